Source: an optimization exercise on an open RTL-to-GDS flow (aim: small area). Production flows keep margins and buffers that such runs may drop. Where RTL was checked, it was by simulation tests only, not by an equivalence proof against the original. Order is by start time. A run may have started before the one above it ended, and the first run may already hold edits. Not every run is shown, and edits may drop behaviour that the tests do not exercise. No functional check of the RTL was part of runs 3 to 7, 9, 12 and 13. Power and IR drop assume default switching activity.

[flow/design.v]
module fract_resampler #(
    parameter int WIDTH   = 16,
    parameter int PHASE_W = 12,
    parameter int SR_BASE = 192
) (
    input  logic                 i_clk,
    input  logic                 i_rst_n,
    input  logic                 i_clear,
    input  logic [WIDTH-1:0]     i_din_i,
    input  logic [WIDTH-1:0]     i_din_q,
    input  logic                 i_din_vld,
    output logic                 o_rdy,
    output logic [2*WIDTH-1:0]   o_tdata,
    output logic                 o_tvalid,
    input  logic                 i_rdy,
    input  logic                 i_set_stb,
    input  logic [7:0]           i_set_addr,
    input  logic [31:0]          i_set_data,
    output logic [31:0]          o_out_cnt
);
    localparam int PROD_W = WIDTH + PHASE_W + 2;
    localparam logic [PHASE_W:0] STEP_ONE = {1'b1, {PHASE_W{1'b0}}};
    localparam logic signed [PROD_W-1:0] HALF = PROD_W'(1) << (PHASE_W - 1);
    typedef struct packed {
        logic [WIDTH-1:0] i;
        logic [WIDTH-1:0] q;
    } iq_t;
    typedef enum logic [2:0] {S_FILL, S_CALC, S_OUT, S_LOAD, S_BYP} state_t;
    logic [1:0] rst_sync;
    logic       rst_int_n;
    state_t                     state;
    logic                       bypass;
    logic [PHASE_W:0]           step;
    logic [PHASE_W:0]           step_new;
    logic [PHASE_W-1:0]         mu;
    logic [PHASE_W:0]           mu_sum;
    logic signed [PHASE_W:0]    mu_s;
    iq_t                        x0;
    iq_t                        x1;
    iq_t                        din;
    logic signed [WIDTH:0]      diff_i;
    logic signed [WIDTH:0]      diff_q;
    logic signed [PROD_W-1:0]   prod_i;
    logic signed [PROD_W-1:0]   prod_q;
    logic signed [PROD_W-1:0]   prod_nxt_i;
    logic signed [PROD_W-1:0]   prod_nxt_q;
    logic [WIDTH-1:0]           y_i;
    logic [WIDTH-1:0]           y_q;
    logic                       fill_cnt;
    logic                       out_vld;
    logic [31:0]                out_cnt;
    logic                       in_xfer;
    logic                       out_xfer;
    logic                       step_wr;
    logic                       mode_wr;
    logic                       byp_next;
    logic                       cnt_clr;
    logic                       do_clr;
    always_ff @(posedge i_clk or negedge i_rst_n) begin
        if (!i_rst_n) begin
            rst_sync <= 2'b00;
        end else begin
            rst_sync <= {rst_sync[0], 1'b1};
        end
    end
    assign rst_int_n = rst_sync[1];
    assign din      = {i_din_i, i_din_q};
    assign o_rdy    = (state == S_FILL) || (state == S_LOAD) ||
                      ((state == S_BYP) && (!out_vld || i_rdy));
    assign in_xfer  = i_din_vld && o_rdy;
    assign out_xfer = out_vld && i_rdy;
    assign step_wr  = i_set_stb && (i_set_addr == 8'(SR_BASE));
    assign mode_wr  = i_set_stb && (i_set_addr == 8'(SR_BASE + 1));
    assign byp_next = mode_wr ? i_set_data[0] : bypass;
    assign cnt_clr  = i_clear || (mode_wr && i_set_data[1]);
    assign do_clr   = cnt_clr || (mode_wr && (i_set_data[0] != bypass));
    always_comb begin
        step_new = i_set_data[PHASE_W:0];
        if (i_set_data == 32'd0) begin
            step_new = (PHASE_W+1)'(1);
        end else if (i_set_data > 32'(STEP_ONE)) begin
            step_new = STEP_ONE;
        end
    end
    assign diff_i     = $signed({x1.i[WIDTH-1], x1.i}) - $signed({x0.i[WIDTH-1], x0.i});
    assign diff_q     = $signed({x1.q[WIDTH-1], x1.q}) - $signed({x0.q[WIDTH-1], x0.q});
    assign mu_s       = $signed({1'b0, mu});
    assign prod_nxt_i = PROD_W'(diff_i) * PROD_W'(mu_s);
    assign prod_nxt_q = PROD_W'(diff_q) * PROD_W'(mu_s);
    assign mu_sum     = {1'b0, mu} + step;
    assign y_i = x0.i + WIDTH'((prod_i + HALF) >>> PHASE_W);
    assign y_q = x0.q + WIDTH'((prod_q + HALF) >>> PHASE_W);
    assign o_tdata   = out_vld ? {y_i, y_q} : '0;
    assign o_tvalid  = out_vld;
    assign o_out_cnt = out_cnt;
    always_ff @(posedge i_clk or negedge rst_int_n) begin
        if (!rst_int_n) begin
            state    <= S_FILL;
            bypass   <= 1'b0;
            step     <= STEP_ONE;
            mu       <= '0;
            x0       <= '0;
            x1       <= '0;
            prod_i   <= '0;
            prod_q   <= '0;
            fill_cnt <= 1'b0;
            out_vld  <= 1'b0;
            out_cnt  <= '0;
        end else begin
            if (step_wr) begin
                step <= step_new;
            end
            if (mode_wr) begin
                bypass <= i_set_data[0];
            end
            if (cnt_clr) begin
                out_cnt <= '0;
            end else if (out_xfer) begin
                out_cnt <= out_cnt + 32'd1;
            end
            if (do_clr) begin
                state    <= byp_next ? S_BYP : S_FILL;
                mu       <= '0;
                x0       <= '0;
                x1       <= '0;
                prod_i   <= '0;
                prod_q   <= '0;
                fill_cnt <= 1'b0;
                out_vld  <= 1'b0;
            end else begin
                case (state)
                    S_FILL: begin
                        if (in_xfer) begin
                            x0       <= x1;
                            x1       <= din;
                            fill_cnt <= 1'b1;
                            if (fill_cnt) begin
                                fill_cnt <= 1'b0;
                                mu       <= '0;
                                state    <= S_CALC;
                            end
                        end
                    end
                    S_CALC: begin
                        prod_i  <= prod_nxt_i;
                        prod_q  <= prod_nxt_q;
                        out_vld <= 1'b1;
                        state   <= S_OUT;
                    end
                    S_OUT: begin
                        if (out_xfer) begin
                            out_vld <= 1'b0;
                            mu      <= mu_sum[PHASE_W-1:0];
                            state   <= mu_sum[PHASE_W] ? S_LOAD : S_CALC;
                        end
                    end
                    S_LOAD: begin
                        if (in_xfer) begin
                            x0    <= x1;
                            x1    <= din;
                            state <= S_CALC;
                        end
                    end
                    S_BYP: begin
                        if (in_xfer) begin
                            x0      <= din;
                            out_vld <= 1'b1;
                        end else if (out_xfer) begin
                            out_vld <= 1'b0;
                        end
                    end
                    default: begin
                        state <= S_FILL;
                    end
                endcase
            end
        end
    end
endmodule
[flow/run.sh]
#!/bin/bash
# synth_recipe.tcl (not shown) runs the flow's synth.tcl, then flattens the netlist and writes it again
# the make line also repeats each setting of config.mk as NAME=value (left out here)
make -C /OpenROAD-flow-scripts/flow DESIGN_CONFIG=/design/flow/config.mk WORK_HOME=/design/flow/orfs CLKGATE_MAP_FILE= SYNTH_SCRIPT=/design/flow/synth_recipe.tcl finish
[flow/config.mk]
export PLATFORM = sky130hd
export DESIGN_NAME = fract_resampler
export DESIGN_NICKNAME = fract_resampler
export VERILOG_FILES = /design/flow/design.v
export SDC_FILE = /design/flow/constraint.sdc
export NUM_CORES = 4
export LEC_CHECK = 0
export CAP_MARGIN = 20
export CORE_MARGIN = 2
export CORE_UTILIZATION = 40
export SLEW_MARGIN = 20
[flow/constraint.sdc]
create_clock -name core_clock -period 9.5 [get_ports {i_clk}]
set_input_delay 1.9000 -clock core_clock [delete_from_list [all_inputs] [get_ports {i_clk}]]
set_output_delay 1.9000 -clock core_clock [all_outputs]
set_load 0.01 [all_outputs]
==> impl_metrics.tcl, run 1 <==
set metrics [dict create \
    synth-edff-count 0 \
    hold_class "reg -> async" \
    row_count 92 \
    final-max-slew-violation-count 0 \
    ys_types 80 \
    grt_max_degree 74 \
    drt_iter0_markers 1063 \
    final.setup.tns_ps 0 \
    root_buffer "clkbuf_16" \
    synth_flop_cell "dfrtp_1" \
    worst-slew-pin-transition_ps 1130 \
    hold_violations 0 \
    postLayoutCellArea_um2 28600 \
    synthArstFlopShare_pct 100 \
    seq_area_frac_synth_pct 15.9 \
    synth_simple_gate_area_share_pct 19.0 \
    reg2reg_from "x1[16]$_DFFE_PN0P_" \
    clk_path_buf_depth 2 \
    post_dp_cell_area_um2 28000 \
    synth_top_area_share_pct 28.0 \
    startpoint_type "register" \
    post_cts_resized 0 \
    cts.sinks 163 \
    syn_nets 3618 \
    fin_skew_ps 20.9 \
    hold_buffers 0 \
    dieArea_um2 66200 \
    ys_top_cells_by_area "fa_1 28%, dfrtp_1 16%, ha_1 9.7%" \
    grt_use_total_pct 21.7 \
    diodes 0 \
    portBuffers 143 \
    worstSetupEndpointType "register" \
    first_pass_iters 7 \
    min_period_over_period_pct 87.9 \
    globalplace.congestion 0.855 \
    wire_per_inst_um 17.6 \
    dieHeight_um 257 \
    synthCells 2982 \
    numCtsBuffers 17 \
    grt_pass1_wl_um 116000 \
    drc 0 \
    grt_pass1_vias 22283 \
    yosys_warnings 1 \
    arrival_ps 8710 \
    synthMuxAreaShare_pct 1.42 \
    max_stage_delay_ps 870 \
    yosysMostFrequentCell "inv_1" \
    netlist_top_cells_count "537 x inv_1, 359 x fa_1, 333 x nand2_1" \
    synth_top_area_cell "fa_1" \
    synth_xor_area_share_pct 5.12 \
    htreeDepth 4 \
    worstPathRequired_ps 9860 \
    critical_path_class "reg -> reg" \
    rsz0062_at_grt "false" \
    dp_hpwl_um 54300 \
    max_freq_mhz 120 \
    tritoncts "built" \
    ys_ff_latch 163 \
    initial_core_util_pct 40.6 \
    core_um2 63300 \
    fin_nets 3693 \
    vias_per_cell 5.24 \
    maxCapViolCount 0 \
    vdd_ir_drop_max_v 0.000141 \
    ioPinCount 144 \
    post-route-min-period_ps 8350 \
    drive_gt1_share_pct 3.75 \
    cpMostUsedCell "fa_1" \
    finalWirelength_um 69000 \
    synth_comb_area_leader "adder cells" \
    via_count 20524 \
    area_growth_pct 11.5 \
    critPathSlowestCell "o31ai_2" \
    cts.clk_slew.worst_paths_ps 80 \
    setup_violations 0 \
    grt_remaining_overflow 0 \
    powerDensity_nw_per_um2 84.2 \
    clock_latency_ps 460 \
    grt_antenna_before_repair 2 \
    synth_adder_area_share_pct 37.7 \
    timing.hold.ws_ps 318 \
    ant_nets 0 \
    outcome "complete, no violations" \
    crit_fanout 17 \
    p_leak_nw 13.8 \
    die_w_um 257 \
    avgSynthCellArea_um2 8.61 \
    synth_area_um2 25700 \
    synth_compound_area_share_pct 11.1 \
    relSlewSlack_pct 24.3 \
    cts_setup_buffers 0 \
    setup.worst_path.start "x1[16]$_DFFE_PN0P_" \
]
## area by class of cell
type                            count  area (um2)
Tap cell                          846        1060
Clock buffer                       18         429
Multi-Input combinational cell   2149       19100
Timing Repair Buffer              189        1780
Fill cell                        6248       34700
Clock inverter                     14         156
Inverter                          537        2020
Sequential cell                   163        4090
## where the power goes
part / switching (mW) / internal [mW]
Sequential: 0.0346 / 0.725
Combinational: 0.647 / 0.295
Clock: 0.356 / 0.353
## logic make-up after synthesis
kind of cell    Yosys count
compound gates          425
simple gates            982
xor+xnor                147
mux                      36
buf+inv                 670
fa+ha+maj               558
flops                   163
other cells               1
## metrics by stage
step           std cells  setup WS (ps)  utilization, %  power [mW]
2_1_floorplan       2982           2170               -        1.32
3_3_place_gp        3884           1340            44.3        1.70
3_5_place_dp        3884           1180            44.3        1.72
4_1_cts             3916           1140            45.2        2.43
5_1_grt             3916            590            45.2        2.54
6_report            3916           1150            45.2        2.41
## final timing paths
path | endpoint | slack (ps) | cells after the start
max in group asynchronous | prod_q[15]$_DFFE_PN0P_ | 7050 | 2
worst max register to register | prod_i[27]$_DFFE_PN0P_ | 1150 | 28
worst min register to register | out_cnt[9]$_DFFE_PN0P_ | 320 | 0
worst min-delay path | out_cnt[9]$_DFFE_PN0P_ | 320 | 0
worst max-delay path | prod_i[27]$_DFFE_PN0P_ | 1150 | 28
min in group core_clock | rst_sync[1]$_DFF_PN0_ | 370 | 0
## critical path: cells and delay by family (launching register included)
kind | cells | cell delay (ps)
flip-flops | 1 | 380
AO/OA/AOI/OAI | 8 | 2530
AND/OR/NAND/NOR | 8 | 1470
buffers and inverters | 4 | 500
adder cells (fa/ha/maj) | 8 | 3350
## cells in the final DEF (no fill, tap or decap), drive strengths merged, types with 46 or more instances in the layout
cell and n:
a21oi 119, and2 175, buf 46, clkdlybuf4s50 143, dfrtp 162, fa 359, ha 199, inv 545
nand2 333, nand3 51, nor2 165, nor3 57, o21ai 74, xnor2 102
## layer usage
layer / track usage (%) / up-vias / routed length, um
met5: 0 / - / 0
li1: - / 9647 / -
met4: 5.33 / 0 / 1210
met2: 40.5 / 398 / 36400
met3: 2.10 / 78 / 2190
met1: 26.8 / 10401 / 29200
## sequential cells by signal, summed over array words and instances (netlist names)
register	count
rst_sync	2
mu	12
bypass	1
state	3
x0	32
out_cnt	32
out_vld	1
fill_cnt	1
prod_q	17
step	13
prod_i	17
x1	32
==> run 2, diff against run 1 <==
==> flow/design.v (replaced) <==
module fract_resampler #(
    parameter int WIDTH   = 16,
    parameter int PHASE_W = 12,
    parameter int SR_BASE = 192
) (
    input  logic                 i_clk,
    input  logic                 i_rst_n,
    input  logic                 i_clear,
    input  logic [WIDTH-1:0]     i_din_i,
    input  logic [WIDTH-1:0]     i_din_q,
    input  logic                 i_din_vld,
    output logic                 o_rdy,
    output logic [2*WIDTH-1:0]   o_tdata,
    output logic                 o_tvalid,
    input  logic                 i_rdy,
    input  logic                 i_set_stb,
    input  logic [7:0]           i_set_addr,
    input  logic [31:0]          i_set_data,
    output logic [31:0]          o_out_cnt
);
    localparam logic [PHASE_W:0] STEP_ONE = {1'b1, {PHASE_W{1'b0}}};
    localparam int SUM_W = WIDTH + PHASE_W;    
    localparam int NROW  = PHASE_W / 2;        
    localparam int ROW_W = WIDTH + 2;
    localparam logic [1:0] P_FILL0 = 2'b00;
    localparam logic [1:0] P_FILL1 = 2'b01;
    localparam logic [1:0] P_LOAD  = 2'b10;
    localparam logic [1:0] P_CALC  = 2'b11;
    localparam logic [SUM_W-1:0] SUM_K = SUM_W'(3 << (PHASE_W - 1))
        - SUM_W'(((1 << (2 * NROW)) - 1) / 3 * (1 << (ROW_W - 1)));
    logic [1:0] rst_sync;
    logic       rst_int_n;
    logic [1:0]                 ph;
    logic                       bypass;
    logic                       out_vld;
    logic [PHASE_W:0]           step;
    logic [PHASE_W:0]           step_new;
    logic [PHASE_W-1:0]         mu;
    logic [PHASE_W:0]           mu_sum;
    logic [WIDTH-1:0]           x1_i, x1_q;
    logic [WIDTH:0]             d_i, d_q;
    logic [WIDTH:0]             dn_i, dn_q;
    logic [WIDTH-1:0]           y_i;
    logic                       sel_i;
    logic [WIDTH-1:0]           base;
    logic [WIDTH:0]             dsel;
    logic [PHASE_W+1:0]         mu_x;
    logic                       neg_top;
    logic [SUM_W-1:0]           sum;
    logic [WIDTH-1:0]           y_out;
    logic [31:0]                out_cnt;
    logic                       in_xfer;
    logic                       out_xfer;
    logic                       step_wr;
    logic                       mode_wr;
    logic                       byp_next;
    logic                       cnt_clr;
    logic                       do_clr;
    always_ff @(posedge i_clk or negedge i_rst_n) begin
        if (!i_rst_n) begin
            rst_sync <= 2'b00;
        end else begin
            rst_sync <= {rst_sync[0], 1'b1};
        end
    end
    assign rst_int_n = rst_sync[1];
    assign o_rdy    = bypass ? (!out_vld || i_rdy) : (!out_vld && (ph != P_CALC));
    assign in_xfer  = i_din_vld && o_rdy;
    assign out_xfer = out_vld && i_rdy;
    assign step_wr  = i_set_stb && (i_set_addr == 8'(SR_BASE));
    assign mode_wr  = i_set_stb && (i_set_addr == 8'(SR_BASE + 1));
    assign byp_next = mode_wr ? i_set_data[0] : bypass;
    assign cnt_clr  = i_clear || (mode_wr && i_set_data[1]);
    assign do_clr   = cnt_clr || (mode_wr && (i_set_data[0] != bypass));
    always_comb begin
        step_new = i_set_data[PHASE_W:0];
        if (i_set_data == 32'd0) begin
            step_new = (PHASE_W+1)'(1);
        end else if (i_set_data > 32'(STEP_ONE)) begin
            step_new = STEP_ONE;
        end
    end
    function automatic logic [WIDTH:0] sub_ripple(input logic [WIDTH:0] a, input logic [WIDTH:0] b);
        logic c;
        c = 1'b1;
        for (int i = 0; i <= WIDTH; i++) begin
            sub_ripple[i] = a[i] ^ ~b[i] ^ c;
            c = (a[i] & ~b[i]) | (a[i] & c) | (~b[i] & c);
        end
    endfunction
    function automatic logic [PHASE_W:0] add_ripple(input logic [PHASE_W-1:0] a, input logic [PHASE_W:0] b);
        logic c;
        c = 1'b0;
        for (int i = 0; i < PHASE_W; i++) begin
            add_ripple[i] = a[i] ^ b[i] ^ c;
            c = (a[i] & b[i]) | (a[i] & c) | (b[i] & c);
        end
        add_ripple[PHASE_W] = b[PHASE_W] | c;
    endfunction
    function automatic logic [31:0] inc_ripple(input logic [31:0] a);
        logic c;
        c = 1'b1;
        for (int i = 0; i < 32; i++) begin
            inc_ripple[i] = a[i] ^ c;
            c = a[i] & c;
        end
    endfunction
    assign mu_sum = add_ripple(mu, step);
    assign dn_i = sub_ripple({i_din_i[WIDTH-1], i_din_i}, {x1_i[WIDTH-1], x1_i});
    assign dn_q = sub_ripple({i_din_q[WIDTH-1], i_din_q}, {x1_q[WIDTH-1], x1_q});
    assign sel_i = !out_vld && (ph == P_CALC);
    assign base  = sel_i ? x1_i : x1_q;
    assign dsel  = sel_i ? d_i : d_q;
    assign mu_x  = {1'b0, mu, 1'b0};
    assign neg_top = !mu[PHASE_W-1] && !bypass;
    logic b_one1, b_two2, b_neg3, pp4, pp5, pp6, pp7, pp8, pp9, pp10, pp11, pp12, pp13, pp14, pp15, pp16, pp17, pp18, pp19, pp20, pp21, b_one22, b_two23, b_neg24, pp25, pp26, pp27, pp28, pp29, pp30, pp31, pp32, pp33, pp34, pp35, pp36, pp37, pp38, pp39, pp40, pp41, pp42, b_one43, b_two44, b_neg45, pp46, pp47, pp48, pp49, pp50, pp51, pp52, pp53, pp54, pp55, pp56, pp57, pp58, pp59, pp60, pp61, pp62, pp63, b_one64, b_two65, b_neg66, pp67, pp68, pp69, pp70, pp71, pp72, pp73, pp74, pp75, pp76, pp77, pp78, pp79, pp80, pp81, pp82, pp83, pp84, b_one85, b_two86, b_neg87, pp88, pp89, pp90, pp91, pp92, pp93, pp94, pp95, pp96, pp97, pp98, pp99, pp100, pp101, pp102, pp103, pp104, pp105, b_one106, b_two107, b_neg108, pp109, pp110, pp111, pp112, pp113, pp114, pp115, pp116, pp117, pp118, pp119, pp120, pp121, pp122, pp123, pp124, pp125, pp126, pl127, pl128, pl129, pl130, pl131, pl132, pl133, pl134, pl135, pl136, pl137, pl138, pl139, pl140, pl141, pl142, s143, c144, s145, c146, s147, c148, s149, c150, s151, c152, s153, c154, s155, c156, s157, c158, s159, c160, s161, c162, s163, c164, s165, c166, s167, c168, s169, c170, s171, c172, s173, c174, s175, c176, s177, c178, s179, c180, s181, c182, s183, c184, s185, c186, s187, c188, s189, c190, s191, c192, s193, c194, s195, c196, s197, c198, s199, c200, s201, c202, s203, c204, s205, c206, s207, c208, s209, c210, s211, c212, s213, c214, s215, c216, s217, c218, s219, c220, s221, c222, s223, c224, s225, c226, s227, c228, s229, c230, s231, c232, s233, c234, s235, c236, s237, c238, s239, c240, s241, c242, s243, c244, s245, c246, s247, c248, s249, c250, s251, c252, s253, c254, s255, c256, s257, c258, s259, c260, s261, c262, s263, c264, s265, c266, s267, c268, s269, c270, s271, c272, s273, c274, s275, c276, s277, c278, s279, c280, s281, c282, s283, c284, s285, c286, s287, c288, s289, c290, s291, c292, s293, c294, s295, c296, s297, c298, s299, c300, s301, c302, s303, c304, s305, c306, s307, c308, s309, c310, s311, c312, s313, c314, s315, c316, s317, c318, s319, c320, s321, c322, s323, c324, s325, c326, s327, c328, s329, c330, s331, c332, s333, c334, s335, c336, s337, c338, s339, c340, s341, c342, s343, c344, s345, c346, s347, c348, s349, c350, s351, c352, s353, c354, s355, c356, s357, c358, s359, c360, s361, c362, s363, c364, s365, c366, rc367, rc368, rc369, rc370, rc371, rc372, rc373, rc374, rc375, rc376, rc377, rc378, g379, p380, g381, p382, g383, p384, g385, p386, g387, p388, g389, p390, g391, p392, g393, p394, g395, p396, g397, p398, g399, p400, g401, p402, g403, p404, g405, p406, g407, p408, g409, p410, G411, P412, G413, P414, G415, P416, G417, P418, G419, P420, G421, P422, G423, P424, G425, P426, G427, P428, G429, P430, G431, P432, G433, P434, G435, P436, G437, P438, G439, P440, G441, P442, G443, P444, G445, P446, G447, P448, G449, P450, G451, P452, G453, P454, G455, P456, G457, P458, G459, P460, G461, P462, G463, P464;
    assign b_one1 = mu_x[1] ^ mu_x[0];
    assign b_two2 = (mu_x[2] & ~mu_x[1] & ~mu_x[0]) | (~mu_x[2] & mu_x[1] & mu_x[0]);
    assign b_neg3 = mu_x[2];
    assign pp4 = ((b_one1 & dsel[0])) ^ b_neg3;
    assign pp5 = ((b_one1 & dsel[1]) | (b_two2 & dsel[0])) ^ b_neg3;
    assign pp6 = ((b_one1 & dsel[2]) | (b_two2 & dsel[1])) ^ b_neg3;
    assign pp7 = ((b_one1 & dsel[3]) | (b_two2 & dsel[2])) ^ b_neg3;
    assign pp8 = ((b_one1 & dsel[4]) | (b_two2 & dsel[3])) ^ b_neg3;
    assign pp9 = ((b_one1 & dsel[5]) | (b_two2 & dsel[4])) ^ b_neg3;
    assign pp10 = ((b_one1 & dsel[6]) | (b_two2 & dsel[5])) ^ b_neg3;
    assign pp11 = ((b_one1 & dsel[7]) | (b_two2 & dsel[6])) ^ b_neg3;
    assign pp12 = ((b_one1 & dsel[8]) | (b_two2 & dsel[7])) ^ b_neg3;
    assign pp13 = ((b_one1 & dsel[9]) | (b_two2 & dsel[8])) ^ b_neg3;
    assign pp14 = ((b_one1 & dsel[10]) | (b_two2 & dsel[9])) ^ b_neg3;
    assign pp15 = ((b_one1 & dsel[11]) | (b_two2 & dsel[10])) ^ b_neg3;
    assign pp16 = ((b_one1 & dsel[12]) | (b_two2 & dsel[11])) ^ b_neg3;
    assign pp17 = ((b_one1 & dsel[13]) | (b_two2 & dsel[12])) ^ b_neg3;
    assign pp18 = ((b_one1 & dsel[14]) | (b_two2 & dsel[13])) ^ b_neg3;
    assign pp19 = ((b_one1 & dsel[15]) | (b_two2 & dsel[14])) ^ b_neg3;
    assign pp20 = ((b_one1 & dsel[16]) | (b_two2 & dsel[15])) ^ b_neg3;
    assign pp21 = ~(((b_one1 & dsel[16]) | (b_two2 & dsel[16])) ^ b_neg3);
    assign b_one22 = mu_x[3] ^ mu_x[2];
    assign b_two23 = (mu_x[4] & ~mu_x[3] & ~mu_x[2]) | (~mu_x[4] & mu_x[3] & mu_x[2]);
    assign b_neg24 = mu_x[4];
    assign pp25 = ((b_one22 & dsel[0])) ^ b_neg24;
    assign pp26 = ((b_one22 & dsel[1]) | (b_two23 & dsel[0])) ^ b_neg24;
    assign pp27 = ((b_one22 & dsel[2]) | (b_two23 & dsel[1])) ^ b_neg24;
    assign pp28 = ((b_one22 & dsel[3]) | (b_two23 & dsel[2])) ^ b_neg24;
    assign pp29 = ((b_one22 & dsel[4]) | (b_two23 & dsel[3])) ^ b_neg24;
    assign pp30 = ((b_one22 & dsel[5]) | (b_two23 & dsel[4])) ^ b_neg24;
    assign pp31 = ((b_one22 & dsel[6]) | (b_two23 & dsel[5])) ^ b_neg24;
    assign pp32 = ((b_one22 & dsel[7]) | (b_two23 & dsel[6])) ^ b_neg24;
    assign pp33 = ((b_one22 & dsel[8]) | (b_two23 & dsel[7])) ^ b_neg24;
    assign pp34 = ((b_one22 & dsel[9]) | (b_two23 & dsel[8])) ^ b_neg24;
    assign pp35 = ((b_one22 & dsel[10]) | (b_two23 & dsel[9])) ^ b_neg24;
    assign pp36 = ((b_one22 & dsel[11]) | (b_two23 & dsel[10])) ^ b_neg24;
    assign pp37 = ((b_one22 & dsel[12]) | (b_two23 & dsel[11])) ^ b_neg24;
    assign pp38 = ((b_one22 & dsel[13]) | (b_two23 & dsel[12])) ^ b_neg24;
    assign pp39 = ((b_one22 & dsel[14]) | (b_two23 & dsel[13])) ^ b_neg24;
    assign pp40 = ((b_one22 & dsel[15]) | (b_two23 & dsel[14])) ^ b_neg24;
    assign pp41 = ((b_one22 & dsel[16]) | (b_two23 & dsel[15])) ^ b_neg24;
    assign pp42 = ~(((b_one22 & dsel[16]) | (b_two23 & dsel[16])) ^ b_neg24);
    assign b_one43 = mu_x[5] ^ mu_x[4];
    assign b_two44 = (mu_x[6] & ~mu_x[5] & ~mu_x[4]) | (~mu_x[6] & mu_x[5] & mu_x[4]);
    assign b_neg45 = mu_x[6];
    assign pp46 = ((b_one43 & dsel[0])) ^ b_neg45;
    assign pp47 = ((b_one43 & dsel[1]) | (b_two44 & dsel[0])) ^ b_neg45;
    assign pp48 = ((b_one43 & dsel[2]) | (b_two44 & dsel[1])) ^ b_neg45;
    assign pp49 = ((b_one43 & dsel[3]) | (b_two44 & dsel[2])) ^ b_neg45;
    assign pp50 = ((b_one43 & dsel[4]) | (b_two44 & dsel[3])) ^ b_neg45;
    assign pp51 = ((b_one43 & dsel[5]) | (b_two44 & dsel[4])) ^ b_neg45;
    assign pp52 = ((b_one43 & dsel[6]) | (b_two44 & dsel[5])) ^ b_neg45;
    assign pp53 = ((b_one43 & dsel[7]) | (b_two44 & dsel[6])) ^ b_neg45;
    assign pp54 = ((b_one43 & dsel[8]) | (b_two44 & dsel[7])) ^ b_neg45;
    assign pp55 = ((b_one43 & dsel[9]) | (b_two44 & dsel[8])) ^ b_neg45;
    assign pp56 = ((b_one43 & dsel[10]) | (b_two44 & dsel[9])) ^ b_neg45;
    assign pp57 = ((b_one43 & dsel[11]) | (b_two44 & dsel[10])) ^ b_neg45;
    assign pp58 = ((b_one43 & dsel[12]) | (b_two44 & dsel[11])) ^ b_neg45;
    assign pp59 = ((b_one43 & dsel[13]) | (b_two44 & dsel[12])) ^ b_neg45;
    assign pp60 = ((b_one43 & dsel[14]) | (b_two44 & dsel[13])) ^ b_neg45;
    assign pp61 = ((b_one43 & dsel[15]) | (b_two44 & dsel[14])) ^ b_neg45;
    assign pp62 = ((b_one43 & dsel[16]) | (b_two44 & dsel[15])) ^ b_neg45;
    assign pp63 = ~(((b_one43 & dsel[16]) | (b_two44 & dsel[16])) ^ b_neg45);
    assign b_one64 = mu_x[7] ^ mu_x[6];
    assign b_two65 = (mu_x[8] & ~mu_x[7] & ~mu_x[6]) | (~mu_x[8] & mu_x[7] & mu_x[6]);
    assign b_neg66 = mu_x[8];
    assign pp67 = ((b_one64 & dsel[0])) ^ b_neg66;
    assign pp68 = ((b_one64 & dsel[1]) | (b_two65 & dsel[0])) ^ b_neg66;
    assign pp69 = ((b_one64 & dsel[2]) | (b_two65 & dsel[1])) ^ b_neg66;
    assign pp70 = ((b_one64 & dsel[3]) | (b_two65 & dsel[2])) ^ b_neg66;
    assign pp71 = ((b_one64 & dsel[4]) | (b_two65 & dsel[3])) ^ b_neg66;
    assign pp72 = ((b_one64 & dsel[5]) | (b_two65 & dsel[4])) ^ b_neg66;
    assign pp73 = ((b_one64 & dsel[6]) | (b_two65 & dsel[5])) ^ b_neg66;
    assign pp74 = ((b_one64 & dsel[7]) | (b_two65 & dsel[6])) ^ b_neg66;
    assign pp75 = ((b_one64 & dsel[8]) | (b_two65 & dsel[7])) ^ b_neg66;
    assign pp76 = ((b_one64 & dsel[9]) | (b_two65 & dsel[8])) ^ b_neg66;
    assign pp77 = ((b_one64 & dsel[10]) | (b_two65 & dsel[9])) ^ b_neg66;
    assign pp78 = ((b_one64 & dsel[11]) | (b_two65 & dsel[10])) ^ b_neg66;
    assign pp79 = ((b_one64 & dsel[12]) | (b_two65 & dsel[11])) ^ b_neg66;
    assign pp80 = ((b_one64 & dsel[13]) | (b_two65 & dsel[12])) ^ b_neg66;
    assign pp81 = ((b_one64 & dsel[14]) | (b_two65 & dsel[13])) ^ b_neg66;
    assign pp82 = ((b_one64 & dsel[15]) | (b_two65 & dsel[14])) ^ b_neg66;
    assign pp83 = ((b_one64 & dsel[16]) | (b_two65 & dsel[15])) ^ b_neg66;
    assign pp84 = ~(((b_one64 & dsel[16]) | (b_two65 & dsel[16])) ^ b_neg66);
    assign b_one85 = mu_x[9] ^ mu_x[8];
    assign b_two86 = (mu_x[10] & ~mu_x[9] & ~mu_x[8]) | (~mu_x[10] & mu_x[9] & mu_x[8]);
    assign b_neg87 = mu_x[10];
    assign pp88 = ((b_one85 & dsel[0])) ^ b_neg87;
    assign pp89 = ((b_one85 & dsel[1]) | (b_two86 & dsel[0])) ^ b_neg87;
    assign pp90 = ((b_one85 & dsel[2]) | (b_two86 & dsel[1])) ^ b_neg87;
    assign pp91 = ((b_one85 & dsel[3]) | (b_two86 & dsel[2])) ^ b_neg87;
    assign pp92 = ((b_one85 & dsel[4]) | (b_two86 & dsel[3])) ^ b_neg87;
    assign pp93 = ((b_one85 & dsel[5]) | (b_two86 & dsel[4])) ^ b_neg87;
    assign pp94 = ((b_one85 & dsel[6]) | (b_two86 & dsel[5])) ^ b_neg87;
    assign pp95 = ((b_one85 & dsel[7]) | (b_two86 & dsel[6])) ^ b_neg87;
    assign pp96 = ((b_one85 & dsel[8]) | (b_two86 & dsel[7])) ^ b_neg87;
    assign pp97 = ((b_one85 & dsel[9]) | (b_two86 & dsel[8])) ^ b_neg87;
    assign pp98 = ((b_one85 & dsel[10]) | (b_two86 & dsel[9])) ^ b_neg87;
    assign pp99 = ((b_one85 & dsel[11]) | (b_two86 & dsel[10])) ^ b_neg87;
    assign pp100 = ((b_one85 & dsel[12]) | (b_two86 & dsel[11])) ^ b_neg87;
    assign pp101 = ((b_one85 & dsel[13]) | (b_two86 & dsel[12])) ^ b_neg87;
    assign pp102 = ((b_one85 & dsel[14]) | (b_two86 & dsel[13])) ^ b_neg87;
    assign pp103 = ((b_one85 & dsel[15]) | (b_two86 & dsel[14])) ^ b_neg87;
    assign pp104 = ((b_one85 & dsel[16]) | (b_two86 & dsel[15])) ^ b_neg87;
    assign pp105 = ~(((b_one85 & dsel[16]) | (b_two86 & dsel[16])) ^ b_neg87);
    assign b_one106 = mu_x[11] ^ mu_x[10];
    assign b_two107 = (mu_x[12] & ~mu_x[11] & ~mu_x[10]) | (~mu_x[12] & mu_x[11] & mu_x[10]);
    assign b_neg108 = mu_x[12];
    assign pp109 = ((b_one106 & dsel[0])) ^ b_neg108;
    assign pp110 = ((b_one106 & dsel[1]) | (b_two107 & dsel[0])) ^ b_neg108;
    assign pp111 = ((b_one106 & dsel[2]) | (b_two107 & dsel[1])) ^ b_neg108;
    assign pp112 = ((b_one106 & dsel[3]) | (b_two107 & dsel[2])) ^ b_neg108;
    assign pp113 = ((b_one106 & dsel[4]) | (b_two107 & dsel[3])) ^ b_neg108;
    assign pp114 = ((b_one106 & dsel[5]) | (b_two107 & dsel[4])) ^ b_neg108;
    assign pp115 = ((b_one106 & dsel[6]) | (b_two107 & dsel[5])) ^ b_neg108;
    assign pp116 = ((b_one106 & dsel[7]) | (b_two107 & dsel[6])) ^ b_neg108;
    assign pp117 = ((b_one106 & dsel[8]) | (b_two107 & dsel[7])) ^ b_neg108;
    assign pp118 = ((b_one106 & dsel[9]) | (b_two107 & dsel[8])) ^ b_neg108;
    assign pp119 = ((b_one106 & dsel[10]) | (b_two107 & dsel[9])) ^ b_neg108;
    assign pp120 = ((b_one106 & dsel[11]) | (b_two107 & dsel[10])) ^ b_neg108;
    assign pp121 = ((b_one106 & dsel[12]) | (b_two107 & dsel[11])) ^ b_neg108;
    assign pp122 = ((b_one106 & dsel[13]) | (b_two107 & dsel[12])) ^ b_neg108;
    assign pp123 = ((b_one106 & dsel[14]) | (b_two107 & dsel[13])) ^ b_neg108;
    assign pp124 = ((b_one106 & dsel[15]) | (b_two107 & dsel[14])) ^ b_neg108;
    assign pp125 = ((b_one106 & dsel[16]) | (b_two107 & dsel[15])) ^ b_neg108;
    assign pp126 = ~(((b_one106 & dsel[16]) | (b_two107 & dsel[16])) ^ b_neg108);
    assign pl127 = ~(dsel[0] & neg_top);
    assign pl128 = ~(dsel[1] & neg_top);
    assign pl129 = ~(dsel[2] & neg_top);
    assign pl130 = ~(dsel[3] & neg_top);
    assign pl131 = ~(dsel[4] & neg_top);
    assign pl132 = ~(dsel[5] & neg_top);
    assign pl133 = ~(dsel[6] & neg_top);
    assign pl134 = ~(dsel[7] & neg_top);
    assign pl135 = ~(dsel[8] & neg_top);
    assign pl136 = ~(dsel[9] & neg_top);
    assign pl137 = ~(dsel[10] & neg_top);
    assign pl138 = ~(dsel[11] & neg_top);
    assign pl139 = ~(dsel[12] & neg_top);
    assign pl140 = ~(dsel[13] & neg_top);
    assign pl141 = ~(dsel[14] & neg_top);
    assign pl142 = ~(dsel[15] & neg_top);
    assign s143 = pp14 ^ pp33;
    assign c144 = pp14 & pp33;
    assign s145 = pp15 ^ pp34 ^ pp53;
    assign c146 = (pp15 & pp34) | (pp15 & pp53) | (pp34 & pp53);
    assign s147 = pp16 ^ pp35 ^ pp54;
    assign c148 = (pp16 & pp35) | (pp16 & pp54) | (pp35 & pp54);
    assign s149 = pp73 ^ pp92 ^ pp111;
    assign c150 = (pp73 & pp92) | (pp73 & pp111) | (pp92 & pp111);
    assign s151 = pp17 ^ pp36 ^ pp55;
    assign c152 = (pp17 & pp36) | (pp17 & pp55) | (pp36 & pp55);
    assign s153 = pp74 ^ pp93 ^ pp112;
    assign c154 = (pp74 & pp93) | (pp74 & pp112) | (pp93 & pp112);
    assign s155 = pp18 ^ pp37 ^ pp56;
    assign c156 = (pp18 & pp37) | (pp18 & pp56) | (pp37 & pp56);
    assign s157 = pp75 ^ pp94 ^ pp113;
    assign c158 = (pp75 & pp94) | (pp75 & pp113) | (pp94 & pp113);
    assign s159 = pp19 ^ pp38 ^ pp57;
    assign c160 = (pp19 & pp38) | (pp19 & pp57) | (pp38 & pp57);
    assign s161 = pp76 ^ pp95 ^ pp114;
    assign c162 = (pp76 & pp95) | (pp76 & pp114) | (pp95 & pp114);
    assign s163 = pp20 ^ pp39 ^ pp58;
    assign c164 = (pp20 & pp39) | (pp20 & pp58) | (pp39 & pp58);
    assign s165 = pp77 ^ pp96 ^ pp115;
    assign c166 = (pp77 & pp96) | (pp77 & pp115) | (pp96 & pp115);
    assign s167 = pp21 ^ pp40 ^ pp59;
    assign c168 = (pp21 & pp40) | (pp21 & pp59) | (pp40 & pp59);
    assign s169 = pp78 ^ pp97 ^ pp116;
    assign c170 = (pp78 & pp97) | (pp78 & pp116) | (pp97 & pp116);
    assign s171 = pl132 ^ base[5];
    assign c172 = pl132 & base[5];
    assign s173 = pp41 ^ pp60 ^ pp79;
    assign c174 = (pp41 & pp60) | (pp41 & pp79) | (pp60 & pp79);
    assign s175 = pp98 ^ pp117 ^ pl133;
    assign c176 = (pp98 & pp117) | (pp98 & pl133) | (pp117 & pl133);
    assign s177 = base[6] ^ 1'b1;
    assign c178 = base[6] & 1'b1;
    assign s179 = pp42 ^ pp61 ^ pp80;
    assign c180 = (pp42 & pp61) | (pp42 & pp80) | (pp61 & pp80);
    assign s181 = pp99 ^ pp118 ^ pl134;
    assign c182 = (pp99 & pp118) | (pp99 & pl134) | (pp118 & pl134);
    assign s183 = pp62 ^ pp81 ^ pp100;
    assign c184 = (pp62 & pp81) | (pp62 & pp100) | (pp81 & pp100);
    assign s185 = pp119 ^ pl135;
    assign c186 = pp119 & pl135;
    assign s187 = pp63 ^ pp82 ^ pp101;
    assign c188 = (pp63 & pp82) | (pp63 & pp101) | (pp82 & pp101);
    assign s189 = pp83 ^ pp102;
    assign c190 = pp83 & pp102;
    assign s191 = pp10 ^ pp29;
    assign c192 = pp10 & pp29;
    assign s193 = pp11 ^ pp30;
    assign c194 = pp11 & pp30;
    assign s195 = pp12 ^ pp31 ^ pp50;
    assign c196 = (pp12 & pp31) | (pp12 & pp50) | (pp31 & pp50);
    assign s197 = pp69 ^ pp88;
    assign c198 = pp69 & pp88;
    assign s199 = pp13 ^ pp32 ^ pp51;
    assign c200 = (pp13 & pp32) | (pp13 & pp51) | (pp32 & pp51);
    assign s201 = pp70 ^ pp89;
    assign c202 = pp70 & pp89;
    assign s203 = s143 ^ pp52 ^ pp71;
    assign c204 = (s143 & pp52) | (s143 & pp71) | (pp52 & pp71);
    assign s205 = pp90 ^ pp109 ^ b_neg108;
    assign c206 = (pp90 & pp109) | (pp90 & b_neg108) | (pp109 & b_neg108);
    assign s207 = c144 ^ s145 ^ pp72;
    assign c208 = (c144 & s145) | (c144 & pp72) | (s145 & pp72);
    assign s209 = pp91 ^ pp110 ^ 1'b1;
    assign c210 = (pp91 & pp110) | (pp91 & 1'b1) | (pp110 & 1'b1);
    assign s211 = c146 ^ s147 ^ s149;
    assign c212 = (c146 & s147) | (c146 & s149) | (s147 & s149);
    assign s213 = pl127 ^ base[0] ^ 1'b1;
    assign c214 = (pl127 & base[0]) | (pl127 & 1'b1) | (base[0] & 1'b1);
    assign s215 = c148 ^ c150 ^ s151;
    assign c216 = (c148 & c150) | (c148 & s151) | (c150 & s151);
    assign s217 = s153 ^ pl128 ^ base[1];
    assign c218 = (s153 & pl128) | (s153 & base[1]) | (pl128 & base[1]);
    assign s219 = c152 ^ c154 ^ s155;
    assign c220 = (c152 & c154) | (c152 & s155) | (c154 & s155);
    assign s221 = s157 ^ pl129 ^ base[2];
    assign c222 = (s157 & pl129) | (s157 & base[2]) | (pl129 & base[2]);
    assign s223 = c156 ^ c158 ^ s159;
    assign c224 = (c156 & c158) | (c156 & s159) | (c158 & s159);
    assign s225 = s161 ^ pl130 ^ base[3];
    assign c226 = (s161 & pl130) | (s161 & base[3]) | (pl130 & base[3]);
    assign s227 = c160 ^ c162 ^ s163;
    assign c228 = (c160 & c162) | (c160 & s163) | (c162 & s163);
    assign s229 = s165 ^ pl131 ^ base[4];
    assign c230 = (s165 & pl131) | (s165 & base[4]) | (pl131 & base[4]);
    assign s231 = c164 ^ c166 ^ s167;
    assign c232 = (c164 & c166) | (c164 & s167) | (c166 & s167);
    assign s233 = s169 ^ s171 ^ 1'b1;
    assign c234 = (s169 & s171) | (s169 & 1'b1) | (s171 & 1'b1);
    assign s235 = c168 ^ c170 ^ c172;
    assign c236 = (c168 & c170) | (c168 & c172) | (c170 & c172);
    assign s237 = s173 ^ s175 ^ s177;
    assign c238 = (s173 & s175) | (s173 & s177) | (s175 & s177);
    assign s239 = c174 ^ c176 ^ c178;
    assign c240 = (c174 & c176) | (c174 & c178) | (c176 & c178);
    assign s241 = s179 ^ s181 ^ base[7];
    assign c242 = (s179 & s181) | (s179 & base[7]) | (s181 & base[7]);
    assign s243 = c180 ^ c182 ^ s183;
    assign c244 = (c180 & c182) | (c180 & s183) | (c182 & s183);
    assign s245 = s185 ^ base[8] ^ 1'b1;
    assign c246 = (s185 & base[8]) | (s185 & 1'b1) | (base[8] & 1'b1);
    assign s247 = c184 ^ c186 ^ s187;
    assign c248 = (c184 & c186) | (c184 & s187) | (c186 & s187);
    assign s249 = pp120 ^ pl136 ^ base[9];
    assign c250 = (pp120 & pl136) | (pp120 & base[9]) | (pl136 & base[9]);
    assign s251 = c188 ^ s189 ^ pp121;
    assign c252 = (c188 & s189) | (c188 & pp121) | (s189 & pp121);
    assign s253 = pl137 ^ base[10] ^ 1'b1;
    assign c254 = (pl137 & base[10]) | (pl137 & 1'b1) | (base[10] & 1'b1);
    assign s255 = c190 ^ pp84 ^ pp103;
    assign c256 = (c190 & pp84) | (c190 & pp103) | (pp84 & pp103);
    assign s257 = pp122 ^ pl138 ^ base[11];
    assign c258 = (pp122 & pl138) | (pp122 & base[11]) | (pl138 & base[11]);
    assign s259 = pp104 ^ pp123 ^ pl139;
    assign c260 = (pp104 & pp123) | (pp104 & pl139) | (pp123 & pl139);
    assign s261 = base[12] ^ 1'b1;
    assign c262 = base[12] & 1'b1;
    assign s263 = pp105 ^ pp124 ^ pl140;
    assign c264 = (pp105 & pp124) | (pp105 & pl140) | (pp124 & pl140);
    assign s265 = pp125 ^ pl141;
    assign c266 = pp125 & pl141;
    assign s267 = pp8 ^ pp27;
    assign c268 = pp8 & pp27;
    assign s269 = pp9 ^ pp28;
    assign c270 = pp9 & pp28;
    assign s271 = s191 ^ pp48 ^ pp67;
    assign c272 = (s191 & pp48) | (s191 & pp67) | (pp48 & pp67);
    assign s273 = c192 ^ s193 ^ pp49;
    assign c274 = (c192 & s193) | (c192 & pp49) | (s193 & pp49);
    assign s275 = c194 ^ s195 ^ s197;
    assign c276 = (c194 & s195) | (c194 & s197) | (s195 & s197);
    assign s277 = c196 ^ c198 ^ s199;
    assign c278 = (c196 & c198) | (c196 & s199) | (c198 & s199);
    assign s279 = c200 ^ c202 ^ s203;
    assign c280 = (c200 & c202) | (c200 & s203) | (c202 & s203);
    assign s281 = c204 ^ c206 ^ s207;
    assign c282 = (c204 & c206) | (c204 & s207) | (c206 & s207);
    assign s283 = c208 ^ c210 ^ s211;
    assign c284 = (c208 & c210) | (c208 & s211) | (c210 & s211);
    assign s285 = c212 ^ c214 ^ s215;
    assign c286 = (c212 & c214) | (c212 & s215) | (c214 & s215);
    assign s287 = c216 ^ c218 ^ s219;
    assign c288 = (c216 & c218) | (c216 & s219) | (c218 & s219);
    assign s289 = c220 ^ c222 ^ s223;
    assign c290 = (c220 & c222) | (c220 & s223) | (c222 & s223);
    assign s291 = c224 ^ c226 ^ s227;
    assign c292 = (c224 & c226) | (c224 & s227) | (c226 & s227);
    assign s293 = c228 ^ c230 ^ s231;
    assign c294 = (c228 & c230) | (c228 & s231) | (c230 & s231);
    assign s295 = c232 ^ c234 ^ s235;
    assign c296 = (c232 & c234) | (c232 & s235) | (c234 & s235);
    assign s297 = c236 ^ c238 ^ s239;
    assign c298 = (c236 & c238) | (c236 & s239) | (c238 & s239);
    assign s299 = c240 ^ c242 ^ s243;
    assign c300 = (c240 & c242) | (c240 & s243) | (c242 & s243);
    assign s301 = c244 ^ c246 ^ s247;
    assign c302 = (c244 & c246) | (c244 & s247) | (c246 & s247);
    assign s303 = c248 ^ c250 ^ s251;
    assign c304 = (c248 & c250) | (c248 & s251) | (c250 & s251);
    assign s305 = c252 ^ c254 ^ s255;
    assign c306 = (c252 & c254) | (c252 & s255) | (c254 & s255);
    assign s307 = c256 ^ c258 ^ s259;
    assign c308 = (c256 & c258) | (c256 & s259) | (c258 & s259);
    assign s309 = c260 ^ c262 ^ s263;
    assign c310 = (c260 & c262) | (c260 & s263) | (c262 & s263);
    assign s311 = c264 ^ s265 ^ base[14];
    assign c312 = (c264 & s265) | (c264 & base[14]) | (s265 & base[14]);
    assign s313 = c266 ^ pp126 ^ pl142;
    assign c314 = (c266 & pp126) | (c266 & pl142) | (pp126 & pl142);
    assign s315 = pp6 ^ pp25;
    assign c316 = pp6 & pp25;
    assign s317 = pp7 ^ pp26;
    assign c318 = pp7 & pp26;
    assign s319 = s267 ^ pp46 ^ b_neg45;
    assign c320 = (s267 & pp46) | (s267 & b_neg45) | (pp46 & b_neg45);
    assign s321 = c268 ^ s269 ^ pp47;
    assign c322 = (c268 & s269) | (c268 & pp47) | (s269 & pp47);
    assign s323 = c270 ^ s271 ^ b_neg66;
    assign c324 = (c270 & s271) | (c270 & b_neg66) | (s271 & b_neg66);
    assign s325 = c272 ^ s273 ^ pp68;
    assign c326 = (c272 & s273) | (c272 & pp68) | (s273 & pp68);
    assign s327 = c274 ^ s275 ^ b_neg87;
    assign c328 = (c274 & s275) | (c274 & b_neg87) | (s275 & b_neg87);
    assign s329 = c276 ^ s277 ^ s201;
    assign c330 = (c276 & s277) | (c276 & s201) | (s277 & s201);
    assign s331 = c278 ^ s279 ^ s205;
    assign c332 = (c278 & s279) | (c278 & s205) | (s279 & s205);
    assign s333 = c280 ^ s281 ^ s209;
    assign c334 = (c280 & s281) | (c280 & s209) | (s281 & s209);
    assign s335 = c282 ^ s283 ^ s213;
    assign c336 = (c282 & s283) | (c282 & s213) | (s283 & s213);
    assign s337 = c284 ^ s285 ^ s217;
    assign c338 = (c284 & s285) | (c284 & s217) | (s285 & s217);
    assign s339 = c286 ^ s287 ^ s221;
    assign c340 = (c286 & s287) | (c286 & s221) | (s287 & s221);
    assign s341 = c288 ^ s289 ^ s225;
    assign c342 = (c288 & s289) | (c288 & s225) | (s289 & s225);
    assign s343 = c290 ^ s291 ^ s229;
    assign c344 = (c290 & s291) | (c290 & s229) | (s291 & s229);
    assign s345 = c292 ^ s293 ^ s233;
    assign c346 = (c292 & s293) | (c292 & s233) | (s293 & s233);
    assign s347 = c294 ^ s295 ^ s237;
    assign c348 = (c294 & s295) | (c294 & s237) | (s295 & s237);
    assign s349 = c296 ^ s297 ^ s241;
    assign c350 = (c296 & s297) | (c296 & s241) | (s297 & s241);
    assign s351 = c298 ^ s299 ^ s245;
    assign c352 = (c298 & s299) | (c298 & s245) | (s299 & s245);
    assign s353 = c300 ^ s301 ^ s249;
    assign c354 = (c300 & s301) | (c300 & s249) | (s301 & s249);
    assign s355 = c302 ^ s303 ^ s253;
    assign c356 = (c302 & s303) | (c302 & s253) | (s303 & s253);
    assign s357 = c304 ^ s305 ^ s257;
    assign c358 = (c304 & s305) | (c304 & s257) | (s305 & s257);
    assign s359 = c306 ^ s307 ^ s261;
    assign c360 = (c306 & s307) | (c306 & s261) | (s307 & s261);
    assign s361 = c308 ^ s309 ^ base[13];
    assign c362 = (c308 & s309) | (c308 & base[13]) | (s309 & base[13]);
    assign s363 = c310 ^ s311 ^ 1'b1;
    assign c364 = (c310 & s311) | (c310 & 1'b1) | (s311 & 1'b1);
    assign s365 = c312 ^ s313 ^ base[15];
    assign c366 = (c312 & s313) | (c312 & base[15]) | (s313 & base[15]);
    assign rc367 = (pp4 & b_neg3) | (pp4 & 1'b0) | (b_neg3 & 1'b0);
    assign rc368 = (pp5 & 1'b0) | (pp5 & rc367) | (1'b0 & rc367);
    assign rc369 = (s315 & b_neg24) | (s315 & rc368) | (b_neg24 & rc368);
    assign rc370 = (c316 & s317) | (c316 & rc369) | (s317 & rc369);
    assign rc371 = (c318 & s319) | (c318 & rc370) | (s319 & rc370);
    assign rc372 = (c320 & s321) | (c320 & rc371) | (s321 & rc371);
    assign rc373 = (c322 & s323) | (c322 & rc372) | (s323 & rc372);
    assign rc374 = (c324 & s325) | (c324 & rc373) | (s325 & rc373);
    assign rc375 = (c326 & s327) | (c326 & rc374) | (s327 & rc374);
    assign rc376 = (c328 & s329) | (c328 & rc375) | (s329 & rc375);
    assign rc377 = (c330 & s331) | (c330 & rc376) | (s331 & rc376);
    assign rc378 = (c332 & s333) | (c332 & rc377) | (s333 & rc377);
    assign g379 = c334 & s335;
    assign p380 = c334 ^ s335;
    assign g381 = c336 & s337;
    assign p382 = c336 ^ s337;
    assign g383 = c338 & s339;
    assign p384 = c338 ^ s339;
    assign g385 = c340 & s341;
    assign p386 = c340 ^ s341;
    assign g387 = c342 & s343;
    assign p388 = c342 ^ s343;
    assign g389 = c344 & s345;
    assign p390 = c344 ^ s345;
    assign g391 = c346 & s347;
    assign p392 = c346 ^ s347;
    assign g393 = c348 & s349;
    assign p394 = c348 ^ s349;
    assign g395 = c350 & s351;
    assign p396 = c350 ^ s351;
    assign g397 = c352 & s353;
    assign p398 = c352 ^ s353;
    assign g399 = c354 & s355;
    assign p400 = c354 ^ s355;
    assign g401 = c356 & s357;
    assign p402 = c356 ^ s357;
    assign g403 = c358 & s359;
    assign p404 = c358 ^ s359;
    assign g405 = c360 & s361;
    assign p406 = c360 ^ s361;
    assign g407 = c362 & s363;
    assign p408 = c362 ^ s363;
    assign g409 = c364 & s365;
    assign p410 = c364 ^ s365;
    assign G411 = g379 | (p380 & rc378);
    assign P412 = p380 & 1'b0;
    assign G413 = g383 | (p384 & g381);
    assign P414 = p384 & p382;
    assign G415 = g387 | (p388 & g385);
    assign P416 = p388 & p386;
    assign G417 = g391 | (p392 & g389);
    assign P418 = p392 & p390;
    assign G419 = g395 | (p396 & g393);
    assign P420 = p396 & p394;
    assign G421 = g399 | (p400 & g397);
    assign P422 = p400 & p398;
    assign G423 = g403 | (p404 & g401);
    assign P424 = p404 & p402;
    assign G425 = g407 | (p408 & g405);
    assign P426 = p408 & p406;
    assign G427 = G413 | (P414 & G411);
    assign P428 = P414 & P412;
    assign G429 = G417 | (P418 & G415);
    assign P430 = P418 & P416;
    assign G431 = G421 | (P422 & G419);
    assign P432 = P422 & P420;
    assign G433 = G425 | (P426 & G423);
    assign P434 = P426 & P424;
    assign G435 = G429 | (P430 & G427);
    assign P436 = P430 & P428;
    assign G437 = G433 | (P434 & G431);
    assign P438 = P434 & P432;
    assign G439 = G437 | (P438 & G435);
    assign P440 = P438 & P436;
    assign G441 = G431 | (P432 & G435);
    assign P442 = P432 & P436;
    assign G443 = G415 | (P416 & G427);
    assign P444 = P416 & P428;
    assign G445 = G419 | (P420 & G435);
    assign P446 = P420 & P436;
    assign G447 = G423 | (P424 & G441);
    assign P448 = P424 & P442;
    assign G449 = g381 | (p382 & G411);
    assign P450 = p382 & P412;
    assign G451 = g385 | (p386 & G427);
    assign P452 = p386 & P428;
    assign G453 = g389 | (p390 & G443);
    assign P454 = p390 & P444;
    assign G455 = g393 | (p394 & G435);
    assign P456 = p394 & P436;
    assign G457 = g397 | (p398 & G445);
    assign P458 = p398 & P446;
    assign G459 = g401 | (p402 & G441);
    assign P460 = p402 & P442;
    assign G461 = g405 | (p406 & G447);
    assign P462 = p406 & P448;
    assign G463 = g409 | (p410 & G439);
    assign P464 = p410 & P440;
    assign sum[12] = p380 ^ rc378;
    assign sum[13] = p382 ^ G411;
    assign sum[14] = p384 ^ G449;
    assign sum[15] = p386 ^ G427;
    assign sum[16] = p388 ^ G451;
    assign sum[17] = p390 ^ G443;
    assign sum[18] = p392 ^ G453;
    assign sum[19] = p394 ^ G435;
    assign sum[20] = p396 ^ G455;
    assign sum[21] = p398 ^ G445;
    assign sum[22] = p400 ^ G457;
    assign sum[23] = p402 ^ G441;
    assign sum[24] = p404 ^ G459;
    assign sum[25] = p406 ^ G447;
    assign sum[26] = p408 ^ G461;
    assign sum[27] = p410 ^ G439;
    assign y_out = sum[PHASE_W +: WIDTH];
    assign o_tdata   = {y_i, y_out};
    assign o_tvalid  = out_vld;
    assign o_out_cnt = out_cnt;
    always_ff @(posedge i_clk) begin
        if (in_xfer) begin
            x1_i <= i_din_i;
            x1_q <= i_din_q;
            d_i  <= dn_i;
            d_q  <= dn_q;
        end
        if (sel_i) begin
            y_i <= y_out;
        end else if (bypass && in_xfer) begin
            y_i <= i_din_i;
        end
    end
    always_ff @(posedge i_clk or negedge rst_int_n) begin
        if (!rst_int_n) begin
            mu <= '0;
        end else begin
            if (do_clr || (!bypass && !out_vld && (ph == P_FILL1) && in_xfer)) begin
                mu <= '0;
            end else if (!bypass && out_xfer) begin
                mu <= mu_sum[PHASE_W-1:0];
            end
        end
    end
    always_ff @(posedge i_clk or negedge rst_int_n) begin
        if (!rst_int_n) begin
            ph       <= P_FILL0;
            bypass   <= 1'b0;
            step     <= STEP_ONE;
            out_vld  <= 1'b0;
            out_cnt  <= '0;
        end else begin
            if (step_wr) begin
                step <= step_new;
            end
            if (mode_wr) begin
                bypass <= i_set_data[0];
            end
            if (cnt_clr) begin
                out_cnt <= '0;
            end else if (out_xfer) begin
                out_cnt <= inc_ripple(out_cnt);
            end
            if (do_clr) begin
                ph      <= P_FILL0;
                out_vld <= 1'b0;
            end else if (bypass) begin
                if (in_xfer) begin
                    out_vld <= 1'b1;
                end else if (out_xfer) begin
                    out_vld <= 1'b0;
                end
            end else if (out_vld) begin
                if (i_rdy) begin
                    out_vld <= 1'b0;
                    ph      <= mu_sum[PHASE_W] ? P_LOAD : P_CALC;
                end
            end else begin
                case (ph)
                    P_FILL0: if (in_xfer) ph <= P_FILL1;
                    P_FILL1: if (in_xfer) ph <= P_CALC;
                    P_LOAD:  if (in_xfer) ph <= P_CALC;
                    default: out_vld <= 1'b1;
                endcase
            end
        end
    end
endmodule
--- a/flow/config.mk
+++ b/flow/config.mk
@@ -5,6 +5,7 @@
 export SDC_FILE = /design/flow/constraint.sdc
 export NUM_CORES = 4
 export LEC_CHECK = 0
+export ABC_AREA = 1
 export CAP_MARGIN = 20
 export CORE_MARGIN = 2
 export CORE_UTILIZATION = 40
==> run 2 against run 1 <==
Effect of this change: design area is 47% lower; final cell count shrank 53%; synthesized cell count shrank 56%; via count fell by 56%; maximum frequency fell by 7.9%; total power is 16% lower; sequential share of layout area is 13 points higher; wire length down 58%; critical path type is now reg -> out; highest routed layer unchanged.
==> impl_metrics.tcl, run 2 <==
set metrics [dict create \
    outcome "complete, no violations" \
    syn_nets 1583 \
    min_period_over_period_pct 95.4 \
    netlist_top_cells_count "221 x inv_1, 199 x nand2_1, 138 x fa_1" \
    largestRegisters "out_cnt (32), d_i (17), d_q (17)" \
    clock_latency_ps 450 \
    hold_depth 0 \
    portBuffers 143 \
    synth_top_area_cell "fa_1" \
    post_dp_cell_area_um2 14400 \
    grt_pass1_vias 9748 \
    synth-edff-count 82 \
    worstSetupEndpointType "output pin" \
    area_growth_pct 20.1 \
    synth_flop_cell "edfxtp_1" \
    globalplace.congestion 0.862 \
    hold_buffers 0 \
    yosys_warnings 1 \
    arrival_ps 7160 \
    largest_register_ffs 32 \
    crit_fanout 31 \
    wire_per_inst_um 15.8 \
    postLayoutCellArea_um2 15000 \
    powerDensity_nw_per_um2 134 \
    setup_slack_ps 438 \
    numCtsBuffers 17 \
    cts.clk_slew.worst_paths_ps 70 \
    synthCells 1298 \
    finalWirelength_um 29100 \
    fin_skew_ps 16.3 \
    power.total_mw 2.02 \
    ys_types 44 \
    ys_top_cells_by_area "fa_1 22%, edfxtp_1 20%, dfrtp_1 12%" \
    dp_slack_ps 306 \
    cts.sinks 145 \
    critical_path_class "reg -> out" \
    top_register "out_cnt" \
    tritoncts "built" \
    worstPathRequired_ps 7600 \
    avgSynthCellArea_um2 9.64 \
    p_sw_mw 0.659 \
    die_w_um 181 \
    grt_pass1_wl_um 49400 \
    comb_power_share_pct 30.8 \
    grt_remaining_overflow 0 \
    dieHeight_um 181 \
    dp_hpwl_um 22000 \
    final_cell_mix "219 x inv_1, 198 x nand2_1, 143 x clkdlybuf4s50_1, 138 x fa_1, 110 x xor2_1" \
    seq_power_share_pct 36.3 \
    synth_area_um2 12500 \
    diodes 0 \
    p_clk_share_pct 32.9 \
    root_buffer "clkbuf_16" \
    p_leak_nw 6.81 \
    first_pass_iters 5 \
    via_count 9110 \
    worst-slew-pin-transition_ps 952 \
    hold_class "reg -> reg" \
    sw_frac_of_total_pct 32.6 \
    yosysMostFrequentCell "inv_1" \
    maxCapViolCount 0 \
    synthArstFlopShare_pct 43.4 \
    clk_path_buf_depth 2 \
    ant_nets 0 \
    relSlewSlack_pct 36.4 \
    setup_violations 0 \
    vdd_ir_drop_max_v 0.000134 \
    final-max-slew-violation-count 0 \
    startpoint_type "register" \
    post-route-min-period_ps 9060 \
    grt_antenna_before_repair 0 \
    htreeDepth 4 \
    max_freq_mhz 110 \
    ioPinCount 144 \
    cell_internal_pwr_mw 1.36 \
    core_um2 30700 \
    fin_nets 1721 \
    drive_gt1_share_pct 7.59 \
    synth_top_area_share_pct 22.1 \
    drt_iter0_markers 435 \
    drc 0 \
    grt_max_degree 62 \
    seq_area_frac_synth_pct 32.3 \
    hold_violations 0 \
    ys_ff_latch 145 \
    rsz0062_at_grt "false" \
    vias_per_cell 4.94 \
    final.setup.tns_ps 0 \
    initial_core_util_pct 40.8 \
    final_common_cell "inv_1" \
    grt_use_total_pct 18.7 \
    r2r_cells 17 \
    row_count 64 \
    dieArea_um2 32700 \
]
-- run 2: final timing paths --
path,end,startpoint,slack (ps)
worst max-delay path,o_tdata[14],ph[0]$_DFFE_PN0P_,440
worst min register to register,rst_sync[1]$_DFF_PN0_,rst_sync[0]$_DFF_PN0_,350
min in group asynchronous,out_cnt[4]$_DFFE_PN0P_,rst_sync[1]$_DFF_PN0_,430
max in group asynchronous,rst_sync[1]$_DFF_PN0_,i_rst_n,7750
worst max register to register,d_i[15]$_DFFE_PP_,x1_i[0]$_DFFE_PP_,2410
worst min-delay path,rst_sync[1]$_DFF_PN0_,rst_sync[0]$_DFF_PN0_,350
-- run 2: repair_timing --
action | in CTS | in global routing
resized for setup | 0 | 4
setup endpoints to repair | 0 | 4
setup buffers | 0 | 5
-- run 2: area by class of cell --
type,instances,area [um2]
fillers,2913,15600
multi-input cells,862,7330
flip-flops and latches,145,4040
repair buffers,180,1720
inverters,230,867
well taps,396,495
clock buffers,19,454
clock inverters,13,114
-- run 2: worst max-delay path: stages (launching register included) --
cell and delay [ps]:
dfrtp_1 400, ha_1 280, nand2_4 120, buf_12 210, nand2_1 90, nand2_1 220, clkinvlp_4 220, nor2_1 110
inv_1 70, a21oi_1 130, o21ai_0 140, fa_1 480, fa_1 530, fa_1 550, inv_1 60, fa_1 460
ha_1 360, a21o_1 210, a221oi_1 300, nand2_2 170, nand2_1 100, nand2_1 90, nand3_1 90, nand2_1 70
fa_1 460, xor2_2 190, clkdlybuf4s50_1 570
-- run 2: power by group through the flow --
stage / sequential [mW] / clock [mW] / combinational, mW
after floorplan: 0.746 / 0 / 0.366
after global placement: 0.744 / 0 / 0.614
after detailed placement: 0.744 / 0 / 0.624
after CTS: 0.732 / 0.683 / 0.629
after global routing: 0.736 / 0.706 / 0.704
final: 0.732 / 0.665 / 0.622
-- run 2: per-stage QoR --
stage,util [%],cells,hold WS [ps]
2_1_floorplan,-,1298,331
3_3_place_gp,47.0,1808,339
3_5_place_dp,47.0,1808,341
4_1_cts,48.8,1840,357
5_1_grt,49.0,1845,368
6_report,49.0,1845,353
-- run 2: cell families after synthesis --
logic type | Yosys count | synth area share, %
other | 1 | 0.0300
buffers and inverters | 291 | 9.25
muxes | 12 | 0.960
AOI/OAI and AO/OA | 223 | 10.4
adders and majority gates | 207 | 29.0
xor gates and xnor gates | 113 | 7.91
and+or+nand+nor | 306 | 10.2
DFF | 145 | 32.3
-- run 2: metal layers --
metal,global-route usage [%],routed length (um),vias to the layer above
li1,-,-,4454
met2,31.0,14200,183
met3,4.70,1730,19
met1,24.5,12900,4454
met4,4.74,336,0
met5,0,0,-
==> run 3, diff against run 2 <==
--- a/flow/design.v
+++ b/flow/design.v
@@ -37,7 +37,7 @@
     logic [PHASE_W:0]           step_new;
     logic [PHASE_W-1:0]         mu;
     logic [PHASE_W:0]           mu_sum;
-    logic [WIDTH-1:0]           x1_i, x1_q;
+    logic [WIDTH-1:0]           nx1_i, nx1_q;    
     logic [WIDTH:0]             d_i, d_q;
     logic [WIDTH:0]             dn_i, dn_q;
     logic [WIDTH-1:0]           y_i;
@@ -80,12 +80,12 @@
             step_new = STEP_ONE;
         end
     end
-    function automatic logic [WIDTH:0] sub_ripple(input logic [WIDTH:0] a, input logic [WIDTH:0] b);
+    function automatic logic [WIDTH:0] sub_ripple(input logic [WIDTH:0] a, input logic [WIDTH:0] nb);
         logic c;
         c = 1'b1;
         for (int i = 0; i <= WIDTH; i++) begin
-            sub_ripple[i] = a[i] ^ ~b[i] ^ c;
-            c = (a[i] & ~b[i]) | (a[i] & c) | (~b[i] & c);
+            sub_ripple[i] = a[i] ^ nb[i] ^ c;
+            c = (a[i] & nb[i]) | (a[i] & c) | (nb[i] & c);
         end
     endfunction
     function automatic logic [PHASE_W:0] add_ripple(input logic [PHASE_W-1:0] a, input logic [PHASE_W:0] b);
@@ -106,10 +106,10 @@
         end
     endfunction
     assign mu_sum = add_ripple(mu, step);
-    assign dn_i = sub_ripple({i_din_i[WIDTH-1], i_din_i}, {x1_i[WIDTH-1], x1_i});
-    assign dn_q = sub_ripple({i_din_q[WIDTH-1], i_din_q}, {x1_q[WIDTH-1], x1_q});
+    assign dn_i = sub_ripple({i_din_i[WIDTH-1], i_din_i}, {nx1_i[WIDTH-1], nx1_i});
+    assign dn_q = sub_ripple({i_din_q[WIDTH-1], i_din_q}, {nx1_q[WIDTH-1], nx1_q});
     assign sel_i = !out_vld && (ph == P_CALC);
-    assign base  = sel_i ? x1_i : x1_q;
+    assign base  = ~(sel_i ? nx1_i : nx1_q);
     assign dsel  = sel_i ? d_i : d_q;
     assign mu_x  = {1'b0, mu, 1'b0};
     assign neg_top = !mu[PHASE_W-1] && !bypass;
@@ -600,8 +600,8 @@
     assign o_out_cnt = out_cnt;
     always_ff @(posedge i_clk) begin
         if (in_xfer) begin
-            x1_i <= i_din_i;
-            x1_q <= i_din_q;
+            nx1_i <= ~i_din_i;
+            nx1_q <= ~i_din_q;
             d_i  <= dn_i;
             d_q  <= dn_q;
         end
@@ -611,15 +611,11 @@
             y_i <= i_din_i;
         end
     end
-    always_ff @(posedge i_clk or negedge rst_int_n) begin
-        if (!rst_int_n) begin
+    always_ff @(posedge i_clk) begin
+        if (do_clr || (!bypass && !out_vld && (ph == P_FILL1) && in_xfer)) begin
             mu <= '0;
-        end else begin
-            if (do_clr || (!bypass && !out_vld && (ph == P_FILL1) && in_xfer)) begin
-                mu <= '0;
-            end else if (!bypass && out_xfer) begin
-                mu <= mu_sum[PHASE_W-1:0];
-            end
+        end else if (!bypass && out_xfer) begin
+            mu <= mu_sum[PHASE_W-1:0];
         end
     end
     always_ff @(posedge i_clk or negedge rst_int_n) begin
==> flow/flow/run.sh (new file) <==
#!/bin/bash
# The standard layout, except that the port buffers use the smallest buffer cell
# (buffer_ports otherwise picks sky130_fd_sc_hd__clkdlybuf4s50_1). make's full output goes to
# flow_make.log here; each ORFS step also keeps its own log under orfs/logs/.
set -euo pipefail
bash standard.sh "BUFFER_PORTS_ARGS=-buffer_cell sky130_fd_sc_hd__buf_1" finish > flow_make.log 2>&1
==> flow/standard.sh (new file) <==
#!/bin/bash
# synth_recipe.tcl (not shown) runs the flow's synth.tcl, then flattens the netlist and writes it again
# the make line also repeats each setting of config.mk as NAME=value (left out here)
make -C /OpenROAD-flow-scripts/flow DESIGN_CONFIG=/design/flow/config.mk WORK_HOME=/design/flow/orfs CLKGATE_MAP_FILE= SYNTH_SCRIPT=/design/flow/synth_recipe.tcl "${@:-finish}"
removed: flow/run.sh
==> run 3 against run 2 <==
Effect of this change: wire length is 1.5% higher; clock power is 6.0% higher; register-to-register slack better by 130 ps; critical endpoint unchanged; largest cell class unchanged; largest power group is now combinational logic.
==> impl_metrics.tcl, run 3 <==
set metrics [dict create \
    outcome "complete, no violations" \
    setup_violations 0 \
    p_leak_nw 6.10 \
    seq_power_share_pct 26.2 \
    synthCells 1252 \
    postLayoutCellArea_um2 13900 \
    clock_latency_ps 440 \
    root_buffer "clkbuf_16" \
    post_dp_cell_area_um2 13200 \
    relSlewSlack_pct 37.9 \
    drive_gt1_share_pct 6.80 \
    area_growth_pct 13.4 \
    ys_ff_latch 145 \
    largestRegisters "out_cnt (32), d_i (17), d_q (17)" \
    grt_max_degree 69 \
    wl_met2_um 14100 \
    die_w_um 179 \
    cts_setup_buffers 0 \
    drc 0 \
    vias_per_cell 5.10 \
    cts.sinks 145 \
    wl_met3_um 1790 \
    top_register "out_cnt" \
    reg2reg_to "d_i[15]$_DFFE_PP_" \
    avgSynthCellArea_um2 9.76 \
    synth_top_area_share_pct 22.6 \
    worst-r2r-setup-slack_ps 2540 \
    wire_per_inst_um 16.5 \
    grt_pass1_wl_um 48200 \
    netlist_top_cells_count "222 x nand2_1, 171 x inv_1, 138 x fa_1" \
    hold_buffers 0 \
    final-max-slew-violation-count 0 \
    final_cell_mix "221 x nand2_1, 170 x inv_1, 143 x buf_1, 138 x fa_1, 95 x xor2_1" \
    worstPathRequired_ps 7600 \
    clk_path_buf_depth 2 \
    routed.top_layer "met5" \
    r2r_cells 18 \
    initial_core_util_pct 40.3 \
    synth_area_um2 12200 \
    arrival_ps 7080 \
    via_count 9142 \
    globalplace.congestion 0.906 \
    dp_hpwl_um 22300 \
    ioPinCount 144 \
    row_count 64 \
    power.total_mw 3.07 \
    post_cts_resized 0 \
    numCtsBuffers 17 \
    yosys_warnings 1 \
    first_pass_iters 5 \
    cell_internal_pwr_mw 1.73 \
    ant_nets 0 \
    timing.hold.ws_ps 117 \
    met1_length_um 13000 \
    grt_use_total_pct 19.5 \
    vdd_ir_drop_max_v 0.000224 \
    rsz0062_at_grt "false" \
    reg2reg_from "nx1_i[0]$_DFFE_PP_" \
    largest_register_ffs 32 \
    ys_types 50 \
    critical_path_class "reg -> out" \
    p_clk_share_pct 23.0 \
    crit_fanout 36 \
    diodes 0 \
    seq_area_frac_synth_pct 32.6 \
    htreeDepth 4 \
    syn_nets 1537 \
    fin_skew_ps 11.4 \
    synth_flop_cell "edfxtp_1" \
    dieArea_um2 32000 \
    powerDensity_nw_per_um2 222 \
    dieHeight_um 179 \
    grt_pass1_vias 9201 \
    post-route-min-period_ps 8980 \
    maxCapViolCount 0 \
    final.setup.tns_ps 0 \
    yosysMostFrequentCell "nand2_1" \
    startpoint_type "register" \
    portBuffers 143 \
    p_sw_mw 1.34 \
    sw_frac_of_total_pct 43.7 \
    cts.clk_slew.worst_paths_ps 70 \
    grt_antenna_before_repair 1 \
    comb_power_share_pct 50.9 \
    grt_remaining_overflow 0 \
    final_common_cell "nand2_1" \
    worst-slew-pin-transition_ps 931 \
    synth_top_area_cell "fa_1" \
    hold_class "reg -> async" \
    worstSetupEndpointType "output pin" \
    drt_iter0_markers 582 \
    synthArstFlopShare_pct 35.2 \
    ys_top_cells_by_area "fa_1 23%, edfxtp_1 20%, dfrtp_1 10%" \
    max_freq_mhz 111 \
    hold_violations 0 \
    tritoncts "built" \
    min_period_over_period_pct 94.5 \
    fin_nets 1670 \
    finalWirelength_um 29600 \
    core_um2 30300 \
    synth-edff-count 82 \
]
==> run 3: changes by cell type after synthesis, sizes merged, moves of 11 or more <==
cell   change
inv       -48
nand2     +25
nand3     +21
o22ai     -18
xor2      -15
or2       -13
dfrtp     -12
dfxtp     +12
nor2      -11
==> run 3: through the flow <==
step / setup slack (ps) / instances / util [%]
4_1_cts: 467 / 1794 / 45.7
6_report: 523 / 1794 / 45.7
2_1_floorplan: 1340 / 1252 / -
3_5_place_dp: 801 / 1762 / 43.6
5_1_grt: 95.6 / 1794 / 45.7
3_3_place_gp: 869 / 1761 / 43.5
==> run 3: worst max path at each step <==
| stage | startpoint | slack (ps) | depth (start not counted) | endpoint |
|---|---|---|---|---|
| final | ph[0]$_DFFE_PN0P_ | 520 | 25 | o_tdata[14] |
| after global routing | ph[0]$_DFFE_PN0P_ | 100 | 25 | o_tdata[14] |
| after CTS | ph[0]$_DFFE_PN0P_ | 470 | 23 | o_tdata[14] |
| after detailed placement | i_din_i[0] | 800 | 19 | d_i[15]$_DFFE_PP_ |
| after global placement | i_din_i[0] | 870 | 19 | d_i[15]$_DFFE_PP_ |
| after floorplan | i_din_i[0] | 1340 | 18 | d_i[15]$_DFFE_PP_ |
==> run 3: power groups by stage <==
stage | combinational, mW | sequential [mW] | clock [mW]
5_1_grt | 1.76 | 0.814 | 0.751
6_report | 1.56 | 0.805 | 0.705
3_5_place_dp | 1.56 | 0.818 | 0
2_1_floorplan | 1.08 | 0.816 | 0
4_1_cts | 1.58 | 0.806 | 0.725
3_3_place_gp | 1.54 | 0.817 | 0
==> run 3: per-layer routing <==
layer  GRT usage, %  vias up
li1               -     4392
met1           26.5     4434
met4           6.33        2
met3           4.11       55
met5              0        -
met2           31.0      259
==> run 3: cells by family after synthesis <==
group / after synthesis / synth area share [%]
simple gates: 330 / 11.2
buf+inv: 242 / 7.78
compound gates: 215 / 10.5
fa+ha+maj: 207 / 29.7
flops: 145 / 32.6
xor+xnor: 99 / 7.15
mux: 13 / 1.06
other cells: 1 / 0.0307
==> run 3: worst max-delay path: stages (launching register included) <==
cell      delay [ps]
dfrtp_1          410
ha_1             290
nand2_4          450
mux2i_1          250
buf_4            240
nor2_1            60
a221oi_1         310
fa_1             520
fa_1             520
fa_1             510
fa_1             510
inv_1             50
a22oi_1          140
a21oi_1          120
fa_1             490
nand3_1          110
nand2_1          120
nand4_1          100
nand2_1          150
nand3_1          140
o21bai_1         120
nand3_1          100
nand2_1           90
fa_1             440
xor2_1           190
buf_1            170
==> run 3: final cells by class <==
type / count / area [um2]
clock inverters: 15 / 186
inverters: 184 / 691
clock buffers: 17 / 425
fillers: 2894 / 16500
multi-input cells: 865 / 7300
flip-flops and latches: 145 / 3980
repair buffers: 172 / 774
well taps: 396 / 495
==> run 4, diff against run 3 <==
==> flow/flow/run.sh (replaced) <==
#!/bin/bash
set -euo pipefail
bash standard.sh "BUFFER_PORTS_ARGS=-buffer_cell sky130_fd_sc_hd__buf_1" "CTS_ARGS=-sink_clustering_enable -repair_clock_nets -dont_use_dummy_load" finish > flow_make.log 2>&1
==> run 4 against run 3 <==
Effect of this change: hold slack got worse by 1.6 ps; total power decreased by 5.2%; maximum frequency increased by 0.11%; first-iteration DRC count increased by 2.1%; die area unchanged; area after synthesis unchanged; worst setup slack improved by 9.8 ps; wire length decreased by 0.36%; critical path type unchanged; critical endpoint unchanged; largest power group unchanged; highest routed layer unchanged.
==> impl_metrics.tcl, run 4 <==
set metrics [dict create \
    seq_power_share_pct 27.7 \
    grt_antenna_before_repair 1 \
    startpoint_type "register" \
    max_freq_mhz 112 \
    hold_class "reg -> async" \
    fin_skew_ps 30.2 \
    diodes 0 \
    min_period_over_period_pct 94.4 \
    dieArea_um2 32000 \
    p_leak_nw 6.01 \
    r2r_cells 18 \
    cts_setup_buffers 0 \
    portBuffers 143 \
    avgSynthCellArea_um2 9.76 \
    gr-max-usage-layer "met2" \
    core_um2 30300 \
    fin_nets 1670 \
    reg2reg_to "d_q[15]$_DFFE_PP_" \
    grt_pass1_wl_um 48200 \
    wire_per_inst_um 16.6 \
    globalplace.congestion 0.906 \
    p_sw_mw 1.27 \
    final_common_cell "nand2_1" \
    rsz0062_at_grt "false" \
    ys_types 50 \
    drive_gt1_share_pct 5.78 \
    grt_remaining_overflow 0 \
    synth_area_um2 12200 \
    outcome "complete, no violations" \
    cts.sinks 145 \
    die_w_um 179 \
    yosysMostFrequentCell "nand2_1" \
    grt_max_degree 69 \
    arrival_ps 7070 \
    numCtsBuffers 17 \
    gr-usage-met3_pct 3.86 \
    sw_frac_of_total_pct 43.7 \
    worstPathRequired_ps 7600 \
    hold_violations 0 \
    post-route-min-period_ps 8970 \
    post_cts_resized 0 \
    ys_ff_latch 145 \
    first_pass_iters 5 \
    worstSetupEndpointType "output pin" \
    initial_core_util_pct 40.3 \
    largest_register_ffs 32 \
    clk_path_buf_depth 2 \
    use_met2_pct 31.0 \
    clock_latency_ps 440 \
    final-max-slew-violation-count 0 \
    dp_hpwl_um 22300 \
    via_count 9104 \
    critical_path_class "reg -> out" \
    htreeDepth 4 \
    yosys_warnings 1 \
    hold_buffers 0 \
    reg2reg_from "nx1_q[0]$_DFFE_PP_" \
    synthArstFlopShare_pct 35.2 \
    comb_power_share_pct 53.7 \
    final_cell_mix "221 x nand2_1, 170 x inv_1, 143 x buf_1, 138 x fa_1, 95 x xor2_1" \
    netlist_top_cells_count "222 x nand2_1, 171 x inv_1, 138 x fa_1" \
    cell_internal_pwr_mw 1.64 \
    root_buffer "clkbuf_16" \
    p_clk_share_pct 18.6 \
    cts.clk_slew.worst_paths_ps 70 \
    dieHeight_um 179 \
    drc 0 \
    timing.hold.ws_ps 116 \
    finalWirelength_um 29500 \
    syn_nets 1537 \
    drt_iter0_markers 594 \
    cpMostUsedCell "fa_1" \
    largestRegisters "out_cnt (32), d_i (17), d_q (17)" \
    final.setup.tns_ps 0 \
    setup_violations 0 \
    worst-slew-pin-transition_ps 941 \
    max_stage_delay_ps 520 \
    area_growth_pct 11.8 \
    synth_top_area_share_pct 22.6 \
    seq_area_frac_synth_pct 32.6 \
    critPathSlowestCell "fa_1" \
    synthCells 1252 \
    row_count 64 \
    tritoncts "built" \
    ant_nets 0 \
    grt_pass1_vias 9203 \
    ys_top_cells_by_area "fa_1 23%, edfxtp_1 20%, dfrtp_1 10%" \
    vdd_ir_drop_max_v 0.000224 \
    synth-edff-count 82 \
    ioPinCount 144 \
    powerDensity_nw_per_um2 213 \
    grt_use_total_pct 19.4 \
    top_register "out_cnt" \
    relSlewSlack_pct 37.2 \
    worst-r2r-setup-slack_ps 2540 \
    grt_util_met1_pct 26.5 \
    crit_fanout 36 \
    vias_per_cell 5.12 \
    synth_top_area_cell "fa_1" \
    maxCapViolCount 0 \
    synth_flop_cell "edfxtp_1" \
]
run 4: cell counts after synthesis:
Identical to the previous run, type by type.
run 4: cell families after synthesis:
logic type / synth area share [%]
compound gates: 10.5
xor+xnor: 7.15
mux: 1.06
flops: 32.6
other cells: 0.0307
buf+inv: 7.78
fa+ha+maj: 29.7
simple gates: 11.2
run 4: metal layers:
metal / up-vias / part of all wire [%]
li1: 4362 / -
met1: 4412 / 44
met2: 283 / 48
met3: 45 / 5.7
met4: 2 / 1.9
met5: - / 0.034
run 4: layout make-up:
cell class	count	area, um2
multi-input cells	865	7300
fillers	2917	16700
repair buffers	172	774
flip-flops and latches	145	3980
clock buffers	17	425
inverters	184	691
well taps	396	495
run 4: worst max path at each step:
stage	from	to	slack [ps]	depth (start not counted)
finish	ph[0]$_DFFE_PN0P_	o_tdata[14]	530	25
global route	ph[0]$_DFFE_PN0P_	o_tdata[14]	100	25
CTS	ph[0]$_DFFE_PN0P_	o_tdata[14]	480	23
detailed placement	i_din_i[0]	d_i[15]$_DFFE_PP_	800	19
global placement	i_din_i[0]	d_i[15]$_DFFE_PP_	870	19
floorplan	i_din_i[0]	d_i[15]$_DFFE_PP_	1340	18
run 4: power by group through the flow:
stage	Clock [mW]	Sequential, mW	Combinational, mW
floorplan	0	0.816	1.08
global placement	0	0.817	1.54
detailed placement	0	0.818	1.56
CTS	0.560	0.807	1.58
global route	0.583	0.815	1.76
finish	0.542	0.805	1.56
run 4: through the flow:
step	power (mW)	area, um2	util, %	worst slack (ps)	instances
after floorplan	1.89	12200	-	1340	1252
after global placement	2.36	13200	43.5	869	1761
after detailed placement	2.38	13200	43.6	801	1762
after CTS	2.94	13700	45.0	476	1779
after global routing	3.16	13700	45.0	104	1779
final	2.91	13700	45.0	533	1779
run 4: critical path, delay by kind of cell (launching register included):
family	cells	cell delay [ps]
simple gates	9	1350
buf+inv	3	460
compound gates	4	690
xor+xnor	1	190
flops	1	400
mux	1	250
fa+ha+maj	7	3270
==> run 5, diff against run 4 <==
==> flow/flow/run.sh (replaced) <==
#!/bin/bash
set -euo pipefail
bash standard.sh "BUFFER_PORTS_ARGS=-buffer_cell sky130_fd_sc_hd__buf_1" "CTS_ARGS=-sink_clustering_enable -repair_clock_nets -dont_use_dummy_load -buf_list sky130_fd_sc_hd__clkbuf_8" finish > flow_make.log 2>&1
==> run 5 against run 4 <==
Effect of this change: sequential share of layout area increased by 0.41 points; critical path depth unchanged; worst setup slack lost 29 ps; clock skew rose by 14 ps; first-iteration DRC count down 2.0%; final cell count unchanged; wire length down 0.20%; count of clock-buffer cells in the layout unchanged; total power is 6.1% lower; clock power decreased by 32%.
==> impl_metrics.tcl, run 5 <==
set metrics [dict create \
    crit_buf_inv 3 \
    synth_flop_cell "edfxtp_1" \
    sw_frac_of_total_pct 45.6 \
    r2r_cells 18 \
    worst-r2r-setup-slack_ps 2540 \
    fin_skew_ps 44.5 \
    ys_ff_latch 145 \
    die_w_um 179 \
    initial_core_util_pct 40.3 \
    fin_nets 1670 \
    max_freq_mhz 111 \
    yosysMostFrequentCell "nand2_1" \
    syn_nets 1537 \
    maxCapViolCount 0 \
    critical_path_class "reg -> out" \
    synth-edff-count 82 \
    area_growth_pct 10.3 \
    timing.hold.ws_ps 118 \
    first_pass_iters 5 \
    largestRegisters "out_cnt (32), d_i (17), d_q (17)" \
    critPathSlowestCell "fa_1" \
    synthCells 1252 \
    cell_internal_pwr_mw 1.49 \
    critical-path-top-delay-family "adder cells" \
    largest_register_ffs 32 \
    synth_top_area_share_pct 22.6 \
    seq_area_frac_synth_pct 32.6 \
    finalWirelength_um 29400 \
    htreeDepth 4 \
    top_register "out_cnt" \
    vias_per_cell 5.12 \
    p_sw_mw 1.25 \
    synth_top_area_cell "fa_1" \
    hold_class "reg -> async" \
    powerDensity_nw_per_um2 203 \
    ant_nets 0 \
    grt_use_total_pct 19.4 \
    dp_hpwl_um 22300 \
    cts.sinks 145 \
    worstPathRequired_ps 7600 \
    netlist_top_cells_count "222 x nand2_1, 171 x inv_1, 138 x fa_1" \
    p_clk_share_pct 13.5 \
    ys_types 50 \
    post_cts_resized 0 \
    grt_remaining_overflow 0 \
    row_count 64 \
    reg2reg_to "d_i[15]$_DFFE_PP_" \
    relSlewSlack_pct 37.9 \
    grt_max_degree 69 \
    final_common_cell "nand2_1" \
    root_buffer "clkbuf_8" \
    tritoncts "built" \
    drive_gt1_share_pct 5.78 \
    via_count 9105 \
    hold_buffers 0 \
    final-max-slew-violation-count 0 \
    crit_cells 25 \
    cts.clk_slew.worst_paths_ps 100 \
    dieArea_um2 32000 \
    dieHeight_um 179 \
    worst-slew-pin-transition_ps 932 \
    ioPinCount 144 \
    post_dp_cell_area_um2 13200 \
    crit_fanout 36 \
    postLayoutCellArea_um2 13500 \
    avgSynthCellArea_um2 9.76 \
    drt_iter0_markers 582 \
    setup_violations 0 \
    final_cell_mix "221 x nand2_1, 170 x inv_1, 143 x buf_1, 138 x fa_1, 95 x xor2_1" \
    core_um2 30300 \
    seq_power_share_pct 29.4 \
    vdd_ir_drop_max_v 0.000224 \
    ys_top_cells_by_area "fa_1 23%, edfxtp_1 20%, dfrtp_1 10%" \
    arrival_ps 7100 \
    p_leak_nw 5.92 \
    wire_per_inst_um 16.5 \
    portBuffers 143 \
    final.setup.tns_ps 0 \
    cpMostUsedCell "fa_1" \
    setup.worst_path.start "ph[0]$_DFFE_PN0P_" \
    globalplace.congestion 0.906 \
    outcome "complete, no violations" \
    clock_latency_ps 470 \
    worstSetupEndpointType "output pin" \
    startpoint_type "register" \
    rsz0062_at_grt "false" \
    synth_area_um2 12200 \
    grt_pass1_vias 9174 \
    min_period_over_period_pct 94.7 \
    grt_pass1_wl_um 48100 \
    yosys_warnings 1 \
    drc 0 \
    grt_antenna_before_repair 1 \
    hold_violations 0 \
    comb_power_share_pct 57.1 \
    reg2reg_from "nx1_i[0]$_DFFE_PP_" \
    diodes 0 \
    clk_path_buf_depth 2 \
    cts_setup_buffers 0 \
    max_stage_delay_ps 520 \
    nFillCells 2936 \
    post-route-min-period_ps 9000 \
    numCtsBuffers 17 \
    synthArstFlopShare_pct 35.2 \
]
## run 5: cell counts after synthesis
No cell type changed its count.
## run 5: worst max path at each step
stage | to | slack, ps
finish | o_tdata[14] | 500
global route | o_tdata[14] | 60
CTS | o_tdata[14] | 430
detailed placement | d_i[15]$_DFFE_PP_ | 800
global placement | d_i[15]$_DFFE_PP_ | 870
floorplan | d_i[15]$_DFFE_PP_ | 1340
## run 5: power by group through the flow
| stage | logic (mW) | clock network [mW] | registers (mW) |
|---|---|---|---|
| global route | 1.76 | 0.409 | 0.814 |
| global placement | 1.54 | 0 | 0.817 |
| CTS | 1.58 | 0.386 | 0.806 |
| detailed placement | 1.56 | 0 | 0.818 |
| floorplan | 1.08 | 0 | 0.816 |
| finish | 1.56 | 0.369 | 0.804 |
## run 5: metrics by stage
step / worst slack, ps / util (%) / power [mW] / instances
6_report: 504 / 44.4 / 2.74 / 1779
5_1_grt: 55.6 / 44.4 / 2.99 / 1779
4_1_cts: 435 / 44.4 / 2.77 / 1779
3_5_place_dp: 801 / 43.6 / 2.38 / 1762
3_3_place_gp: 869 / 43.5 / 2.36 / 1761
2_1_floorplan: 1340 / - / 1.89 / 1252
## run 5: layout make-up
class,instances,area (um2),area share [%]
sequential,145,3980,29.5
clock buffer,17,234,1.74
tap,396,495,3.68
timing repair buffer,172,774,5.75
multi-input combinational,865,7300,54.2
inverter,184,691,5.12
## run 5: kinds of logic (layout without fill, tap and decap cells)
group           count (synthesis)  after routing  share of synthesized area (%)
compound gates                215            215                           10.5
other cells                     1              1                         0.0307
xor+xnor                       99             99                           7.15
buf+inv                       242            373                           7.78
mux                            13             13                           1.06
flops                         145            145                           32.6
simple gates                  330            330                           11.2
fa+ha+maj                     207            207                           29.7
## run 5: layer usage
metal	GRT usage, %	vias to the layer above	share of wire, %
met3	3.73	52	6.0
met1	26.5	4423	44
met4	6.27	2	2.1
met5	0	-	0.031
met2	30.9	273	48
li1	-	4355	-
==> run 6, diff against run 5 <==
==> flow/flow/run.sh (replaced) <==
#!/bin/bash
set -euo pipefail
bash standard.sh "BUFFER_PORTS_ARGS=-buffer_cell sky130_fd_sc_hd__buf_1" "CTS_ARGS=-sink_clustering_enable -repair_clock_nets -dont_use_dummy_load -sink_clustering_size 8 -buf_list {sky130_fd_sc_hd__clkbuf_4 sky130_fd_sc_hd__clkbuf_8}" finish > flow_make.log 2>&1
==> run 6 against run 5 <==
Effect of this change: register-to-register slack about the same; total power unchanged; sequential power about the same; via count is the same; synthesized cell count is the same; area after synthesis did not move.
==> impl_metrics.tcl, run 6 <==
set metrics [dict create \
    drc 0 \
    final_core_util_pct 44.4 \
    use_met2_pct 30.9 \
    grt_antenna_before_repair 1 \
    cts.clk_slew.worst_paths_ps 100 \
    grt_pass1_wl_um 48100 \
    ys_ff_latch 145 \
    worstPathRequired_ps 7600 \
    grt_pass1_vias 9174 \
    ant_nets 0 \
    drt_iter0_markers 582 \
    final-max-slew-violation-count 0 \
    outcome "complete, no violations" \
    wire_per_inst_um 16.5 \
    diodes 0 \
    tritoncts "built" \
    area_growth_pct 10.3 \
    yosys_warnings 1 \
    synthCells 1252 \
    relSlewSlack_pct 37.9 \
    grt_util_met1_pct 26.5 \
    fin_skew_ps 44.5 \
    rsz0062_at_grt "false" \
    setup_slack_ps 504 \
    cts.sinks 145 \
    reg2reg_from "nx1_i[0]$_DFFE_PP_" \
    p_sw_mw 1.25 \
    fin_nets 1670 \
    ioPinCount 144 \
    worstSetupEndpointType "output pin" \
    gr-max-usage-layer "met2" \
    first_pass_iters 5 \
    portBuffers 143 \
    clk_path_buf_depth 2 \
    synthArstFlopShare_pct 35.2 \
    avgSynthCellArea_um2 9.76 \
    die_w_um 179 \
    sw_frac_of_total_pct 45.6 \
    worst-slew-pin-transition_ps 932 \
    max_freq_mhz 111 \
    root_buffer "clkbuf_8" \
    r2r_cells 18 \
    dp_slack_ps 801 \
    vdd_ir_drop_max_v 0.000224 \
    yosysMostFrequentCell "nand2_1" \
    syn_nets 1537 \
    cell_internal_pwr_mw 1.49 \
    post-route-min-period_ps 9000 \
    clock_latency_ps 470 \
    setup.worst_path.start "ph[0]$_DFFE_PN0P_" \
    synth_flop_cell "edfxtp_1" \
    post_cts_resized 0 \
    synth_top_area_share_pct 22.6 \
    netlist_top_cells_count "222 x nand2_1, 171 x inv_1, 138 x fa_1" \
    drive_gt1_share_pct 5.78 \
    p_clk_share_pct 13.5 \
    via_count 9105 \
    startpoint_type "register" \
    cpMostUsedCell "fa_1" \
    final.setup.tns_ps 0 \
    ys_top_cells_by_area "fa_1 23%, edfxtp_1 20%, dfrtp_1 10%" \
    critPathSlowestCell "fa_1" \
    grt_use_total_pct 19.4 \
    synth-edff-count 82 \
    hold_buffers 0 \
    final_common_cell "nand2_1" \
    finalWirelength_um 29400 \
    comb_power_share_pct 57.1 \
    final_cell_mix "221 x nand2_1, 170 x inv_1, 143 x buf_1, 138 x fa_1, 95 x xor2_1" \
    hold_violations 0 \
    max_stage_delay_ps 520 \
    numCtsBuffers 17 \
    top_register "out_cnt" \
    critical_path_class "reg -> out" \
    grt_remaining_overflow 0 \
    setup_violations 0 \
    row_count 64 \
    dieHeight_um 179 \
    seq_power_share_pct 29.4 \
    ys_types 50 \
    vias_per_cell 5.12 \
    largest_register_ffs 32 \
    core_um2 30300 \
    gr-usage-met3_pct 3.73 \
    maxCapViolCount 0 \
    globalplace.congestion 0.906 \
    grt_max_degree 69 \
    min_period_over_period_pct 94.7 \
    dieArea_um2 32000 \
    initial_core_util_pct 40.3 \
    nFillCells 2936 \
    hold_class "reg -> async" \
    largestRegisters "out_cnt (32), d_i (17), d_q (17)" \
    synth_top_area_cell "fa_1" \
    p_leak_nw 5.92 \
    seq_area_frac_synth_pct 32.6 \
    dp_hpwl_um 22300 \
    crit_fanout 36 \
    cts_setup_buffers 0 \
    htreeDepth 4 \
    power.total_mw 2.74 \
    powerDensity_nw_per_um2 203 \
    synth_area_um2 12200 \
    arrival_ps 7100 \
]
## run 6: layer usage
layer	routed length, um	vias up
met1	13000	4423
met5	9	-
met2	14100	273
met3	1760	52
li1	-	4355
met4	613	2
## run 6: path summary, 6_finish.rpt
check | endpoint | slack (ps)
worst min register to register | out_cnt[3]$_DFFE_PN0P_ | 120
worst max-delay path | o_tdata[14] | 500
max in group asynchronous | rst_sync[1]$_DFF_PN0_ | 8170
min in group core_clock | rst_sync[1]$_DFF_PN0_ | 360
worst min-delay path | out_cnt[3]$_DFFE_PN0P_ | 120
worst max register to register | d_i[15]$_DFFE_PP_ | 2540
## run 6: metrics by stage
stage | instances | hold slack, ps | area (um2)
2_1_floorplan | 1252 | 331 | 12200
3_3_place_gp | 1761 | 122 | 13200
3_5_place_dp | 1762 | 123 | 13200
4_1_cts | 1779 | 132 | 13500
5_1_grt | 1779 | 146 | 13500
6_report | 1779 | 118 | 13500
## run 6: area by class of cell
cell class | instances | area (um2) | area share (%)
Clock buffer | 17 | 234 | 1.74
Tap cell | 396 | 495 | 3.68
Inverter | 184 | 691 | 5.12
Timing Repair Buffer | 172 | 774 | 5.75
Sequential cell | 145 | 3980 | 29.5
Multi-Input combinational cell | 865 | 7300 | 54.2
## run 6: cells by family after synthesis
kind of cell / Yosys count / share of synthesized area [%]
adder cells (fa/ha/maj): 207 / 29.7
multiplexers: 13 / 1.06
buffers and inverters: 242 / 7.78
AND/OR/NAND/NOR: 330 / 11.2
XOR/XNOR: 99 / 7.15
other: 1 / 0.0307
AO/OA/AOI/OAI: 215 / 10.5
flip-flops: 145 / 32.6
## run 6: worst max-delay path: cells and delay by family, from the launching register on
family | cells | cell delay (ps)
xor gates and xnor gates | 1 | 190
buffers and inverters | 3 | 450
and+or+nand+nor | 9 | 1340
adders and majority gates | 7 | 3270
AOI/OAI and AO/OA | 4 | 690
muxes | 1 | 250
DFF | 1 | 410
## run 6: power groups by stage
stage | clock network, mW | logic, mW | registers (mW)
floorplan | 0 | 1.08 | 0.816
global placement | 0 | 1.54 | 0.817
detailed placement | 0 | 1.56 | 0.818
CTS | 0.386 | 1.58 | 0.806
global route | 0.409 | 1.76 | 0.814
finish | 0.369 | 1.56 | 0.804
==> run 7, diff against run 6 <==
==> flow/flow/run.sh (replaced) <==
#!/bin/bash
set -euo pipefail
bash standard.sh "BUFFER_PORTS_ARGS=-buffer_cell sky130_fd_sc_hd__buf_1" "CTS_ARGS=-sink_clustering_enable -repair_clock_nets -dont_use_dummy_load -buf_list sky130_fd_sc_hd__clkbuf_8" finish > flow_make.log 2>&1
--- a/flow/config.mk
+++ b/flow/config.mk
@@ -8,5 +8,5 @@
 export ABC_AREA = 1
 export CAP_MARGIN = 20
 export CORE_MARGIN = 2
-export CORE_UTILIZATION = 40
+export CORE_UTILIZATION = 65
 export SLEW_MARGIN = 20
==> run 7 against run 6 <==
Effect of this change: still clean on timing, DRC and antenna; critical path depth grew 2; final cell count decreased by 9.2%; sequential share of layout area is 0.53 points higher; clock skew fell by 3.5 ps; core utilization grew 27 points; via count rose by 0.65%; first-iteration DRC count is 47% higher; non-clock buffer count down 2; worst setup slack gained 47 ps; hold slack better by 250 ps; critical endpoint unchanged; highest routed layer is now met4.
==> impl_metrics.tcl, run 7 <==
set metrics [dict create \
    largestRegisters "out_cnt (32), d_i (17), d_q (17)" \
    crit_fanout 17 \
    critPathSlowestCell "fa_1" \
    initial_core_util_pct 65.8 \
    critical_path_class "reg -> out" \
    finalWirelength_um 27800 \
    row_count 50 \
    critical-path-top-delay-family "adder cells" \
    worst-slew-pin-transition_ps 1040 \
    synth-edff-count 82 \
    drive_gt1_share_pct 5.65 \
    synthArstFlopShare_pct 35.2 \
    min_period_over_period_pct 94.2 \
    reg2reg_to "d_q[15]$_DFFE_PP_" \
    cts.sinks 145 \
    synthCells 1252 \
    cts.clk_slew.worst_paths_ps 100 \
    grt_remaining_overflow 0 \
    r2r_cells 18 \
    worst-r2r-setup-slack_ps 2460 \
    dieHeight_um 141 \
    max_stage_delay_ps 510 \
    grt_use_total_pct 29.7 \
    ant_nets 0 \
    drc 0 \
    grt_pass1_vias 9086 \
    root_buffer "clkbuf_8" \
    htreeDepth 4 \
    startpoint_type "register" \
    dp_hpwl_um 20900 \
    post-route-min-period_ps 8950 \
    fin_nets 1668 \
    final_common_cell "nand2_1" \
    final-max-slew-violation-count 0 \
    via_count 9164 \
    cpMostUsedCell "fa_1" \
    instances_no_fill 1615 \
    largest_register_ffs 32 \
    grt_antenna_before_repair 0 \
    setup_violations 0 \
    ioPinCount 144 \
    drt_iter0_markers 855 \
    grt_pass1_wl_um 46100 \
    tritoncts "built" \
    reg2reg_from "nx1_q[0]$_DFFE_PP_" \
    cts_setup_buffers 0 \
    maxCapViolCount 0 \
    syn_nets 1537 \
    rsz0062_at_grt "false" \
    avgSynthCellArea_um2 9.76 \
    hold_buffers 0 \
    post_cts_resized 0 \
    seq_area_frac_synth_pct 32.6 \
    outcome "complete, no violations" \
    ys_ff_latch 145 \
    top_register "out_cnt" \
    fin_skew_ps 40.9 \
    final.setup.tns_ps 0 \
    timing.hold.ws_ps 365 \
    area_growth_pct 8.33 \
    portBuffers 143 \
    globalplace.congestion 0.991 \
    core_um2 18600 \
    powerDensity_nw_per_um2 205 \
    wire_per_inst_um 17.2 \
    worstSetupEndpointType "output pin" \
    final_cell_mix "221 x nand2_1, 170 x inv_1, 143 x buf_1, 138 x fa_1, 95 x xor2_1" \
    worstPathRequired_ps 7600 \
    yosysMostFrequentCell "nand2_1" \
    clk_path_buf_depth 2 \
    ys_top_cells_by_area "fa_1 23%, edfxtp_1 20%, dfrtp_1 10%" \
    diodes 0 \
    dieArea_um2 19900 \
    synth_flop_cell "edfxtp_1" \
    p_leak_nw 5.90 \
    grt_max_degree 69 \
    hold_class "reg -> async" \
    arrival_ps 7050 \
    dp.cells 1598 \
    postLayoutCellArea_um2 13200 \
    ys_types 50 \
    post_dp_cell_area_um2 13000 \
    synth_top_area_cell "fa_1" \
    yosys_warnings 1 \
    synth_area_um2 12200 \
    final_core_util_pct 71.3 \
    first_pass_iters 5 \
    netlist_top_cells_count "222 x nand2_1, 171 x inv_1, 138 x fa_1" \
    max_freq_mhz 112 \
    relSlewSlack_pct 30.6 \
    vdd_ir_drop_max_v 0.000268 \
    hold_violations 0 \
    crit_buf_inv 4 \
    die_w_um 141 \
    synth_top_area_share_pct 22.6 \
    vias_per_cell 5.67 \
    numCtsBuffers 17 \
    clock_latency_ps 480 \
    nFillCells 1487 \
]
-- run 7: cell types whose count changed in the layout (fill, tap and decap cells not counted), sizes merged --
cell  delta
buf      -2
-- run 7: worst max path at each step --
| stage | start | end | slack (ps) | cells after the start |
|---|---|---|---|---|
| after floorplan | i_din_i[0] | d_i[15]$_DFFE_PP_ | 1340 | 18 |
| after global placement | i_din_q[0] | d_q[15]$_DFFE_PP_ | 890 | 19 |
| after detailed placement | i_din_q[0] | d_q[15]$_DFFE_PP_ | 800 | 19 |
| after CTS | ph[0]$_DFFE_PN0P_ | o_tdata[14] | 460 | 27 |
| after global routing | ph[0]$_DFFE_PN0P_ | o_tdata[14] | 20 | 27 |
| final | ph[0]$_DFFE_PN0P_ | o_tdata[14] | 550 | 27 |
-- run 7: area by class of cell --
type / instances / area (um2) / area share (%)
flip-flops and latches: 145 / 3980 / 30.1
clock buffers: 17 / 234 / 1.77
multi-input cells: 865 / 7300 / 55.2
inverters: 184 / 691 / 5.22
repair buffers: 170 / 739 / 5.58
well taps: 234 / 293 / 2.21
-- run 7: power by group --
group	total [mW]	switching [mW]	internal (mW)
logic	1.54	0.991	0.554
registers	0.806	0.0342	0.772
clock network	0.364	0.207	0.157
-- run 7: metrics by stage --
step / setup slack, ps / power (mW)
floorplan: 1340 / 1.89
global placement: 888 / 2.32
detailed placement: 800 / 2.36
CTS: 462 / 2.73
global route: 15.4 / 2.95
finish: 551 / 2.71
-- run 7: logic make-up after synthesis --
logic type | after synthesis | synth area share, %
muxes | 13 | 1.06
buffers and inverters | 242 | 7.78
other | 1 | 0.0307
AOI/OAI and AO/OA | 215 | 10.5
DFF | 145 | 32.6
xor gates and xnor gates | 99 | 7.15
and+or+nand+nor | 330 | 11.2
adders and majority gates | 207 | 29.7
-- run 7: per-layer routing --
layer  GRT usage, %  share of wire, %  up-vias
met5              0                 0        -
li1               -                 -     4360
met1           42.4                44     4431
met3           5.57               6.6       39
met2           47.3                47      334
met4           8.26               1.9        0
==> run 8, diff against run 7 <==
--- a/flow/design.v
+++ b/flow/design.v
@@ -25,12 +25,12 @@
     localparam logic [1:0] P_FILL0 = 2'b00;
     localparam logic [1:0] P_FILL1 = 2'b01;
     localparam logic [1:0] P_LOAD  = 2'b10;
-    localparam logic [1:0] P_CALC  = 2'b11;
     localparam logic [SUM_W-1:0] SUM_K = SUM_W'(3 << (PHASE_W - 1))
         - SUM_W'(((1 << (2 * NROW)) - 1) / 3 * (1 << (ROW_W - 1)));
     logic [1:0] rst_sync;
     logic       rst_int_n;
     logic [1:0]                 ph;
+    logic                       calc;
     logic                       bypass;
     logic                       out_vld;
     logic [PHASE_W:0]           step;
@@ -64,7 +64,7 @@
         end
     end
     assign rst_int_n = rst_sync[1];
-    assign o_rdy    = bypass ? (!out_vld || i_rdy) : (!out_vld && (ph != P_CALC));
+    assign o_rdy    = bypass ? (!out_vld || i_rdy) : !(out_vld || calc);
     assign in_xfer  = i_din_vld && o_rdy;
     assign out_xfer = out_vld && i_rdy;
     assign step_wr  = i_set_stb && (i_set_addr == 8'(SR_BASE));
@@ -108,7 +108,7 @@
     assign mu_sum = add_ripple(mu, step);
     assign dn_i = sub_ripple({i_din_i[WIDTH-1], i_din_i}, {nx1_i[WIDTH-1], nx1_i});
     assign dn_q = sub_ripple({i_din_q[WIDTH-1], i_din_q}, {nx1_q[WIDTH-1], nx1_q});
-    assign sel_i = !out_vld && (ph == P_CALC);
+    assign sel_i = calc;
     assign base  = ~(sel_i ? nx1_i : nx1_q);
     assign dsel  = sel_i ? d_i : d_q;
     assign mu_x  = {1'b0, mu, 1'b0};
@@ -612,7 +612,7 @@
         end
     end
     always_ff @(posedge i_clk) begin
-        if (do_clr || (!bypass && !out_vld && (ph == P_FILL1) && in_xfer)) begin
+        if (do_clr || (!bypass && (ph == P_FILL1) && in_xfer)) begin
             mu <= '0;
         end else if (!bypass && out_xfer) begin
             mu <= mu_sum[PHASE_W-1:0];
@@ -621,6 +621,7 @@
     always_ff @(posedge i_clk or negedge rst_int_n) begin
         if (!rst_int_n) begin
             ph       <= P_FILL0;
+            calc     <= 1'b0;
             bypass   <= 1'b0;
             step     <= STEP_ONE;
             out_vld  <= 1'b0;
@@ -639,6 +640,7 @@
             end
             if (do_clr) begin
                 ph      <= P_FILL0;
+                calc    <= 1'b0;
                 out_vld <= 1'b0;
             end else if (bypass) begin
                 if (in_xfer) begin
@@ -649,15 +651,21 @@
             end else if (out_vld) begin
                 if (i_rdy) begin
                     out_vld <= 1'b0;
-                    ph      <= mu_sum[PHASE_W] ? P_LOAD : P_CALC;
+                    if (mu_sum[PHASE_W]) begin
+                        ph <= P_LOAD;
+                    end else begin
+                        calc <= 1'b1;
+                    end
+                end
+            end else if (calc) begin
+                calc    <= 1'b0;
+                out_vld <= 1'b1;
+            end else if (in_xfer) begin
+                if (ph == P_FILL0) begin
+                    ph <= P_FILL1;
+                end else begin
+                    calc <= 1'b1;
                 end
-            end else begin
-                case (ph)
-                    P_FILL0: if (in_xfer) ph <= P_FILL1;
-                    P_FILL1: if (in_xfer) ph <= P_CALC;
-                    P_LOAD:  if (in_xfer) ph <= P_CALC;
-                    default: out_vld <= 1'b1;
-                endcase
             end
         end
     end
==> flow/flow/run.sh (replaced) <==
#!/bin/bash
# Layout flow: the standard flow (standard.sh) with three changes:
#  - synthesis maps with flow/abc_area.script, an area-oriented ABC script (a copy of ORFS's
#    scripts folder with only that file replaced; registers are untouched by ABC);
#  - port buffers use the smallest buffer cell, sky130_fd_sc_hd__buf_1;
#  - clock tree synthesis uses clkbuf_8 buffers and inserts no dummy loads.
# Each make run's full output goes to its own log here; ORFS keeps per-step logs in orfs/logs/.
set -euo pipefail
rm -rf scripts_abc
cp -r "$FLOW_HOME/scripts" scripts_abc
cp flow/abc_area.script scripts_abc/abc_area.script
bash standard.sh "SCRIPTS_DIR=$PWD/scripts_abc" synth > synth_make.log 2>&1
bash standard.sh "BUFFER_PORTS_ARGS=-buffer_cell sky130_fd_sc_hd__buf_1" \
  "CTS_ARGS=-sink_clustering_enable -repair_clock_nets -dont_use_dummy_load -buf_list sky130_fd_sc_hd__clkbuf_8" \
  finish > flow_make.log 2>&1
==> flow/flow/abc_area.script (new file) <==
&get -n
&st
&dch
&nf -R 1000
&put
topo
stime -c
--- a/flow/config.mk
+++ b/flow/config.mk
@@ -6,7 +6,8 @@
 export NUM_CORES = 4
 export LEC_CHECK = 0
 export ABC_AREA = 1
+export ABC_CLOCK_PERIOD_IN_PS = 9500
 export CAP_MARGIN = 20
 export CORE_MARGIN = 2
-export CORE_UTILIZATION = 65
+export CORE_UTILIZATION = 40
 export SLEW_MARGIN = 20
==> run 8 against run 7 <==
Effect of this change: clock power grew 3%; register-to-register slack lost 20 ps; global-route usage shrank 10 points; worst setup slack lost 220 ps; die area grew 53%; sequential power grew about 10%; critical endpoint unchanged; largest power group unchanged; highest routed layer unchanged.
==> impl_metrics.tcl, run 8 <==
set metrics [dict create \
    htreeDepth 4 \
    critical_path_class "reg -> out" \
    min_period_over_period_pct 96.5 \
    area_growth_pct 16.1 \
    whs_endpoint "rst_sync[1]$_DFF_PN0_" \
    holdCritStartpoint "rst_sync[0]$_DFF_PN0_" \
    setup_violations 0 \
    synth_top_area_share_pct 23.7 \
    grt_remaining_overflow 0 \
    first_pass_iters 5 \
    drt_iter0_markers 500 \
    portBuffers 143 \
    synthArstFlopShare_pct 35.6 \
    avgSynthCellArea_um2 11.1 \
    startpoint_type "register" \
    ys_ff_latch 146 \
    tritoncts "built" \
    clock_latency_ps 490 \
    cts.sinks 146 \
    r2r_cells 18 \
    die_w_um 175 \
    critical-path-top-delay-family "adder cells" \
    dp_hpwl_um 21000 \
    yosysMostFrequentCell "fa_1" \
    fin_skew_ps 39.6 \
    clk_path_buf_depth 2 \
    p_leak_nw 5.14 \
    reg2reg_to "d_q[15]$_DFFE_PP_" \
    worstSetupEndpointType "output pin" \
    powerDensity_nw_per_um2 239 \
    ant_nets 0 \
    crit_fanout 5 \
    wl_met3_um 1360 \
    globalplace.congestion 0.875 \
    row_count 62 \
    final.setup.tns_ps 0 \
    finalWirelength_um 28200 \
    ys_types 41 \
    worst-r2r-setup-slack_ps 2440 \
    cpMostUsedCell "maj3_2" \
    grt_pass1_wl_um 47000 \
    routed.top_layer "met4" \
    cts.clk_slew.worst_paths_ps 80 \
    diodes 0 \
    hold_depth 0 \
    max_freq_mhz 109 \
    worstPathRequired_ps 7600 \
    core_um2 28700 \
    post-route-min-period_ps 9170 \
    largestRegisters "out_cnt (32), d_i (17), d_q (17)" \
    reg2reg_from "nx1_q[0]$_DFFE_PP_" \
    top_register "out_cnt" \
    synth-edff-count 82 \
    grt_max_degree 70 \
    wl_met2_um 13500 \
    final-max-slew-violation-count 0 \
    outcome "complete, no violations" \
    synth_top_area_cell "fa_1" \
    hold_class "reg -> reg" \
    ioPinCount 144 \
    crit_buf_inv 4 \
    max_stage_delay_ps 530 \
    grt_pass1_vias 8761 \
    largest_register_ffs 32 \
    dieArea_um2 30500 \
    initial_core_util_pct 40.6 \
    worst-slew-pin-transition_ps 923 \
    root_buffer "clkbuf_8" \
    grt_antenna_before_repair 0 \
    synth_area_um2 11700 \
    critPathSlowestCell "fa_1" \
    ys_top_cells_by_area "fa_1 24%, edfxtp_1 21%, dfrtp_1 11%" \
    seq_area_frac_synth_pct 34.4 \
    relSlewSlack_pct 38.5 \
    synth_flop_cell "edfxtp_1" \
    met1_length_um 12800 \
    final_cell_mix "142 x buf_1, 136 x fa_1, 121 x nand2_1, 117 x clkinv_1, 82 x edfxtp_1" \
    synthCells 1049 \
    netlist_top_cells_count "138 x fa_1, 123 x nand2_1, 118 x clkinv_1" \
    vias_per_cell 5.11 \
    wire_per_inst_um 17.1 \
    final_common_cell "buf_1" \
    arrival_ps 7270 \
    dieHeight_um 175 \
    maxCapViolCount 0 \
    syn_nets 1331 \
    rsz0062_at_grt "false" \
    fin_nets 1547 \
    timing.hold.ws_ps 354 \
    yosys_warnings 1 \
    vdd_ir_drop_max_v 0.000378 \
    grt_use_total_pct 19.7 \
    drc 0 \
    numCtsBuffers 17 \
    drive_gt1_share_pct 8.39 \
    hold_violations 0 \
    via_count 8408 \
]
## run 8: cell count changes in the layout (fill, tap and decap cells not counted), moves of 10 or more
cell / previous run / this run
inv_1: 170 / 0
clkinv_1: 4 / 117
nand2_1: 221 / 121
xnor2_1: 3 / 78
xor2_1: 95 / 28
buf_4: 27 / 50
a21oi_1: 55 / 33
or2_0: 0 / 12
a22o_1: 1 / 11
mux2_1: 0 / 10
## run 8: cell type report
class                           count  area, um2
Sequential cell                   146       4020
Fill cell                        2747      15200
Inverter                          118        443
Tap cell                          384        480
Multi-Input combinational cell    785       7380
Clock buffer                       17        234
Timing Repair Buffer              197        971
## run 8: logic make-up (layout without fill, tap and decap cells)
group	count (synthesis)	count (layout)	synth area share, %
fa+ha+maj	211	211	31.4
compound gates	182	182	9.64
flops	146	146	34.4
xor+xnor	109	109	8.19
other cells	1	1	0.0322
simple gates	246	246	9.35
mux	36	36	3.20
buf+inv	118	332	3.80
## run 8: timing repair
action                                  4_1_cts  5_1_grt
pin swaps                                     4       12
setup buffers                                 4        1
hold buffers                                  0        0
endpoints found under the setup margin        7        8
gates resized for setup                      12       20
## run 8: how the worst max path moves through the flow
| stage | startpoint | end | slack (ps) | depth (start not counted) |
|---|---|---|---|---|
| floorplan | calc$_DFFE_PN0P_ | o_tdata[13] | 2 | 26 |
| global placement | calc$_DFFE_PN0P_ | o_tdata[13] | 200 | 29 |
| detailed placement | calc$_DFFE_PN0P_ | o_tdata[14] | 80 | 30 |
| CTS | calc$_DFFE_PN0P_ | o_tdata[14] | 30 | 29 |
| global route | calc$_DFFE_PN0P_ | o_tdata[14] | 20 | 29 |
| finish | calc$_DFFE_PN0P_ | o_tdata[14] | 330 | 29 |
## run 8: power breakdown
| part | internal (mW) | total (mW) | switching (mW) |
|---|---|---|---|
| registers | 0.823 | 0.889 | 0.0658 |
| logic | 0.772 | 1.96 | 1.19 |
| clock network | 0.157 | 0.376 | 0.219 |
| total | 1.75 | 3.23 | 1.47 |
## run 8: metrics by stage
stage          power, mW  instance area, um2  utilization, %  setup slack, ps  std cells
6_report            3.23               13500            47.1              330       1647
3_3_place_gp        2.76               13100            45.7              203       1624
3_5_place_dp        2.79               13100            45.7             82.8       1624
4_1_cts             3.23               13400            46.8             34.6       1645
5_1_grt             3.54               13500            47.1             19.8       1647
2_1_floorplan       2.18               11700               -             2.44       1049
## run 8: metal layers
layer  vias up  track usage (%)
met2       192             31.5
met3        32             3.81
met5         -                0
li1       4050                -
met1      4134             27.1
met4         0             6.32
==> run 9, diff against run 8 <==
==> flow/design.v: back to that of run 3 <==
==> flow/flow/run.sh (replaced) <==
#!/bin/bash
set -euo pipefail
bash standard.sh "BUFFER_PORTS_ARGS=-buffer_cell sky130_fd_sc_hd__buf_1" "CTS_ARGS=-sink_clustering_enable -repair_clock_nets -dont_use_dummy_load -sink_clustering_size 30 -sink_clustering_max_diameter 120 -buf_list sky130_fd_sc_hd__clkbuf_8" finish > flow_make.log 2>&1
--- a/flow/config.mk
+++ b/flow/config.mk
@@ -6,8 +6,7 @@
 export NUM_CORES = 4
 export LEC_CHECK = 0
 export ABC_AREA = 1
-export ABC_CLOCK_PERIOD_IN_PS = 9500
 export CAP_MARGIN = 20
 export CORE_MARGIN = 2
-export CORE_UTILIZATION = 40
+export CORE_UTILIZATION = 65
 export SLEW_MARGIN = 20
removed: flow/flow/abc_area.script
==> run 9 against run 8 <==
Effect of this change: maximum frequency up 2.5%; total power down 16%; hold slack gained 11 ps; critical path depth down 2; count of clock-buffer cells in the layout did not move; non-clock buffer count decreased by 27; clock skew increased by 1.3 ps; first-iteration DRC count is 71% higher; combinational power is 21% lower; critical path type unchanged.
==> impl_metrics.tcl, run 9 <==
set metrics [dict create \
    outcome "complete, no violations" \
    finalWirelength_um 27800 \
    largestRegisters "out_cnt (32), d_i (17), d_q (17)" \
    drc 0 \
    arrival_ps 7050 \
    setup_violations 0 \
    synth_flop_cell "edfxtp_1" \
    drt_iter0_markers 855 \
    cts_setup_buffers 0 \
    initial_core_util_pct 65.8 \
    grt_remaining_overflow 0 \
    synthCells 1252 \
    timing.hold.ws_ps 365 \
    fin_skew_ps 40.9 \
    ant_nets 0 \
    core_um2 18600 \
    area_growth_pct 8.33 \
    nFillCells 1487 \
    crit_fanout 17 \
    wire_per_inst_um 17.2 \
    via_count 9164 \
    clk_path_buf_depth 2 \
    root_buffer "clkbuf_8" \
    p_clk_share_pct 13.4 \
    startpoint_type "register" \
    rsz0062_at_grt "false" \
    dp_hpwl_um 20900 \
    clock_latency_ps 480 \
    vias_per_cell 5.67 \
    worst-slew-pin-transition_ps 1040 \
    drive_gt1_share_pct 5.65 \
    yosysMostFrequentCell "nand2_1" \
    ys_types 50 \
    ys_ff_latch 145 \
    synth_area_um2 12200 \
    powerDensity_nw_per_um2 205 \
    htreeDepth 4 \
    globalplace.congestion 0.991 \
    grt_antenna_before_repair 0 \
    hold_violations 0 \
    numCtsBuffers 17 \
    dieArea_um2 19900 \
    final.setup.tns_ps 0 \
    final_common_cell "nand2_1" \
    p_sw_mw 1.23 \
    syn_nets 1537 \
    synthArstFlopShare_pct 35.2 \
    seq_power_share_pct 29.7 \
    max_freq_mhz 112 \
    final_cell_mix "221 x nand2_1, 170 x inv_1, 143 x buf_1, 138 x fa_1, 95 x xor2_1" \
    largest_register_ffs 32 \
    die_w_um 141 \
    vdd_ir_drop_max_v 0.000268 \
    portBuffers 143 \
    relSlewSlack_pct 30.6 \
    netlist_top_cells_count "222 x nand2_1, 171 x inv_1, 138 x fa_1" \
    ys_top_cells_by_area "fa_1 23%, edfxtp_1 20%, dfrtp_1 10%" \
    p_leak_nw 5.90 \
    min_period_over_period_pct 94.2 \
    final-max-slew-violation-count 0 \
    synth-edff-count 82 \
    cell_internal_pwr_mw 1.48 \
    critical_path_class "reg -> out" \
    setup_slack_ps 551 \
    avgSynthCellArea_um2 9.76 \
    hold_buffers 0 \
    comb_power_share_pct 56.9 \
    worstSetupEndpointType "output pin" \
    hold_class "reg -> async" \
    fin_nets 1668 \
    top_register "out_cnt" \
    sw_frac_of_total_pct 45.4 \
    row_count 50 \
    grt_use_total_pct 29.7 \
    grt_pass1_wl_um 46100 \
    cts.clk_slew.worst_paths_ps 100 \
    first_pass_iters 5 \
    grt_max_degree 69 \
    dp_slack_ps 800 \
    dieHeight_um 141 \
    post-route-min-period_ps 8950 \
    ioPinCount 144 \
    grt_pass1_vias 9086 \
    maxCapViolCount 0 \
    synth_top_area_cell "fa_1" \
    cts.sinks 145 \
    worstPathRequired_ps 7600 \
    post_cts_resized 0 \
    seq_area_frac_synth_pct 32.6 \
    yosys_warnings 1 \
    synth_top_area_share_pct 22.6 \
    tritoncts "built" \
    diodes 0 \
]
==> run 9: changes by cell type in the layout (fill, tap and decap cells not counted), moves of 9 or more <==
cell / delta
xnor2_1: -75
clkinv_1: -113
inv_1: +170
a22o_1: -10
a21oi_1: +22
inv_2: +9
buf_4: -23
mux2_1: -10
nand2_1: +100
or2_0: -12
xor2_1: +67
==> run 9: worst paths after layout <==
| kind | from | endpoint | slack [ps] | depth (start not counted) |
|---|---|---|---|---|
| worst min register to register | rst_sync[1]$_DFF_PN0_ | out_cnt[5]$_DFFE_PN0P_ | 370 | 1 |
| min in group core_clock | rst_sync[0]$_DFF_PN0_ | rst_sync[1]$_DFF_PN0_ | 370 | 0 |
| max in group asynchronous | i_rst_n | rst_sync[1]$_DFF_PN0_ | 8160 | 1 |
| worst max register to register | nx1_q[0]$_DFFE_PP_ | d_q[15]$_DFFE_PP_ | 2460 | 18 |
| worst max-delay path | ph[0]$_DFFE_PN0P_ | o_tdata[14] | 550 | 27 |
| worst min-delay path | rst_sync[1]$_DFF_PN0_ | out_cnt[5]$_DFFE_PN0P_ | 370 | 1 |
==> run 9: per-layer routing <==
metal	part of all wire [%]	GRT usage [%]	up-vias
met1	44	42.4	4431
met5	0	0	-
met3	6.6	5.57	39
met4	1.9	8.26	0
li1	-	-	4360
met2	47	47.3	334
==> run 9: per-stage QoR <==
| step | instance area [um2] | utilization, % | power [mW] | std cells |
|---|---|---|---|---|
| after floorplan | 12200 | - | 1.89 | 1252 |
| after global placement | 13000 | 70.0 | 2.32 | 1598 |
| after detailed placement | 13000 | 70.0 | 2.36 | 1598 |
| after CTS | 13200 | 71.3 | 2.73 | 1615 |
| after global routing | 13200 | 71.3 | 2.95 | 1615 |
| final | 13200 | 71.3 | 2.71 | 1615 |
==> run 9: cells by family after synthesis <==
family,Yosys count,synth area share (%)
simple gates,330,11.2
other cells,1,0.0307
mux,13,1.06
compound gates,215,10.5
xor+xnor,99,7.15
fa+ha+maj,207,29.7
flops,145,32.6
buf+inv,242,7.78
==> run 9: power groups by stage <==
stage	logic [mW]	clock network [mW]	registers, mW
CTS	1.56	0.372	0.806
global placement	1.50	0	0.817
finish	1.54	0.364	0.806
floorplan	1.08	0	0.816
detailed placement	1.54	0	0.818
global route	1.74	0.397	0.813
==> run 9: cell type report <==
| class | count | area [um2] | share of cell area (%) |
|---|---|---|---|
| well taps | 234 | 293 | 2.21 |
| flip-flops and latches | 145 | 3980 | 30.1 |
| repair buffers | 170 | 739 | 5.58 |
| clock buffers | 17 | 234 | 1.77 |
| multi-input cells | 865 | 7300 | 55.2 |
| inverters | 184 | 691 | 5.22 |
==> run 9: critical path, cell delays in order, from the launching register on <==
cell	delay, ps
dfrtp_1	370
ha_1	270
inv_1	100
nor2_4	370
or2_2	190
o21ai_0	70
buf_4	200
o22ai_1	190
xor2_1	240
fa_1	470
fa_1	500
fa_1	510
fa_1	510
inv_1	50
a22oi_1	140
a21oi_1	120
fa_1	490
nand3_1	110
nand2_1	130
nand4_1	100
nand2_1	150
nand3_1	150
o21bai_1	120
nand3_1	90
nand2_1	70
fa_1	440
xor2_1	230
buf_1	180
==> run 10, diff against run 9 <==
==> flow/design.v: back to that of run 8 <==
==> flow/flow/run.sh (replaced) <==
#!/bin/bash
# Layout flow: the standard flow (standard.sh) with three changes:
#  - synthesis maps with flow/abc_area.script, an area-oriented ABC script (a copy of ORFS's
#    scripts folder with only that file replaced; registers are untouched by ABC);
#  - port buffers use the smallest buffer cell, sky130_fd_sc_hd__buf_1;
#  - clock tree synthesis uses clkbuf_8 buffers and inserts no dummy loads.
# Each make run's full output goes to its own log here; ORFS keeps per-step logs in orfs/logs/.
set -euo pipefail
rm -rf scripts_abc
cp -r "$FLOW_HOME/scripts" scripts_abc
cp flow/abc_area.script scripts_abc/abc_area.script
bash standard.sh "SCRIPTS_DIR=$PWD/scripts_abc" "SYNTH_ARGS=-noabc" synth > synth_make.log 2>&1
bash standard.sh "BUFFER_PORTS_ARGS=-buffer_cell sky130_fd_sc_hd__buf_1" \
  "CTS_ARGS=-sink_clustering_enable -repair_clock_nets -dont_use_dummy_load -buf_list sky130_fd_sc_hd__clkbuf_8" \
  finish > flow_make.log 2>&1
==> flow/flow/abc_area.script (new file) <==
&get -n
&st
&dch
&nf -R 1000
&put
topo
stime -c
--- a/flow/config.mk
+++ b/flow/config.mk
@@ -6,7 +6,8 @@
 export NUM_CORES = 4
 export LEC_CHECK = 0
 export ABC_AREA = 1
+export ABC_CLOCK_PERIOD_IN_PS = 9500
 export CAP_MARGIN = 20
 export CORE_MARGIN = 2
-export CORE_UTILIZATION = 65
+export CORE_UTILIZATION = 40
 export SLEW_MARGIN = 20
==> run 10 against run 9 <==
Effect of this change: still clean on timing, DRC and antenna; hold slack worse by 21 ps; maximum frequency decreased by 0.45%; critical path depth is 2 lower; clock power grew 4%; largest power group unchanged.
==> impl_metrics.tcl, run 10 <==
set metrics [dict create \
    area_growth_pct 13.6 \
    top_register "out_cnt" \
    dp_hpwl_um 20700 \
    numCtsBuffers 17 \
    syn_nets 1305 \
    ys_types 42 \
    first_pass_iters 5 \
    final_common_cell "buf_1" \
    ys_ff_latch 146 \
    dp.cells 1589 \
    dieArea_um2 30300 \
    root_buffer "clkbuf_8" \
    use_met2_pct 31.3 \
    synth_top_area_share_pct 23.9 \
    hold_class "reg -> async" \
    crit_buf_inv 3 \
    fin_skew_ps 52.0 \
    min_period_over_period_pct 94.6 \
    cts_setup_buffers 0 \
    via_count 8330 \
    crit_cells 25 \
    worst-r2r-setup-slack_ps 2430 \
    crit_fanout 23 \
    core_um2 28600 \
    synth_top_area_cell "fa_1" \
    max_stage_delay_ps 690 \
    worst-slew-pin-transition_ps 1040 \
    critical_path_class "reg -> out" \
    rsz0062_at_grt "false" \
    hold_buffers 0 \
    worstPathRequired_ps 7600 \
    netlist_top_cells_count "138 x fa_1, 124 x nand2_1, 104 x xor2_1" \
    yosysMostFrequentCell "fa_1" \
    r2r_cells 20 \
    worst_setup_path_endpoint "o_tdata[15]" \
    reg2reg_from "nx1_i[0]$_DFFE_PP_" \
    vias_per_cell 5.19 \
    clk_path_buf_depth 2 \
    relSlewSlack_pct 30.9 \
    cpMostUsedCell "nand3_1" \
    drt_iter0_markers 496 \
    arrival_ps 7090 \
    setup.worst_path.start "calc$_DFFE_PN0P_" \
    ys_top_cells_by_area "fa_1 24%, edfxtp_1 21%, dfrtp_1 11%" \
    final_cell_mix "143 x buf_1, 138 x fa_1, 124 x nand2_1, 104 x xor2_1, 98 x o22ai_1" \
    drive_gt1_share_pct 5.32 \
    grt_util_met1_pct 25.9 \
    clock_latency_ps 470 \
    largestRegisters "out_cnt (32), d_i (17), d_q (17)" \
    dieHeight_um 174 \
    grt_use_total_pct 19.1 \
    grt_pass1_wl_um 46000 \
    final.setup.tns_ps 0 \
    cts.clk_slew.worst_paths_ps 120 \
    grt_antenna_before_repair 0 \
    reg2reg_to "d_i[15]$_DFFE_PP_" \
    startpoint_type "register" \
    row_count 62 \
    setup_slack_ps 511 \
    yosys_warnings 1 \
    htreeDepth 4 \
    fin_nets 1509 \
    synthCells 1020 \
    powerDensity_nw_per_um2 273 \
    critical-path-top-delay-family "compound AO/OA/AOI/OAI gates" \
    finalWirelength_um 27500 \
    hold_violations 0 \
    diodes 0 \
    synth_area_um2 11600 \
    worstSetupEndpointType "output pin" \
    tritoncts "built" \
    outcome "complete, no violations" \
    maxCapViolCount 0 \
    avgSynthCellArea_um2 11.4 \
    largest_register_ffs 32 \
    dp_slack_ps 828 \
    instances_no_fill 1606 \
    max_freq_mhz 111 \
    final-max-slew-violation-count 0 \
    gr-max-usage-layer "met2" \
    p_leak_nw 6.05 \
    synth-edff-count 82 \
    post_cts_resized 0 \
    wire_per_inst_um 17.1 \
    synthArstFlopShare_pct 35.6 \
    ant_nets 0 \
    post-route-min-period_ps 8990 \
    grt_remaining_overflow 0 \
    die_w_um 174 \
    seq_area_frac_synth_pct 34.6 \
    globalplace.congestion 0.813 \
    grt_max_degree 70 \
    initial_core_util_pct 40.5 \
    drc 0 \
    setup_violations 0 \
    gr-usage-met3_pct 4.22 \
    power.total_mw 3.59 \
    cts.sinks 146 \
    portBuffers 143 \
    ioPinCount 144 \
    grt_pass1_vias 8684 \
    vdd_ir_drop_max_v 0.000153 \
    critPathSlowestCell "dfrtp_2" \
    synth_flop_cell "edfxtp_1" \
]
## run 10: cell families (layout without fill, tap and decap cells)
logic type / after synthesis / after routing / synth area share (%)
simple gates: 224 / 224 / 8.36
fa+ha+maj: 207 / 207 / 31.3
compound gates: 191 / 191 / 10.2
flops: 146 / 146 / 34.6
xor+xnor: 126 / 126 / 9.53
buf+inv: 91 / 293 / 2.95
mux: 34 / 34 / 3.06
other cells: 1 / 1 / 0.0324
## run 10: layout make-up
cell class                      count  area, um2
Timing Repair Buffer              185        852
Clock buffer                       17        234
Fill cell                        2685      15500
Sequential cell                   146       4010
Multi-Input combinational cell    783       7240
Tap cell                          384        480
Inverter                           91        342
## run 10: where the power goes
group / switching (mW) / internal, mW
Sequential: 0.0676 / 0.861
Combinational: 1.44 / 0.843
Clock: 0.221 / 0.158
## run 10: worst min path at each step
stage / end / slack (ps) / cells after the start / startpoint
after detailed placement: rst_sync[1]$_DFF_PN0_ / 340 / 0 / rst_sync[0]$_DFF_PN0_
after floorplan: rst_sync[1]$_DFF_PN0_ / 330 / 0 / rst_sync[0]$_DFF_PN0_
after CTS: out_cnt[20]$_DFFE_PN0P_ / 360 / 1 / rst_sync[1]$_DFF_PN0_
after global placement: rst_sync[1]$_DFF_PN0_ / 340 / 0 / rst_sync[0]$_DFF_PN0_
final: out_cnt[5]$_DFFE_PN0P_ / 340 / 1 / rst_sync[1]$_DFF_PN0_
after global routing: rst_sync[1]$_DFF_PN0_ / 380 / 0 / rst_sync[0]$_DFF_PN0_
## run 10: through the flow
stage | hold WS [ps] | area (um2) | util [%]
after global placement | 340 | 12900 | 45.1
after detailed placement | 339 | 12900 | 45.1
after CTS | 355 | 13200 | 46.0
final | 344 | 13200 | 46.0
after global routing | 378 | 13200 | 46.0
after floorplan | 331 | 11600 | -
## run 10: per-layer routing
| layer | routed length (um) | up-vias |
|---|---|---|
| met4 | 365 | 0 |
| met3 | 1290 | 19 |
| met5 | 0 | - |
| met2 | 13300 | 154 |
| li1 | - | 3971 |
| met1 | 12500 | 4186 |
==> run 11, diff against run 10 <==
--- a/flow/config.mk
+++ b/flow/config.mk
@@ -9,5 +9,5 @@
 export ABC_CLOCK_PERIOD_IN_PS = 9500
 export CAP_MARGIN = 20
 export CORE_MARGIN = 2
-export CORE_UTILIZATION = 40
+export CORE_UTILIZATION = 65
 export SLEW_MARGIN = 20
==> run 11 against run 10 <==
Effect of this change: synthesized cell count stayed put; critical path type unchanged; design area is 1.6% lower; highest routed layer unchanged; flip-flop and latch count stayed put; still clean.
==> impl_metrics.tcl, run 11 <==
set metrics [dict create \
    outcome "complete, no violations" \
    clk_path_buf_depth 2 \
    rsz0062_at_grt "false" \
    arrival_ps 7040 \
    critical_path_class "reg -> out" \
    ys_top_cells_by_area "fa_1 24%, edfxtp_1 21%, dfrtp_1 11%" \
    final_cell_mix "143 x buf_1, 138 x fa_1, 124 x nand2_1, 104 x xor2_1, 98 x o22ai_1" \
    grt_pass1_vias 8615 \
    yosysMostFrequentCell "fa_1" \
    numCtsBuffers 17 \
    dp_hpwl_um 19900 \
    grt_pass1_wl_um 43300 \
    drive_gt1_share_pct 5.24 \
    synthArstFlopShare_pct 35.6 \
    wire_per_inst_um 18.2 \
    die_w_um 137 \
    netlist_top_cells_count "138 x fa_1, 124 x nand2_1, 104 x xor2_1" \
    synthCells 1020 \
    portBuffers 143 \
    ioPinCount 144 \
    drt_iter0_markers 559 \
    first_pass_iters 6 \
    synth_area_um2 11600 \
    setup_violations 0 \
    tritoncts "built" \
    hold_violations 0 \
    vias_per_cell 5.87 \
    htreeDepth 4 \
    maxCapViolCount 0 \
    power.total_mw 3.56 \
    yosys_warnings 1 \
    clock_latency_ps 470 \
    via_count 8481 \
    max_freq_mhz 112 \
    globalplace.congestion 0.976 \
    area_growth_pct 11.8 \
    dp_slack_ps 985 \
    hold_buffers 0 \
    powerDensity_nw_per_um2 275 \
    top_register "out_cnt" \
    vdd_ir_drop_max_v 0.000408 \
    ys_ff_latch 146 \
    setup_slack_ps 558 \
    worstPathRequired_ps 7600 \
    finalWirelength_um 26400 \
    cts.sinks 146 \
    largestRegisters "out_cnt (32), d_i (17), d_q (17)" \
    avgSynthCellArea_um2 11.4 \
    seq_area_frac_synth_pct 34.6 \
    grt_max_degree 70 \
    grt_remaining_overflow 0 \
    post_dp_cell_area_um2 12700 \
    postLayoutCellArea_um2 13000 \
    grt_antenna_before_repair 0 \
    p_leak_nw 6.05 \
    root_buffer "clkbuf_8" \
    worstSetupEndpointType "output pin" \
    diodes 0 \
    worst-slew-pin-transition_ps 1030 \
    dieHeight_um 137 \
    final.setup.tns_ps 0 \
    ant_nets 0 \
    final-max-slew-violation-count 0 \
    largest_register_ffs 32 \
    core_um2 17400 \
    relSlewSlack_pct 31.3 \
    cts_setup_buffers 0 \
    final_common_cell "buf_1" \
    synth_top_area_cell "fa_1" \
    synth_top_area_share_pct 23.9 \
    synth_flop_cell "edfxtp_1" \
    hold_class "reg -> reg" \
    cts.clk_slew.worst_paths_ps 90 \
    startpoint_type "register" \
    row_count 48 \
    fin_nets 1508 \
    fin_skew_ps 48.8 \
    min_period_over_period_pct 94.1 \
    ys_types 42 \
    drc 0 \
    syn_nets 1305 \
    initial_core_util_pct 66.7 \
    dieArea_um2 18900 \
    post_cts_resized 0 \
    timing.hold.ws_ps 364 \
    grt_use_total_pct 30.0 \
    post-route-min-period_ps 8940 \
    crit_fanout 19 \
    synth-edff-count 82 \
]
## run 11: per-layer routing
layer	wire length [um]	share of wire, %	global-route usage [%]	up-vias
li1	-	-	-	3969
met1	11300	43	40.9	4137
met2	12900	49	48.8	322
met3	1570	5.9	5.45	53
met4	660	2.5	11.1	0
met5	0	0	0	-
## run 11: critical path, stage by stage, from the launching register on
cell and delay [ps]:
dfxtp_1 740, xnor2_1 180, buf_4 280, nand2_1 450, o22ai_1 320, xor2_1 210
fa_1 460, fa_1 510, fa_1 430, fa_1 470, fa_1 460, nand3_1 110
nand2_1 90, nand3_1 90, nand2_1 90, a21o_1 190, a21o_1 200, nand3_1 110
o21ai_0 200, nand3_1 180, nand2_1 80, fa_1 380, xor2_1 180, buf_1 170
## run 11: where the power goes
part | leakage [nW] | switching, mW | total [mW] | internal, mW
Sequential | 1.59 | 0.0742 | 0.935 | 0.861
Clock | 0.122 | 0.213 | 0.371 | 0.158
Combinational | 4.34 | 1.42 | 2.25 | 0.835
Total | 6.05 | 1.70 | 3.56 | 1.85
## run 11: worst paths after layout
kind / start / depth (start not counted) / to / slack [ps]
min in group asynchronous: rst_sync[1]$_DFF_PN0_ / 1 / out_cnt[10]$_DFFE_PN0P_ / 370
worst max register to register: nx1_q[0]$_DFFE_PP_ / 20 / d_q[15]$_DFFE_PP_ / 2640
worst min register to register: rst_sync[0]$_DFF_PN0_ / 0 / rst_sync[1]$_DFF_PN0_ / 360
worst max-delay path: mu[9]$_SDFFE_PP0P_ / 23 / o_tdata[14] / 560
max in group asynchronous: i_rst_n / 1 / rst_sync[1]$_DFF_PN0_ / 8170
worst min-delay path: rst_sync[0]$_DFF_PN0_ / 0 / rst_sync[1]$_DFF_PN0_ / 360
## run 11: kinds of logic (layout without fill, tap and decap cells)
group / count (synthesis) / in the layout / synth area share [%]
AOI/OAI and AO/OA: 191 / 191 / 10.2
xor gates and xnor gates: 126 / 126 / 9.53
adders and majority gates: 207 / 207 / 31.3
buffers and inverters: 91 / 292 / 2.95
DFF: 146 / 146 / 34.6
muxes: 34 / 34 / 3.06
other: 1 / 1 / 0.0324
and+or+nand+nor: 224 / 224 / 8.36
## run 11: layout make-up
type	instances	area [um2]
multi-input combinational	783	7240
fill	1301	4410
sequential	146	4010
timing repair buffer	184	845
inverter	91	342
tap	225	282
clock buffer	17	234
## run 11: per-stage QoR
step,utilization [%],cells
after floorplan,-,1020
after global placement,73.3,1429
after detailed placement,73.3,1429
after CTS,74.6,1446
after global routing,74.6,1446
final,74.6,1446
==> run 12, diff against run 11 <==
--- a/flow/design.v
+++ b/flow/design.v
@@ -97,9 +97,9 @@
         end
         add_ripple[PHASE_W] = b[PHASE_W] | c;
     endfunction
-    function automatic logic [31:0] inc_ripple(input logic [31:0] a);
+    function automatic logic [31:0] inc_ripple(input logic [31:0] a, input logic en);
         logic c;
-        c = 1'b1;
+        c = en;
         for (int i = 0; i < 32; i++) begin
             inc_ripple[i] = a[i] ^ c;
             c = a[i] & c;
@@ -113,7 +113,7 @@
     assign dsel  = sel_i ? d_i : d_q;
     assign mu_x  = {1'b0, mu, 1'b0};
     assign neg_top = !mu[PHASE_W-1] && !bypass;
-    logic b_one1, b_two2, b_neg3, pp4, pp5, pp6, pp7, pp8, pp9, pp10, pp11, pp12, pp13, pp14, pp15, pp16, pp17, pp18, pp19, pp20, pp21, b_one22, b_two23, b_neg24, pp25, pp26, pp27, pp28, pp29, pp30, pp31, pp32, pp33, pp34, pp35, pp36, pp37, pp38, pp39, pp40, pp41, pp42, b_one43, b_two44, b_neg45, pp46, pp47, pp48, pp49, pp50, pp51, pp52, pp53, pp54, pp55, pp56, pp57, pp58, pp59, pp60, pp61, pp62, pp63, b_one64, b_two65, b_neg66, pp67, pp68, pp69, pp70, pp71, pp72, pp73, pp74, pp75, pp76, pp77, pp78, pp79, pp80, pp81, pp82, pp83, pp84, b_one85, b_two86, b_neg87, pp88, pp89, pp90, pp91, pp92, pp93, pp94, pp95, pp96, pp97, pp98, pp99, pp100, pp101, pp102, pp103, pp104, pp105, b_one106, b_two107, b_neg108, pp109, pp110, pp111, pp112, pp113, pp114, pp115, pp116, pp117, pp118, pp119, pp120, pp121, pp122, pp123, pp124, pp125, pp126, pl127, pl128, pl129, pl130, pl131, pl132, pl133, pl134, pl135, pl136, pl137, pl138, pl139, pl140, pl141, pl142, s143, c144, s145, c146, s147, c148, s149, c150, s151, c152, s153, c154, s155, c156, s157, c158, s159, c160, s161, c162, s163, c164, s165, c166, s167, c168, s169, c170, s171, c172, s173, c174, s175, c176, s177, c178, s179, c180, s181, c182, s183, c184, s185, c186, s187, c188, s189, c190, s191, c192, s193, c194, s195, c196, s197, c198, s199, c200, s201, c202, s203, c204, s205, c206, s207, c208, s209, c210, s211, c212, s213, c214, s215, c216, s217, c218, s219, c220, s221, c222, s223, c224, s225, c226, s227, c228, s229, c230, s231, c232, s233, c234, s235, c236, s237, c238, s239, c240, s241, c242, s243, c244, s245, c246, s247, c248, s249, c250, s251, c252, s253, c254, s255, c256, s257, c258, s259, c260, s261, c262, s263, c264, s265, c266, s267, c268, s269, c270, s271, c272, s273, c274, s275, c276, s277, c278, s279, c280, s281, c282, s283, c284, s285, c286, s287, c288, s289, c290, s291, c292, s293, c294, s295, c296, s297, c298, s299, c300, s301, c302, s303, c304, s305, c306, s307, c308, s309, c310, s311, c312, s313, c314, s315, c316, s317, c318, s319, c320, s321, c322, s323, c324, s325, c326, s327, c328, s329, c330, s331, c332, s333, c334, s335, c336, s337, c338, s339, c340, s341, c342, s343, c344, s345, c346, s347, c348, s349, c350, s351, c352, s353, c354, s355, c356, s357, c358, s359, c360, s361, c362, s363, c364, s365, c366, rc367, rc368, rc369, rc370, rc371, rc372, rc373, rc374, rc375, rc376, rc377, rc378, g379, p380, g381, p382, g383, p384, g385, p386, g387, p388, g389, p390, g391, p392, g393, p394, g395, p396, g397, p398, g399, p400, g401, p402, g403, p404, g405, p406, g407, p408, g409, p410, G411, P412, G413, P414, G415, P416, G417, P418, G419, P420, G421, P422, G423, P424, G425, P426, G427, P428, G429, P430, G431, P432, G433, P434, G435, P436, G437, P438, G439, P440, G441, P442, G443, P444, G445, P446, G447, P448, G449, P450, G451, P452, G453, P454, G455, P456, G457, P458, G459, P460, G461, P462, G463, P464;
+    logic b_one1, b_two2, b_neg3, pp4, pp5, pp6, pp7, pp8, pp9, pp10, pp11, pp12, pp13, pp14, pp15, pp16, pp17, pp18, pp19, pp20, pp21, b_one22, b_two23, b_neg24, pp25, pp26, pp27, pp28, pp29, pp30, pp31, pp32, pp33, pp34, pp35, pp36, pp37, pp38, pp39, pp40, pp41, pp42, b_one43, b_two44, b_neg45, pp46, pp47, pp48, pp49, pp50, pp51, pp52, pp53, pp54, pp55, pp56, pp57, pp58, pp59, pp60, pp61, pp62, pp63, b_one64, b_two65, b_neg66, pp67, pp68, pp69, pp70, pp71, pp72, pp73, pp74, pp75, pp76, pp77, pp78, pp79, pp80, pp81, pp82, pp83, pp84, b_one85, b_two86, b_neg87, pp88, pp89, pp90, pp91, pp92, pp93, pp94, pp95, pp96, pp97, pp98, pp99, pp100, pp101, pp102, pp103, pp104, pp105, b_one106, b_two107, b_neg108, pp109, pp110, pp111, pp112, pp113, pp114, pp115, pp116, pp117, pp118, pp119, pp120, pp121, pp122, pp123, pp124, pp125, pp126, pl127, pl128, pl129, pl130, pl131, pl132, pl133, pl134, pl135, pl136, pl137, pl138, pl139, pl140, pl141, pl142, s143, c144, s145, c146, s147, c148, s149, c150, s151, c152, s153, c154, s155, c156, s157, c158, s159, c160, s161, c162, s163, c164, s165, c166, s167, c168, s169, c170, s171, c172, s173, c174, s175, c176, s177, c178, s179, c180, s181, c182, s183, c184, s185, c186, s187, c188, s189, c190, s191, c192, s193, c194, s195, c196, s197, c198, s199, c200, s201, c202, s203, c204, s205, c206, s207, c208, s209, c210, s211, c212, s213, c214, s215, c216, s217, c218, s219, c220, s221, c222, s223, c224, s225, c226, s227, c228, s229, c230, s231, c232, s233, c234, s235, c236, s237, c238, s239, c240, s241, c242, s243, c244, s245, c246, s247, c248, s249, c250, s251, c252, s253, c254, s255, c256, s257, c258, s259, c260, s261, c262, s263, c264, s265, c266, s267, c268, s269, c270, s271, c272, s273, c274, s275, c276, s277, c278, s279, c280, s281, c282, s283, c284, s285, c286, s287, c288, s289, c290, s291, c292, s293, c294, s295, c296, s297, c298, s299, c300, s301, c302, s303, c304, s305, c306, s307, c308, s309, c310, s311, c312, s313, c314, s315, c316, s317, c318, s319, c320, s321, c322, s323, c324, s325, c326, s327, c328, s329, c330, s331, c332, s333, c334, s335, c336, s337, c338, s339, c340, s341, c342, s343, c344, s345, c346, s347, c348, s349, c350, s351, c352, s353, c354, s355, c356, s357, c358, s359, c360, s361, c362, s363, c364, s365, c366, rc367, rc368, rc369, rc370, rc371, rc372, rc373, rc374, rc375, rc376, rc377, rc378, g379, p380, g381, p382, g383, p384, g385, p386, g387, p388, g389, p390, g391, p392, g393, p394, g395, p396, g397, p398, g399, p400, g401, p402, g403, p404, g405, p406, g407, p408, g409, p410, G411, P412, G413, P414, G415, P416, G417, P418, G419, P420, G421, P422, G423, P424, G425, P426, G427, P428, G429, P430, G431, P432, G433, P434, G435, P436, G437, P438, G439, P440, G441, P442, G443, P444, G445, P446, G447, P448, G449, P450, G451, P452, G453, P454, G455, P456, G457, P458, G459, P460, G461, P462, G463, P464, G465, P466, G467, P468, G469, P470, G471, P472, G473, P474, G475, P476;
     assign b_one1 = mu_x[1] ^ mu_x[0];
     assign b_two2 = (mu_x[2] & ~mu_x[1] & ~mu_x[0]) | (~mu_x[2] & mu_x[1] & mu_x[0]);
     assign b_neg3 = mu_x[2];
@@ -540,62 +540,74 @@
     assign P424 = p404 & p402;
     assign G425 = g407 | (p408 & g405);
     assign P426 = p408 & p406;
-    assign G427 = G413 | (P414 & G411);
-    assign P428 = P414 & P412;
-    assign G429 = G417 | (P418 & G415);
-    assign P430 = P418 & P416;
-    assign G431 = G421 | (P422 & G419);
-    assign P432 = P422 & P420;
-    assign G433 = G425 | (P426 & G423);
-    assign P434 = P426 & P424;
-    assign G435 = G429 | (P430 & G427);
-    assign P436 = P430 & P428;
-    assign G437 = G433 | (P434 & G431);
-    assign P438 = P434 & P432;
-    assign G439 = G437 | (P438 & G435);
-    assign P440 = P438 & P436;
-    assign G441 = G431 | (P432 & G435);
-    assign P442 = P432 & P436;
-    assign G443 = G415 | (P416 & G427);
-    assign P444 = P416 & P428;
-    assign G445 = G419 | (P420 & G435);
-    assign P446 = P420 & P436;
-    assign G447 = G423 | (P424 & G441);
-    assign P448 = P424 & P442;
-    assign G449 = g381 | (p382 & G411);
-    assign P450 = p382 & P412;
-    assign G451 = g385 | (p386 & G427);
-    assign P452 = p386 & P428;
-    assign G453 = g389 | (p390 & G443);
-    assign P454 = p390 & P444;
-    assign G455 = g393 | (p394 & G435);
-    assign P456 = p394 & P436;
-    assign G457 = g397 | (p398 & G445);
-    assign P458 = p398 & P446;
-    assign G459 = g401 | (p402 & G441);
-    assign P460 = p402 & P442;
-    assign G461 = g405 | (p406 & G447);
-    assign P462 = p406 & P448;
-    assign G463 = g409 | (p410 & G439);
-    assign P464 = p410 & P440;
+    assign G427 = g381 | (p382 & G411);
+    assign P428 = p382 & P412;
+    assign G429 = G413 | (P414 & G411);
+    assign P430 = P414 & P412;
+    assign G431 = g389 | (p390 & G415);
+    assign P432 = p390 & P416;
+    assign G433 = G417 | (P418 & G415);
+    assign P434 = P418 & P416;
+    assign G435 = g397 | (p398 & G419);
+    assign P436 = p398 & P420;
+    assign G437 = G421 | (P422 & G419);
+    assign P438 = P422 & P420;
+    assign G439 = g405 | (p406 & G423);
+    assign P440 = p406 & P424;
+    assign G441 = G425 | (P426 & G423);
+    assign P442 = P426 & P424;
+    assign G443 = g385 | (p386 & G429);
+    assign P444 = p386 & P430;
+    assign G445 = G415 | (P416 & G429);
+    assign P446 = P416 & P430;
+    assign G447 = G431 | (P432 & G429);
+    assign P448 = P432 & P430;
+    assign G449 = G433 | (P434 & G429);
+    assign P450 = P434 & P430;
+    assign G451 = g401 | (p402 & G437);
+    assign P452 = p402 & P438;
+    assign G453 = G423 | (P424 & G437);
+    assign P454 = P424 & P438;
+    assign G455 = G439 | (P440 & G437);
+    assign P456 = P440 & P438;
+    assign G457 = G441 | (P442 & G437);
+    assign P458 = P442 & P438;
+    assign G459 = g393 | (p394 & G449);
+    assign P460 = p394 & P450;
+    assign G461 = G419 | (P420 & G449);
+    assign P462 = P420 & P450;
+    assign G463 = G435 | (P436 & G449);
+    assign P464 = P436 & P450;
+    assign G465 = G437 | (P438 & G449);
+    assign P466 = P438 & P450;
+    assign G467 = G451 | (P452 & G449);
+    assign P468 = P452 & P450;
+    assign G469 = G453 | (P454 & G449);
+    assign P470 = P454 & P450;
+    assign G471 = G455 | (P456 & G449);
+    assign P472 = P456 & P450;
+    assign G473 = G457 | (P458 & G449);
+    assign P474 = P458 & P450;
+    assign G475 = g409 | (p410 & G473);
+    assign P476 = p410 & P474;
     assign sum[12] = p380 ^ rc378;
     assign sum[13] = p382 ^ G411;
-    assign sum[14] = p384 ^ G449;
-    assign sum[15] = p386 ^ G427;
-    assign sum[16] = p388 ^ G451;
-    assign sum[17] = p390 ^ G443;
-    assign sum[18] = p392 ^ G453;
-    assign sum[19] = p394 ^ G435;
-    assign sum[20] = p396 ^ G455;
-    assign sum[21] = p398 ^ G445;
-    assign sum[22] = p400 ^ G457;
-    assign sum[23] = p402 ^ G441;
-    assign sum[24] = p404 ^ G459;
-    assign sum[25] = p406 ^ G447;
-    assign sum[26] = p408 ^ G461;
-    assign sum[27] = p410 ^ G439;
+    assign sum[14] = p384 ^ G427;
+    assign sum[15] = p386 ^ G429;
+    assign sum[16] = p388 ^ G443;
+    assign sum[17] = p390 ^ G445;
+    assign sum[18] = p392 ^ G447;
+    assign sum[19] = p394 ^ G449;
+    assign sum[20] = p396 ^ G459;
+    assign sum[21] = p398 ^ G461;
+    assign sum[22] = p400 ^ G463;
+    assign sum[23] = p402 ^ G465;
+    assign sum[24] = p404 ^ G467;
+    assign sum[25] = p406 ^ G469;
+    assign sum[26] = p408 ^ G471;
+    assign sum[27] = p410 ^ G473;
     assign y_out = sum[PHASE_W +: WIDTH];
-    assign o_tdata   = {y_i, y_out};
+    assign o_tdata   = {bypass ? ~nx1_i : y_i, y_out};
     assign o_tvalid  = out_vld;
     assign o_out_cnt = out_cnt;
     always_ff @(posedge i_clk) begin
@@ -607,8 +619,6 @@
         end
         if (sel_i) begin
             y_i <= y_out;
-        end else if (bypass && in_xfer) begin
-            y_i <= i_din_i;
         end
     end
     always_ff @(posedge i_clk) begin
@@ -633,11 +643,7 @@
             if (mode_wr) begin
                 bypass <= i_set_data[0];
             end
-            if (cnt_clr) begin
-                out_cnt <= '0;
-            end else if (out_xfer) begin
-                out_cnt <= inc_ripple(out_cnt);
-            end
+            out_cnt <= cnt_clr ? '0 : inc_ripple(out_cnt, out_xfer);
             if (do_clr) begin
                 ph      <= P_FILL0;
                 calc    <= 1'b0;
==> run 12 against run 11 <==
Effect of this change: count of clock-buffer cells in the layout did not move; design area decreased by 1.9%; final cell count fell by 4.3%; largest cell class unchanged; global-route usage down 1.1 points; die area fell by 2.1%; sequential share of layout area is 0.62 points higher; hold slack lost 45 ps.
==> impl_metrics.tcl, run 12 <==
set metrics [dict create \
    synthCells 960 \
    cts.sinks 146 \
    worst-slew-pin-transition_ps 978 \
    cell_internal_pwr_mw 1.76 \
    synthArstFlopShare_pct 35.6 \
    ys_ff_latch 146 \
    htreeDepth 4 \
    synth_compound_area_share_pct 10.2 \
    r2r_cells 20 \
    numCtsBuffers 17 \
    globalplace.congestion 0.833 \
    seq_power_share_pct 31.3 \
    first_pass_iters 5 \
    synth_xor_area_share_pct 9.97 \
    grt_use_total_pct 28.9 \
    fin_nets 1443 \
    grt_pass1_vias 8063 \
    postLayoutCellArea_um2 12700 \
    avgSynthCellArea_um2 11.8 \
    max_stage_delay_ps 1000 \
    syn_nets 1242 \
    hold_buffers 0 \
    max_freq_mhz 111 \
    synth-edff-count 82 \
    ys_top_cells_by_area "fa_1 24%, edfxtp_1 22%, dfrtp_1 11%" \
    critPathSlowestCell "dfrtp_2" \
    clk_path_buf_depth 2 \
    via_count 8030 \
    comb_power_share_pct 57.3 \
    worstPathRequired_ps 7600 \
    sw_frac_of_total_pct 44.6 \
    finalWirelength_um 25000 \
    dp_hpwl_um 18400 \
    crit_fanout 35 \
    hold_violations 0 \
    largestRegisters "out_cnt (32), d_i (17), d_q (17)" \
    worst-r2r-setup-slack_ps 2590 \
    p_clk_share_pct 11.4 \
    cpMostUsedCell "a21oi_1" \
    initial_core_util_pct 66.0 \
    outcome "complete, no violations" \
    hold_class "reg -> async" \
    netlist_top_cells_count "134 x fa_1, 103 x xor2_1, 97 x o22ai_1" \
    rsz0062_at_grt "false" \
    post_dp_cell_area_um2 12500 \
    yosys_warnings 1 \
    seq_area_frac_synth_pct 35.4 \
    largest_register_ffs 32 \
    synth_simple_gate_area_share_pct 6.87 \
    yosysMostFrequentCell "fa_1" \
    cts.clk_slew.worst_paths_ps 100 \
    top_register "out_cnt" \
    synth_area_um2 11300 \
    p_sw_mw 1.41 \
    wire_per_inst_um 18.1 \
    final_cell_mix "143 x buf_1, 134 x fa_1, 103 x xor2_1, 97 x o22ai_1, 94 x clkinv_1" \
    setup.worst_path.start "calc$_DFFE_PN0P_" \
    reg2reg_to "d_i[15]$_DFFE_PP_" \
    post_cts_resized 0 \
    p_leak_nw 5.84 \
    final.setup.tns_ps 0 \
    relSlewSlack_pct 34.8 \
    grt_max_degree 67 \
    vias_per_cell 5.80 \
    ys_types 41 \
    synth_flop_cell "edfxtp_1" \
    die_w_um 136 \
    ioPinCount 144 \
    arrival_ps 7080 \
    dieHeight_um 136 \
    post-route-min-period_ps 8980 \
    powerDensity_nw_per_um2 250 \
    maxCapViolCount 0 \
    reg2reg_from "nx1_i[0]$_DFFE_PP_" \
    cts_setup_buffers 0 \
    area_growth_pct 12.1 \
    drive_gt1_share_pct 5.44 \
    clock_latency_ps 470 \
    drc 0 \
    synthMuxAreaShare_pct 3.03 \
    grt_pass1_wl_um 41100 \
    core_um2 17200 \
    synth_top_area_share_pct 23.7 \
    min_period_over_period_pct 94.5 \
    ant_nets 0 \
    final_common_cell "buf_1" \
    critical_path_class "reg -> out" \
    root_buffer "clkbuf_8" \
    synth_comb_area_leader "adder cells" \
    tritoncts "built" \
    grt_antenna_before_repair 0 \
    fin_skew_ps 47.5 \
    startpoint_type "register" \
    vdd_ir_drop_max_v 0.000378 \
    diodes 0 \
    synth_adder_area_share_pct 31.4 \
    dieArea_um2 18500 \
    portBuffers 143 \
    final-max-slew-violation-count 0 \
    setup_violations 0 \
    grt_remaining_overflow 0 \
    drt_iter0_markers 546 \
    worstSetupEndpointType "output pin" \
    row_count 48 \
    synth_top_area_cell "fa_1" \
]
[run 12: metrics by stage]
| stage | setup WS (ps) | hold WS, ps | instances | total power, mW | util (%) |
|---|---|---|---|---|---|
| after floorplan | 824 | 331 | 960 | 2.20 | - |
| after global placement | 967 | 334 | 1367 | 2.78 | 72.5 |
| after detailed placement | 929 | 346 | 1367 | 2.82 | 72.6 |
| after CTS | 496 | 407 | 1384 | 3.20 | 73.9 |
| after global routing | 65.5 | 393 | 1384 | 3.41 | 74.0 |
| final | 521 | 319 | 1384 | 3.17 | 74.0 |
[run 12: metal layers]
| metal | vias to the layer above | part of all wire (%) | GRT usage (%) |
|---|---|---|---|
| met5 | - | 0 | 0 |
| met4 | 0 | 0.97 | 7.70 |
| met3 | 27 | 6.1 | 4.62 |
| met2 | 286 | 49 | 47.6 |
| met1 | 3956 | 44 | 40.5 |
| li1 | 3761 | - | - |
[run 12: worst max-delay path by stage]
stage                             end  slack, ps  cells after the start
detailed placement  d_q[15]$_DFFE_PP_        930                     21
finish                    o_tdata[13]        520                     27
floorplan                 o_tdata[13]        820                     21
global route              o_tdata[13]         70                     27
global placement    d_i[15]$_DFFE_PP_        970                     21
CTS                       o_tdata[13]        500                     27
[run 12: power groups by stage]
stage	clock network, mW	logic (mW)	registers [mW]
floorplan	0	1.21	0.991
global placement	0	1.78	1.00
detailed placement	0	1.81	1.01
CTS	0.373	1.84	0.994
global route	0.393	2.01	1.01
finish	0.363	1.82	0.992
[run 12: cell families after synthesis]
kind of cell             after synthesis
adder cells (fa/ha/maj)              204
AO/OA/AOI/OAI                        188
AND/OR/NAND/NOR                      164
flip-flops                           146
XOR/XNOR                             129
buffers and inverters                 95
multiplexers                          33
other                                  1
[run 12: final cells by class]
class	instances	area, um2
fill	1285	4470
multi-input combinational	719	6990
sequential	146	4010
tap	225	282
timing repair buffer	182	830
clock buffer	17	234
inverter	95	357
[run 12: critical path: cells and delay by family (launching register included)]
family / cells / cell delay [ps]
AO/OA/AOI/OAI: 12 / 2180
XOR/XNOR: 2 / 340
buffers and inverters: 4 / 760
adder cells (fa/ha/maj): 4 / 1670
flip-flops: 1 / 1000
AND/OR/NAND/NOR: 4 / 390
multiplexers: 1 / 260
==> run 13, diff against run 12 <==
--- a/flow/config.mk
+++ b/flow/config.mk
@@ -7,7 +7,8 @@
 export LEC_CHECK = 0
 export ABC_AREA = 1
 export ABC_CLOCK_PERIOD_IN_PS = 9500
-export CAP_MARGIN = 20
+export CAP_MARGIN = 10
 export CORE_MARGIN = 2
 export CORE_UTILIZATION = 65
-export SLEW_MARGIN = 20
+export GPL_TIMING_DRIVEN = 0
+export SLEW_MARGIN = 10
==> run 13 against run 12 <==
Effect of this change: still clean on timing, DRC and antenna; core utilization decreased by 0.14 points; wire length decreased by 2.1%; hold slack lost 160 ps; critical path depth is 4 lower; sequential share of layout area grew 0.21 points; area after synthesis is the same; count of clock-buffer cells in the layout is the same; total power about the same; clock power up 1%; largest cell class unchanged; largest power group unchanged.
==> impl_metrics.tcl, run 13 <==
set metrics [dict create \
    reg2reg_from "nx1_i[0]$_DFFE_PP_" \
    fin_skew_ps 40.4 \
    grt_max_degree 52 \
    multi_input_area_um2 7090 \
    final.setup.tns_ps 0 \
    dieArea_um2 18500 \
    ioPinCount 144 \
    synth-edff-count 82 \
    synth_top_area_share_pct 23.7 \
    startpoint_type "register" \
    final-max-slew-violation-count 0 \
    final_common_cell "buf_1" \
    grt_pass1_wl_um 39400 \
    tritoncts "built" \
    synth_flop_cell "edfxtp_1" \
    grt_remaining_overflow 0 \
    grt_use_total_pct 27.8 \
    critical_path_class "reg -> out" \
    avgSynthCellArea_um2 11.8 \
    area_growth_pct 11.9 \
    outcome "complete, no violations" \
    portBuffers 143 \
    ys_ff_latch 146 \
    p_leak_nw 5.75 \
    syn_nets 1242 \
    synthCells 960 \
    die_w_um 136 \
    hold_class "reg -> async" \
    ant_nets 0 \
    min_period_over_period_pct 96.6 \
    clock_latency_ps 460 \
    first_pass_iters 5 \
    dp_hpwl_um 17600 \
    synth_area_um2 11300 \
    synthArstFlopShare_pct 35.6 \
    worstPathRequired_ps 7600 \
    htreeDepth 4 \
    dieHeight_um 136 \
    timing.hold.ws_ps 155 \
    drt_iter0_markers 465 \
    drc 0 \
    ys_top_cells_by_area "fa_1 24%, edfxtp_1 22%, dfrtp_1 11%" \
    rsz0062_at_grt "false" \
    yosysMostFrequentCell "fa_1" \
    vdd_ir_drop_max_v 0.000337 \
    ys_types 41 \
    drive_gt1_share_pct 4.96 \
    final_cell_mix "143 x buf_1, 134 x fa_1, 103 x xor2_1, 97 x o22ai_1, 94 x clkinv_1" \
    dp_slack_ps 480 \
    seq_area_frac_synth_pct 35.4 \
    postLayoutCellArea_um2 12700 \
    diodes 0 \
    cts.clk_slew.worst_paths_ps 100 \
    initial_core_util_pct 66.0 \
    hold_violations 0 \
    regArea_um2 4030 \
    worst-slew-pin-transition_ps 1200 \
    root_buffer "clkbuf_8" \
    vias_per_cell 5.86 \
    relSlewSlack_pct 17.5 \
    post_dp_cell_area_um2 12300 \
    worstSetupEndpointType "output pin" \
    setup_violations 0 \
    finalWirelength_um 24500 \
    nFillCells 1232 \
    setup.worst_path.start "calc$_DFFE_PN0P_" \
    maxCapViolCount 0 \
    numCtsBuffers 17 \
    cts.sinks 146 \
    fin_nets 1414 \
    via_count 7938 \
    yosys_warnings 1 \
    netlist_top_cells_count "134 x fa_1, 103 x xor2_1, 97 x o22ai_1" \
    globalplace.congestion 0.846 \
    cts_setup_buffers 0 \
    powerDensity_nw_per_um2 250 \
    top_register "out_cnt" \
    wire_per_inst_um 18.1 \
    core_um2 17200 \
    row_count 48 \
    largestRegisters "out_cnt (32), d_i (17), d_q (17)" \
    max_freq_mhz 109 \
    setup_slack_ps 321 \
    largest_register_ffs 32 \
    final_core_util_pct 73.8 \
    synth_top_area_cell "fa_1" \
    grt_antenna_before_repair 0 \
    clk_path_buf_depth 2 \
    grt_pass1_vias 7967 \
    post-route-min-period_ps 9180 \
    crit_fanout 51 \
    arrival_ps 7280 \
]
run 13: cell types whose count changed in the layout (fill, tap and decap cells not counted), moves of 3 or more:
cell / delta
buf_4: -39
dfxtp_1: -6
mux2i_4: +3
xnor2_1: -4
mux2i_2: +6
mux2i_1: -9
buf_6: +6
xnor2_2: +3
dfxtp_4: +4
run 13: stage by stage:
stage / cells / total power, mW
2_1_floorplan: 960 / 2.20
3_3_place_gp: 1328 / 2.72
3_5_place_dp: 1337 / 2.77
4_1_cts: 1354 / 3.16
5_1_grt: 1355 / 3.42
6_report: 1355 / 3.17
run 13: cell type report:
type	instances	share of cell area [%]
Clock buffer	17	1.85
Inverter	95	2.82
Multi-Input combinational cell	719	55.9
Sequential cell	146	31.8
Tap cell	225	2.22
Timing Repair Buffer	153	5.42
run 13: cell families after synthesis:
group | synth area share, %
adder cells (fa/ha/maj) | 31.4
AO/OA/AOI/OAI | 10.2
AND/OR/NAND/NOR | 6.87
flip-flops | 35.4
XOR/XNOR | 9.97
buffers and inverters | 3.15
multiplexers | 3.03
other | 0.0331
run 13: timing repair:
| action | in CTS | in global routing |
|---|---|---|
| hold buffers | 0 | 0 |
| setup endpoints to repair | 2 | 7 |
| resized for setup | 2 | 12 |
| hold endpoints to repair | 0 | 0 |
run 13: power by group:
part	total (mW)	internal, mW	switching (mW)
Clock	0.367	0.158	0.210
Sequential	0.976	0.911	0.0650
Combinational	1.83	0.671	1.16
run 13: worst max-delay path, cell delays in order, from the launching register on:
cell,delay (ps)
dfrtp_4,450
buf_16,300
mux2i_2,760
o22ai_1,170
xor2_1,190
fa_1,590
fa_1,430
fa_1,510
fa_1,440
a22oi_1,180
a21oi_1,150
fa_1,440
nand3_1,110
nand2_1,90
nand3_1,100
nand2_1,110
a21o_1,230
a21oi_1,400
o31ai_2,210
a21oi_1,280
clkinv_1,100
a21oi_1,170
xnor2_1,170
buf_1,180
run 13: path summary, 6_finish.rpt:
path / cells past startpoint / endpoint / slack (ps)
min in group core_clock: 0 / rst_sync[1]$_DFF_PN0_ / 360
hold / removal: 0 / out_cnt[12]$_DFF_PN0_ / 160
setup reg to reg: 20 / d_i[15]$_DFFE_PP_ / 2370
hold reg to reg: 0 / out_cnt[12]$_DFF_PN0_ / 160
max in group asynchronous: 1 / rst_sync[1]$_DFF_PN0_ / 8130
setup / recovery: 23 / o_tdata[13] / 320
run 13: per-layer routing:
metal / share of wire, % / track usage [%]
met1: 43 / 37.7
met3: 5.9 / 3.80
met4: 1.2 / 7.81
met2: 50 / 47.5
met5: 0 / 0
==> run 14, diff against run 13 <==
--- a/flow/design.v
+++ b/flow/design.v
@@ -20,13 +20,9 @@
 );
     localparam logic [PHASE_W:0] STEP_ONE = {1'b1, {PHASE_W{1'b0}}};
     localparam int SUM_W = WIDTH + PHASE_W;    
-    localparam int NROW  = PHASE_W / 2;        
-    localparam int ROW_W = WIDTH + 2;
     localparam logic [1:0] P_FILL0 = 2'b00;
     localparam logic [1:0] P_FILL1 = 2'b01;
     localparam logic [1:0] P_LOAD  = 2'b10;
-    localparam logic [SUM_W-1:0] SUM_K = SUM_W'(3 << (PHASE_W - 1))
-        - SUM_W'(((1 << (2 * NROW)) - 1) / 3 * (1 << (ROW_W - 1)));
     logic [1:0] rst_sync;
     logic       rst_int_n;
     logic [1:0]                 ph;
--- a/flow/config.mk
+++ b/flow/config.mk
@@ -7,8 +7,7 @@
 export LEC_CHECK = 0
 export ABC_AREA = 1
 export ABC_CLOCK_PERIOD_IN_PS = 9500
-export CAP_MARGIN = 10
+export CAP_MARGIN = 20
 export CORE_MARGIN = 2
 export CORE_UTILIZATION = 65
-export GPL_TIMING_DRIVEN = 0
-export SLEW_MARGIN = 10
+export SLEW_MARGIN = 20
==> run 14 against run 13 <==
Effect of this change: still clean on timing, DRC and antenna; hold slack improved by 160 ps; final cell count increased by 2.1%; highest routed layer unchanged; area after synthesis did not move; largest power group unchanged; design area increased by 0.19%.
==> impl_metrics.tcl, run 14 <==
set metrics [dict create \
    numCtsBuffers 17 \
    critical_path_class "reg -> out" \
    worst-r2r-setup-slack_ps 2590 \
    synth_top_area_cell "fa_1" \
    synth_area_um2 11300 \
    area_growth_pct 12.1 \
    max_stage_delay_ps 1000 \
    post_cts_resized 0 \
    drc 0 \
    cts_setup_buffers 0 \
    ys_top_cells_by_area "fa_1 24%, edfxtp_1 22%, dfrtp_1 11%" \
    reg2reg_to "d_i[15]$_DFFE_PP_" \
    top_register "out_cnt" \
    die_w_um 136 \
    dp_hpwl_um 18400 \
    critPathSlowestCell "dfrtp_2" \
    netlist_top_cells_count "134 x fa_1, 103 x xor2_1, 97 x o22ai_1" \
    arrival_ps 7080 \
    grt_max_degree 67 \
    rsz0062_at_grt "false" \
    ys_types 41 \
    fin_skew_ps 47.5 \
    cpMostUsedCell "a21oi_1" \
    largestRegisters "out_cnt (32), d_i (17), d_q (17)" \
    min_period_over_period_pct 94.5 \
    tritoncts "built" \
    worst_setup_path_endpoint "o_tdata[13]" \
    startpoint_type "register" \
    final-max-slew-violation-count 0 \
    via_count 8030 \
    vias_per_cell 5.80 \
    synth_flop_cell "edfxtp_1" \
    crit_fanout 35 \
    worstSetupEndpointType "output pin" \
    drive_gt1_share_pct 5.44 \
    maxCapViolCount 0 \
    syn_nets 1242 \
    instances_no_fill 1384 \
    core_um2 17200 \
    setup_violations 0 \
    synth_compound_area_share_pct 10.2 \
    fin_nets 1443 \
    synthMuxAreaShare_pct 3.03 \
    p_leak_nw 5.84 \
    post-route-min-period_ps 8980 \
    first_pass_iters 5 \
    hold_buffers 0 \
    hold_violations 0 \
    portBuffers 143 \
    synth_simple_gate_area_share_pct 6.87 \
    worstPathRequired_ps 7600 \
    wire_per_inst_um 18.1 \
    dp.cells 1367 \
    relSlewSlack_pct 34.8 \
    ys_ff_latch 146 \
    initial_core_util_pct 66.0 \
    ant_nets 0 \
    yosys_warnings 1 \
    dieArea_um2 18500 \
    cts.sinks 146 \
    grt_use_total_pct 28.9 \
    max_freq_mhz 111 \
    outcome "complete, no violations" \
    grt_antenna_before_repair 0 \
    reg2reg_from "nx1_i[0]$_DFFE_PP_" \
    cts.clk_slew.worst_paths_ps 100 \
    grt_remaining_overflow 0 \
    ioPinCount 144 \
    synthArstFlopShare_pct 35.6 \
    clk_path_buf_depth 2 \
    synth-edff-count 82 \
    powerDensity_nw_per_um2 250 \
    hold_class "reg -> async" \
    final_core_util_pct 74.0 \
    setup.worst_path.start "calc$_DFFE_PN0P_" \
    nFillCells 1285 \
    root_buffer "clkbuf_8" \
    synth_top_area_share_pct 23.7 \
    row_count 48 \
    synth_adder_area_share_pct 31.4 \
    avgSynthCellArea_um2 11.8 \
    globalplace.congestion 0.833 \
    drt_iter0_markers 546 \
    yosysMostFrequentCell "fa_1" \
    r2r_cells 20 \
    critical-path-top-delay-family "compound AO/OA/AOI/OAI gates" \
    diodes 0 \
    synth_comb_area_leader "adder cells" \
    final_cell_mix "143 x buf_1, 134 x fa_1, 103 x xor2_1, 97 x o22ai_1, 94 x clkinv_1" \
    htreeDepth 4 \
    grt_pass1_vias 8063 \
    crit_buf_inv 4 \
    synthCells 960 \
    final_common_cell "buf_1" \
    dieHeight_um 136 \
    final.setup.tns_ps 0 \
    vdd_ir_drop_max_v 0.000378 \
    finalWirelength_um 25000 \
    worst-slew-pin-transition_ps 978 \
    synth_xor_area_share_pct 9.97 \
    grt_pass1_wl_um 41100 \
    crit_cells 27 \
    clock_latency_ps 470 \
    seq_area_frac_synth_pct 35.4 \
    largest_register_ffs 32 \
]
==> run 14: cell counts after synthesis <==
No cell type changed its count.
==> run 14: cell type report <==
type,instances,area (um2),area share [%]
tap,225,282,2.22
inverter,95,357,2.81
multi-input combinational,719,6990,55.0
clock buffer,17,234,1.84
timing repair buffer,182,830,6.53
sequential,146,4010,31.6
==> run 14: kinds of logic (layout without fill, tap and decap cells) <==
logic type,count (synthesis),in the layout
flops,146,146
xor+xnor,129,129
simple gates,164,164
mux,33,33
buf+inv,95,294
compound gates,188,188
other cells,1,1
fa+ha+maj,204,204
==> run 14: how the worst min path moves through the flow <==
stage	slack [ps]	from	endpoint	cells after the start
finish	320	rst_sync[1]$_DFF_PN0_	out_cnt[12]$_DFF_PN0_	0
global route	390	rst_sync[1]$_DFF_PN0_	out_cnt[16]$_DFF_PN0_	0
CTS	410	rst_sync[0]$_DFF_PN0_	rst_sync[1]$_DFF_PN0_	0
detailed placement	350	rst_sync[0]$_DFF_PN0_	rst_sync[1]$_DFF_PN0_	0
global placement	330	rst_sync[0]$_DFF_PN0_	rst_sync[1]$_DFF_PN0_	0
floorplan	330	rst_sync[0]$_DFF_PN0_	rst_sync[1]$_DFF_PN0_	0
==> run 14: report_power, final <==
part | internal (mW) | total (mW) | leakage, nW | switching [mW]
sequential | 0.913 | 0.992 | 1.59 | 0.0791
combinational | 0.685 | 1.82 | 4.13 | 1.13
clock | 0.158 | 0.363 | 0.122 | 0.205
==> run 14: per-stage QoR <==
step	hold slack [ps]	power [mW]	setup slack [ps]	instance area (um2)
2_1_floorplan	331	2.20	824	11300
3_3_place_gp	334	2.78	967	12500
3_5_place_dp	346	2.82	929	12500
4_1_cts	407	3.20	496	12700
5_1_grt	393	3.41	65.5	12700
6_report	319	3.17	521	12700
==> run 14: routing by layer <==
| metal | up-vias | wire length (um) | global-route usage (%) |
|---|---|---|---|
| li1 | 3761 | - | - |
| met1 | 3956 | 10900 | 40.5 |
| met2 | 286 | 12300 | 47.6 |
| met3 | 27 | 1510 | 4.62 |
| met4 | 0 | 242 | 7.70 |
| met5 | - | 0 | 0 |
==> run 15, diff against run 14 <==
--- a/flow/config.mk
+++ b/flow/config.mk
@@ -9,5 +9,5 @@
 export ABC_CLOCK_PERIOD_IN_PS = 9500
 export CAP_MARGIN = 20
 export CORE_MARGIN = 2
-export CORE_UTILIZATION = 65
+export CORE_UTILIZATION = 80
 export SLEW_MARGIN = 20
==> run 15 against run 14 <==
Effect of this change: core utilization rose by 17 points; non-clock buffer count fell by 1; combinational power rose by 8%; wire length rose by 22%; largest cell class unchanged; highest routed layer unchanged.
==> impl_metrics.tcl, run 15 <==
set metrics [dict create \
    reg2reg_to "d_i[15]$_DFFE_PP_" \
    clk_path_buf_depth 2 \
    timing.hold.ws_ps 369 \
    final_common_cell "buf_1" \
    ant_nets 0 \
    post-route-min-period_ps 9110 \
    grt_use_total_pct 42.6 \
    crit_fanout 19 \
    powerDensity_nw_per_um2 263 \
    vias_per_cell 6.68 \
    hold_class "reg -> async" \
    drc 0 \
    root_buffer "clkbuf_8" \
    r2r_cells 20 \
    dp_hpwl_um 21600 \
    worst-r2r-setup-slack_ps 2360 \
    synthArstFlopShare_pct 35.6 \
    clock_latency_ps 470 \
    maxCapViolCount 0 \
    synth-edff-count 82 \
    ys_ff_latch 146 \
    routed.top_layer "met4" \
    die_w_um 123 \
    relSlewSlack_pct 36.8 \
    grt_max_degree 67 \
    fin_skew_ps 31.8 \
    first_pass_iters 8 \
    synth_flop_cell "edfxtp_1" \
    final-max-slew-violation-count 0 \
    htreeDepth 4 \
    arrival_ps 7210 \
    max_freq_mhz 110 \
    critical_path_class "reg -> out" \
    synth_area_um2 11300 \
    setup_violations 0 \
    diodes 0 \
    largest_register_ffs 32 \
    row_count 43 \
    synth_top_area_share_pct 23.7 \
    met1_length_um 10400 \
    worst-slew-pin-transition_ps 948 \
    grt_antenna_before_repair 0 \
    via_count 8943 \
    cts.clk_slew.worst_paths_ps 100 \
    fin_nets 1442 \
    worstSetupEndpointType "output pin" \
    synth_top_area_cell "fa_1" \
    cts.sinks 146 \
    startpoint_type "register" \
    seq_area_frac_synth_pct 35.4 \
    avgSynthCellArea_um2 11.8 \
    reg2reg_from "nx1_i[0]$_DFFE_PP_" \
    final_cell_mix "143 x buf_1, 134 x fa_1, 103 x xor2_1, 97 x o22ai_1, 94 x clkinv_1" \
    ioPinCount 144 \
    outcome "complete, no violations" \
    hold_buffers 0 \
    largestRegisters "out_cnt (32), d_i (17), d_q (17)" \
    yosys_warnings 1 \
    yosysMostFrequentCell "fa_1" \
    synthCells 960 \
    hold_violations 0 \
    dieArea_um2 15100 \
    vdd_ir_drop_max_v 0.000463 \
    ys_types 41 \
    wire_per_inst_um 22.8 \
    core_um2 13900 \
    drive_gt1_share_pct 5.44 \
    p_leak_nw 5.84 \
    grt_remaining_overflow 0 \
    initial_core_util_pct 81.6 \
    portBuffers 143 \
    numCtsBuffers 17 \
    final_core_util_pct 91.0 \
    rsz0062_at_grt "false" \
    final.setup.tns_ps 0 \
    area_growth_pct 11.5 \
    grt_pass1_wl_um 47400 \
    grt_pass1_vias 9234 \
    finalWirelength_um 30500 \
    top_register "out_cnt" \
    tritoncts "built" \
    min_period_over_period_pct 95.9 \
    drt_iter0_markers 1084 \
    wl_met2_um 15500 \
    ys_top_cells_by_area "fa_1 24%, edfxtp_1 22%, dfrtp_1 11%" \
    syn_nets 1242 \
    netlist_top_cells_count "134 x fa_1, 103 x xor2_1, 97 x o22ai_1" \
    worstPathRequired_ps 7600 \
    wl_met3_um 2980 \
    dieHeight_um 123 \
    globalplace.congestion 0.926 \
]
run 15: cell counts after synthesis:
Identical to the previous run, type by type.
run 15: repair_timing:
item	CTS	global route
gates resized for setup	0	2
endpoints found under the setup margin	0	1
setup buffers	0	0
run 15: cell type report:
cell class | instances | area, um2
Sequential cell | 146 | 4010
Tap cell | 180 | 225
Fill cell | 563 | 1240
Multi-Input combinational cell | 719 | 6990
Inverter | 95 | 357
Timing Repair Buffer | 181 | 822
Clock buffer | 17 | 234
run 15: routing by layer:
layer | vias to the layer above | global-route usage, %
met2 | 706 | 73.4
met3 | 161 | 9.18
met4 | 0 | 23.1
met5 | - | 0
met1 | 4334 | 50.1
li1 | 3742 | -
run 15: worst max-delay path, cell delays in order (launching register included):
cell and delay, ps:
dfxtp_1 700, xnor2_1 190, buf_4 280, nand2_1 290, buf_4 270, o22ai_1 190, xor2_1 190, ha_1 270
fa_1 410, fa_1 590, fa_1 460, a22oi_1 180, a21oi_1 120, fa_1 450, nand3_1 110, nand2_1 100
nand3_1 100, nand2_1 100, a21o_1 230, a21oi_1 370, o31ai_1 220, a21oi_1 300, clkinv_1 110, a21oi_1 190
xnor2_1 170, buf_1 180
run 15: through the flow:
step	power, mW	cells	area, um2	setup slack, ps
final	3.33	1338	12600	388
after global routing	3.50	1338	12600	133
after detailed placement	2.89	1321	12400	853
after floorplan	2.20	960	11300	824
after CTS	3.30	1338	12600	409
after global placement	2.75	1321	12400	1010
run 15: how the worst max path moves through the flow:
| stage | startpoint | endpoint | slack (ps) | cells after the start |
|---|---|---|---|---|
| finish | mu[1]$_SDFFE_PP0P_ | o_tdata[13] | 390 | 25 |
| CTS | mu[5]$_SDFFE_PP0P_ | o_tdata[13] | 410 | 22 |
| detailed placement | i_din_q[0] | d_q[15]$_DFFE_PP_ | 850 | 21 |
| floorplan | calc$_DFFE_PN0P_ | o_tdata[13] | 820 | 21 |
| global route | mu[0]$_SDFFE_PP0P_ | o_tdata[13] | 130 | 23 |
| global placement | i_din_i[0] | d_i[15]$_DFFE_PP_ | 1010 | 21 |
run 15: cells by family after synthesis:
family / count (synthesis) / share of synthesized area (%)
AO/OA/AOI/OAI: 188 / 10.2
other: 1 / 0.0331
multiplexers: 33 / 3.03
buffers and inverters: 95 / 3.15
XOR/XNOR: 129 / 9.97
AND/OR/NAND/NOR: 164 / 6.87
adder cells (fa/ha/maj): 204 / 31.4
flip-flops: 146 / 35.4
run 15: where the power goes:
part           switching [mW]  internal (mW)  total (mW)
registers              0.0744          0.913       0.988
clock network           0.210          0.158       0.368
logic                    1.26          0.711        1.97
==> run 16, diff against run 15 <==
--- a/flow/flow/run.sh
+++ b/flow/flow/run.sh
@@ -1,7 +1,9 @@
 #!/bin/bash
-# Layout flow: the standard flow (standard.sh) with three changes:
-#  - synthesis maps with flow/abc_area.script, an area-oriented ABC script (a copy of ORFS's
-#    scripts folder with only that file replaced; registers are untouched by ABC);
+# Layout flow: the standard flow (standard.sh) with these changes:
+#  - synthesis: Yosys's synth runs with -noabc (no generic ABC pre-mapping before full-adder
+#    extraction), and the final ABC mapping uses flow/abc_area.script, an area-oriented script
+#    (ORFS's scripts folder is copied and only that file replaced). ABC maps only the
+#    combinational logic, so the registers are those of the standard synthesis;
 #  - port buffers use the smallest buffer cell, sky130_fd_sc_hd__buf_1;
 #  - clock tree synthesis uses clkbuf_8 buffers and inserts no dummy loads.
 # Each make run's full output goes to its own log here; ORFS keeps per-step logs in orfs/logs/.
--- a/flow/config.mk
+++ b/flow/config.mk
@@ -9,5 +9,5 @@
 export ABC_CLOCK_PERIOD_IN_PS = 9500
 export CAP_MARGIN = 20
 export CORE_MARGIN = 2
-export CORE_UTILIZATION = 80
+export CORE_UTILIZATION = 65
 export SLEW_MARGIN = 20
==> run 16 against run 15 <==
Effect of this change: wire length fell by 18%; clock skew rose by 16 ps; final cell count rose by 3.4%; synthesized cell count did not move; hold slack got worse by 50 ps; via count fell by 10%; core utilization fell by 17 points; maximum frequency rose by 1.5%; count of clock-buffer cells in the layout did not move; first-iteration DRC count fell by 50%; largest power group unchanged.
==> impl_metrics.tcl, run 16 <==
set metrics [dict create \
    min_period_over_period_pct 94.5 \
    reg2reg_from "nx1_i[0]$_DFFE_PP_" \
    maxCapViolCount 0 \
    rsz0062_at_grt "false" \
    drive_gt1_share_pct 5.44 \
    fin_skew_ps 47.5 \
    startpoint_type "register" \
    initial_core_util_pct 66.0 \
    avgSynthCellArea_um2 11.8 \
    synth_top_area_cell "fa_1" \
    hold_class "reg -> async" \
    postLayoutCellArea_um2 12700 \
    final_cell_mix "143 x buf_1, 134 x fa_1, 103 x xor2_1, 97 x o22ai_1, 94 x clkinv_1" \
    row_count 48 \
    worstPathRequired_ps 7600 \
    portBuffers 143 \
    cts_setup_buffers 0 \
    grt_antenna_before_repair 0 \
    grt_pass1_wl_um 41100 \
    reg2reg_to "d_i[15]$_DFFE_PP_" \
    ioPinCount 144 \
    dieHeight_um 136 \
    core_um2 17200 \
    grt_use_total_pct 28.9 \
    drc 0 \
    hold_violations 0 \
    final.setup.tns_ps 0 \
    dieArea_um2 18500 \
    synth-edff-count 82 \
    yosys_warnings 1 \
    seq_area_frac_synth_pct 35.4 \
    worst-r2r-setup-slack_ps 2590 \
    hold_buffers 0 \
    syn_nets 1242 \
    synth_area_um2 11300 \
    nFillCells 1285 \
    cts.sinks 146 \
    r2r_cells 20 \
    finalWirelength_um 25000 \
    drt_iter0_markers 546 \
    clk_path_buf_depth 2 \
    crit_fanout 35 \
    synthArstFlopShare_pct 35.6 \
    synth_flop_cell "edfxtp_1" \
    largest_register_ffs 32 \
    p_leak_nw 5.84 \
    htreeDepth 4 \
    max_freq_mhz 111 \
    power.total_mw 3.17 \
    netlist_top_cells_count "134 x fa_1, 103 x xor2_1, 97 x o22ai_1" \
    ys_types 41 \
    grt_pass1_vias 8063 \
    relSlewSlack_pct 34.8 \
    worst-slew-pin-transition_ps 978 \
    ys_ff_latch 146 \
    powerDensity_nw_per_um2 250 \
    yosysMostFrequentCell "fa_1" \
    numCtsBuffers 17 \
    die_w_um 136 \
    via_count 8030 \
    setup_violations 0 \
    grt_max_degree 67 \
    area_growth_pct 12.1 \
    post_dp_cell_area_um2 12500 \
    final_core_util_pct 74.0 \
    grt_remaining_overflow 0 \
    synthCells 960 \
    top_register "out_cnt" \
    fin_nets 1443 \
    timing.hold.ws_ps 319 \
    vias_per_cell 5.80 \
    cts.clk_slew.worst_paths_ps 100 \
    post-route-min-period_ps 8980 \
    clock_latency_ps 470 \
    critical_path_class "reg -> out" \
    root_buffer "clkbuf_8" \
    final_common_cell "buf_1" \
    tritoncts "built" \
    wire_per_inst_um 18.1 \
    largestRegisters "out_cnt (32), d_i (17), d_q (17)" \
    ant_nets 0 \
    first_pass_iters 5 \
    diodes 0 \
    final-max-slew-violation-count 0 \
    ys_top_cells_by_area "fa_1 24%, edfxtp_1 22%, dfrtp_1 11%" \
    post_cts_resized 0 \
    vdd_ir_drop_max_v 0.000378 \
    globalplace.congestion 0.833 \
    worstSetupEndpointType "output pin" \
    dp_hpwl_um 18400 \
    arrival_ps 7080 \
    outcome "complete, no violations" \
    synth_top_area_share_pct 23.7 \
]
run 16: where the power goes:
part	leakage, nW	internal, mW	switching, mW
combinational	4.13	0.685	1.13
sequential	1.59	0.913	0.0791
clock	0.122	0.158	0.205
total	5.84	1.76	1.41
run 16: through the flow:
step,setup WS [ps],std cells
4_1_cts,496,1384
3_5_place_dp,929,1367
2_1_floorplan,824,960
5_1_grt,65.5,1384
6_report,521,1384
3_3_place_gp,967,1367
run 16: cell type report:
cell class                 count  area, um2  area share [%]
clock buffer                  17        234            1.84
sequential                   146       4010            31.6
tap                          225        282            2.22
timing repair buffer         182        830            6.53
inverter                      95        357            2.81
multi-input combinational    719       6990            55.0
run 16: worst max-delay path by stage:
| stage | from | to | slack, ps |
|---|---|---|---|
| finish | calc$_DFFE_PN0P_ | o_tdata[13] | 520 |
| global route | calc$_DFFE_PN0P_ | o_tdata[13] | 70 |
| CTS | calc$_DFFE_PN0P_ | o_tdata[13] | 500 |
| floorplan | calc$_DFFE_PN0P_ | o_tdata[13] | 820 |
| global placement | i_din_i[0] | d_i[15]$_DFFE_PP_ | 970 |
| detailed placement | i_din_q[0] | d_q[15]$_DFFE_PP_ | 930 |
run 16: kinds of logic (layout without fill, tap and decap cells):
| group | after synthesis | after routing | share of synthesized area (%) |
|---|---|---|---|
| XOR/XNOR | 129 | 129 | 9.97 |
| AO/OA/AOI/OAI | 188 | 188 | 10.2 |
| buffers and inverters | 95 | 294 | 3.15 |
| AND/OR/NAND/NOR | 164 | 164 | 6.87 |
| multiplexers | 33 | 33 | 3.03 |
| other | 1 | 1 | 0.0331 |
| flip-flops | 146 | 146 | 35.4 |
| adder cells (fa/ha/maj) | 204 | 204 | 31.4 |
run 16: per-layer routing:
layer  vias up  routed length, um  GRT usage [%]
met5         -                  0              0
met4         0                242           7.70
met3        27               1510           4.62
met2       286              12300           47.6
met1      3956              10900           40.5
li1       3761                  -              -
run 16: critical path, stage by stage (launching register included):
cell      delay (ps)
dfrtp_2         1000
buf_4            310
mux2i_1          260
buf_4            180
o22ai_1           80
xor2_1           170
ha_1             300
fa_1             510
fa_1             430
o22ai_1          120
a21oi_1           60
a221oi_1         290
o21ai_0          150
o221ai_1         100
a21oi_1          130
fa_1             430
nand3_1          100
nand2_1          100
nand3_1          100
nand2_1           90
a21o_1           210
a21oi_1          360
o31ai_1          230
a21oi_1          270
clkinv_1          90
a21oi_1          180
xnor2_1          170
buf_1            180

==> static timing again, ports no longer ideal <==
No port has a modelled driver above. Below, the same layouts with a new extraction and two added sets of constraints. Step 1 (the two cells are an assumption about what drives the block):
set clk [get_ports {i_clk}]
set_driving_cell -lib_cell sky130_fd_sc_hd__clkbuf_16 $clk
set_driving_cell -lib_cell sky130_fd_sc_hd__buf_2 [delete_from_list [all_inputs] $clk]
Step 2 also shifts input and output timing later by t, the mid clock arrival at the registers, as if the neighbouring blocks saw the same clock. a / b / c = ideal / step 1 / step 2; a / b = the first two.
run	shift t [ns]	slack for setup (ns)	worst setup path at the end	slew at the worst register clock pin (ns)	pins driven straight from the clock port
run 1	0.512	1.149 / 1.149 / 1.149	register to register	0.08 / 0.08	1
run 2	0.493	0.438 / 0.386 / 0.359	input to register	0.07 / 0.07	1
run 3	0.481	0.523 / 0.474 / 0.910	input to register	0.07 / 0.07	1
run 4	0.472	0.533 / 0.484 / 0.900	input to register	0.07 / 0.07	1
run 5	0.489	0.504 / 0.459 / 0.901	input to register	0.10 / 0.10	1
run 6	0.489	0.504 / 0.459 / 0.901	input to register	0.10 / 0.10	1
run 7	0.496	0.551 / 0.511 / 0.850	input to register	0.10 / 0.10	1
run 8	0.520	0.330 / 0.285 / 0.802	input to register	0.09 / 0.09	1
run 9	0.496	0.551 / 0.511 / 0.850	input to register	0.10 / 0.10	1
run 10	0.493	0.511 / 0.464 / 0.785	input to register	0.12 / 0.12	1
run 11	0.490	0.558 / 0.516 / 1.006	register to output	0.10 / 0.10	1
run 12	0.485	0.521 / 0.481 / 0.966	register to output	0.10 / 0.10	1
run 13	0.480	0.321 / 0.278 / 0.758	register to output	0.10 / 0.10	1
run 14	0.485	0.521 / 0.481 / 0.966	register to output	0.10 / 0.10	1
run 15	0.489	0.388 / 0.347 / 0.798	input to register	0.10 / 0.10	1
run 16	0.485	0.521 / 0.481 / 0.966	register to output	0.10 / 0.10	1
After both steps setup and hold are still met in every run listed. The setup slack of run 2, which loses most, moves by -0.052 ns with the drivers and by -0.079 ns with both steps.
